Source: an optimization exercise on an open RTL-to-GDS flow (aim: small area, a short achievable clock period and few clock cycles per item). Production flows keep margins and buffers that such runs may drop.
RTL that was checked went through simulation tests only; none was proved equivalent to the original.
Order is by start time. A run may have started before the one above it ended, and the first run may already hold edits.
Not every run is shown, and edits may drop behaviour that the tests do not exercise.
Only the layout flow was run in runs 2 and 5; the RTL was not checked for function there.

==> flow/design.v <==
package dvpf_pkg;
	localparam int SPEED_WIDTH_DEF    = 16;
	localparam int GAIN_FRAC_BITS_DEF = 8;
	localparam int GAIN_WIDTH      = 16;
	localparam int LIMIT_WIDTH     = 11;
	localparam int DRIVE_WIDTH     = 11;
	localparam int STEP_FRAC_BITS  = 16;
	localparam int CFG_INDEX_WIDTH = 3;
	localparam int CFG_DATA_WIDTH  = 16;
	localparam logic signed [DRIVE_WIDTH-1:0] PWM_MAX = 11'sd1023;
	localparam logic signed [DRIVE_WIDTH-1:0] PWM_MIN = -11'sd1023;
	localparam logic signed [LIMIT_WIDTH-1:0] INTEG_UPPER_RST = 11'sd50;
	localparam logic signed [LIMIT_WIDTH-1:0] INTEG_LOWER_RST = -11'sd50;
	localparam logic [CFG_INDEX_WIDTH-1:0] REG_FF_GAIN     = 3'd0;
	localparam logic [CFG_INDEX_WIDTH-1:0] REG_ACCEL_GAIN  = 3'd1;
	localparam logic [CFG_INDEX_WIDTH-1:0] REG_PROP_GAIN   = 3'd2;
	localparam logic [CFG_INDEX_WIDTH-1:0] REG_ISTEP_GAIN  = 3'd3;
	localparam logic [CFG_INDEX_WIDTH-1:0] REG_INTEG_UPPER = 3'd4;
	localparam logic [CFG_INDEX_WIDTH-1:0] REG_INTEG_LOWER = 3'd5;
	typedef struct packed {
		logic [GAIN_WIDTH-1:0]  ff_gain;
		logic [GAIN_WIDTH-1:0]  accel_gain;
		logic [GAIN_WIDTH-1:0]  prop_gain;
		logic [GAIN_WIDTH-1:0]  istep_gain;
		logic [LIMIT_WIDTH-1:0] integ_upper;
		logic [LIMIT_WIDTH-1:0] integ_lower;
	} cfg_t;
	typedef struct packed {
		logic load_s1;
		logic adv_s1;
		logic adv_s2;
	} pipe_ctl_t;
endpackage
module dvpf_cfg (
	input  logic                                 clk,
	input  logic                                 arst_n,
	input  logic                                 cfg_valid,
	output logic                                 cfg_ready,
	input  logic [dvpf_pkg::CFG_INDEX_WIDTH-1:0] cfg_index,
	input  logic [dvpf_pkg::CFG_DATA_WIDTH-1:0]  cfg_data,
	output dvpf_pkg::cfg_t                       regs
);
	dvpf_pkg::cfg_t regs_q;
	assign cfg_ready = 1'b1;
	assign regs      = regs_q;
	always_ff @(posedge clk or negedge arst_n) begin
		if (!arst_n) begin
			regs_q.ff_gain     <= '0;
			regs_q.accel_gain  <= '0;
			regs_q.prop_gain   <= '0;
			regs_q.istep_gain  <= '0;
			regs_q.integ_upper <= dvpf_pkg::INTEG_UPPER_RST;
			regs_q.integ_lower <= dvpf_pkg::INTEG_LOWER_RST;
		end else if (cfg_valid) begin
			unique case (cfg_index)
				dvpf_pkg::REG_FF_GAIN:     regs_q.ff_gain    <= cfg_data;
				dvpf_pkg::REG_ACCEL_GAIN:  regs_q.accel_gain <= cfg_data;
				dvpf_pkg::REG_PROP_GAIN:   regs_q.prop_gain  <= cfg_data;
				dvpf_pkg::REG_ISTEP_GAIN:  regs_q.istep_gain <= cfg_data;
				dvpf_pkg::REG_INTEG_UPPER:
					regs_q.integ_upper <= cfg_data[dvpf_pkg::LIMIT_WIDTH-1:0];
				dvpf_pkg::REG_INTEG_LOWER:
					regs_q.integ_lower <= cfg_data[dvpf_pkg::LIMIT_WIDTH-1:0];
				default: ;
			endcase
		end
	end
endmodule
module dvpf_chan #(
	parameter int SPEED_WIDTH    = dvpf_pkg::SPEED_WIDTH_DEF,
	parameter int GAIN_FRAC_BITS = dvpf_pkg::GAIN_FRAC_BITS_DEF
) (
	input  logic                                    clk,
	input  logic                                    arst_n,
	input  dvpf_pkg::pipe_ctl_t                     ctl,
	input  dvpf_pkg::cfg_t                          regs,
	input  logic signed [SPEED_WIDTH-1:0]           target,
	input  logic signed [SPEED_WIDTH-1:0]           speed,
	output logic signed [dvpf_pkg::DRIVE_WIDTH-1:0] drive
);
	localparam int W      = SPEED_WIDTH;
	localparam int F      = GAIN_FRAC_BITS;
	localparam int GW     = dvpf_pkg::GAIN_WIDTH;
	localparam int LW     = dvpf_pkg::LIMIT_WIDTH;
	localparam int DW     = dvpf_pkg::DRIVE_WIDTH;
	localparam int SH     = dvpf_pkg::STEP_FRAC_BITS - F;
	localparam int ERR_W  = W + 1;
	localparam int ESUM_W = W + 2;
	localparam int FF_W   = GW + W;
	localparam int AC_W   = GW + ERR_W;
	localparam int ST_W   = GW + 1 + ESUM_W;
	localparam int INT_W  = LW + F + 1;
	localparam int SUMI_W = ((ST_W > INT_W) ? ST_W : INT_W) + 1;
	localparam int TOT_W  = ((AC_W > INT_W) ? AC_W : INT_W) + 2;
	localparam logic signed [ST_W-1:0]  STEP_HALF  = ST_W'((1 << SH) >> 1);
	localparam logic signed [TOT_W-1:0] DRIVE_HALF = TOT_W'(1 << (F - 1));
	logic signed [W-1:0]      tgt_s1, spd_s1, last_tgt_q;
	logic signed [ERR_W-1:0]  err, dtgt, last_err_q;
	logic signed [ESUM_W-1:0] esum;
	logic signed [FF_W-1:0]   ff_x, ff_y, ff_s2;
	logic signed [AC_W-1:0]   ac_x, ac_y, ac_s2, p_x, p_y, p_s2;
	logic signed [ST_W-1:0]   st_x, st_y, st_s2, step_r;
	logic signed [SUMI_W-1:0] isum, lim_lo, lim_hi;
	logic signed [INT_W-1:0]  integ_q, integ_nx;
	logic signed [TOT_W-1:0]  total, rnd;
	logic signed [DW-1:0]     drive_nx, drive_q;
	assign err  = {tgt_s1[W-1], tgt_s1} - {spd_s1[W-1], spd_s1};
	assign dtgt = {tgt_s1[W-1], tgt_s1} - {last_tgt_q[W-1], last_tgt_q};
	assign esum = {err[ERR_W-1], err} + {last_err_q[ERR_W-1], last_err_q};
	assign ff_x = FF_W'($signed(regs.ff_gain));
	assign ff_y = FF_W'(tgt_s1);
	assign ac_x = AC_W'($signed(regs.accel_gain));
	assign ac_y = AC_W'(dtgt);
	assign p_x  = AC_W'($signed(regs.prop_gain));
	assign p_y  = AC_W'(err);
	assign st_x = ST_W'($signed({1'b0, regs.istep_gain}));
	assign st_y = ST_W'(esum);
	assign step_r = (st_s2 + STEP_HALF) >>> SH;
	assign isum   = SUMI_W'(integ_q) + SUMI_W'(step_r);
	assign lim_lo = SUMI_W'($signed(regs.integ_lower)) <<< F;
	assign lim_hi = SUMI_W'($signed(regs.integ_upper)) <<< F;
	always_comb begin
		if (isum < lim_lo) begin
			integ_nx = INT_W'(lim_lo);
		end else if (isum > lim_hi) begin
			integ_nx = INT_W'(lim_hi);
		end else begin
			integ_nx = INT_W'(isum);
		end
	end
	assign total = TOT_W'(ff_s2) + TOT_W'(ac_s2) + TOT_W'(p_s2) + TOT_W'(integ_nx);
	assign rnd   = (total + DRIVE_HALF) >>> F;
	always_comb begin
		if (rnd > TOT_W'(dvpf_pkg::PWM_MAX)) begin
			drive_nx = dvpf_pkg::PWM_MAX;
		end else if (rnd < TOT_W'(dvpf_pkg::PWM_MIN)) begin
			drive_nx = dvpf_pkg::PWM_MIN;
		end else begin
			drive_nx = rnd[DW-1:0];
		end
	end
	assign drive = drive_q;
	always_ff @(posedge clk) begin
		if (ctl.load_s1) begin
			tgt_s1 <= target;
			spd_s1 <= speed;
		end
		if (ctl.adv_s1) begin
			ff_s2 <= ff_x * ff_y;
			ac_s2 <= ac_x * ac_y;
			p_s2  <= p_x * p_y;
			st_s2 <= st_x * st_y;
		end
		if (ctl.adv_s2) begin
			drive_q <= drive_nx;
		end
	end
	always_ff @(posedge clk or negedge arst_n) begin
		if (!arst_n) begin
			last_tgt_q <= '0;
			last_err_q <= '0;
			integ_q    <= '0;
		end else begin
			if (ctl.adv_s1) begin
				last_tgt_q <= tgt_s1;
				last_err_q <= err;
			end
			if (ctl.adv_s2) begin
				integ_q <= integ_nx;
			end
		end
	end
endmodule
module dual_velocity_pi_feedforward #(
	parameter int SPEED_WIDTH    = dvpf_pkg::SPEED_WIDTH_DEF,
	parameter int GAIN_FRAC_BITS = dvpf_pkg::GAIN_FRAC_BITS_DEF
) (
	input  logic                                    clk,
	input  logic                                    arst_n,
	input  logic                                    sample_valid,
	output logic                                    sample_ready,
	input  logic signed [SPEED_WIDTH-1:0]           sample_target_a,
	input  logic signed [SPEED_WIDTH-1:0]           sample_target_b,
	input  logic signed [SPEED_WIDTH-1:0]           sample_speed_a,
	input  logic signed [SPEED_WIDTH-1:0]           sample_speed_b,
	output logic                                    command_valid,
	input  logic                                    command_ready,
	output logic signed [dvpf_pkg::DRIVE_WIDTH-1:0] command_drive_a,
	output logic signed [dvpf_pkg::DRIVE_WIDTH-1:0] command_drive_b,
	input  logic                                    cfg_valid,
	output logic                                    cfg_ready,
	input  logic [dvpf_pkg::CFG_INDEX_WIDTH-1:0]    cfg_index,
	input  logic [dvpf_pkg::CFG_DATA_WIDTH-1:0]     cfg_data
);
	dvpf_pkg::cfg_t      regs;
	dvpf_pkg::pipe_ctl_t ctl;
	logic                valid_s1, valid_s2, valid_q;
	assign ctl.adv_s2   = valid_s2 & (!valid_q | command_ready);
	assign ctl.adv_s1   = valid_s1 & (!valid_s2 | ctl.adv_s2);
	assign sample_ready = !valid_s1 | ctl.adv_s1;
	assign ctl.load_s1  = sample_valid & sample_ready;
	assign command_valid = valid_q;
	always_ff @(posedge clk or negedge arst_n) begin
		if (!arst_n) begin
			valid_s1 <= 1'b0;
			valid_s2 <= 1'b0;
			valid_q  <= 1'b0;
		end else begin
			valid_s1 <= ctl.load_s1 | (valid_s1 & !ctl.adv_s1);
			valid_s2 <= ctl.adv_s1 | (valid_s2 & !ctl.adv_s2);
			valid_q  <= ctl.adv_s2 | (valid_q & !command_ready);
		end
	end
	dvpf_cfg u_cfg (
		.clk       (clk),
		.arst_n    (arst_n),
		.cfg_valid (cfg_valid),
		.cfg_ready (cfg_ready),
		.cfg_index (cfg_index),
		.cfg_data  (cfg_data),
		.regs      (regs)
	);
	dvpf_chan #(
		.SPEED_WIDTH    (SPEED_WIDTH),
		.GAIN_FRAC_BITS (GAIN_FRAC_BITS)
	) u_chan_a (
		.clk    (clk),
		.arst_n (arst_n),
		.ctl    (ctl),
		.regs   (regs),
		.target (sample_target_a),
		.speed  (sample_speed_a),
		.drive  (command_drive_a)
	);
	dvpf_chan #(
		.SPEED_WIDTH    (SPEED_WIDTH),
		.GAIN_FRAC_BITS (GAIN_FRAC_BITS)
	) u_chan_b (
		.clk    (clk),
		.arst_n (arst_n),
		.ctl    (ctl),
		.regs   (regs),
		.target (sample_target_b),
		.speed  (sample_speed_b),
		.drive  (command_drive_b)
	);
endmodule
==> flow/run.sh <==
#!/bin/bash
# synth_recipe.tcl (not shown) runs the flow's synth.tcl, then flattens the netlist and writes it again
# the make line also repeats each setting of config.mk as NAME=value (left out here)
make -C /OpenROAD-flow-scripts/flow DESIGN_CONFIG=/design/flow/config.mk WORK_HOME=/design/flow/orfs CLKGATE_MAP_FILE= SYNTH_SCRIPT=/design/flow/synth_recipe.tcl finish
==> flow/config.mk <==
export PLATFORM = sky130hd
export DESIGN_NAME = dual_velocity_pi_feedforward
export DESIGN_NICKNAME = dual_velocity_pi_feedforward
export VERILOG_FILES = /design/flow/design.v
export SDC_FILE = /design/flow/constraint.sdc
export NUM_CORES = 4
export LEC_CHECK = 0
export CAP_MARGIN = 20
export CORE_MARGIN = 2
export CORE_UTILIZATION = 40
export SLEW_MARGIN = 20
==> flow/constraint.sdc <==
create_clock -name core_clock -period 11.0 [get_ports {clk}]
set_input_delay 2.2000 -clock core_clock [delete_from_list [all_inputs] [get_ports {clk}]]
set_output_delay 2.2000 -clock core_clock [all_outputs]
set_load 0.01 [all_outputs]
==> results of run 1 <==
-- flip-flops by register name, indices dropped and copies added (netlist names), 28 cells and up --
name / flops
u_cfg.regs_q: 86
u_chan_a.ac_s2: 33
u_chan_a.ff_s2: 32
u_chan_a.p_s2: 33
u_chan_a.st_s2: 28
u_chan_b.ac_s2: 33
u_chan_b.ff_s2: 32
u_chan_b.p_s2: 33
u_chan_b.st_s2: 28
-- layout make-up --
| class | count | area [µm²] |
|---|---|---|
| inverter | 2654 | 9970 |
| clock buffer | 86 | 1880 |
| sequential | 533 | 15100 |
| fill | 28023 | 163000 |
| clock inverter | 46 | 558 |
| tap | 3781 | 4730 |
| timing repair buffer | 381 | 3200 |
| multi-input combinational | 8439 | 89900 |
| antenna | 14 | 35.0 |
-- per-stage QoR --
step | instance area (µm²) | worst slack, ps
after floorplan | 116000 | 600
after global placement | 122000 | -222
after detailed placement | 122000 | -250
after CTS | 125000 | 28.6
after global routing | 125000 | -70.0
final | 125000 | 445
-- placed cells by master (no fill, tap or decap), drive strengths merged, types with 12 or more instances in the layout --
cell type,instances
a211o,13
a211oi,41
a21boi,16
a21o,121
a21oi,304
a31o,12
a31oi,36
and2,833
and3,59
buf,271
clkbuf,86
clkdlybuf4s50,110
clkinv,25
dfrtp,184
diode,14
edfxtp,338
fa,2350
ha,1042
inv,2664
mux2,125
mux2i,32
nand2,1491
nand2b,135
nand3,125
nand4,46
nor2,275
nor2b,135
nor3,106
nor4,13
o2111ai,15
o211ai,18
o21a,59
o21ai,257
o21bai,48
o31ai,27
or2,33
or3,34
xnor2,367
xor2,114
-- repair_timing --
action,in CTS,in global routing
pin swaps,1,16
gates resized for setup,8,95
setup endpoints to repair,14,37
gates cloned,0,2
setup buffers,1,17
-- worst max-delay path: cells and delay by family, from the launching register on --
kind | cells | cell delay, ps
compound gates | 18 | 3710
xor+xnor | 2 | 340
fa+ha+maj | 8 | 2880
buf+inv | 2 | 390
flops | 1 | 400
mux | 1 | 210
simple gates | 8 | 2340
-- worst paths after layout --
kind,slack [ps],from,endpoint
hold / removal,480,u_chan_b.integ_q[6],u_chan_b.integ_q[6]
setup / recovery,440,u_chan_a.st_s2[7],u_chan_a.drive_q[0]
min in group asynchronous,1360,arst_n,u_cfg.regs_q[35]
hold reg to reg,480,u_chan_b.integ_q[6],u_chan_b.integ_q[6]
setup reg to reg,440,u_chan_a.st_s2[7],u_chan_a.drive_q[0]
max in group asynchronous,7480,arst_n,u_cfg.regs_q[69]
-- logic make-up after synthesis --
| group | Yosys count | synth area share (%) |
|---|---|---|
| adder cells (fa/ha/maj) | 3392 | 51.9 |
| AND/OR/NAND/NOR | 3337 | 14.1 |
| buffers and inverters | 3084 | 10.0 |
| AO/OA/AOI/OAI | 1070 | 5.95 |
| flip-flops | 533 | 13.0 |
| XOR/XNOR | 481 | 3.64 |
| multiplexers | 157 | 1.49 |
| other | 1 | 0.00324 |
-- per-layer routing --
layer  track usage, %  up-vias  part of all wire (%)
met2             37.7     2168                    46
met3             2.98      431                   5.9
met1             32.1    41927                    44
li1                 -    36909                     -
met4             7.57       16                   3.8
met5                0        -                 0.031
==> flow_metrics.py, run 1 <==
metrics = {
    "die": {
        "die-area_um2": 294000,
        "die_w_um": 542,
        "start_util_pct": 40.2,
        "core_um2": 288000,
        "num_rows": 197,
        "io_pins": 113,
        "die_h_um": 542,
    },
    "detailed_routing": {
        "first_pass_iters": 6,
        "wirelength_um": 329000,
        "ant_nets": 0,
        "via_per_inst": 5.11,
        "first_iter_violations": 5240,
        "wl_per_cell_um": 20.6,
        "drc": 0,
        "vias": 81451,
    },
    "yosys": {
        "synth_area_um2": 116000,
        "synthArstFlopShare_pct": 36.6,
        "ys_seq_area_share_pct": 13.0,
        "synth_top_area_cell": "fa_1",
        "synth_top_area_share_pct": 40.6,
        "synthDistinctLibCells": 98,
        "synth_most_common_cell": "inv_1",
        "yosys-top-cells-count": "inv_1 (2653), fa_1 (2350), nand2_1 (1491)",
        "synth-edff-count": 338,
        "synth_seq_cells": 533,
        "syn_inst": 12055,
        "synth_nets": 15535,
        "synth_top_cells_by_area": "fa_1 (41%), ha_1 (11%), edfxtp_1 (8.8%)",
        "avgSynthCellArea_um2": 9.61,
        "yosysWarnings": 3,
        "ys.flop_type": "edfxtp_1",
    },
    "cts": {
        "ctsHtreeMaxLevel": 3,
        "clock_sinks": 533,
        "cts_buffers": 71,
        "cts_max_path_buffers": 3,
        "root_buffer": "clkbuf_16",
        "clock_latency_ps": 730,
        "cts_tree": "done",
        "clk_pin_slew_ps": 70,
        "ctsHoldBuffers": 0,
    },
    "sta": {
        "fin_crit_ps": 10560,
        "setup_viol_count_final": 0,
        "worst-slew-pin-transition_ps": 1220,
        "holdWs_ps": 483,
        "clock_skew_ps": 73.6,
        "slew_headroom_pct": 18.4,
        "max_freq_ghz": 0.0947,
        "rsz0062_at_grt": "true",
        "fin_crit_sh_pct": 96.0,
        "hold_viol_final": 0,
        "slew_violations": 0,
        "finalSetupTns_ps": 0,
    },
    "critical_path": {
        "crit_arrival_ps": 11010,
        "crit_top_cell": "ha_1",
        "r2r_cells": 39,
        "cpMaxStageDelayCell": "fa_1",
        "crit_type": "reg2reg",
        "cp.required_ps": 11450,
        "cp-start-kind": "flip-flop",
        "cp-end-kind": "flip-flop",
        "path_max_fanout": 9,
        "slowest_delay_ps": 500,
    },
    "grt": {
        "grt_antenna_before_repair": 31,
        "grt_max_degree": 128,
        "grt_overflow": 0,
        "grt_usage_pct": 23.2,
        "grt_pass1_wl_um": 522000,
        "grt_pass1_vias": 86901,
    },
    "place": {
        "placed_cells": 15768,
        "routabilityCongestion": 0.942,
        "dp_hpwl_um": 270000,
        "io_buffer_count": 111,
    },
    "cells_and_area": {
        "syn2layout_area_growth_pct": 8.18,
        "drive_gt1_share_pct": 5.78,
        "post-route-util_pct": 43.5,
        "nets": 15560,
        "final_cells": 15934,
    },
    "job": {
        "max_cap_viol_count": 0,
    },
    "run_status": {
        "status": "complete, no violations",
    },
    "hold_path": {
        "hp-class": "reg2reg",
        "hold_path_depth": 2,
    },
}
Testbench counts, summed over its fixed seeds: cycles 16,128, items 16,000.
Power of run 1 is not shown: default switching activity piles up to over one toggle a cycle in this logic, so the estimate is an artifact.
--- run 2: outline of the changes from run 1 ---
flow/design.v: 247 -> 5149 lines; modules unchanged: 0
  dvpf_cfg: edited, 35 -> 43 lines
  dvpf_chan: edited, 105 -> 4932 lines, shown in part
  dvpf_fa: new, 4 lines
  dvpf_ha: new, 4 lines
  dvpf_hs: new, 4 lines
  dvpf_pg: new, 4 lines
  dvpf_gc: new, 3 lines
  dual_velocity_pi_feedforward: edited, 74 -> 122 lines
  code outside the modules changed too, not shown
==> module dvpf_cfg as of run 2 <==
module dvpf_cfg (
	input  logic                                 clk,
	input  logic                                 arst_n,
	input  logic                                 cfg_valid,
	output logic                                 cfg_ready,
	input  logic [dvpf_pkg::CFG_INDEX_WIDTH-1:0] cfg_index,
	input  logic [dvpf_pkg::CFG_DATA_WIDTH-1:0]  cfg_data,
	output dvpf_pkg::booth_t                     kf,
	output dvpf_pkg::booth_t                     ka,
	output dvpf_pkg::booth_t                     kp,
	output dvpf_pkg::booth_t                     ki,
	output logic                                 ki_top,
	output logic [dvpf_pkg::LIMIT_WIDTH-1:0]     lim_hi_n,
	output logic [dvpf_pkg::LIMIT_WIDTH-1:0]     lim_lo_n
);
	dvpf_pkg::booth_t enc;
	assign cfg_ready = 1'b1;
	assign enc       = dvpf_pkg::booth_encode(cfg_data);
	always_ff @(posedge clk or negedge arst_n) begin
		if (!arst_n) begin
			kf     <= '0;
			ka     <= '0;
			kp     <= '0;
			ki     <= '0;
			ki_top <= 1'b0;
			lim_hi_n <= ~dvpf_pkg::INTEG_UPPER_RST;
			lim_lo_n <= ~dvpf_pkg::INTEG_LOWER_RST;
		end else if (cfg_valid) begin
			case (cfg_index)
				dvpf_pkg::REG_FF_GAIN:     kf <= enc;
				dvpf_pkg::REG_ACCEL_GAIN:  ka <= enc;
				dvpf_pkg::REG_PROP_GAIN:   kp <= enc;
				dvpf_pkg::REG_ISTEP_GAIN: begin
					ki     <= enc;
					ki_top <= cfg_data[15];
				end
				dvpf_pkg::REG_INTEG_UPPER: lim_hi_n <= ~cfg_data[dvpf_pkg::LIMIT_WIDTH-1:0];
				dvpf_pkg::REG_INTEG_LOWER: lim_lo_n <= ~cfg_data[dvpf_pkg::LIMIT_WIDTH-1:0];
				default: ;
			endcase
		end
	end
endmodule
==> module dvpf_chan, changes in run 2, first 42 of 5022 lines <==
@@ -1,91 +1,4919 @@
-module dvpf_chan #(
-	parameter int SPEED_WIDTH    = dvpf_pkg::SPEED_WIDTH_DEF,
-	parameter int GAIN_FRAC_BITS = dvpf_pkg::GAIN_FRAC_BITS_DEF
-) (
-	input  logic                                    clk,
-	input  logic                                    arst_n,
-	input  dvpf_pkg::pipe_ctl_t                     ctl,
-	input  dvpf_pkg::cfg_t                          regs,
-	input  logic signed [SPEED_WIDTH-1:0]           target,
-	input  logic signed [SPEED_WIDTH-1:0]           speed,
-	output logic signed [dvpf_pkg::DRIVE_WIDTH-1:0] drive
+module dvpf_chan (
+	input  logic               clk,
+	input  logic               arst_n,
+	input  logic               v0,
+	input  logic               v2,
+	input  logic [7:0]         kf_one, kf_two, kf_neg,
+	input  logic [7:0]         ka_one, ka_two, ka_neg,
+	input  logic [7:0]         kp_one, kp_two, kp_neg,
+	input  logic [7:0]         ki_one, ki_two, ki_neg,
+	input  logic               ki_top,
+	input  logic [10:0]        lim_hi_n,
+	input  logic [10:0]        lim_lo_n,
+	input  logic signed [15:0] target,
+	input  logic signed [15:0] speed,
+	output logic signed [10:0] drive
 );
-	localparam int W      = SPEED_WIDTH;
-	localparam int F      = GAIN_FRAC_BITS;
-	localparam int GW     = dvpf_pkg::GAIN_WIDTH;
-	localparam int LW     = dvpf_pkg::LIMIT_WIDTH;
-	localparam int DW     = dvpf_pkg::DRIVE_WIDTH;
-	localparam int SH     = dvpf_pkg::STEP_FRAC_BITS - F;
-	localparam int ERR_W  = W + 1;
-	localparam int ESUM_W = W + 2;
-	localparam int FF_W   = GW + W;
-	localparam int AC_W   = GW + ERR_W;
-	localparam int ST_W   = GW + 1 + ESUM_W;
-	localparam int INT_W  = LW + F + 1;
-	localparam int SUMI_W = ((ST_W > INT_W) ? ST_W : INT_W) + 1;
-	localparam int TOT_W  = ((AC_W > INT_W) ? AC_W : INT_W) + 2;
==> module dvpf_fa as of run 2 <==
module dvpf_fa (input logic a, b, c, output logic s, co);
	assign s  = a ^ b ^ c;
	assign co = (a & b) | (a & c) | (b & c);
endmodule
==> module dvpf_ha as of run 2 <==
module dvpf_ha (input logic a, b, output logic s, co);
	assign s  = a ^ b;
	assign co = a & b;
endmodule
==> module dvpf_hs as of run 2 <==
module dvpf_hs (input logic a, b, output logic s, co);
	assign s  = ~(a ^ b);
	assign co = a & ~b;
endmodule
==> module dvpf_pg as of run 2 <==
module dvpf_pg (input logic gh, ph, gl, pl, output logic g, p);
	assign g = gh | (ph & gl);
	assign p = ph & pl;
endmodule
==> module dvpf_gc as of run 2 <==
module dvpf_gc (input logic gh, ph, gl, output logic g);
	assign g = gh | (ph & gl);
endmodule
==> module dual_velocity_pi_feedforward as of run 2 <==
module dual_velocity_pi_feedforward (
	input  logic               clk,
	input  logic               arst_n,
	input  logic               sample_valid,
	output logic               sample_ready,
	input  logic signed [15:0] sample_target_a,
	input  logic signed [15:0] sample_target_b,
	input  logic signed [15:0] sample_speed_a,
	input  logic signed [15:0] sample_speed_b,
	output logic               command_valid,
	input  logic               command_ready,
	output logic signed [10:0] command_drive_a,
	output logic signed [10:0] command_drive_b,
	input  logic               cfg_valid,
	output logic               cfg_ready,
	input  logic [2:0]         cfg_index,
	input  logic [15:0]        cfg_data
);
	localparam int DEPTH = 5;
	localparam int QD = DEPTH + 1;
	localparam int CREDITS = QD + 1;
	dvpf_pkg::booth_t   kf, ka, kp, ki;
	logic               ki_top;
	logic [10:0]        lim_hi_n, lim_lo_n;
	logic [DEPTH-1:0]   vq;
	logic               push;
	logic signed [10:0] drive_a, drive_b;
	logic               accept, take, q0_free, to_q0, to_ring, from_ring;
	logic [4:0]         owed, owed_nx;
	logic [2:0]         head, tail, fill;
	logic [21:0]        ring [QD];
	assign push          = vq[DEPTH-1];
	assign accept        = sample_valid & sample_ready;
	assign take          = command_valid & command_ready;
	assign q0_free       = !command_valid | command_ready;
	assign from_ring     = q0_free & (fill != 3'd0);
	assign to_q0         = q0_free & (fill == 3'd0) & push;
	assign to_ring       = push & !to_q0;
	assign owed_nx       = owed + 5'(accept) - 5'(take);
	always_ff @(posedge clk or negedge arst_n) begin
		if (!arst_n) begin
			vq            <= '0;
			owed          <= '0;
			sample_ready  <= 1'b0;
			command_valid <= 1'b0;
			head          <= '0;
			tail          <= '0;
			fill          <= '0;
		end else begin
			vq           <= {vq[DEPTH-2:0], accept};
			owed         <= owed_nx;
			if (accept & !take)
				sample_ready <= owed < 5'(CREDITS - 1);
			else if (take & !accept)
				sample_ready <= owed < 5'(CREDITS + 1);
			else
				sample_ready <= owed < 5'(CREDITS);
			if (q0_free)
				command_valid <= from_ring | push;
			if (from_ring)
				head <= (head == 3'(QD - 1)) ? 3'd0 : head + 3'd1;
			if (to_ring)
				tail <= (tail == 3'(QD - 1)) ? 3'd0 : tail + 3'd1;
			fill <= fill + 3'(to_ring) - 3'(from_ring);
		end
	end
	always_ff @(posedge clk) begin
		if (from_ring)
			{command_drive_a, command_drive_b} <= ring[head];
		else if (to_q0)
			{command_drive_a, command_drive_b} <= {drive_a, drive_b};
		if (to_ring)
			ring[tail] <= {drive_a, drive_b};
	end
	dvpf_cfg u_cfg (
		.clk       (clk),
		.arst_n    (arst_n),
		.cfg_valid (cfg_valid),
		.cfg_ready (cfg_ready),
		.cfg_index (cfg_index),
		.cfg_data  (cfg_data),
		.kf        (kf),
		.ka        (ka),
		.kp        (kp),
		.ki        (ki),
		.ki_top    (ki_top),
		.lim_hi_n  (lim_hi_n),
		.lim_lo_n  (lim_lo_n)
	);
	dvpf_chan u_chan_a (
		.clk    (clk),
		.arst_n (arst_n),
		.v0     (vq[0]),
		.v2     (vq[2]),
		.kf_one (kf.one), .kf_two (kf.two), .kf_neg (kf.neg),
		.ka_one (ka.one), .ka_two (ka.two), .ka_neg (ka.neg),
		.kp_one (kp.one), .kp_two (kp.two), .kp_neg (kp.neg),
		.ki_one (ki.one), .ki_two (ki.two), .ki_neg (ki.neg),
		.ki_top (ki_top),
		.lim_hi_n (lim_hi_n),
		.lim_lo_n (lim_lo_n),
		.target (sample_target_a),
		.speed  (sample_speed_a),
		.drive  (drive_a)
	);
	dvpf_chan u_chan_b (
		.clk    (clk),
		.arst_n (arst_n),
		.v0     (vq[0]),
		.v2     (vq[2]),
		.kf_one (kf.one), .kf_two (kf.two), .kf_neg (kf.neg),
		.ka_one (ka.one), .ka_two (ka.two), .ka_neg (ka.neg),
		.kp_one (kp.one), .kp_two (kp.two), .kp_neg (kp.neg),
		.ki_one (ki.one), .ki_two (ki.two), .ki_neg (ki.neg),
		.ki_top (ki_top),
		.lim_hi_n (lim_hi_n),
		.lim_lo_n (lim_lo_n),
		.target (sample_target_b),
		.speed  (sample_speed_b),
		.drive  (drive_b)
	);
endmodule
removed: flow/run.sh
==> flow/flow/run.sh (new file) <==
#!/bin/bash
set -euo pipefail
bash standard.sh SETUP_SLACK_MARGIN=${SETUP_MARGIN:-6.5} finish > standard.log 2>&1
==> flow/standard.sh (new file) <==
#!/bin/bash
# synth_recipe.tcl (not shown) runs the flow's synth.tcl, then flattens the netlist and writes it again
# the make line also repeats each setting of config.mk as NAME=value (left out here)
make -C /OpenROAD-flow-scripts/flow DESIGN_CONFIG=/design/flow/config.mk WORK_HOME=/design/flow/orfs CLKGATE_MAP_FILE= SYNTH_SCRIPT=/design/flow/synth_recipe.tcl "${@:-finish}"
--- a/flow/config.mk
+++ b/flow/config.mk
@@ -7,5 +7,7 @@
 export LEC_CHECK = 0
 export CAP_MARGIN = 20
 export CORE_MARGIN = 2
-export CORE_UTILIZATION = 40
+export CORE_UTILIZATION = 60
 export SLEW_MARGIN = 20
+export SYNTH_HIERARCHICAL = 1
+export SYNTH_MINIMUM_KEEP_SIZE = 0
==> run 2 against run 1 <==
Against the previous run: clock-buffer cell count rose by 84; die area decreased by 48%; flip-flop and latch count is 605 higher; area after synthesis fell by 22%; first-iteration DRC count grew 3.4%; critical path type unchanged; critical endpoint is now u_chan_a.fr1[18].
==> flow_metrics.py, run 2 <==
metrics = {
    "detailed_routing": {
        "top_layer": "met5",
        "wl_per_cell_um": 26.8,
        "first_pass_iters": 6,
        "route.met2.wl_um": 119000,
        "wirelength_um": 261000,
        "drc": 0,
        "vias": 60813,
        "ant_nets": 0,
        "drt-met1-wl_um": 109000,
        "via_per_inst": 6.25,
        "dr_wl_met3_um": 22800,
        "first_iter_violations": 5418,
    },
    "critical_path": {
        "path_cells": "buf_4 > a22oi_1 > xnor2_1 > fa_1 > fa_1 > fa_1 > fa_1 > fa_1",
        "r2r_cells": 8,
        "crit_type": "reg2reg",
        "cp-start-kind": "flip-flop",
        "cp.required_ps": 11670,
        "cp-end-kind": "flip-flop",
        "r2r-start": "u_cfg.kp[21]",
        "rr_endpoint": "u_chan_a.fr1[18]",
        "cpMaxStageDelayCell": "dfrtp_1",
        "slowest_delay_ps": 1070,
        "crit_top_cell": "fa_1",
        "reg2reg_slack_ps": 6600,
        "path_max_fanout": 20,
        "crit_arrival_ps": 5070,
    },
    "sta": {
        "slew_headroom_pct": 23.4,
        "holdWs_ps": 317,
        "setup_viol_count_final": 0,
        "hold_viol_final": 0,
        "max_freq_ghz": 0.227,
        "clock_skew_ps": 23.9,
        "fin_crit_ps": 4400,
        "worst-slew-pin-transition_ps": 1150,
        "slew_violations": 0,
        "fin_crit_sh_pct": 40.0,
        "finalSetupTns_ps": 0,
        "rsz0062_at_grt": "false",
    },
    "yosys": {
        "avgSynthCellArea_um2": 11.3,
        "synth_top_cells_by_area": "fa_1 (26%), dfxtp_1 (16%), xnor2_1 (11%)",
        "yosys-top-cells-count": "fa_1 (1156), xnor2_1 (1112), a22oi_1 (1024)",
        "ys.flop_type": "dfxtp_1",
        "synthDistinctLibCells": 54,
        "synthArstFlopShare_pct": 21.4,
        "synth_area_um2": 90100,
        "synth-edff-count": 154,
        "synth_most_common_cell": "fa_1",
        "yosysWarnings": 9,
        "synth_top_area_cell": "fa_1",
        "synth_nets": 9737,
        "synth_seq_cells": 1138,
        "ys_seq_area_share_pct": 28.4,
        "syn_inst": 7949,
        "synth_top_area_share_pct": 25.7,
    },
    "hold_path": {
        "hold_end": "u_chan_b.dt2[16]",
        "hp-start": "u_chan_b.dt1[16]",
        "hold_path_depth": 0,
        "hp-class": "reg2reg",
    },
    "cts": {
        "ctsHtreeMaxLevel": 4,
        "cts_max_path_buffers": 3,
        "cts_buffers": 130,
        "postCtsSetupRepairBufs": 0,
        "clk_pin_slew_ps": 60,
        "clock_latency_ps": 800,
        "clock_sinks": 1138,
        "cts_tree": "done",
        "root_buffer": "clkbuf_16",
    },
    "place": {
        "dp_hpwl_um": 189000,
        "io_buffer_count": 111,
        "dpl_cell_area_um2": 92000,
        "routabilityCongestion": 0.887,
        "placed_cells": 9490,
    },
    "die": {
        "die-area_um2": 153000,
        "start_util_pct": 60.3,
        "die_h_um": 392,
        "io_pins": 113,
        "num_rows": 142,
        "die_w_um": 392,
        "core_um2": 149000,
    },
    "cells_and_area": {
        "drive_gt1_share_pct": 6.87,
        "final_cells": 9732,
        "top_register": "ring",
        "fin_area_um2": 96600,
        "top_regs": "ring x132, u_chan_a.fr0 x33, u_chan_b.fr0 x33",
        "largest_reg_flops": 132,
        "final_common_cell": "fa_1",
        "syn2layout_area_growth_pct": 7.14,
        "mostFrequentLayoutCells": "fa_1 (1156), xnor2_1 (1112), a22oi_1 (1024), dfxtp_1 (738), ha_1 (544)",
        "nets": 9394,
    },
    "grt": {
        "grt_pass1_vias": 64731,
        "grt_overflow": 0,
        "grt_antenna_before_repair": 8,
        "grt_max_degree": 69,
        "grt_pass1_wl_um": 399000,
        "grt_usage_pct": 34.6,
    },
    "job": {
        "max_cap_viol_count": 0,
    },
    "run_status": {
        "status": "complete, no violations",
    },
}
-- run 2: how the worst max path moves through the flow --
stage | start | to | slack, ps | cells after the start
final | u_cfg.kp[21] | u_chan_a.fr1[18] | 6600 | 8
after global routing | u_chan_a.integ_q[18] | u_chan_a.integ_q[4] | 6550 | 13
after CTS | u_cfg.ka[21] | u_chan_a.fr1[21] | 6610 | 8
after detailed placement | command_ready | fill[2] | 6140 | 11
after global placement | command_ready | fill[2] | 6130 | 11
after floorplan | command_ready | ring[2][0] | 6670 | 4
-- run 2: worst max-delay path: cells and delay by family, from the launching register on --
kind | cells | cell delay (ps)
adder cells (fa/ha/maj) | 5 | 2300
flip-flops | 1 | 1070
buffers and inverters | 1 | 450
XOR/XNOR | 1 | 310
AO/OA/AOI/OAI | 1 | 140
-- run 2: final cells by class --
type / instances / area [µm²]
Antenna cell: 2 / 5.00
Clock buffer: 170 / 3610
Clock inverter: 70 / 908
Fill cell: 11817 / 52900
Inverter: 352 / 1320
Multi-Input combinational cell: 5751 / 60500
Sequential cell: 1138 / 25600
Tap cell: 2016 / 2520
Timing Repair Buffer: 233 / 2040
-- run 2: what timing repair did --
action / in CTS / in global routing
hold buffers: 0 / 0
setup endpoints to repair: 0 / 15
resized for setup: 0 / 2
-- run 2: Yosys stat by module (local to each module, per instance) --
module                        cells inside  flip-flops and latches
dvpf_fa                                  1                       0
dual_velocity_pi_feedforward           418                     175
dvpf_ha                                  1                       0
dvpf_hs                                  2                       0
dvpf_gc                                  1                       0
dvpf_cfg                               445                     119
dvpf_pg                                  2                       0
dvpf_chan                             2332                     422
-- run 2: cells by family (layout without fill, tap and decap cells) --
group	after synthesis	in the layout	synth area share [%]
AND/OR/NAND/NOR	705	705	4.11
XOR/XNOR	1353	1353	13.1
buffers and inverters	1060	825	4.60
multiplexers	185	185	2.19
other	1	3	0.00416
flip-flops	1138	1138	28.4
AO/OA/AOI/OAI	1804	1804	14.3
adder cells (fa/ha/maj)	1703	1703	33.3
-- run 2: routing by layer --
metal,track usage (%),vias up
met2,54.2,2926
met3,8.01,614
met1,46.8,31082
met4,12.9,4
li1,-,26187
met5,0,-
-- run 2: through the flow --
step	setup slack, ps	util [%]
2_1_floorplan	6670	-
3_3_place_gp	6130	61.6
3_5_place_dp	6140	61.6
4_1_cts	6610	64.6
5_1_grt	6550	64.6
6_report	6600	64.6
Power of run 2 is left out for the same reason.
==> run 3: too many edits to list; what changed since run 2 <==
flow/design.v: 5149 -> 5306 lines; modules unchanged: 5
  dvpf_cfg: edited, 43 -> 54 lines
  dvpf_chan: edited, 4932 -> 5073 lines, shown in part
  dual_velocity_pi_feedforward: edited, 122 -> 127 lines
==> module dvpf_cfg as of run 3 <==
module dvpf_cfg (
	input  logic                                 clk,
	input  logic                                 arst_n,
	input  logic                                 cfg_valid,
	output logic                                 cfg_ready,
	input  logic [dvpf_pkg::CFG_INDEX_WIDTH-1:0] cfg_index,
	input  logic [dvpf_pkg::CFG_DATA_WIDTH-1:0]  cfg_data,
	output dvpf_pkg::booth_t                     kf,
	output dvpf_pkg::booth_t                     ka,
	output dvpf_pkg::booth_t                     kp,
	output dvpf_pkg::booth_t                     ki,
	output logic                                 ki_top,
	output logic [dvpf_pkg::LIMIT_WIDTH-1:0]     lim_hi_n,
	output logic [dvpf_pkg::LIMIT_WIDTH-1:0]     lim_lo_n
);
	dvpf_pkg::booth_t                     enc;
	logic                                 wr_q;
	logic [dvpf_pkg::CFG_INDEX_WIDTH-1:0] idx_q;
	logic [dvpf_pkg::CFG_DATA_WIDTH-1:0]  data_q;
	assign cfg_ready = 1'b1;
	assign enc       = dvpf_pkg::booth_encode(data_q);
	always_ff @(posedge clk) begin
		idx_q  <= cfg_index;
		data_q <= cfg_data;
	end
	always_ff @(posedge clk or negedge arst_n) begin
		if (!arst_n) begin
			wr_q   <= 1'b0;
			kf     <= '0;
			ka     <= '0;
			kp     <= '0;
			ki     <= '0;
			ki_top <= 1'b0;
			lim_hi_n <= ~dvpf_pkg::INTEG_UPPER_RST;
			lim_lo_n <= ~dvpf_pkg::INTEG_LOWER_RST;
		end else begin
			wr_q <= cfg_valid;
			if (wr_q) begin
				case (idx_q)
					dvpf_pkg::REG_FF_GAIN:     kf <= enc;
					dvpf_pkg::REG_ACCEL_GAIN:  ka <= enc;
					dvpf_pkg::REG_PROP_GAIN:   kp <= enc;
					dvpf_pkg::REG_ISTEP_GAIN: begin
						ki     <= enc;
						ki_top <= data_q[15];
					end
					dvpf_pkg::REG_INTEG_UPPER: lim_hi_n <= ~data_q[dvpf_pkg::LIMIT_WIDTH-1:0];
					dvpf_pkg::REG_INTEG_LOWER: lim_lo_n <= ~data_q[dvpf_pkg::LIMIT_WIDTH-1:0];
					default: ;
				endcase
			end
		end
	end
endmodule
==> module dvpf_chan, changes in run 3, first 107 of 3538 lines <==
@@ -22,8 +22,10 @@
 	logic signed [25:0] rnd, rnd_q;
 	logic [27:0] sr0;
 	logic [27:0] sr1;
-	logic [33:0] kr0;
-	logic [33:0] kr1;
+	logic [33:0] kr0_0;
+	logic [33:0] kr0_1;
+	logic [33:0] kr1_0;
+	logic [33:0] kr1_1;
 	logic [33:0] fr0;
 	logic [33:0] fr1;
 	logic [33:0] fr2;
@@ -1746,150 +1748,102 @@
 	logic pp2311;
 	logic pp2312;
 	logic pp2313;
-	logic pp2314;
-	logic pp2315;
-	logic pp2316;
-	logic pp2317;
-	logic pp2318;
-	logic pp2319;
-	logic pp2320;
-	logic pp2321;
-	logic pp2322;
-	logic pp2323;
-	logic pp2324;
-	logic pp2325;
-	logic pp2326;
-	logic pp2327;
-	logic pp2328;
-	logic pp2329;
-	logic pp2330;
-	logic pp2331;
-	logic pp2332;
-	logic pp2333;
-	logic pp2334;
-	logic pp2335;
-	logic pp2336;
-	logic pp2337;
-	logic pp2338;
-	logic pp2339;
-	logic pp2340;
-	logic pp2341;
-	logic pp2342;
-	logic pp2343;
-	logic pp2344;
-	logic pp2345;
-	logic pp2346;
-	logic pp2347;
-	logic pp2348;
-	logic pp2349;
-	logic pp2350;
-	logic pp2351;
-	logic pp2352;
-	logic pp2353;
-	logic pp2354;
-	logic pp2355;
-	logic pp2356;
-	logic pp2357;
-	logic pp2358;
-	logic pp2359;
-	logic pp2360;
-	logic pp2361;
-	logic pp2362;
-	logic pp2363;
-	logic pp2364;
-	logic pp2365;
-	logic pp2366;
-	logic pp2367;
-	logic pp2368;
-	logic pp2369;
-	logic pp2370;
-	logic pp2371;
-	logic pp2372;
-	logic pp2373;
-	logic pp2374;
-	logic pp2375;
-	logic pp2376;
-	logic pp2377;
-	logic pp2378;
-	logic pp2379;
-	logic pp2380;
-	logic pp2381;
-	logic pp2382;
-	logic pp2383;
-	logic pp2384;
-	logic pp2385;
-	logic pp2386;
-	logic pp2387;
-	logic pp2388;
-	logic pp2389;
-	logic pp2390;
-	logic pp2391;
-	logic pp2392;
-	logic pp2393;
-	logic pp2394;
-	logic pp2395;
-	logic pp2396;
-	logic pp2397;
-	logic pp2398;
-	logic pp2399;
-	logic pp2400;
-	logic pp2401;
-	logic pp2402;
-	logic pp2403;
==> module dual_velocity_pi_feedforward, changes in run 3 <==
@@ -25,17 +25,19 @@
 	logic [DEPTH-1:0]   vq;
 	logic               push;
 	logic signed [10:0] drive_a, drive_b;
-	logic               accept, take, q0_free, to_q0, to_ring, from_ring;
+	logic               accept, take, q0_free, ring_any;
 	logic [4:0]         owed, owed_nx;
-	logic [2:0]         head, tail, fill;
+	logic [2:0]         head, tail, fill, head_inc, tail_inc, fill_free, fill_held;
 	logic [21:0]        ring [QD];
 	assign push          = vq[DEPTH-1];
 	assign accept        = sample_valid & sample_ready;
 	assign take          = command_valid & command_ready;
 	assign q0_free       = !command_valid | command_ready;
-	assign from_ring     = q0_free & (fill != 3'd0);
-	assign to_q0         = q0_free & (fill == 3'd0) & push;
-	assign to_ring       = push & !to_q0;
+	assign ring_any      = fill != 3'd0;
+	assign head_inc      = (head == 3'(QD - 1)) ? 3'd0 : head + 3'd1;
+	assign tail_inc      = (tail == 3'(QD - 1)) ? 3'd0 : tail + 3'd1;
+	assign fill_free     = ring_any ? fill - 3'd1 + 3'(push) : 3'd0;
+	assign fill_held     = fill + 3'(push);
 	assign owed_nx       = owed + 5'(accept) - 5'(take);
 	always_ff @(posedge clk or negedge arst_n) begin
 		if (!arst_n) begin
@@ -55,21 +57,24 @@
 				sample_ready <= owed < 5'(CREDITS + 1);
 			else
 				sample_ready <= owed < 5'(CREDITS);
-			if (q0_free)
-				command_valid <= from_ring | push;
-			if (from_ring)
-				head <= (head == 3'(QD - 1)) ? 3'd0 : head + 3'd1;
-			if (to_ring)
-				tail <= (tail == 3'(QD - 1)) ? 3'd0 : tail + 3'd1;
-			fill <= fill + 3'(to_ring) - 3'(from_ring);
+			if (q0_free) begin
+				command_valid <= ring_any | push;
+				fill          <= fill_free;
+				if (ring_any)
+					head <= head_inc;
+				if (ring_any & push)
+					tail <= tail_inc;
+			end else begin
+				fill <= fill_held;
+				if (push)
+					tail <= tail_inc;
+			end
 		end
 	end
 	always_ff @(posedge clk) begin
-		if (from_ring)
-			{command_drive_a, command_drive_b} <= ring[head];
-		else if (to_q0)
-			{command_drive_a, command_drive_b} <= {drive_a, drive_b};
-		if (to_ring)
+		if (q0_free)
+			{command_drive_a, command_drive_b} <= ring_any ? ring[head] : {drive_a, drive_b};
+		if (push)
 			ring[tail] <= {drive_a, drive_b};
 	end
 	dvpf_cfg u_cfg (
==> flow/flow/run.sh (replaced) <==
#!/bin/bash
set -euo pipefail
bash standard.sh SETUP_SLACK_MARGIN=${SETUP_MARGIN:-7.0} finish > standard.log 2>&1
==> run 3 against run 2 <==
Against the previous run: area after synthesis increased by 3.2%; routed wire length decreased by 0.69%; still clean on timing, DRC and antenna; cell area increased by 3.5%; critical endpoint is now command_drive_a[8]; synthesized cell count increased by 2.2%.
==> flow_metrics.py, run 3 <==
metrics = {
    "sta": {
        "max_freq_ghz": 0.254,
        "worst-slew-pin-transition_ps": 1200,
        "fin_crit_ps": 3940,
        "fin_crit_sh_pct": 35.8,
        "finalSetupTns_ps": 0,
        "rsz0062_at_grt": "true",
        "slew_violations": 0,
        "setup_viol_count_final": 0,
        "slew_headroom_pct": 19.9,
        "clock_skew_ps": 42.4,
        "hold_viol_final": 0,
    },
    "critical_path": {
        "path_max_fanout": 1,
        "r2r_cells": 7,
        "worst-path-stages": 1,
        "reg2reg_slack_ps": 7150,
        "cp.required_ps": 8800,
        "crit_type": "reg2out",
        "cp-end-kind": "output port",
        "cp-start-kind": "flip-flop",
        "endpoint": "command_drive_a[8]",
        "path_cells": "clkdlybuf4s50_1",
        "rr_endpoint": "u_chan_a.kr1_1[14]",
        "cp_top_family": "buffers and inverters",
        "slowest_delay_ps": 560,
        "cp-startpoint": "command_drive_a[8]",
        "cpMaxStageDelayCell": "clkdlybuf4s50_1",
        "crit_arrival_ps": 1740,
        "critical_path_buf_inv_count": 1,
        "r2r-start": "u_cfg.ka[8]",
    },
    "grt": {
        "grt_antenna_before_repair": 2,
        "grt_pass1_vias": 66559,
        "grt_pass1_wl_um": 399000,
        "grt_max_degree": 81,
        "grt_usage_pct": 33.1,
        "grt_overflow": 0,
    },
    "yosys": {
        "yosysWarnings": 9,
        "synth-simple-area-share_pct": 4.04,
        "syn_inst": 8121,
        "synth_top_area_share_pct": 24.9,
        "synthDistinctLibCells": 53,
        "yosys-top-cells-count": "fa_1 (1157), xnor2_1 (1112), a22oi_1 (1025)",
        "synth-xor-area-share_pct": 12.7,
        "synth_top_cells_by_area": "fa_1 (25%), dfxtp_1 (18%), xnor2_1 (10%)",
        "synth_top_area_cell": "fa_1",
        "ys.flop_type": "dfxtp_1",
        "synth_comb_area_leader": "adder cells",
        "avgSynthCellArea_um2": 11.5,
        "synth_compound_area_share_pct": 13.9,
        "synthArstFlopShare_pct": 19.6,
        "ys_seq_area_share_pct": 29.8,
        "synthMuxAreaShare_pct": 2.09,
        "synth_most_common_cell": "fa_1",
        "synth_nets": 9961,
        "synth_seq_cells": 1248,
        "synth_fa_ha_area_share_pct": 32.9,
        "synth_area_um2": 93000,
        "synth-edff-count": 154,
    },
    "place": {
        "routabilityCongestion": 0.895,
        "placed_cells": 9703,
        "dp_hpwl_um": 191000,
        "io_buffer_count": 111,
    },
    "cells_and_area": {
        "syn2layout_area_growth_pct": 7.44,
        "final_cells": 9967,
        "ff_latch_area_um2": 27900,
        "top_register": "ring",
        "mostFrequentLayoutCells": "fa_1 (1157), xnor2_1 (1112), a22oi_1 (1025), dfxtp_1 (849), ha_1 (595)",
        "top_regs": "ring x132, u_chan_a.fr0 x33, u_chan_b.fr0 x33",
        "largest_reg_flops": 132,
        "drive_gt1_share_pct": 7.16,
        "fill_cells": 12116,
        "multiInputGateArea_um2": 61200,
        "final_common_cell": "fa_1",
        "nets": 9645,
    },
    "detailed_routing": {
        "vias": 61742,
        "via_per_inst": 6.19,
        "ant_nets": 0,
        "first_pass_iters": 7,
        "wl_per_cell_um": 26.0,
        "drc": 0,
        "wirelength_um": 259000,
        "first_iter_violations": 5185,
    },
    "die": {
        "num_rows": 144,
        "io_pins": 113,
        "die_w_um": 398,
        "start_util_pct": 60.4,
        "die-area_um2": 158000,
        "core_um2": 154000,
        "die_h_um": 398,
    },
    "cts": {
        "root_buffer": "clkbuf_16",
        "ctsResizeCount": 8,
        "ctsHtreeMaxLevel": 4,
        "clock_latency_ps": 790,
        "clk_pin_slew_ps": 60,
        "cts_tree": "done",
        "cts_max_path_buffers": 3,
        "clock_sinks": 1248,
        "postCtsSetupRepairBufs": 0,
        "ctsHoldBuffers": 0,
        "cts_buffers": 144,
    },
    "hold_path": {
        "hp-class": "reg2reg",
    },
    "run_status": {
        "status": "complete, no violations",
    },
    "job": {
        "max_cap_viol_count": 0,
    },
}
-- run 3: cell count changes after synthesis, sizes merged, moves of 2 or more --
| cell | change |
|---|---|
| nand2b | +2 |
| ha | +51 |
| mux2i | -2 |
| xor2 | -2 |
| nand2 | +8 |
| dfxtp | +109 |
| inv | -6 |
| clkbuf | +11 |
| nand3 | +3 |
| o21ai | +5 |
| buf | -10 |
| o31ai | +2 |
-- run 3: layer usage --
layer,part of all wire (%),up-vias,track usage [%]
met2,46,2685,52.6
met3,7.4,516,5.76
met1,43,31704,45.3
met5,0,-,0
met4,3.6,0,13.1
li1,-,26837,-
-- run 3: cell families (layout without fill, tap and decap cells) --
group,after synthesis,in the layout
muxes,182,182
xor gates and xnor gates,1351,1351
buffers and inverters,1055,855
other,1,3
adders and majority gates,1755,1755
AOI/OAI and AO/OA,1812,1812
and+or+nand+nor,717,717
DFF,1248,1248
-- run 3: modules after synthesis, one instance, submodules excluded --
module	times used	cells
dvpf_chan	2	2377
dvpf_ha	492	1
dvpf_gc	204	1
dvpf_pg	286	2
dvpf_cfg	1	465
dvpf_fa	1138	1
dvpf_hs	34	2
dual_velocity_pi_feedforward	1	428
-- run 3: worst min-delay path by stage --
stage,from,end,slack (ps),cells after the start
6_report,u_chan_b.e1[1],u_chan_b.e2[1],320,0
3_5_place_dp,u_chan_b.e1[10],u_chan_b.e2[10],310,0
2_1_floorplan,u_chan_a.e1[0],u_chan_a.e2[0],310,0
5_1_grt,u_chan_b.e1[1],u_chan_b.e2[1],320,0
4_1_cts,u_chan_b.e1[1],u_chan_b.e2[1],320,0
3_3_place_gp,u_chan_a.e1[5],u_chan_a.e2[5],310,0
-- run 3: per-stage QoR --
step / hold WS, ps / util, % / cell area [µm²] / setup slack, ps
floorplan: 310 / - / 93000 / 7330
detailed placement: 312 / 61.7 / 95000 / 6670
CTS: 323 / 64.9 / 99900 / 7010
finish: 320 / 64.9 / 99900 / 7060
global route: 324 / 64.9 / 99900 / 6990
global placement: 313 / 61.7 / 95000 / 6640
-- run 3: worst reg2reg max path, delay by kind of cell (launching register included) --
family	cells	cell delay [ps]
DFF	1	900
AOI/OAI and AO/OA	1	190
adders and majority gates	4	2030
xor gates and xnor gates	1	220
buffers and inverters	1	400
-- run 3: layout make-up --
cell class / count / share of cell area [%]
antenna: 2 / 0.00501
clock inverter: 62 / 0.827
timing repair buffer: 247 / 2.13
tap: 2044 / 2.56
multi-input combinational: 5818 / 61.2
inverter: 346 / 1.30
clock buffer: 200 / 4.11
sequential: 1248 / 27.9
Testbench counts for the RTL of run 3, summed over its fixed seeds: cycles 16,224, items 16,000.
Power of run 3 is left out for the same reason.
==> inputs of run 4 (changes only) <==
==> flow/flow/run.sh (replaced) <==
#!/bin/bash
set -euo pipefail
bash standard.sh SETUP_SLACK_MARGIN=${SETUP_MARGIN:-7.5} \
	"BUFFER_PORTS_ARGS=-buffer_cell sky130_fd_sc_hd__buf_2" finish > standard.log 2>&1
==> run 4 against run 3 <==
Against the previous run: still clean; non-clock buffer count rose by 64; register-to-register slack improved by 240 ps; sequential share of layout area fell by 0.11 points; worst setup slack improved by 250 ps; area after synthesis did not move; largest cell class unchanged.
==> flow_metrics.py, run 4 <==
metrics = {
    "run_status": {
        "status": "complete, no violations",
    },
    "die": {
        "io_pins": 113,
        "core_um2": 154000,
        "start_util_pct": 60.4,
        "die_h_um": 398,
        "num_rows": 144,
        "die_w_um": 398,
        "die-area_um2": 158000,
    },
    "yosys": {
        "ys.flop_type": "dfxtp_1",
        "synth_most_common_cell": "fa_1",
        "syn_inst": 8121,
        "synth-edff-count": 154,
        "synth_seq_cells": 1248,
        "synth_top_area_share_pct": 24.9,
        "synth_top_cells_by_area": "fa_1 (25%), dfxtp_1 (18%), xnor2_1 (10%)",
        "yosysWarnings": 9,
        "synth_top_area_cell": "fa_1",
        "synth_area_um2": 93000,
        "synthDistinctLibCells": 53,
        "synth_nets": 9961,
        "ys_seq_area_share_pct": 29.8,
        "synthArstFlopShare_pct": 19.6,
        "avgSynthCellArea_um2": 11.5,
        "yosys-top-cells-count": "fa_1 (1157), xnor2_1 (1112), a22oi_1 (1025)",
    },
    "cts": {
        "cts_tree": "done",
        "cts_max_path_buffers": 3,
        "clk_pin_slew_ps": 60,
        "clock_sinks": 1248,
        "root_buffer": "clkbuf_16",
        "cts_buffers": 145,
        "clock_latency_ps": 790,
        "ctsHtreeMaxLevel": 4,
    },
    "cells_and_area": {
        "top_register": "ring",
        "drive_gt1_share_pct": 11.2,
        "post-route-util_pct": 65.7,
        "fin_area_um2": 101000,
        "top_regs": "ring x132, u_chan_a.fr0 x33, u_chan_b.fr0 x33",
        "final_common_cell": "fa_1",
        "nets": 9710,
        "syn2layout_area_growth_pct": 8.82,
        "largest_reg_flops": 132,
        "mostFrequentLayoutCells": "fa_1 (1134), xnor2_1 (1111), a22oi_1 (1025), dfxtp_1 (798), ha_1 (589)",
    },
    "detailed_routing": {
        "first_iter_violations": 5584,
        "wl_per_cell_um": 27.1,
        "wirelength_um": 272000,
        "first_pass_iters": 6,
        "via_per_inst": 6.25,
        "ant_nets": 0,
        "vias": 62695,
        "drc": 0,
    },
    "critical_path": {
        "cp_top_family": "flip-flops",
        "crit_arrival_ps": 1490,
        "cp.required_ps": 8800,
        "critical_path_buf_inv_count": 1,
        "path_max_fanout": 1,
        "crit_type": "reg2out",
        "slowest_delay_ps": 500,
        "cp-start-kind": "flip-flop",
        "cpMaxStageDelayCell": "edfxtp_1",
        "cp-end-kind": "output port",
        "path_cells": "buf_2",
    },
    "sta": {
        "slew_headroom_pct": 21.2,
        "finalSetupTns_ps": 0,
        "max_freq_ghz": 0.271,
        "fin_crit_ps": 3690,
        "worst-slew-pin-transition_ps": 1180,
        "hold_viol_final": 0,
        "rsz0062_at_grt": "true",
        "layout_setup_ws_ps": 7310,
        "slew_violations": 0,
        "fin_crit_sh_pct": 33.5,
        "setup_viol_count_final": 0,
        "clock_skew_ps": 28.2,
    },
    "place": {
        "routabilityCongestion": 0.925,
        "dpl_cell_area_um2": 94400,
        "io_buffer_count": 111,
        "dp_hpwl_um": 194000,
        "pre_cts_slack_ps": 6490,
    },
    "grt": {
        "grt_pass1_wl_um": 408000,
        "grt_pass1_vias": 67057,
        "grt_overflow": 0,
        "grt_antenna_before_repair": 4,
        "grt_max_degree": 79,
        "grt_usage_pct": 34.1,
    },
    "job": {
        "max_cap_viol_count": 0,
    },
    "hold_path": {
        "hp-class": "reg2reg",
    },
}
run 4: Yosys stat by module (local to each module, per instance):
module / times used / flops+latches / cells inside / cell area (µm²)
dual_velocity_pi_feedforward: 1 / 175 / 428 / 6940
dvpf_gc: 204 / 0 / 1 / 7.51
dvpf_ha: 492 / 0 / 1 / 12.5
dvpf_fa: 1138 / 0 / 1 / 20.0
dvpf_hs: 34 / 0 / 2 / 16.3
dvpf_pg: 286 / 0 / 2 / 13.8
dvpf_chan: 2 / 467 / 2377 / 23100
dvpf_cfg: 1 / 139 / 465 / 5010
run 4: path summary, 6_finish.rpt:
path                                          start                       to  slack (ps)  cells past startpoint
max in group asynchronous                    arst_n  u_chan_a.last_tgt_q[13]        8000                      3
worst min register to register       u_chan_b.e1[2]           u_chan_b.e2[2]         320                      0
worst max register to register  u_chan_b.integ_q[9]      u_chan_b.integ_q[3]        7390                     15
worst max-delay path             command_drive_a[7]       command_drive_a[7]        7310                      1
worst min-delay path                 u_chan_b.e1[2]           u_chan_b.e2[2]         320                      0
min in group asynchronous                    arst_n      u_chan_b.integ_q[3]        1340                      1
run 4: metrics by stage:
step	cells	hold slack (ps)
detailed placement	9691	312
floorplan	8121	310
global placement	9691	312
finish	10038	323
global route	10037	330
CTS	9995	314
run 4: final cells by class:
cell class	instances	area, µm²
sequential	1248	28100
inverter	346	1300
antenna	1	2.50
tap	2044	2560
timing repair buffer	311	2710
clock inverter	67	837
multi-input combinational	5818	61500
fill	12034	52800
clock buffer	203	4180
run 4: kinds of logic (layout without fill, tap and decap cells):
kind of cell    Yosys count  count (layout)  synth area share, %
xor+xnor               1351            1351                 12.7
simple gates            717             717                 4.04
mux                     182             182                 2.09
buf+inv                1055             927                 4.45
compound gates         1812            1812                 13.9
other cells               1               2              0.00403
flops                  1248            1248                 29.8
fa+ha+maj              1755            1755                 32.9
run 4: what timing repair did:
item	4_1_cts	5_1_grt
gates cloned	5	0
setup buffers	29	41
endpoints found under the setup margin	310	240
hold buffers	0	0
resized for setup	193	112
pin swaps	58	36
run 4: routing by layer:
layer	share of wire, %	track usage (%)	routed length [µm]
met2	46	54.9	126000
met1	41	45.2	112000
met4	4.0	14.0	10700
met3	8.6	6.73	23300
met5	0	0	0
Power of run 4 is left out for the same reason.
==> inputs of run 5 (changes only) <==
--- a/flow/design.v
+++ b/flow/design.v
@@ -5208,6 +5208,7 @@
 	logic [4:0]         owed, owed_nx;
 	logic [2:0]         head, tail, fill, head_inc, tail_inc, fill_free, fill_held;
 	logic [21:0]        ring [QD];
+	logic [21:0]        q0, q0_next;
 	assign push          = vq[DEPTH-1];
 	assign accept        = sample_valid & sample_ready;
 	assign take          = command_valid & command_ready;
@@ -5218,6 +5219,8 @@
 	assign fill_free     = ring_any ? fill - 3'd1 + 3'(push) : 3'd0;
 	assign fill_held     = fill + 3'(push);
 	assign owed_nx       = owed + 5'(accept) - 5'(take);
+	assign q0_next       = ring_any ? ring[head] : {drive_a, drive_b};
+	assign {command_drive_a, command_drive_b} = q0;
 	always_ff @(posedge clk or negedge arst_n) begin
 		if (!arst_n) begin
 			vq            <= '0;
@@ -5236,8 +5239,8 @@
 				sample_ready <= owed < 5'(CREDITS + 1);
 			else
 				sample_ready <= owed < 5'(CREDITS);
+			command_valid <= (command_valid & !command_ready) | ring_any | push;
 			if (q0_free) begin
-				command_valid <= ring_any | push;
 				fill          <= fill_free;
 				if (ring_any)
 					head <= head_inc;
@@ -5252,7 +5255,7 @@
 	end
 	always_ff @(posedge clk) begin
 		if (q0_free)
-			{command_drive_a, command_drive_b} <= ring_any ? ring[head] : {drive_a, drive_b};
+			q0 <= q0_next;
 		if (push)
 			ring[tail] <= {drive_a, drive_b};
 	end
==> flow/flow/run.sh (replaced) <==
#!/bin/bash
set -euo pipefail
bash standard.sh SETUP_SLACK_MARGIN=${SETUP_MARGIN:-7.7} \
	"BUFFER_PORTS_ARGS=-buffer_cell sky130_fd_sc_hd__buf_2" finish > standard.log 2>&1
--- a/flow/config.mk
+++ b/flow/config.mk
@@ -7,7 +7,8 @@
 export LEC_CHECK = 0
 export CAP_MARGIN = 20
 export CORE_MARGIN = 2
-export CORE_UTILIZATION = 60
+export CORE_UTILIZATION = 72
+export PLACE_DENSITY = 0.78
 export SLEW_MARGIN = 20
 export SYNTH_HIERARCHICAL = 1
 export SYNTH_MINIMUM_KEEP_SIZE = 0
==> run 5 against run 4 <==
Against the previous run: maximum frequency is 2.5% higher; largest cell class unchanged; flip-flop and latch count stayed put; via count is 5.6% higher.
==> flow_metrics.py, run 5 <==
metrics = {
    "grt": {
        "grt_pass1_vias": 68723,
        "grt_antenna_before_repair": 17,
        "grt_max_degree": 69,
        "grt_overflow": 0,
        "grt_usage_pct": 42.0,
        "grt_pass1_wl_um": 417000,
    },
    "critical_path": {
        "critical_path_buf_inv_count": 2,
        "cp-end-kind": "flip-flop",
        "crit_arrival_ps": 4230,
        "cp.required_ps": 11640,
        "crit_top_cell": "a21o_1",
        "cpMaxStageDelayCell": "fa_2",
        "cp-start-kind": "flip-flop",
        "cp_top_family": "adder cells",
        "crit_type": "reg2reg",
        "slowest_delay_ps": 600,
        "path_cells": "fa_2 > fa_1 > ha_1 > and2_1 > a21o_1 > a21o_1 > a21o_1 > a21o_1 > xor2_4 > buf_6 > buf_6 > mux2i_1 > o211ai_1 > o21ai_1",
        "path_max_fanout": 3,
    },
    "detailed_routing": {
        "wirelength_um": 283000,
        "first_iter_violations": 9152,
        "first_pass_iters": 7,
        "drc": 0,
        "via_per_inst": 6.79,
        "vias": 66184,
        "wl_per_cell_um": 29.0,
        "ant_nets": 0,
    },
    "place": {
        "dp_hpwl_um": 189000,
        "io_buffer_count": 111,
        "routabilityCongestion": 0.971,
        "pre_cts_slack_ps": 6510,
    },
    "cells_and_area": {
        "final_common_cell": "fa_1",
        "drive_gt1_share_pct": 14.7,
        "top_regs": "ring x132, u_chan_a.fr0 x33, u_chan_b.fr0 x33",
        "fill_cells": 7673,
        "nets": 9799,
        "multiInputGateArea_um2": 62400,
        "mostFrequentLayoutCells": "fa_1 (1091), xnor2_1 (1087), a22oi_1 (966), dfxtp_1 (739), ha_1 (579)",
        "top_register": "ring",
        "largest_reg_flops": 132,
        "ff_latch_area_um2": 28100,
        "syn2layout_area_growth_pct": 10.5,
    },
    "yosys": {
        "synth_top_cells_by_area": "fa_1 (25%), dfxtp_1 (18%), xnor2_1 (10%)",
        "synth-edff-count": 154,
        "synth_seq_cells": 1248,
        "synth_top_area_cell": "fa_1",
        "synthDistinctLibCells": 56,
        "synth_area_um2": 93000,
        "ys.flop_type": "dfxtp_1",
        "synth_most_common_cell": "fa_1",
        "syn_inst": 8121,
        "synth_nets": 9961,
        "synthArstFlopShare_pct": 19.6,
        "yosys-top-cells-count": "fa_1 (1157), xnor2_1 (1112), a22oi_1 (1025)",
        "synth_top_area_share_pct": 24.9,
        "yosysWarnings": 9,
        "ys_seq_area_share_pct": 29.8,
        "avgSynthCellArea_um2": 11.5,
    },
    "cts": {
        "clock_sinks": 1248,
        "clk_pin_slew_ps": 60,
        "cts_tree": "done",
        "root_buffer": "clkbuf_16",
        "cts_buffers": 137,
        "cts_max_path_buffers": 3,
        "ctsHtreeMaxLevel": 4,
        "clock_latency_ps": 800,
    },
    "sta": {
        "slew_violations": 0,
        "fin_crit_sh_pct": 32.7,
        "max_freq_ghz": 0.278,
        "hold_viol_final": 0,
        "slew_headroom_pct": 18.6,
        "fin_crit_ps": 3600,
        "setup_viol_count_final": 0,
        "rsz0062_at_grt": "true",
        "holdWs_ps": 326,
        "finalSetupTns_ps": 0,
        "layout_setup_ws_ps": 7400,
        "clock_skew_ps": 43.4,
        "worst-slew-pin-transition_ps": 1220,
    },
    "run_status": {
        "status": "complete, no violations",
    },
    "die": {
        "core_um2": 128000,
        "start_util_pct": 72.8,
        "io_pins": 113,
        "num_rows": 131,
        "die_w_um": 363,
        "die-area_um2": 132000,
        "die_h_um": 363,
    },
    "hold_path": {
        "hp-class": "reg2reg",
    },
    "job": {
        "max_cap_viol_count": 0,
    },
}
[run 5: cell count changes after synthesis, sizes merged]
cell    delta
bufbuf     +1
buf        -1
[run 5: kinds of logic (layout without fill, tap and decap cells)]
logic type | count (synthesis) | count (layout) | share of synthesized area (%)
buf+inv | 1055 | 1007 | 4.47
xor+xnor | 1351 | 1353 | 12.7
mux | 182 | 182 | 2.09
compound gates | 1812 | 1812 | 13.9
flops | 1248 | 1248 | 29.8
fa+ha+maj | 1755 | 1755 | 32.9
other cells | 1 | 7 | 0.00403
simple gates | 717 | 717 | 4.04
[run 5: routing by layer]
layer	GRT usage [%]	part of all wire [%]	vias up	routed length, µm
met4	21.7	6.3	10	17900
met2	62.7	43	4935	122000
met1	54.2	37	32867	103000
met5	0	0.022	-	61
li1	-	-	27159	-
met3	15.1	14	1213	39200
[run 5: path summary, 6_finish.rpt]
path                                        endpoint  cells past startpoint                 start  slack, ps
worst min register to register        u_chan_b.e2[6]                      0        u_chan_b.e1[6]        330
worst max-delay path            u_chan_b.integ_q[18]                     14  u_chan_b.integ_q[11]       7400
worst max register to register  u_chan_b.integ_q[18]                     14  u_chan_b.integ_q[11]       7400
min in group asynchronous        u_chan_b.integ_q[3]                      1                arst_n       1340
worst min-delay path                  u_chan_b.e2[6]                      0        u_chan_b.e1[6]        330
max in group asynchronous                      vq[0]                      3                arst_n       7960
[run 5: worst reg2reg max path: stages (launching register included)]
cell and delay [ps]:
dfrtp_1 400, fa_2 600, fa_1 420, ha_1 310
and2_1 180, a21o_1 160, a21o_1 180, a21o_1 180
a21o_1 210, xor2_4 180, buf_6 130, buf_6 130
mux2i_1 120, o211ai_1 190, o21ai_1 90
[run 5: per-module statistics from Yosys, one instance, submodules excluded]
module,flip-flops and latches,times used,cells inside,cell area [µm²]
dvpf_pg,0,286,2,13.8
dvpf_ha,0,492,1,12.5
dual_velocity_pi_feedforward,175,1,428,6950
dvpf_gc,0,204,1,7.51
dvpf_hs,0,34,2,16.3
dvpf_chan,467,2,2377,23100
dvpf_cfg,139,1,465,5010
dvpf_fa,0,1138,1,20.0
[run 5: through the flow]
| step | area [µm²] | instances | utilization, % |
|---|---|---|---|
| final | 103000 | 9743 | 80.4 |
| after detailed placement | 93800 | 9297 | 73.4 |
| after global placement | 93800 | 9297 | 73.4 |
| after CTS | 101000 | 9645 | 78.7 |
| after floorplan | 93200 | 8121 | - |
| after global routing | 103000 | 9737 | 80.4 |
[run 5: timing repair]
action / CTS / global route
cloned: 3 / 4
setup buffers: 90 / 88
endpoints found under the setup margin: 401 / 210
pin swaps: 55 / 123
hold buffers: 0 / 0
gates resized for setup: 292 / 298
[run 5: final cells by class]
| cell class | count | area share [%] |
|---|---|---|
| Antenna cell | 6 | 0.0146 |
| Timing Repair Buffer | 406 | 3.89 |
| Clock inverter | 81 | 1.04 |
| Inverter | 346 | 1.27 |
| Clock buffer | 174 | 3.64 |
| Sequential cell | 1248 | 27.4 |
| Tap cell | 1662 | 2.02 |
| Multi-Input combinational cell | 5820 | 60.7 |
Power of run 5 is left out for the same reason.
==> inputs of run 6 (changes only) <==
--- a/flow/design.v
+++ b/flow/design.v
@@ -3005,47 +3005,47 @@
 	dvpf_ha u47 (.a(t0[15]), .b(s0n[15]), .s(s45), .co(c46));
 	dvpf_ha u50 (.a(t0[15]), .b(s0n[15]), .s(s48), .co(c49));
 	assign g51 = c1 | s0;
-	dvpf_gc u53 (.gh(c4), .ph(s3), .gl(g51), .g(g52));
-	dvpf_pg u56 (.gh(c10), .ph(s9), .gl(c7), .pl(s6), .g(g54), .p(p55));
-	dvpf_pg u59 (.gh(c16), .ph(s15), .gl(c13), .pl(s12), .g(g57), .p(p58));
-	dvpf_pg u62 (.gh(c22), .ph(s21), .gl(c19), .pl(s18), .g(g60), .p(p61));
-	dvpf_pg u65 (.gh(c28), .ph(s27), .gl(c25), .pl(s24), .g(g63), .p(p64));
-	dvpf_pg u68 (.gh(c34), .ph(s33), .gl(c31), .pl(s30), .g(g66), .p(p67));
-	dvpf_pg u71 (.gh(c40), .ph(s39), .gl(c37), .pl(s36), .g(g69), .p(p70));
-	dvpf_pg u74 (.gh(c46), .ph(s45), .gl(c43), .pl(s42), .g(g72), .p(p73));
-	dvpf_gc u76 (.gh(g54), .ph(p55), .gl(g52), .g(g75));
-	dvpf_pg u79 (.gh(g60), .ph(p61), .gl(g57), .pl(p58), .g(g77), .p(p78));
-	dvpf_pg u82 (.gh(g66), .ph(p67), .gl(g63), .pl(p64), .g(g80), .p(p81));
-	dvpf_pg u85 (.gh(g72), .ph(p73), .gl(g69), .pl(p70), .g(g83), .p(p84));
-	dvpf_gc u87 (.gh(g77), .ph(p78), .gl(g75), .g(g86));
-	dvpf_pg u90 (.gh(g83), .ph(p84), .gl(g80), .pl(p81), .g(g88), .p(p89));
-	dvpf_gc u92 (.gh(g88), .ph(p89), .gl(g86), .g(g91));
-	dvpf_gc u94 (.gh(g80), .ph(p81), .gl(g86), .g(g93));
-	dvpf_gc u96 (.gh(g57), .ph(p58), .gl(g75), .g(g95));
-	dvpf_gc u98 (.gh(g63), .ph(p64), .gl(g86), .g(g97));
-	dvpf_gc u100 (.gh(g69), .ph(p70), .gl(g93), .g(g99));
-	dvpf_gc u102 (.gh(c7), .ph(s6), .gl(g52), .g(g101));
-	dvpf_gc u104 (.gh(c13), .ph(s12), .gl(g75), .g(g103));
-	dvpf_gc u106 (.gh(c19), .ph(s18), .gl(g95), .g(g105));
-	dvpf_gc u108 (.gh(c25), .ph(s24), .gl(g86), .g(g107));
-	dvpf_gc u110 (.gh(c31), .ph(s30), .gl(g97), .g(g109));
-	dvpf_gc u112 (.gh(c37), .ph(s36), .gl(g93), .g(g111));
-	dvpf_gc u114 (.gh(c43), .ph(s42), .gl(g99), .g(g113));
+	dvpf_gcn u53 (.gh(c4), .ph(s3), .gl(g51), .g(g52));
+	dvpf_pgn u56 (.gh(c10), .ph(s9), .gl(c7), .pl(s6), .g(g54), .p(p55));
+	dvpf_pgn u59 (.gh(c16), .ph(s15), .gl(c13), .pl(s12), .g(g57), .p(p58));
+	dvpf_pgn u62 (.gh(c22), .ph(s21), .gl(c19), .pl(s18), .g(g60), .p(p61));
+	dvpf_pgn u65 (.gh(c28), .ph(s27), .gl(c25), .pl(s24), .g(g63), .p(p64));
+	dvpf_pgn u68 (.gh(c34), .ph(s33), .gl(c31), .pl(s30), .g(g66), .p(p67));
+	dvpf_pgn u71 (.gh(c40), .ph(s39), .gl(c37), .pl(s36), .g(g69), .p(p70));
+	dvpf_pgn u74 (.gh(c46), .ph(s45), .gl(c43), .pl(s42), .g(g72), .p(p73));
+	dvpf_gcp u76 (.gh(g54), .ph(p55), .gl(g52), .g(g75));
+	dvpf_pgp u79 (.gh(g60), .ph(p61), .gl(g57), .pl(p58), .g(g77), .p(p78));
+	dvpf_pgp u82 (.gh(g66), .ph(p67), .gl(g63), .pl(p64), .g(g80), .p(p81));
+	dvpf_pgp u85 (.gh(g72), .ph(p73), .gl(g69), .pl(p70), .g(g83), .p(p84));
+	dvpf_gcn u87 (.gh(g77), .ph(p78), .gl(g75), .g(g86));
+	dvpf_pgn u90 (.gh(g83), .ph(p84), .gl(g80), .pl(p81), .g(g88), .p(p89));
+	dvpf_gcp u92 (.gh(g88), .ph(p89), .gl(g86), .g(g91));
+	dvpf_gcn u94 (.gh(g80), .ph(p81), .gl(~g86), .g(g93));
+	dvpf_gcp u96 (.gh(g57), .ph(p58), .gl(~g75), .g(g95));
+	dvpf_gcp u98 (.gh(g63), .ph(p64), .gl(g86), .g(g97));
+	dvpf_gcp u100 (.gh(g69), .ph(p70), .gl(g93), .g(g99));
+	dvpf_gcn u102 (.gh(c7), .ph(s6), .gl(~g52), .g(g101));
+	dvpf_gcn u104 (.gh(c13), .ph(s12), .gl(g75), .g(g103));
+	dvpf_gcn u106 (.gh(c19), .ph(s18), .gl(g95), .g(g105));
+	dvpf_gcn u108 (.gh(c25), .ph(s24), .gl(~g86), .g(g107));
+	dvpf_gcn u110 (.gh(c31), .ph(s30), .gl(g97), .g(g109));
+	dvpf_gcn u112 (.gh(c37), .ph(s36), .gl(~g93), .g(g111));
+	dvpf_gcn u114 (.gh(c43), .ph(s42), .gl(g99), .g(g113));
 	assign y115 = s3 ^ g51;
-	assign y116 = s6 ^ g52;
-	assign y117 = s9 ^ g101;
+	assign y116 = s6 ^ ~g52;
+	assign y117 = s9 ^ ~g101;
 	assign y118 = s12 ^ g75;
-	assign y119 = s15 ^ g103;
+	assign y119 = s15 ^ ~g103;
 	assign y120 = s18 ^ g95;
-	assign y121 = s21 ^ g105;
-	assign y122 = s24 ^ g86;
-	assign y123 = s27 ^ g107;
+	assign y121 = s21 ^ ~g105;
+	assign y122 = s24 ^ ~g86;
+	assign y123 = s27 ^ ~g107;
 	assign y124 = s30 ^ g97;
-	assign y125 = s33 ^ g109;
-	assign y126 = s36 ^ g93;
-	assign y127 = s39 ^ g111;
+	assign y125 = s33 ^ ~g109;
+	assign y126 = s36 ^ ~g93;
+	assign y127 = s39 ^ ~g111;
 	assign y128 = s42 ^ g99;
-	assign y129 = s45 ^ g113;
+	assign y129 = s45 ^ ~g113;
 	assign y130 = s48 ^ g91;
 	dvpf_hs u133 (.a(t0[0]), .b(last_tgt_q[0]), .s(s131), .co(c132));
 	dvpf_hs u136 (.a(t0[1]), .b(last_tgt_q[1]), .s(s134), .co(c135));
@@ -3065,47 +3065,47 @@
 	dvpf_hs u178 (.a(t0[15]), .b(last_tgt_q[15]), .s(s176), .co(c177));
 	dvpf_hs u181 (.a(t0[15]), .b(last_tgt_q[15]), .s(s179), .co(c180));
 	assign g182 = c132 | s131;
-	dvpf_gc u184 (.gh(c135), .ph(s134), .gl(g182), .g(g183));
-	dvpf_pg u187 (.gh(c141), .ph(s140), .gl(c138), .pl(s137), .g(g185), .p(p186));
-	dvpf_pg u190 (.gh(c147), .ph(s146), .gl(c144), .pl(s143), .g(g188), .p(p189));
-	dvpf_pg u193 (.gh(c153), .ph(s152), .gl(c150), .pl(s149), .g(g191), .p(p192));
-	dvpf_pg u196 (.gh(c159), .ph(s158), .gl(c156), .pl(s155), .g(g194), .p(p195));
-	dvpf_pg u199 (.gh(c165), .ph(s164), .gl(c162), .pl(s161), .g(g197), .p(p198));
-	dvpf_pg u202 (.gh(c171), .ph(s170), .gl(c168), .pl(s167), .g(g200), .p(p201));
-	dvpf_pg u205 (.gh(c177), .ph(s176), .gl(c174), .pl(s173), .g(g203), .p(p204));
-	dvpf_gc u207 (.gh(g185), .ph(p186), .gl(g183), .g(g206));
-	dvpf_pg u210 (.gh(g191), .ph(p192), .gl(g188), .pl(p189), .g(g208), .p(p209));
-	dvpf_pg u213 (.gh(g197), .ph(p198), .gl(g194), .pl(p195), .g(g211), .p(p212));
-	dvpf_pg u216 (.gh(g203), .ph(p204), .gl(g200), .pl(p201), .g(g214), .p(p215));
-	dvpf_gc u218 (.gh(g208), .ph(p209), .gl(g206), .g(g217));
-	dvpf_pg u221 (.gh(g214), .ph(p215), .gl(g211), .pl(p212), .g(g219), .p(p220));
-	dvpf_gc u223 (.gh(g219), .ph(p220), .gl(g217), .g(g222));
-	dvpf_gc u225 (.gh(g211), .ph(p212), .gl(g217), .g(g224));
-	dvpf_gc u227 (.gh(g188), .ph(p189), .gl(g206), .g(g226));
-	dvpf_gc u229 (.gh(g194), .ph(p195), .gl(g217), .g(g228));
-	dvpf_gc u231 (.gh(g200), .ph(p201), .gl(g224), .g(g230));
-	dvpf_gc u233 (.gh(c138), .ph(s137), .gl(g183), .g(g232));
-	dvpf_gc u235 (.gh(c144), .ph(s143), .gl(g206), .g(g234));
-	dvpf_gc u237 (.gh(c150), .ph(s149), .gl(g226), .g(g236));
-	dvpf_gc u239 (.gh(c156), .ph(s155), .gl(g217), .g(g238));
-	dvpf_gc u241 (.gh(c162), .ph(s161), .gl(g228), .g(g240));
-	dvpf_gc u243 (.gh(c168), .ph(s167), .gl(g224), .g(g242));
-	dvpf_gc u245 (.gh(c174), .ph(s173), .gl(g230), .g(g244));
+	dvpf_gcn u184 (.gh(c135), .ph(s134), .gl(g182), .g(g183));
+	dvpf_pgn u187 (.gh(c141), .ph(s140), .gl(c138), .pl(s137), .g(g185), .p(p186));
+	dvpf_pgn u190 (.gh(c147), .ph(s146), .gl(c144), .pl(s143), .g(g188), .p(p189));
+	dvpf_pgn u193 (.gh(c153), .ph(s152), .gl(c150), .pl(s149), .g(g191), .p(p192));
+	dvpf_pgn u196 (.gh(c159), .ph(s158), .gl(c156), .pl(s155), .g(g194), .p(p195));
+	dvpf_pgn u199 (.gh(c165), .ph(s164), .gl(c162), .pl(s161), .g(g197), .p(p198));
+	dvpf_pgn u202 (.gh(c171), .ph(s170), .gl(c168), .pl(s167), .g(g200), .p(p201));
+	dvpf_pgn u205 (.gh(c177), .ph(s176), .gl(c174), .pl(s173), .g(g203), .p(p204));
+	dvpf_gcp u207 (.gh(g185), .ph(p186), .gl(g183), .g(g206));
+	dvpf_pgp u210 (.gh(g191), .ph(p192), .gl(g188), .pl(p189), .g(g208), .p(p209));
+	dvpf_pgp u213 (.gh(g197), .ph(p198), .gl(g194), .pl(p195), .g(g211), .p(p212));
+	dvpf_pgp u216 (.gh(g203), .ph(p204), .gl(g200), .pl(p201), .g(g214), .p(p215));
+	dvpf_gcn u218 (.gh(g208), .ph(p209), .gl(g206), .g(g217));
+	dvpf_pgn u221 (.gh(g214), .ph(p215), .gl(g211), .pl(p212), .g(g219), .p(p220));
+	dvpf_gcp u223 (.gh(g219), .ph(p220), .gl(g217), .g(g222));
+	dvpf_gcn u225 (.gh(g211), .ph(p212), .gl(~g217), .g(g224));
+	dvpf_gcp u227 (.gh(g188), .ph(p189), .gl(~g206), .g(g226));
+	dvpf_gcp u229 (.gh(g194), .ph(p195), .gl(g217), .g(g228));
+	dvpf_gcp u231 (.gh(g200), .ph(p201), .gl(g224), .g(g230));
+	dvpf_gcn u233 (.gh(c138), .ph(s137), .gl(~g183), .g(g232));
+	dvpf_gcn u235 (.gh(c144), .ph(s143), .gl(g206), .g(g234));
+	dvpf_gcn u237 (.gh(c150), .ph(s149), .gl(g226), .g(g236));
+	dvpf_gcn u239 (.gh(c156), .ph(s155), .gl(~g217), .g(g238));
+	dvpf_gcn u241 (.gh(c162), .ph(s161), .gl(g228), .g(g240));
+	dvpf_gcn u243 (.gh(c168), .ph(s167), .gl(~g224), .g(g242));
+	dvpf_gcn u245 (.gh(c174), .ph(s173), .gl(g230), .g(g244));
 	assign y246 = s134 ^ g182;
-	assign y247 = s137 ^ g183;
-	assign y248 = s140 ^ g232;
+	assign y247 = s137 ^ ~g183;
+	assign y248 = s140 ^ ~g232;
 	assign y249 = s143 ^ g206;
-	assign y250 = s146 ^ g234;
+	assign y250 = s146 ^ ~g234;
 	assign y251 = s149 ^ g226;
-	assign y252 = s152 ^ g236;
-	assign y253 = s155 ^ g217;
-	assign y254 = s158 ^ g238;
+	assign y252 = s152 ^ ~g236;
+	assign y253 = s155 ^ ~g217;
+	assign y254 = s158 ^ ~g238;
 	assign y255 = s161 ^ g228;
-	assign y256 = s164 ^ g240;
-	assign y257 = s167 ^ g224;
-	assign y258 = s170 ^ g242;
+	assign y256 = s164 ^ ~g240;
+	assign y257 = s167 ^ ~g224;
+	assign y258 = s170 ^ ~g242;
 	assign y259 = s173 ^ g230;
-	assign y260 = s176 ^ g244;
+	assign y260 = s176 ^ ~g244;
 	assign y261 = s179 ^ g222;
 	dvpf_fa u264 (.a(t0[0]), .b(s0n[0]), .c(last_err_q[0]), .s(s262), .co(c263));
 	dvpf_fa u267 (.a(t0[1]), .b(s0n[1]), .c(last_err_q[1]), .s(s265), .co(c266));
@@ -3142,50 +3142,50 @@
 	dvpf_ha u360 (.a(s307), .b(c305), .s(s358), .co(c359));
 	dvpf_ha u363 (.a(s310), .b(c308), .s(s361), .co(c362));
 	dvpf_ha u366 (.a(s313), .b(c311), .s(s364), .co(c365));
-	dvpf_gc u368 (.gh(c317), .ph(s316), .gl(s262), .g(g367));
-	dvpf_pg u371 (.gh(c323), .ph(s322), .gl(c320), .pl(s319), .g(g369), .p(p370));
-	dvpf_pg u374 (.gh(c329), .ph(s328), .gl(c326), .pl(s325), .g(g372), .p(p373));
-	dvpf_pg u377 (.gh(c335), .ph(s334), .gl(c332), .pl(s331), .g(g375), .p(p376));
-	dvpf_pg u380 (.gh(c341), .ph(s340), .gl(c338), .pl(s337), .g(g378), .p(p379));
-	dvpf_pg u383 (.gh(c347), .ph(s346), .gl(c344), .pl(s343), .g(g381), .p(p382));
-	dvpf_pg u386 (.gh(c353), .ph(s352), .gl(c350), .pl(s349), .g(g384), .p(p385));
-	dvpf_pg u389 (.gh(c359), .ph(s358), .gl(c356), .pl(s355), .g(g387), .p(p388));
-	dvpf_gc u391 (.gh(g369), .ph(p370), .gl(g367), .g(g390));
-	dvpf_pg u394 (.gh(g375), .ph(p376), .gl(g372), .pl(p373), .g(g392), .p(p393));
-	dvpf_pg u397 (.gh(g381), .ph(p382), .gl(g378), .pl(p379), .g(g395), .p(p396));
-	dvpf_pg u400 (.gh(g387), .ph(p388), .gl(g384), .pl(p385), .g(g398), .p(p399));
-	dvpf_gc u402 (.gh(g392), .ph(p393), .gl(g390), .g(g401));
-	dvpf_pg u405 (.gh(g398), .ph(p399), .gl(g395), .pl(p396), .g(g403), .p(p404));
-	dvpf_gc u407 (.gh(g403), .ph(p404), .gl(g401), .g(g406));
-	dvpf_gc u409 (.gh(g395), .ph(p396), .gl(g401), .g(g408));
-	dvpf_gc u411 (.gh(g372), .ph(p373), .gl(g390), .g(g410));
-	dvpf_gc u413 (.gh(g378), .ph(p379), .gl(g401), .g(g412));
-	dvpf_gc u415 (.gh(g384), .ph(p385), .gl(g408), .g(g414));
-	dvpf_gc u417 (.gh(c320), .ph(s319), .gl(g367), .g(g416));
-	dvpf_gc u419 (.gh(c326), .ph(s325), .gl(g390), .g(g418));
-	dvpf_gc u421 (.gh(c332), .ph(s331), .gl(g410), .g(g420));
-	dvpf_gc u423 (.gh(c338), .ph(s337), .gl(g401), .g(g422));
-	dvpf_gc u425 (.gh(c344), .ph(s343), .gl(g412), .g(g424));
-	dvpf_gc u427 (.gh(c350), .ph(s349), .gl(g408), .g(g426));
-	dvpf_gc u429 (.gh(c356), .ph(s355), .gl(g414), .g(g428));
-	dvpf_gc u431 (.gh(c362), .ph(s361), .gl(g406), .g(g430));
+	dvpf_gcn u368 (.gh(c317), .ph(s316), .gl(s262), .g(g367));
+	dvpf_pgn u371 (.gh(c323), .ph(s322), .gl(c320), .pl(s319), .g(g369), .p(p370));
+	dvpf_pgn u374 (.gh(c329), .ph(s328), .gl(c326), .pl(s325), .g(g372), .p(p373));
+	dvpf_pgn u377 (.gh(c335), .ph(s334), .gl(c332), .pl(s331), .g(g375), .p(p376));
+	dvpf_pgn u380 (.gh(c341), .ph(s340), .gl(c338), .pl(s337), .g(g378), .p(p379));
+	dvpf_pgn u383 (.gh(c347), .ph(s346), .gl(c344), .pl(s343), .g(g381), .p(p382));
+	dvpf_pgn u386 (.gh(c353), .ph(s352), .gl(c350), .pl(s349), .g(g384), .p(p385));
+	dvpf_pgn u389 (.gh(c359), .ph(s358), .gl(c356), .pl(s355), .g(g387), .p(p388));
+	dvpf_gcp u391 (.gh(g369), .ph(p370), .gl(g367), .g(g390));
+	dvpf_pgp u394 (.gh(g375), .ph(p376), .gl(g372), .pl(p373), .g(g392), .p(p393));
+	dvpf_pgp u397 (.gh(g381), .ph(p382), .gl(g378), .pl(p379), .g(g395), .p(p396));
+	dvpf_pgp u400 (.gh(g387), .ph(p388), .gl(g384), .pl(p385), .g(g398), .p(p399));
+	dvpf_gcn u402 (.gh(g392), .ph(p393), .gl(g390), .g(g401));
+	dvpf_pgn u405 (.gh(g398), .ph(p399), .gl(g395), .pl(p396), .g(g403), .p(p404));
+	dvpf_gcp u407 (.gh(g403), .ph(p404), .gl(g401), .g(g406));
+	dvpf_gcn u409 (.gh(g395), .ph(p396), .gl(~g401), .g(g408));
+	dvpf_gcp u411 (.gh(g372), .ph(p373), .gl(~g390), .g(g410));
+	dvpf_gcp u413 (.gh(g378), .ph(p379), .gl(g401), .g(g412));
+	dvpf_gcp u415 (.gh(g384), .ph(p385), .gl(g408), .g(g414));
+	dvpf_gcn u417 (.gh(c320), .ph(s319), .gl(~g367), .g(g416));
+	dvpf_gcn u419 (.gh(c326), .ph(s325), .gl(g390), .g(g418));
+	dvpf_gcn u421 (.gh(c332), .ph(s331), .gl(g410), .g(g420));
+	dvpf_gcn u423 (.gh(c338), .ph(s337), .gl(~g401), .g(g422));
+	dvpf_gcn u425 (.gh(c344), .ph(s343), .gl(g412), .g(g424));
+	dvpf_gcn u427 (.gh(c350), .ph(s349), .gl(~g408), .g(g426));
+	dvpf_gcn u429 (.gh(c356), .ph(s355), .gl(g414), .g(g428));
+	dvpf_gcn u431 (.gh(c362), .ph(s361), .gl(g406), .g(g430));
 	assign y432 = s316 ^ s262;
-	assign y433 = s319 ^ g367;
-	assign y434 = s322 ^ g416;
+	assign y433 = s319 ^ ~g367;
+	assign y434 = s322 ^ ~g416;
 	assign y435 = s325 ^ g390;
-	assign y436 = s328 ^ g418;
+	assign y436 = s328 ^ ~g418;
 	assign y437 = s331 ^ g410;
-	assign y438 = s334 ^ g420;
-	assign y439 = s337 ^ g401;
-	assign y440 = s340 ^ g422;
+	assign y438 = s334 ^ ~g420;
+	assign y439 = s337 ^ ~g401;
+	assign y440 = s340 ^ ~g422;
 	assign y441 = s343 ^ g412;
-	assign y442 = s346 ^ g424;
-	assign y443 = s349 ^ g408;
-	assign y444 = s352 ^ g426;
+	assign y442 = s346 ^ ~g424;
+	assign y443 = s349 ^ ~g408;
+	assign y444 = s352 ^ ~g426;
 	assign y445 = s355 ^ g414;
-	assign y446 = s358 ^ g428;
+	assign y446 = s358 ^ ~g428;
 	assign y447 = s361 ^ g406;
-	assign y448 = s364 ^ g430;
+	assign y448 = s364 ^ ~g430;
 	assign pp449 = (ki_one[0] & es1[0]) ^ ki_neg[0];
 	assign pp450 = ((ki_one[0] & es1[1]) | (ki_two[0] & es1[0])) ^ ki_neg[0];
 	assign pp451 = ((ki_one[0] & es1[2]) | (ki_two[0] & es1[1])) ^ ki_neg[0];
@@ -3509,12 +3509,12 @@
 	dvpf_ha u1035 (.a(c936), .b(s938), .s(s1033), .co(c1034));
 	dvpf_ha u1038 (.a(c939), .b(s941), .s(s1036), .co(c1037));
 	assign g1039 = pp450 & c1019;
-	dvpf_pg u1042 (.gh(c1025), .ph(s1024), .gl(c1022), .pl(s1021), .g(g1040), .p(p1041));
-	dvpf_pg u1045 (.gh(c1031), .ph(s1030), .gl(c1028), .pl(s1027), .g(g1043), .p(p1044));
-	dvpf_pg u1048 (.gh(c1037), .ph(s1036), .gl(c1034), .pl(s1033), .g(g1046), .p(p1047));
-	dvpf_gc u1050 (.gh(g1040), .ph(p1041), .gl(g1039), .g(g1049));
-	dvpf_pg u1053 (.gh(g1046), .ph(p1047), .gl(g1043), .pl(p1044), .g(g1051), .p(p1052));
-	dvpf_gc u1055 (.gh(g1051), .ph(p1052), .gl(g1049), .g(g1054));
+	dvpf_pgn u1042 (.gh(c1025), .ph(s1024), .gl(c1022), .pl(s1021), .g(g1040), .p(p1041));
+	dvpf_pgn u1045 (.gh(c1031), .ph(s1030), .gl(c1028), .pl(s1027), .g(g1043), .p(p1044));
+	dvpf_pgn u1048 (.gh(c1037), .ph(s1036), .gl(c1034), .pl(s1033), .g(g1046), .p(p1047));
+	dvpf_gcp u1050 (.gh(g1040), .ph(p1041), .gl(~g1039), .g(g1049));
+	dvpf_pgp u1053 (.gh(g1046), .ph(p1047), .gl(g1043), .pl(p1044), .g(g1051), .p(p1052));
+	dvpf_gcn u1055 (.gh(g1051), .ph(p1052), .gl(g1049), .g(g1054));
 	dvpf_fa u1058 (.a(sr0[0]), .b(sr1[0]), .c(integ_q[0]), .s(s1056), .co(c1057));
 	dvpf_fa u1061 (.a(sr0[1]), .b(sr1[1]), .c(integ_q[1]), .s(s1059), .co(c1060));
 	dvpf_fa u1064 (.a(sr0[2]), .b(sr1[2]), .c(integ_q[2]), .s(s1062), .co(c1063));
@@ -3561,58 +3561,58 @@
 	dvpf_ha u1183 (.a(s1104), .b(c1102), .s(s1181), .co(c1182));
 	dvpf_ha u1186 (.a(s1107), .b(c1105), .s(s1184), .co(c1185));
 	dvpf_ha u1189 (.a(s1110), .b(c1108), .s(s1187), .co(c1188));
-	dvpf_gc u1191 (.gh(c1137), .ph(s1136), .gl(c1134), .g(g1190));
-	dvpf_pg u1194 (.gh(c1143), .ph(s1142), .gl(c1140), .pl(s1139), .g(g1192), .p(p1193));
-	dvpf_pg u1197 (.gh(c1149), .ph(s1148), .gl(c1146), .pl(s1145), .g(g1195), .p(p1196));
-	dvpf_pg u1200 (.gh(c1155), .ph(s1154), .gl(c1152), .pl(s1151), .g(g1198), .p(p1199));
-	dvpf_pg u1203 (.gh(c1161), .ph(s1160), .gl(c1158), .pl(s1157), .g(g1201), .p(p1202));
-	dvpf_pg u1206 (.gh(c1167), .ph(s1166), .gl(c1164), .pl(s1163), .g(g1204), .p(p1205));
-	dvpf_pg u1209 (.gh(c1173), .ph(s1172), .gl(c1170), .pl(s1169), .g(g1207), .p(p1208));
-	dvpf_pg u1212 (.gh(c1179), .ph(s1178), .gl(c1176), .pl(s1175), .g(g1210), .p(p1211));
-	dvpf_pg u1215 (.gh(c1185), .ph(s1184), .gl(c1182), .pl(s1181), .g(g1213), .p(p1214));
-	dvpf_gc u1217 (.gh(c1140), .ph(s1139), .gl(g1190), .g(g1216));
-	dvpf_gc u1219 (.gh(g1192), .ph(p1193), .gl(g1190), .g(g1218));
-	dvpf_pg u1222 (.gh(c1152), .ph(s1151), .gl(g1195), .pl(p1196), .g(g1220), .p(p1221));
-	dvpf_pg u1225 (.gh(g1198), .ph(p1199), .gl(g1195), .pl(p1196), .g(g1223), .p(p1224));
-	dvpf_pg u1228 (.gh(c1164), .ph(s1163), .gl(g1201), .pl(p1202), .g(g1226), .p(p1227));
-	dvpf_pg u1231 (.gh(g1204), .ph(p1205), .gl(g1201), .pl(p1202), .g(g1229), .p(p1230));
-	dvpf_pg u1234 (.gh(c1176), .ph(s1175), .gl(g1207), .pl(p1208), .g(g1232), .p(p1233));
-	dvpf_pg u1237 (.gh(g1210), .ph(p1211), .gl(g1207), .pl(p1208), .g(g1235), .p(p1236));
-	dvpf_gc u1239 (.gh(c1146), .ph(s1145), .gl(g1218), .g(g1238));
-	dvpf_gc u1241 (.gh(g1195), .ph(p1196), .gl(g1218), .g(g1240));
-	dvpf_gc u1243 (.gh(g1220), .ph(p1221), .gl(g1218), .g(g1242));
-	dvpf_gc u1245 (.gh(g1223), .ph(p1224), .gl(g1218), .g(g1244));
-	dvpf_pg u1248 (.gh(c1170), .ph(s1169), .gl(g1229), .pl(p1230), .g(g1246), .p(p1247));
-	dvpf_pg u1251 (.gh(g1207), .ph(p1208), .gl(g1229), .pl(p1230), .g(g1249), .p(p1250));
-	dvpf_pg u1254 (.gh(g1232), .ph(p1233), .gl(g1229), .pl(p1230), .g(g1252), .p(p1253));
-	dvpf_pg u1257 (.gh(g1235), .ph(p1236), .gl(g1229), .pl(p1230), .g(g1255), .p(p1256));
-	dvpf_gc u1259 (.gh(c1158), .ph(s1157), .gl(g1244), .g(g1258));
-	dvpf_gc u1261 (.gh(g1201), .ph(p1202), .gl(g1244), .g(g1260));
-	dvpf_gc u1263 (.gh(g1226), .ph(p1227), .gl(g1244), .g(g1262));
-	dvpf_gc u1265 (.gh(g1229), .ph(p1230), .gl(g1244), .g(g1264));
-	dvpf_gc u1267 (.gh(g1246), .ph(p1247), .gl(g1244), .g(g1266));
-	dvpf_gc u1269 (.gh(g1249), .ph(p1250), .gl(g1244), .g(g1268));
-	dvpf_gc u1271 (.gh(g1252), .ph(p1253), .gl(g1244), .g(g1270));
-	dvpf_gc u1273 (.gh(g1255), .ph(p1256), .gl(g1244), .g(g1272));
-	dvpf_gc u1275 (.gh(c1182), .ph(s1181), .gl(g1272), .g(g1274));
-	dvpf_gc u1277 (.gh(g1213), .ph(p1214), .gl(g1272), .g(g1276));
+	dvpf_gcn u1191 (.gh(c1137), .ph(s1136), .gl(c1134), .g(g1190));
+	dvpf_pgn u1194 (.gh(c1143), .ph(s1142), .gl(c1140), .pl(s1139), .g(g1192), .p(p1193));
+	dvpf_pgn u1197 (.gh(c1149), .ph(s1148), .gl(c1146), .pl(s1145), .g(g1195), .p(p1196));
+	dvpf_pgn u1200 (.gh(c1155), .ph(s1154), .gl(c1152), .pl(s1151), .g(g1198), .p(p1199));
+	dvpf_pgn u1203 (.gh(c1161), .ph(s1160), .gl(c1158), .pl(s1157), .g(g1201), .p(p1202));
+	dvpf_pgn u1206 (.gh(c1167), .ph(s1166), .gl(c1164), .pl(s1163), .g(g1204), .p(p1205));
+	dvpf_pgn u1209 (.gh(c1173), .ph(s1172), .gl(c1170), .pl(s1169), .g(g1207), .p(p1208));
+	dvpf_pgn u1212 (.gh(c1179), .ph(s1178), .gl(c1176), .pl(s1175), .g(g1210), .p(p1211));
+	dvpf_pgn u1215 (.gh(c1185), .ph(s1184), .gl(c1182), .pl(s1181), .g(g1213), .p(p1214));
+	dvpf_gcn u1217 (.gh(c1140), .ph(s1139), .gl(~g1190), .g(g1216));
+	dvpf_gcp u1219 (.gh(g1192), .ph(p1193), .gl(g1190), .g(g1218));
+	dvpf_pgn u1222 (.gh(c1152), .ph(s1151), .gl(~g1195), .pl(~p1196), .g(g1220), .p(p1221));
+	dvpf_pgp u1225 (.gh(g1198), .ph(p1199), .gl(g1195), .pl(p1196), .g(g1223), .p(p1224));
+	dvpf_pgn u1228 (.gh(c1164), .ph(s1163), .gl(~g1201), .pl(~p1202), .g(g1226), .p(p1227));
+	dvpf_pgp u1231 (.gh(g1204), .ph(p1205), .gl(g1201), .pl(p1202), .g(g1229), .p(p1230));
+	dvpf_pgn u1234 (.gh(c1176), .ph(s1175), .gl(~g1207), .pl(~p1208), .g(g1232), .p(p1233));
+	dvpf_pgp u1237 (.gh(g1210), .ph(p1211), .gl(g1207), .pl(p1208), .g(g1235), .p(p1236));
+	dvpf_gcn u1239 (.gh(c1146), .ph(s1145), .gl(g1218), .g(g1238));
+	dvpf_gcp u1241 (.gh(g1195), .ph(p1196), .gl(~g1218), .g(g1240));
+	dvpf_gcp u1243 (.gh(g1220), .ph(p1221), .gl(~g1218), .g(g1242));
+	dvpf_gcn u1245 (.gh(g1223), .ph(p1224), .gl(g1218), .g(g1244));
+	dvpf_pgn u1248 (.gh(c1170), .ph(s1169), .gl(g1229), .pl(p1230), .g(g1246), .p(p1247));
+	dvpf_pgn u1251 (.gh(~g1207), .ph(~p1208), .gl(g1229), .pl(p1230), .g(g1249), .p(p1250));
+	dvpf_pgn u1254 (.gh(~g1232), .ph(~p1233), .gl(g1229), .pl(p1230), .g(g1252), .p(p1253));
+	dvpf_pgn u1257 (.gh(g1235), .ph(p1236), .gl(g1229), .pl(p1230), .g(g1255), .p(p1256));
+	dvpf_gcn u1259 (.gh(c1158), .ph(s1157), .gl(~g1244), .g(g1258));
+	dvpf_gcp u1261 (.gh(g1201), .ph(p1202), .gl(g1244), .g(g1260));
+	dvpf_gcp u1263 (.gh(g1226), .ph(p1227), .gl(g1244), .g(g1262));
+	dvpf_gcn u1265 (.gh(g1229), .ph(p1230), .gl(~g1244), .g(g1264));
+	dvpf_gcp u1267 (.gh(g1246), .ph(p1247), .gl(g1244), .g(g1266));
+	dvpf_gcp u1269 (.gh(g1249), .ph(p1250), .gl(g1244), .g(g1268));
+	dvpf_gcp u1271 (.gh(g1252), .ph(p1253), .gl(g1244), .g(g1270));
+	dvpf_gcp u1273 (.gh(g1255), .ph(p1256), .gl(g1244), .g(g1272));
+	dvpf_gcn u1275 (.gh(c1182), .ph(s1181), .gl(g1272), .g(g1274));
+	dvpf_gcp u1277 (.gh(g1213), .ph(p1214), .gl(~g1272), .g(g1276));
 	assign y1278 = s1136 ^ c1134;
-	assign y1279 = s1139 ^ g1190;
-	assign y1280 = s1142 ^ g1216;
+	assign y1279 = s1139 ^ ~g1190;
+	assign y1280 = s1142 ^ ~g1216;
 	assign y1281 = s1145 ^ g1218;
-	assign y1282 = s1148 ^ g1238;
+	assign y1282 = s1148 ^ ~g1238;
 	assign y1283 = s1151 ^ g1240;
 	assign y1284 = s1154 ^ g1242;
-	assign y1285 = s1157 ^ g1244;
-	assign y1286 = s1160 ^ g1258;
+	assign y1285 = s1157 ^ ~g1244;
+	assign y1286 = s1160 ^ ~g1258;
 	assign y1287 = s1163 ^ g1260;
 	assign y1288 = s1166 ^ g1262;
-	assign y1289 = s1169 ^ g1264;
+	assign y1289 = s1169 ^ ~g1264;
 	assign y1290 = s1172 ^ g1266;
 	assign y1291 = s1175 ^ g1268;
 	assign y1292 = s1178 ^ g1270;
 	assign y1293 = s1181 ^ g1272;
-	assign y1294 = s1184 ^ g1274;
+	assign y1294 = s1184 ^ ~g1274;
 	assign y1295 = s1187 ^ g1276;
 	assign s1296 = ~(s1056 ^ sr0[27]);
 	assign c1297 = s1056 | sr0[27];
@@ -3682,32 +3682,32 @@
 	dvpf_ha u1433 (.a(s1357), .b(c1356), .s(s1431), .co(c1432));
 	dvpf_ha u1436 (.a(c1131), .b(c1358), .s(s1434), .co(c1435));
 	assign g1437 = s1296 & 1'b1;
-	dvpf_gc u1439 (.gh(c1360), .ph(s1359), .gl(g1437), .g(g1438));
-	dvpf_pg u1442 (.gh(c1366), .ph(s1365), .gl(c1363), .pl(s1362), .g(g1440), .p(p1441));
-	dvpf_pg u1445 (.gh(c1372), .ph(s1371), .gl(c1369), .pl(s1368), .g(g1443), .p(p1444));
-	dvpf_pg u1448 (.gh(c1378), .ph(s1377), .gl(c1375), .pl(s1374), .g(g1446), .p(p1447));
-	dvpf_pg u1451 (.gh(c1384), .ph(s1383), .gl(c1381), .pl(s1380), .g(g1449), .p(p1450));
-	dvpf_pg u1454 (.gh(c1390), .ph(s1389), .gl(c1387), .pl(s1386), .g(g1452), .p(p1453));
-	dvpf_pg u1457 (.gh(c1396), .ph(s1395), .gl(c1393), .pl(s1392), .g(g1455), .p(p1456));
-	dvpf_pg u1460 (.gh(c1402), .ph(s1401), .gl(c1399), .pl(s1398), .g(g1458), .p(p1459));
-	dvpf_pg u1463 (.gh(c1408), .ph(s1407), .gl(c1405), .pl(s1404), .g(g1461), .p(p1462));
-	dvpf_pg u1466 (.gh(c1414), .ph(s1413), .gl(c1411), .pl(s1410), .g(g1464), .p(p1465));
-	dvpf_pg u1469 (.gh(c1420), .ph(s1419), .gl(c1417), .pl(s1416), .g(g1467), .p(p1468));
-	dvpf_pg u1472 (.gh(c1426), .ph(s1425), .gl(c1423), .pl(s1422), .g(g1470), .p(p1471));
-	dvpf_pg u1475 (.gh(c1432), .ph(s1431), .gl(c1429), .pl(s1428), .g(g1473), .p(p1474));
-	dvpf_gc u1477 (.gh(g1440), .ph(p1441), .gl(g1438), .g(g1476));
-	dvpf_pg u1480 (.gh(g1446), .ph(p1447), .gl(g1443), .pl(p1444), .g(g1478), .p(p1479));
-	dvpf_pg u1483 (.gh(g1452), .ph(p1453), .gl(g1449), .pl(p1450), .g(g1481), .p(p1482));
-	dvpf_pg u1486 (.gh(g1458), .ph(p1459), .gl(g1455), .pl(p1456), .g(g1484), .p(p1485));
-	dvpf_pg u1489 (.gh(g1464), .ph(p1465), .gl(g1461), .pl(p1462), .g(g1487), .p(p1488));
-	dvpf_pg u1492 (.gh(g1470), .ph(p1471), .gl(g1467), .pl(p1468), .g(g1490), .p(p1491));
-	dvpf_gc u1494 (.gh(g1478), .ph(p1479), .gl(g1476), .g(g1493));
-	dvpf_pg u1497 (.gh(g1484), .ph(p1485), .gl(g1481), .pl(p1482), .g(g1495), .p(p1496));
-	dvpf_pg u1500 (.gh(g1490), .ph(p1491), .gl(g1487), .pl(p1488), .g(g1498), .p(p1499));
-	dvpf_gc u1502 (.gh(g1495), .ph(p1496), .gl(g1493), .g(g1501));
-	dvpf_pg u1505 (.gh(g1473), .ph(p1474), .gl(g1498), .pl(p1499), .g(g1503), .p(p1504));
-	dvpf_gc u1507 (.gh(g1503), .ph(p1504), .gl(g1501), .g(g1506));
-	assign y1508 = s1434 ^ g1506;
+	dvpf_gcn u1439 (.gh(c1360), .ph(s1359), .gl(g1437), .g(g1438));
+	dvpf_pgn u1442 (.gh(c1366), .ph(s1365), .gl(c1363), .pl(s1362), .g(g1440), .p(p1441));
+	dvpf_pgn u1445 (.gh(c1372), .ph(s1371), .gl(c1369), .pl(s1368), .g(g1443), .p(p1444));
+	dvpf_pgn u1448 (.gh(c1378), .ph(s1377), .gl(c1375), .pl(s1374), .g(g1446), .p(p1447));
+	dvpf_pgn u1451 (.gh(c1384), .ph(s1383), .gl(c1381), .pl(s1380), .g(g1449), .p(p1450));
+	dvpf_pgn u1454 (.gh(c1390), .ph(s1389), .gl(c1387), .pl(s1386), .g(g1452), .p(p1453));
+	dvpf_pgn u1457 (.gh(c1396), .ph(s1395), .gl(c1393), .pl(s1392), .g(g1455), .p(p1456));
+	dvpf_pgn u1460 (.gh(c1402), .ph(s1401), .gl(c1399), .pl(s1398), .g(g1458), .p(p1459));
+	dvpf_pgn u1463 (.gh(c1408), .ph(s1407), .gl(c1405), .pl(s1404), .g(g1461), .p(p1462));
+	dvpf_pgn u1466 (.gh(c1414), .ph(s1413), .gl(c1411), .pl(s1410), .g(g1464), .p(p1465));
+	dvpf_pgn u1469 (.gh(c1420), .ph(s1419), .gl(c1417), .pl(s1416), .g(g1467), .p(p1468));
+	dvpf_pgn u1472 (.gh(c1426), .ph(s1425), .gl(c1423), .pl(s1422), .g(g1470), .p(p1471));
+	dvpf_pgn u1475 (.gh(c1432), .ph(s1431), .gl(c1429), .pl(s1428), .g(g1473), .p(p1474));
+	dvpf_gcp u1477 (.gh(g1440), .ph(p1441), .gl(g1438), .g(g1476));
+	dvpf_pgp u1480 (.gh(g1446), .ph(p1447), .gl(g1443), .pl(p1444), .g(g1478), .p(p1479));
+	dvpf_pgp u1483 (.gh(g1452), .ph(p1453), .gl(g1449), .pl(p1450), .g(g1481), .p(p1482));
+	dvpf_pgp u1486 (.gh(g1458), .ph(p1459), .gl(g1455), .pl(p1456), .g(g1484), .p(p1485));
+	dvpf_pgp u1489 (.gh(g1464), .ph(p1465), .gl(g1461), .pl(p1462), .g(g1487), .p(p1488));
+	dvpf_pgp u1492 (.gh(g1470), .ph(p1471), .gl(g1467), .pl(p1468), .g(g1490), .p(p1491));
+	dvpf_gcn u1494 (.gh(g1478), .ph(p1479), .gl(g1476), .g(g1493));
+	dvpf_pgn u1497 (.gh(g1484), .ph(p1485), .gl(g1481), .pl(p1482), .g(g1495), .p(p1496));
+	dvpf_pgn u1500 (.gh(g1490), .ph(p1491), .gl(g1487), .pl(p1488), .g(g1498), .p(p1499));
+	dvpf_gcp u1502 (.gh(g1495), .ph(p1496), .gl(g1493), .g(g1501));
+	dvpf_pgp u1505 (.gh(g1473), .ph(p1474), .gl(g1498), .pl(p1499), .g(g1503), .p(p1504));
+	dvpf_gcn u1507 (.gh(g1503), .ph(p1504), .gl(g1501), .g(g1506));
+	assign y1508 = s1434 ^ ~g1506;
 	assign s1509 = ~(s1056 ^ sr0[27]);
 	assign c1510 = s1056 | sr0[27];
 	assign s1511 = ~(s1059 ^ c1057);
@@ -3775,31 +3775,31 @@
 	dvpf_ha u1643 (.a(s1568), .b(c1567), .s(s1641), .co(c1642));
 	dvpf_ha u1646 (.a(s1570), .b(c1569), .s(s1644), .co(c1645));
 	dvpf_ha u1649 (.a(c1131), .b(c1571), .s(s1647), .co(c1648));
-	dvpf_pg u1652 (.gh(c1579), .ph(s1578), .gl(c1576), .pl(s1575), .g(g1650), .p(p1651));
-	dvpf_pg u1655 (.gh(c1585), .ph(s1584), .gl(c1582), .pl(s1581), .g(g1653), .p(p1654));
-	dvpf_pg u1658 (.gh(c1591), .ph(s1590), .gl(c1588), .pl(s1587), .g(g1656), .p(p1657));
-	dvpf_pg u1661 (.gh(c1597), .ph(s1596), .gl(c1594), .pl(s1593), .g(g1659), .p(p1660));
-	dvpf_pg u1664 (.gh(c1603), .ph(s1602), .gl(c1600), .pl(s1599), .g(g1662), .p(p1663));
-	dvpf_pg u1667 (.gh(c1609), .ph(s1608), .gl(c1606), .pl(s1605), .g(g1665), .p(p1666));
-	dvpf_pg u1670 (.gh(c1615), .ph(s1614), .gl(c1612), .pl(s1611), .g(g1668), .p(p1669));
-	dvpf_pg u1673 (.gh(c1621), .ph(s1620), .gl(c1618), .pl(s1617), .g(g1671), .p(p1672));
-	dvpf_pg u1676 (.gh(c1627), .ph(s1626), .gl(c1624), .pl(s1623), .g(g1674), .p(p1675));
-	dvpf_pg u1679 (.gh(c1633), .ph(s1632), .gl(c1630), .pl(s1629), .g(g1677), .p(p1678));
-	dvpf_pg u1682 (.gh(c1639), .ph(s1638), .gl(c1636), .pl(s1635), .g(g1680), .p(p1681));
-	dvpf_pg u1685 (.gh(c1645), .ph(s1644), .gl(c1642), .pl(s1641), .g(g1683), .p(p1684));
-	dvpf_gc u1687 (.gh(g1650), .ph(p1651), .gl(c1573), .g(g1686));
-	dvpf_pg u1690 (.gh(g1656), .ph(p1657), .gl(g1653), .pl(p1654), .g(g1688), .p(p1689));
-	dvpf_pg u1693 (.gh(g1662), .ph(p1663), .gl(g1659), .pl(p1660), .g(g1691), .p(p1692));
-	dvpf_pg u1696 (.gh(g1668), .ph(p1669), .gl(g1665), .pl(p1666), .g(g1694), .p(p1695));
-	dvpf_pg u1699 (.gh(g1674), .ph(p1675), .gl(g1671), .pl(p1672), .g(g1697), .p(p1698));
-	dvpf_pg u1702 (.gh(g1680), .ph(p1681), .gl(g1677), .pl(p1678), .g(g1700), .p(p1701));
-	dvpf_gc u1704 (.gh(g1688), .ph(p1689), .gl(g1686), .g(g1703));
-	dvpf_pg u1707 (.gh(g1694), .ph(p1695), .gl(g1691), .pl(p1692), .g(g1705), .p(p1706));
-	dvpf_pg u1710 (.gh(g1700), .ph(p1701), .gl(g1697), .pl(p1698), .g(g1708), .p(p1709));
-	dvpf_gc u1712 (.gh(g1705), .ph(p1706), .gl(g1703), .g(g1711));
-	dvpf_pg u1715 (.gh(g1683), .ph(p1684), .gl(g1708), .pl(p1709), .g(g1713), .p(p1714));
-	dvpf_gc u1717 (.gh(g1713), .ph(p1714), .gl(g1711), .g(g1716));
-	assign y1718 = s1647 ^ g1716;
+	dvpf_pgn u1652 (.gh(c1579), .ph(s1578), .gl(c1576), .pl(s1575), .g(g1650), .p(p1651));
+	dvpf_pgn u1655 (.gh(c1585), .ph(s1584), .gl(c1582), .pl(s1581), .g(g1653), .p(p1654));
+	dvpf_pgn u1658 (.gh(c1591), .ph(s1590), .gl(c1588), .pl(s1587), .g(g1656), .p(p1657));
+	dvpf_pgn u1661 (.gh(c1597), .ph(s1596), .gl(c1594), .pl(s1593), .g(g1659), .p(p1660));
+	dvpf_pgn u1664 (.gh(c1603), .ph(s1602), .gl(c1600), .pl(s1599), .g(g1662), .p(p1663));
+	dvpf_pgn u1667 (.gh(c1609), .ph(s1608), .gl(c1606), .pl(s1605), .g(g1665), .p(p1666));
+	dvpf_pgn u1670 (.gh(c1615), .ph(s1614), .gl(c1612), .pl(s1611), .g(g1668), .p(p1669));
+	dvpf_pgn u1673 (.gh(c1621), .ph(s1620), .gl(c1618), .pl(s1617), .g(g1671), .p(p1672));
+	dvpf_pgn u1676 (.gh(c1627), .ph(s1626), .gl(c1624), .pl(s1623), .g(g1674), .p(p1675));
+	dvpf_pgn u1679 (.gh(c1633), .ph(s1632), .gl(c1630), .pl(s1629), .g(g1677), .p(p1678));
+	dvpf_pgn u1682 (.gh(c1639), .ph(s1638), .gl(c1636), .pl(s1635), .g(g1680), .p(p1681));
+	dvpf_pgn u1685 (.gh(c1645), .ph(s1644), .gl(c1642), .pl(s1641), .g(g1683), .p(p1684));
+	dvpf_gcp u1687 (.gh(g1650), .ph(p1651), .gl(~c1573), .g(g1686));
+	dvpf_pgp u1690 (.gh(g1656), .ph(p1657), .gl(g1653), .pl(p1654), .g(g1688), .p(p1689));
+	dvpf_pgp u1693 (.gh(g1662), .ph(p1663), .gl(g1659), .pl(p1660), .g(g1691), .p(p1692));
+	dvpf_pgp u1696 (.gh(g1668), .ph(p1669), .gl(g1665), .pl(p1666), .g(g1694), .p(p1695));
+	dvpf_pgp u1699 (.gh(g1674), .ph(p1675), .gl(g1671), .pl(p1672), .g(g1697), .p(p1698));
+	dvpf_pgp u1702 (.gh(g1680), .ph(p1681), .gl(g1677), .pl(p1678), .g(g1700), .p(p1701));
+	dvpf_gcn u1704 (.gh(g1688), .ph(p1689), .gl(g1686), .g(g1703));
+	dvpf_pgn u1707 (.gh(g1694), .ph(p1695), .gl(g1691), .pl(p1692), .g(g1705), .p(p1706));
+	dvpf_pgn u1710 (.gh(g1700), .ph(p1701), .gl(g1697), .pl(p1698), .g(g1708), .p(p1709));
+	dvpf_gcp u1712 (.gh(g1705), .ph(p1706), .gl(g1703), .g(g1711));
+	dvpf_pgp u1715 (.gh(g1683), .ph(p1684), .gl(g1708), .pl(p1709), .g(g1713), .p(p1714));
+	dvpf_gcn u1717 (.gh(g1713), .ph(p1714), .gl(g1711), .g(g1716));
+	assign y1718 = s1647 ^ ~g1716;
 	assign pp1719 = (kf_one[0] & t1[0]) ^ kf_neg[0];
 	assign pp1720 = ((kf_one[0] & t1[1]) | (kf_two[0] & t1[0])) ^ kf_neg[0];
 	assign pp1721 = ((kf_one[0] & t1[2]) | (kf_two[0] & t1[1])) ^ kf_neg[0];
@@ -4755,113 +4755,113 @@
 	dvpf_ha u3689 (.a(c3586), .b(s3588), .s(s3687), .co(c3688));
 	dvpf_ha u3692 (.a(c3589), .b(s3591), .s(s3690), .co(c3691));
 	dvpf_ha u3695 (.a(c3592), .b(s3594), .s(s3693), .co(c3694));
-	dvpf_gc u3697 (.gh(c3601), .ph(s3600), .gl(c3598), .g(g3696));
-	dvpf_pg u3700 (.gh(c3607), .ph(s3606), .gl(c3604), .pl(s3603), .g(g3698), .p(p3699));
-	dvpf_pg u3703 (.gh(c3613), .ph(s3612), .gl(c3610), .pl(s3609), .g(g3701), .p(p3702));
-	dvpf_pg u3706 (.gh(c3619), .ph(s3618), .gl(c3616), .pl(s3615), .g(g3704), .p(p3705));
-	dvpf_pg u3709 (.gh(c3625), .ph(s3624), .gl(c3622), .pl(s3621), .g(g3707), .p(p3708));
-	dvpf_pg u3712 (.gh(c3631), .ph(s3630), .gl(c3628), .pl(s3627), .g(g3710), .p(p3711));
-	dvpf_pg u3715 (.gh(c3637), .ph(s3636), .gl(c3634), .pl(s3633), .g(g3713), .p(p3714));
-	dvpf_pg u3718 (.gh(c3643), .ph(s3642), .gl(c3640), .pl(s3639), .g(g3716), .p(p3717));
-	dvpf_pg u3721 (.gh(c3649), .ph(s3648), .gl(c3646), .pl(s3645), .g(g3719), .p(p3720));
-	dvpf_pg u3724 (.gh(c3655), .ph(s3654), .gl(c3652), .pl(s3651), .g(g3722), .p(p3723));
-	dvpf_pg u3727 (.gh(c3661), .ph(s3660), .gl(c3658), .pl(s3657), .g(g3725), .p(p3726));
-	dvpf_pg u3730 (.gh(c3667), .ph(s3666), .gl(c3664), .pl(s3663), .g(g3728), .p(p3729));
-	dvpf_pg u3733 (.gh(c3673), .ph(s3672), .gl(c3670), .pl(s3669), .g(g3731), .p(p3732));
-	dvpf_pg u3736 (.gh(c3679), .ph(s3678), .gl(c3676), .pl(s3675), .g(g3734), .p(p3735));
-	dvpf_pg u3739 (.gh(c3685), .ph(s3684), .gl(c3682), .pl(s3681), .g(g3737), .p(p3738));
-	dvpf_pg u3742 (.gh(c3691), .ph(s3690), .gl(c3688), .pl(s3687), .g(g3740), .p(p3741));
-	dvpf_gc u3744 (.gh(c3604), .ph(s3603), .gl(g3696), .g(g3743));
-	dvpf_gc u3746 (.gh(g3698), .ph(p3699), .gl(g3696), .g(g3745));
-	dvpf_pg u3749 (.gh(c3616), .ph(s3615), .gl(g3701), .pl(p3702), .g(g3747), .p(p3748));
-	dvpf_pg u3752 (.gh(g3704), .ph(p3705), .gl(g3701), .pl(p3702), .g(g3750), .p(p3751));
-	dvpf_pg u3755 (.gh(c3628), .ph(s3627), .gl(g3707), .pl(p3708), .g(g3753), .p(p3754));
-	dvpf_pg u3758 (.gh(g3710), .ph(p3711), .gl(g3707), .pl(p3708), .g(g3756), .p(p3757));
-	dvpf_pg u3761 (.gh(c3640), .ph(s3639), .gl(g3713), .pl(p3714), .g(g3759), .p(p3760));
-	dvpf_pg u3764 (.gh(g3716), .ph(p3717), .gl(g3713), .pl(p3714), .g(g3762), .p(p3763));
-	dvpf_pg u3767 (.gh(c3652), .ph(s3651), .gl(g3719), .pl(p3720), .g(g3765), .p(p3766));
-	dvpf_pg u3770 (.gh(g3722), .ph(p3723), .gl(g3719), .pl(p3720), .g(g3768), .p(p3769));
-	dvpf_pg u3773 (.gh(c3664), .ph(s3663), .gl(g3725), .pl(p3726), .g(g3771), .p(p3772));
-	dvpf_pg u3776 (.gh(g3728), .ph(p3729), .gl(g3725), .pl(p3726), .g(g3774), .p(p3775));
-	dvpf_pg u3779 (.gh(c3676), .ph(s3675), .gl(g3731), .pl(p3732), .g(g3777), .p(p3778));
-	dvpf_pg u3782 (.gh(g3734), .ph(p3735), .gl(g3731), .pl(p3732), .g(g3780), .p(p3781));
-	dvpf_pg u3785 (.gh(c3688), .ph(s3687), .gl(g3737), .pl(p3738), .g(g3783), .p(p3784));
-	dvpf_pg u3788 (.gh(g3740), .ph(p3741), .gl(g3737), .pl(p3738), .g(g3786), .p(p3787));
-	dvpf_gc u3790 (.gh(c3610), .ph(s3609), .gl(g3745), .g(g3789));
-	dvpf_gc u3792 (.gh(g3701), .ph(p3702), .gl(g3745), .g(g3791));
-	dvpf_gc u3794 (.gh(g3747), .ph(p3748), .gl(g3745), .g(g3793));
-	dvpf_gc u3796 (.gh(g3750), .ph(p3751), .gl(g3745), .g(g3795));
-	dvpf_pg u3799 (.gh(c3634), .ph(s3633), .gl(g3756), .pl(p3757), .g(g3797), .p(p3798));
-	dvpf_pg u3802 (.gh(g3713), .ph(p3714), .gl(g3756), .pl(p3757), .g(g3800), .p(p3801));
-	dvpf_pg u3805 (.gh(g3759), .ph(p3760), .gl(g3756), .pl(p3757), .g(g3803), .p(p3804));
-	dvpf_pg u3808 (.gh(g3762), .ph(p3763), .gl(g3756), .pl(p3757), .g(g3806), .p(p3807));
-	dvpf_pg u3811 (.gh(c3658), .ph(s3657), .gl(g3768), .pl(p3769), .g(g3809), .p(p3810));
-	dvpf_pg u3814 (.gh(g3725), .ph(p3726), .gl(g3768), .pl(p3769), .g(g3812), .p(p3813));
-	dvpf_pg u3817 (.gh(g3771), .ph(p3772), .gl(g3768), .pl(p3769), .g(g3815), .p(p3816));
-	dvpf_pg u3820 (.gh(g3774), .ph(p3775), .gl(g3768), .pl(p3769), .g(g3818), .p(p3819));
-	dvpf_pg u3823 (.gh(c3682), .ph(s3681), .gl(g3780), .pl(p3781), .g(g3821), .p(p3822));
-	dvpf_pg u3826 (.gh(g3737), .ph(p3738), .gl(g3780), .pl(p3781), .g(g3824), .p(p3825));
-	dvpf_pg u3829 (.gh(g3783), .ph(p3784), .gl(g3780), .pl(p3781), .g(g3827), .p(p3828));
-	dvpf_pg u3832 (.gh(g3786), .ph(p3787), .gl(g3780), .pl(p3781), .g(g3830), .p(p3831));
-	dvpf_gc u3834 (.gh(c3622), .ph(s3621), .gl(g3795), .g(g3833));
-	dvpf_gc u3836 (.gh(g3707), .ph(p3708), .gl(g3795), .g(g3835));
-	dvpf_gc u3838 (.gh(g3753), .ph(p3754), .gl(g3795), .g(g3837));
-	dvpf_gc u3840 (.gh(g3756), .ph(p3757), .gl(g3795), .g(g3839));
-	dvpf_gc u3842 (.gh(g3797), .ph(p3798), .gl(g3795), .g(g3841));
-	dvpf_gc u3844 (.gh(g3800), .ph(p3801), .gl(g3795), .g(g3843));
-	dvpf_gc u3846 (.gh(g3803), .ph(p3804), .gl(g3795), .g(g3845));
-	dvpf_gc u3848 (.gh(g3806), .ph(p3807), .gl(g3795), .g(g3847));
-	dvpf_pg u3851 (.gh(c3670), .ph(s3669), .gl(g3818), .pl(p3819), .g(g3849), .p(p3850));
-	dvpf_pg u3854 (.gh(g3731), .ph(p3732), .gl(g3818), .pl(p3819), .g(g3852), .p(p3853));
-	dvpf_pg u3857 (.gh(g3777), .ph(p3778), .gl(g3818), .pl(p3819), .g(g3855), .p(p3856));
-	dvpf_pg u3860 (.gh(g3780), .ph(p3781), .gl(g3818), .pl(p3819), .g(g3858), .p(p3859));
-	dvpf_pg u3863 (.gh(g3821), .ph(p3822), .gl(g3818), .pl(p3819), .g(g3861), .p(p3862));
-	dvpf_pg u3866 (.gh(g3824), .ph(p3825), .gl(g3818), .pl(p3819), .g(g3864), .p(p3865));
-	dvpf_pg u3869 (.gh(g3827), .ph(p3828), .gl(g3818), .pl(p3819), .g(g3867), .p(p3868));
-	dvpf_pg u3872 (.gh(g3830), .ph(p3831), .gl(g3818), .pl(p3819), .g(g3870), .p(p3871));
-	dvpf_gc u3874 (.gh(c3646), .ph(s3645), .gl(g3847), .g(g3873));
-	dvpf_gc u3876 (.gh(g3719), .ph(p3720), .gl(g3847), .g(g3875));
-	dvpf_gc u3878 (.gh(g3765), .ph(p3766), .gl(g3847), .g(g3877));
-	dvpf_gc u3880 (.gh(g3768), .ph(p3769), .gl(g3847), .g(g3879));
-	dvpf_gc u3882 (.gh(g3809), .ph(p3810), .gl(g3847), .g(g3881));
-	dvpf_gc u3884 (.gh(g3812), .ph(p3813), .gl(g3847), .g(g3883));
-	dvpf_gc u3886 (.gh(g3815), .ph(p3816), .gl(g3847), .g(g3885));
-	dvpf_gc u3888 (.gh(g3818), .ph(p3819), .gl(g3847), .g(g3887));
-	dvpf_gc u3890 (.gh(g3849), .ph(p3850), .gl(g3847), .g(g3889));
-	dvpf_gc u3892 (.gh(g3852), .ph(p3853), .gl(g3847), .g(g3891));
-	dvpf_gc u3894 (.gh(g3855), .ph(p3856), .gl(g3847), .g(g3893));
-	dvpf_gc u3896 (.gh(g3858), .ph(p3859), .gl(g3847), .g(g3895));
-	dvpf_gc u3898 (.gh(g3861), .ph(p3862), .gl(g3847), .g(g3897));
-	dvpf_gc u3900 (.gh(g3864), .ph(p3865), .gl(g3847), .g(g3899));
-	dvpf_gc u3902 (.gh(g3867), .ph(p3868), .gl(g3847), .g(g3901));
-	dvpf_gc u3904 (.gh(g3870), .ph(p3871), .gl(g3847), .g(g3903));
-	dvpf_gc u3906 (.gh(c3694), .ph(s3693), .gl(g3903), .g(g3905));
-	assign y3907 = s3621 ^ g3795;
-	assign y3908 = s3624 ^ g3833;
+	dvpf_gcn u3697 (.gh(c3601), .ph(s3600), .gl(c3598), .g(g3696));
+	dvpf_pgn u3700 (.gh(c3607), .ph(s3606), .gl(c3604), .pl(s3603), .g(g3698), .p(p3699));
+	dvpf_pgn u3703 (.gh(c3613), .ph(s3612), .gl(c3610), .pl(s3609), .g(g3701), .p(p3702));
+	dvpf_pgn u3706 (.gh(c3619), .ph(s3618), .gl(c3616), .pl(s3615), .g(g3704), .p(p3705));
+	dvpf_pgn u3709 (.gh(c3625), .ph(s3624), .gl(c3622), .pl(s3621), .g(g3707), .p(p3708));
+	dvpf_pgn u3712 (.gh(c3631), .ph(s3630), .gl(c3628), .pl(s3627), .g(g3710), .p(p3711));
+	dvpf_pgn u3715 (.gh(c3637), .ph(s3636), .gl(c3634), .pl(s3633), .g(g3713), .p(p3714));
+	dvpf_pgn u3718 (.gh(c3643), .ph(s3642), .gl(c3640), .pl(s3639), .g(g3716), .p(p3717));
+	dvpf_pgn u3721 (.gh(c3649), .ph(s3648), .gl(c3646), .pl(s3645), .g(g3719), .p(p3720));
+	dvpf_pgn u3724 (.gh(c3655), .ph(s3654), .gl(c3652), .pl(s3651), .g(g3722), .p(p3723));
+	dvpf_pgn u3727 (.gh(c3661), .ph(s3660), .gl(c3658), .pl(s3657), .g(g3725), .p(p3726));
+	dvpf_pgn u3730 (.gh(c3667), .ph(s3666), .gl(c3664), .pl(s3663), .g(g3728), .p(p3729));
+	dvpf_pgn u3733 (.gh(c3673), .ph(s3672), .gl(c3670), .pl(s3669), .g(g3731), .p(p3732));
+	dvpf_pgn u3736 (.gh(c3679), .ph(s3678), .gl(c3676), .pl(s3675), .g(g3734), .p(p3735));
+	dvpf_pgn u3739 (.gh(c3685), .ph(s3684), .gl(c3682), .pl(s3681), .g(g3737), .p(p3738));
+	dvpf_pgn u3742 (.gh(c3691), .ph(s3690), .gl(c3688), .pl(s3687), .g(g3740), .p(p3741));
+	dvpf_gcn u3744 (.gh(c3604), .ph(s3603), .gl(~g3696), .g(g3743));
+	dvpf_gcp u3746 (.gh(g3698), .ph(p3699), .gl(g3696), .g(g3745));
+	dvpf_pgn u3749 (.gh(c3616), .ph(s3615), .gl(~g3701), .pl(~p3702), .g(g3747), .p(p3748));
+	dvpf_pgp u3752 (.gh(g3704), .ph(p3705), .gl(g3701), .pl(p3702), .g(g3750), .p(p3751));
+	dvpf_pgn u3755 (.gh(c3628), .ph(s3627), .gl(~g3707), .pl(~p3708), .g(g3753), .p(p3754));
+	dvpf_pgp u3758 (.gh(g3710), .ph(p3711), .gl(g3707), .pl(p3708), .g(g3756), .p(p3757));
+	dvpf_pgn u3761 (.gh(c3640), .ph(s3639), .gl(~g3713), .pl(~p3714), .g(g3759), .p(p3760));
+	dvpf_pgp u3764 (.gh(g3716), .ph(p3717), .gl(g3713), .pl(p3714), .g(g3762), .p(p3763));
+	dvpf_pgn u3767 (.gh(c3652), .ph(s3651), .gl(~g3719), .pl(~p3720), .g(g3765), .p(p3766));
+	dvpf_pgp u3770 (.gh(g3722), .ph(p3723), .gl(g3719), .pl(p3720), .g(g3768), .p(p3769));
+	dvpf_pgn u3773 (.gh(c3664), .ph(s3663), .gl(~g3725), .pl(~p3726), .g(g3771), .p(p3772));
+	dvpf_pgp u3776 (.gh(g3728), .ph(p3729), .gl(g3725), .pl(p3726), .g(g3774), .p(p3775));
+	dvpf_pgn u3779 (.gh(c3676), .ph(s3675), .gl(~g3731), .pl(~p3732), .g(g3777), .p(p3778));
+	dvpf_pgp u3782 (.gh(g3734), .ph(p3735), .gl(g3731), .pl(p3732), .g(g3780), .p(p3781));
+	dvpf_pgn u3785 (.gh(c3688), .ph(s3687), .gl(~g3737), .pl(~p3738), .g(g3783), .p(p3784));
+	dvpf_pgp u3788 (.gh(g3740), .ph(p3741), .gl(g3737), .pl(p3738), .g(g3786), .p(p3787));
+	dvpf_gcn u3790 (.gh(c3610), .ph(s3609), .gl(g3745), .g(g3789));
+	dvpf_gcp u3792 (.gh(g3701), .ph(p3702), .gl(~g3745), .g(g3791));
+	dvpf_gcp u3794 (.gh(g3747), .ph(p3748), .gl(~g3745), .g(g3793));
+	dvpf_gcn u3796 (.gh(g3750), .ph(p3751), .gl(g3745), .g(g3795));
+	dvpf_pgn u3799 (.gh(c3634), .ph(s3633), .gl(g3756), .pl(p3757), .g(g3797), .p(p3798));
+	dvpf_pgn u3802 (.gh(~g3713), .ph(~p3714), .gl(g3756), .pl(p3757), .g(g3800), .p(p3801));
+	dvpf_pgn u3805 (.gh(~g3759), .ph(~p3760), .gl(g3756), .pl(p3757), .g(g3803), .p(p3804));
+	dvpf_pgn u3808 (.gh(g3762), .ph(p3763), .gl(g3756), .pl(p3757), .g(g3806), .p(p3807));
+	dvpf_pgn u3811 (.gh(c3658), .ph(s3657), .gl(g3768), .pl(p3769), .g(g3809), .p(p3810));
+	dvpf_pgn u3814 (.gh(~g3725), .ph(~p3726), .gl(g3768), .pl(p3769), .g(g3812), .p(p3813));
+	dvpf_pgn u3817 (.gh(~g3771), .ph(~p3772), .gl(g3768), .pl(p3769), .g(g3815), .p(p3816));
+	dvpf_pgn u3820 (.gh(g3774), .ph(p3775), .gl(g3768), .pl(p3769), .g(g3818), .p(p3819));
+	dvpf_pgn u3823 (.gh(c3682), .ph(s3681), .gl(g3780), .pl(p3781), .g(g3821), .p(p3822));
+	dvpf_pgn u3826 (.gh(~g3737), .ph(~p3738), .gl(g3780), .pl(p3781), .g(g3824), .p(p3825));
+	dvpf_pgn u3829 (.gh(~g3783), .ph(~p3784), .gl(g3780), .pl(p3781), .g(g3827), .p(p3828));
+	dvpf_pgn u3832 (.gh(g3786), .ph(p3787), .gl(g3780), .pl(p3781), .g(g3830), .p(p3831));
+	dvpf_gcn u3834 (.gh(c3622), .ph(s3621), .gl(~g3795), .g(g3833));
+	dvpf_gcp u3836 (.gh(g3707), .ph(p3708), .gl(g3795), .g(g3835));
+	dvpf_gcp u3838 (.gh(g3753), .ph(p3754), .gl(g3795), .g(g3837));
+	dvpf_gcn u3840 (.gh(g3756), .ph(p3757), .gl(~g3795), .g(g3839));
+	dvpf_gcp u3842 (.gh(g3797), .ph(p3798), .gl(g3795), .g(g3841));
+	dvpf_gcp u3844 (.gh(g3800), .ph(p3801), .gl(g3795), .g(g3843));
+	dvpf_gcp u3846 (.gh(g3803), .ph(p3804), .gl(g3795), .g(g3845));
+	dvpf_gcp u3848 (.gh(g3806), .ph(p3807), .gl(g3795), .g(g3847));
+	dvpf_pgn u3851 (.gh(c3670), .ph(s3669), .gl(~g3818), .pl(~p3819), .g(g3849), .p(p3850));
+	dvpf_pgp u3854 (.gh(g3731), .ph(p3732), .gl(g3818), .pl(p3819), .g(g3852), .p(p3853));
+	dvpf_pgp u3857 (.gh(g3777), .ph(p3778), .gl(g3818), .pl(p3819), .g(g3855), .p(p3856));
+	dvpf_pgn u3860 (.gh(g3780), .ph(p3781), .gl(~g3818), .pl(~p3819), .g(g3858), .p(p3859));
+	dvpf_pgp u3863 (.gh(g3821), .ph(p3822), .gl(g3818), .pl(p3819), .g(g3861), .p(p3862));
+	dvpf_pgp u3866 (.gh(g3824), .ph(p3825), .gl(g3818), .pl(p3819), .g(g3864), .p(p3865));
+	dvpf_pgp u3869 (.gh(g3827), .ph(p3828), .gl(g3818), .pl(p3819), .g(g3867), .p(p3868));
+	dvpf_pgp u3872 (.gh(g3830), .ph(p3831), .gl(g3818), .pl(p3819), .g(g3870), .p(p3871));
+	dvpf_gcn u3874 (.gh(c3646), .ph(s3645), .gl(g3847), .g(g3873));
+	dvpf_gcp u3876 (.gh(g3719), .ph(p3720), .gl(~g3847), .g(g3875));
+	dvpf_gcp u3878 (.gh(g3765), .ph(p3766), .gl(~g3847), .g(g3877));
+	dvpf_gcn u3880 (.gh(g3768), .ph(p3769), .gl(g3847), .g(g3879));
+	dvpf_gcp u3882 (.gh(g3809), .ph(p3810), .gl(~g3847), .g(g3881));
+	dvpf_gcp u3884 (.gh(g3812), .ph(p3813), .gl(~g3847), .g(g3883));
+	dvpf_gcp u3886 (.gh(g3815), .ph(p3816), .gl(~g3847), .g(g3885));
+	dvpf_gcp u3888 (.gh(g3818), .ph(p3819), .gl(~g3847), .g(g3887));
+	dvpf_gcp u3890 (.gh(g3849), .ph(p3850), .gl(~g3847), .g(g3889));
+	dvpf_gcn u3892 (.gh(g3852), .ph(p3853), .gl(g3847), .g(g3891));
+	dvpf_gcn u3894 (.gh(g3855), .ph(p3856), .gl(g3847), .g(g3893));
+	dvpf_gcp u3896 (.gh(g3858), .ph(p3859), .gl(~g3847), .g(g3895));
+	dvpf_gcn u3898 (.gh(g3861), .ph(p3862), .gl(g3847), .g(g3897));
+	dvpf_gcn u3900 (.gh(g3864), .ph(p3865), .gl(g3847), .g(g3899));
+	dvpf_gcn u3902 (.gh(g3867), .ph(p3868), .gl(g3847), .g(g3901));
+	dvpf_gcn u3904 (.gh(g3870), .ph(p3871), .gl(g3847), .g(g3903));
+	dvpf_gcn u3906 (.gh(c3694), .ph(s3693), .gl(~g3903), .g(g3905));
+	assign y3907 = s3621 ^ ~g3795;
+	assign y3908 = s3624 ^ ~g3833;
 	assign y3909 = s3627 ^ g3835;
 	assign y3910 = s3630 ^ g3837;
-	assign y3911 = s3633 ^ g3839;
+	assign y3911 = s3633 ^ ~g3839;
 	assign y3912 = s3636 ^ g3841;
 	assign y3913 = s3639 ^ g3843;
 	assign y3914 = s3642 ^ g3845;
 	assign y3915 = s3645 ^ g3847;
-	assign y3916 = s3648 ^ g3873;
+	assign y3916 = s3648 ^ ~g3873;
 	assign y3917 = s3651 ^ g3875;
 	assign y3918 = s3654 ^ g3877;
-	assign y3919 = s3657 ^ g3879;
+	assign y3919 = s3657 ^ ~g3879;
 	assign y3920 = s3660 ^ g3881;
 	assign y3921 = s3663 ^ g3883;
 	assign y3922 = s3666 ^ g3885;
 	assign y3923 = s3669 ^ g3887;
 	assign y3924 = s3672 ^ g3889;
-	assign y3925 = s3675 ^ g3891;
-	assign y3926 = s3678 ^ g3893;
+	assign y3925 = s3675 ^ ~g3891;
+	assign y3926 = s3678 ^ ~g3893;
 	assign y3927 = s3681 ^ g3895;
-	assign y3928 = s3684 ^ g3897;
-	assign y3929 = s3687 ^ g3899;
-	assign y3930 = s3690 ^ g3901;
-	assign y3931 = s3693 ^ g3903;
-	assign y3932 = ~c3595 ^ g3905;
+	assign y3928 = s3684 ^ ~g3897;
+	assign y3929 = s3687 ^ ~g3899;
+	assign y3930 = s3690 ^ ~g3901;
+	assign y3931 = s3693 ^ ~g3903;
+	assign y3932 = ~c3595 ^ ~g3905;
 	always_ff @(posedge clk) begin
 		t0  <= target;
 		s0n <= ~speed;
@@ -4896,7 +4896,7 @@
 		sr0[23] <= c1011;
 		sr0[24] <= c1014;
 		sr0[25] <= c1016;
-		sr0[27] <= g1054;
+		sr0[27] <= ~g1054;
 		sr1[0] <= s944;
 		sr1[1] <= s947;
 		sr1[2] <= s950;
@@ -5177,6 +5177,20 @@
 module dvpf_gc (input logic gh, ph, gl, output logic g);
 	assign g = gh | (ph & gl);
 endmodule
+module dvpf_pgn (input logic gh, ph, gl, pl, output logic g, p);
+	assign g = ~(gh | (ph & gl));
+	assign p = ~(ph & pl);
+endmodule
+module dvpf_gcn (input logic gh, ph, gl, output logic g);
+	assign g = ~(gh | (ph & gl));
+endmodule
+module dvpf_pgp (input logic gh, ph, gl, pl, output logic g, p);
+	assign g = ~(gh & (ph | gl));
+	assign p = ~(ph | pl);
+endmodule
+module dvpf_gcp (input logic gh, ph, gl, output logic g);
+	assign g = ~(gh & (ph | gl));
+endmodule
 module dual_velocity_pi_feedforward (
 	input  logic               clk,
 	input  logic               arst_n,
@@ -5196,30 +5210,27 @@
 	input  logic [15:0]        cfg_data
 );
 	localparam int DEPTH = 5;
-	localparam int QD = DEPTH + 1;
-	localparam int CREDITS = QD + 1;
+	localparam int CREDITS = DEPTH + 2;
+	localparam int QD = CREDITS;
 	dvpf_pkg::booth_t   kf, ka, kp, ki;
 	logic               ki_top;
 	logic [10:0]        lim_hi_n, lim_lo_n;
 	logic [DEPTH-1:0]   vq;
 	logic               push;
 	logic signed [10:0] drive_a, drive_b;
-	logic               accept, take, q0_free, ring_any;
+	logic               accept, take;
 	logic [4:0]         owed, owed_nx;
-	logic [2:0]         head, tail, fill, head_inc, tail_inc, fill_free, fill_held;
+	logic [2:0]         head, tail, fill, head_inc, tail_inc;
 	logic [21:0]        ring [QD];
-	logic [21:0]        q0, q0_next;
-	assign push          = vq[DEPTH-1];
-	assign accept        = sample_valid & sample_ready;
-	assign take          = command_valid & command_ready;
-	assign q0_free       = !command_valid | command_ready;
-	assign ring_any      = fill != 3'd0;
-	assign head_inc      = (head == 3'(QD - 1)) ? 3'd0 : head + 3'd1;
-	assign tail_inc      = (tail == 3'(QD - 1)) ? 3'd0 : tail + 3'd1;
-	assign fill_free     = ring_any ? fill - 3'd1 + 3'(push) : 3'd0;
-	assign fill_held     = fill + 3'(push);
-	assign owed_nx       = owed + 5'(accept) - 5'(take);
-	assign q0_next       = ring_any ? ring[head] : {drive_a, drive_b};
+	logic [21:0]        q0, stay, next;
+	assign push     = vq[DEPTH-1];
+	assign accept   = sample_valid & sample_ready;
+	assign take     = command_valid & command_ready;
+	assign head_inc = (head == 3'(QD - 1)) ? 3'd0 : head + 3'd1;
+	assign tail_inc = (tail == 3'(QD - 1)) ? 3'd0 : tail + 3'd1;
+	assign owed_nx  = owed + 5'(accept) - 5'(take);
+	assign stay     = (fill != 3'd0) ? ring[head] : {drive_a, drive_b};
+	assign next     = (fill > 3'd1) ? ring[head_inc] : {drive_a, drive_b};
 	assign {command_drive_a, command_drive_b} = q0;
 	always_ff @(posedge clk or negedge arst_n) begin
 		if (!arst_n) begin
@@ -5239,23 +5250,20 @@
 				sample_ready <= owed < 5'(CREDITS + 1);
 			else
 				sample_ready <= owed < 5'(CREDITS);
-			command_valid <= (command_valid & !command_ready) | ring_any | push;
-			if (q0_free) begin
-				fill          <= fill_free;
-				if (ring_any)
-					head <= head_inc;
-				if (ring_any & push)
-					tail <= tail_inc;
+			if (take) begin
+				command_valid <= (fill > 3'd1) | push;
+				fill          <= fill - 3'd1 + 3'(push);
+				head          <= head_inc;
 			end else begin
-				fill <= fill_held;
-				if (push)
-					tail <= tail_inc;
+				command_valid <= (fill != 3'd0) | push;
+				fill          <= fill + 3'(push);
 			end
+			if (push)
+				tail <= tail_inc;
 		end
 	end
 	always_ff @(posedge clk) begin
-		if (q0_free)
-			q0 <= q0_next;
+		q0 <= take ? next : stay;
 		if (push)
 			ring[tail] <= {drive_a, drive_b};
 	end
==> flow/flow/run.sh (replaced) <==
#!/bin/bash
set -euo pipefail
bash standard.sh SETUP_SLACK_MARGIN=${SETUP_MARGIN:-7.45} \
	"BUFFER_PORTS_ARGS=-buffer_cell sky130_fd_sc_hd__buf_2" finish > standard.log 2>&1
--- a/flow/config.mk
+++ b/flow/config.mk
@@ -7,8 +7,9 @@
 export LEC_CHECK = 0
 export CAP_MARGIN = 20
 export CORE_MARGIN = 2
-export CORE_UTILIZATION = 72
-export PLACE_DENSITY = 0.78
+export CORE_UTILIZATION = 60
+export CTS_CLUSTER_DIAMETER = 80
+export CTS_CLUSTER_SIZE = 24
 export SLEW_MARGIN = 20
 export SYNTH_HIERARCHICAL = 1
 export SYNTH_MINIMUM_KEEP_SIZE = 0
==> run 6 against run 5 <==
Against the previous run: still clean; first-iteration DRC count is 29% lower; clock-buffer cell count is 76 lower; worst setup slack better by 93 ps; sequential share of layout area is 0.89 points higher; critical path depth is 7 lower; cell area is 2.1% lower; area after synthesis is 2.5% higher; critical endpoint is now u_chan_b.fr1[17]; largest cell class unchanged.
==> flow_metrics.py, run 6 <==
metrics = {
    "critical_path": {
        "path_cells": "buf_4 > a22oi_1 > xnor2_1 > fa_1 > fa_1 > fa_1 > fa_1",
        "cp.required_ps": 11580,
        "reg2reg_slack_ps": 7500,
        "cp-startpoint": "u_cfg.kp[14]",
        "crit_arrival_ps": 4080,
        "cp-end-kind": "flip-flop",
        "path_max_fanout": 18,
        "cp-start-kind": "flip-flop",
        "r2r_cells": 7,
        "worst-path-stages": 7,
        "slowest_delay_ps": 670,
        "r2r-start": "u_cfg.kp[14]",
        "crit_top_cell": "fa_1",
        "critical_path_buf_inv_count": 1,
        "cpMaxStageDelayCell": "dfrtp_2",
        "cp_top_family": "adder cells",
        "crit_type": "reg2reg",
    },
    "cts": {
        "ctsHoldBuffers": 0,
        "cts_max_path_buffers": 3,
        "cts_tree": "done",
        "ctsHtreeMaxLevel": 3,
        "clock_sinks": 1270,
        "clock_latency_ps": 760,
        "root_buffer": "clkbuf_16",
        "cts_buffers": 85,
        "clk_pin_slew_ps": 90,
    },
    "hold_path": {
        "hp-start": "u_chan_a.e1[1]",
        "hp-class": "reg2reg",
        "hold_path_depth": 0,
    },
    "yosys": {
        "synth_seq_cells": 1270,
        "ys_seq_area_share_pct": 29.6,
        "yosysWarnings": 9,
        "synthDistinctLibCells": 73,
        "synth_top_area_share_pct": 24.3,
        "synth_top_cells_by_area": "fa_1 (24%), dfxtp_1 (18%), xnor2_1 (11%)",
        "ys.flop_type": "dfxtp_1",
        "synth_top_area_cell": "fa_1",
        "synth_area_um2": 95400,
        "synth-edff-count": 154,
        "synth_most_common_cell": "xnor2_1",
        "synthArstFlopShare_pct": 19.3,
        "avgSynthCellArea_um2": 11.2,
        "synth_nets": 10336,
        "syn_inst": 8496,
        "yosys-top-cells-count": "xnor2_1 (1184), fa_1 (1157), a22oi_1 (1045)",
    },
    "place": {
        "dp_hpwl_um": 201000,
        "io_buffer_count": 111,
        "pre_cts_slack_ps": 6870,
        "routabilityCongestion": 0.910,
        "dpl_cell_area_um2": 96700,
    },
    "detailed_routing": {
        "wl_per_cell_um": 26.8,
        "first_iter_violations": 6524,
        "wirelength_um": 275000,
        "via_per_inst": 6.30,
        "drc": 0,
        "ant_nets": 0,
        "first_pass_iters": 6,
        "vias": 64668,
    },
    "grt": {
        "grt_pass1_wl_um": 420000,
        "grt_max_degree": 127,
        "grt_usage_pct": 34.1,
        "grt_pass1_vias": 66747,
        "grt_overflow": 0,
        "grt_antenna_before_repair": 15,
    },
    "sta": {
        "worst-slew-pin-transition_ps": 1170,
        "slew_violations": 0,
        "finalSetupTns_ps": 0,
        "clock_skew_ps": 55.2,
        "fin_crit_sh_pct": 31.9,
        "max_freq_ghz": 0.285,
        "slew_headroom_pct": 21.3,
        "fin_crit_ps": 3500,
        "hold_viol_final": 0,
        "setup_viol_count_final": 0,
        "rsz0062_at_grt": "true",
        "layout_setup_ws_ps": 7500,
    },
    "cells_and_area": {
        "post-route-util_pct": 63.6,
        "top_regs": "ring x154, u_chan_a.fr0 x33, u_chan_b.fr0 x33",
        "fin_area_um2": 101000,
        "final_common_cell": "xnor2_1",
        "top_register": "ring",
        "syn2layout_area_growth_pct": 5.50,
        "drive_gt1_share_pct": 14.2,
        "nets": 9961,
        "mostFrequentLayoutCells": "xnor2_1 (1177), fa_1 (1136), a22oi_1 (1045), dfxtp_1 (831), ha_1 (591)",
        "largest_reg_flops": 154,
    },
    "run_status": {
        "status": "complete, no violations",
    },
    "die": {
        "die-area_um2": 162000,
        "start_util_pct": 60.3,
        "die_h_um": 403,
        "num_rows": 146,
        "core_um2": 158000,
        "io_pins": 113,
        "die_w_um": 403,
    },
    "job": {
        "max_cap_viol_count": 0,
    },
}
## run 6: cell types whose count changed after synthesis, moves of 72 or more
cell / previous run / this run
a21o_1: 492 / 5
a21oi_2: 0 / 324
and2_1: 323 / 35
nand2_1: 267 / 496
inv_1: 345 / 449
o21ai_1: 12 / 108
o21ai_2: 0 / 76
nor2_1: 51 / 126
xnor2_1: 1112 / 1184
xor2_1: 239 / 167
## run 6: stage by stage
stage | instances | hold slack, ps
2_1_floorplan | 8496 | 310
3_3_place_gp | 10071 | 313
3_5_place_dp | 10071 | 312
4_1_cts | 10239 | 330
5_1_grt | 10267 | 339
6_report | 10270 | 329
## run 6: per-layer routing
layer	track usage (%)	vias up	share of wire, %
met5	0	-	0.030
met4	9.78	14	2.7
met3	7.13	460	10
met2	52.3	3100	44
met1	49.1	33091	43
li1	-	28003	-
## run 6: modules after synthesis (local to each module, per instance)
module                        copies in the design  cells  flops+latches  cell area, µm²
dvpf_chan                                        2   2425            467           23300
dvpf_gcp                                        90      1              0            5.00
dvpf_fa                                       1138      1              0            20.0
dvpf_gcn                                       114      1              0            8.76
dual_velocity_pi_feedforward                     1    707            197            9360
dvpf_cfg                                         1    465            139            5010
dvpf_hs                                         34      2              0            16.3
dvpf_pgp                                        76      2              0            12.5
dvpf_pgn                                       210      2              0            12.5
dvpf_ha                                        492      1              0            12.5
## run 6: cell families (layout without fill, tap and decap cells)
family,after synthesis,in the layout,share of synthesized area [%]
xor+xnor,1351,1352,12.4
fa+ha+maj,1755,1755,32.1
simple gates,798,799,3.80
mux,166,166,2.13
compound gates,1957,1957,15.0
flops,1270,1270,29.6
other cells,1,5,0.00393
buf+inv,1198,894,4.95
## run 6: timing repair
item,CTS,global route
endpoints found under the hold margin,0,0
setup buffers,7,22
gates cloned,1,5
resized for setup,46,149
pin swaps,1,20
setup endpoints to repair,184,184
## run 6: area by class of cell
cell class | count | area (µm²)
Multi-Input combinational cell | 6030 | 62900
Fill cell | 12682 | 57600
Sequential cell | 1270 | 28400
Tap cell | 2072 | 2590
Clock buffer | 98 | 2210
Timing Repair Buffer | 284 | 1980
Inverter | 450 | 1690
Clock inverter | 62 | 807
Antenna cell | 4 | 10.0
## run 6: path summary, 6_finish.rpt
| kind | end |
|---|---|
| setup / recovery | u_chan_b.fr1[17] |
| hold / removal | u_chan_a.e2[1] |
| setup reg to reg | u_chan_b.fr1[17] |
| hold reg to reg | u_chan_a.e2[1] |
| max in group asynchronous | u_cfg.kf[9] |
| min in group asynchronous | u_chan_b.integ_q[17] |
## run 6: worst register-to-register path: stages, from the launching register on
cell and delay (ps):
dfrtp_2 670, buf_4 370, a22oi_1 180, xnor2_1 170, fa_1 550, fa_1 440, fa_1 410, fa_1 560
Testbench counts for the RTL of run 6, summed over its fixed seeds: cycles 16,224, items 16,000.
Power of run 6 is left out for the same reason.
==> inputs of run 7 (changes only) <==
==> flow/flow/run.sh (replaced) <==
#!/bin/bash
set -euo pipefail
bash standard.sh SETUP_SLACK_MARGIN=${SETUP_MARGIN:-7.7} \
	"BUFFER_PORTS_ARGS=-buffer_cell sky130_fd_sc_hd__buf_2" finish > standard.log 2>&1
--- a/flow/config.mk
+++ b/flow/config.mk
@@ -8,8 +8,8 @@
 export CAP_MARGIN = 20
 export CORE_MARGIN = 2
 export CORE_UTILIZATION = 60
-export CTS_CLUSTER_DIAMETER = 80
-export CTS_CLUSTER_SIZE = 24
+export CTS_CLUSTER_DIAMETER = 100
+export CTS_CLUSTER_SIZE = 30
 export SLEW_MARGIN = 20
 export SYNTH_HIERARCHICAL = 1
 export SYNTH_MINIMUM_KEEP_SIZE = 0
==> run 7 against run 6 <==
Against the previous run: still clean; clock skew is 24 ps lower; worst setup slack improved by 21 ps; die area did not move; sequential share of layout area is 0.16 points lower; via count rose by 0.17%; critical path type is now reg2out; critical endpoint is now command_valid; largest cell class unchanged.
==> flow_metrics.py, run 7 <==
metrics = {
    "critical_path": {
        "cp-startpoint": "command_valid",
        "rr_endpoint": "u_chan_b.integ_q[3]",
        "cp-end-kind": "output port",
        "crit_arrival_ps": 1280,
        "r2r_cells": 15,
        "cpMaxStageDelayCell": "dfrtp_2",
        "critical_path_buf_inv_count": 1,
        "crit_type": "reg2out",
        "cp-start-kind": "flip-flop",
        "path_cells": "buf_6",
        "cp_top_family": "flip-flops",
        "path_max_fanout": 2,
        "slowest_delay_ps": 430,
        "r2r-start": "u_chan_b.integ_q[11]",
        "cp.required_ps": 8800,
        "reg2reg_slack_ps": 7560,
    },
    "yosys": {
        "ys_seq_area_share_pct": 29.6,
        "synthArstFlopShare_pct": 19.3,
        "synth_top_cells_by_area": "fa_1 (24%), dfxtp_1 (18%), xnor2_1 (11%)",
        "yosysWarnings": 9,
        "synth_area_um2": 95400,
        "yosys-top-cells-count": "xnor2_1 (1184), fa_1 (1157), a22oi_1 (1045)",
        "synth_seq_cells": 1270,
        "synth-edff-count": 154,
        "synth_top_area_share_pct": 24.3,
        "ys.flop_type": "dfxtp_1",
        "synth_most_common_cell": "xnor2_1",
        "syn_inst": 8496,
        "synth_nets": 10336,
        "synth_top_area_cell": "fa_1",
        "avgSynthCellArea_um2": 11.2,
        "synthDistinctLibCells": 73,
    },
    "cells_and_area": {
        "drive_gt1_share_pct": 16.6,
        "mostFrequentLayoutCells": "xnor2_1 (1174), fa_1 (1117), a22oi_1 (1030), dfxtp_1 (749), ha_1 (573)",
        "syn2layout_area_growth_pct": 6.65,
        "nets": 10028,
        "largest_reg_flops": 154,
        "top_regs": "ring x154, u_chan_a.fr0 x33, u_chan_b.fr0 x33",
        "final_common_cell": "xnor2_1",
        "top_register": "ring",
    },
    "die": {
        "core_um2": 158000,
        "die_h_um": 403,
        "io_pins": 113,
        "die_w_um": 403,
        "start_util_pct": 60.3,
        "die-area_um2": 162000,
        "num_rows": 146,
    },
    "detailed_routing": {
        "ant_nets": 0,
        "wirelength_um": 280000,
        "vias": 64781,
        "first_iter_violations": 6255,
        "wl_per_cell_um": 27.1,
        "via_per_inst": 6.28,
        "first_pass_iters": 6,
        "drc": 0,
    },
    "sta": {
        "fin_crit_ps": 3480,
        "setup_viol_count_final": 0,
        "worst-slew-pin-transition_ps": 1130,
        "hold_viol_final": 0,
        "slew_violations": 0,
        "fin_crit_sh_pct": 31.7,
        "clock_skew_ps": 31.6,
        "finalSetupTns_ps": 0,
        "max_freq_ghz": 0.287,
        "rsz0062_at_grt": "true",
        "slew_headroom_pct": 22.6,
    },
    "grt": {
        "grt_usage_pct": 34.2,
        "grt_pass1_wl_um": 422000,
        "grt_max_degree": 132,
        "grt_pass1_vias": 66546,
        "grt_antenna_before_repair": 14,
        "grt_overflow": 0,
    },
    "hold_path": {
        "hold_path_depth": 0,
        "hp-class": "reg2reg",
        "hp-start": "u_chan_b.e1[2]",
        "hold_end": "u_chan_b.e2[2]",
    },
    "cts": {
        "root_buffer": "clkbuf_16",
        "cts_max_path_buffers": 3,
        "ctsHoldBuffers": 0,
        "clock_latency_ps": 730,
        "clk_pin_slew_ps": 110,
        "ctsHtreeMaxLevel": 2,
        "cts_buffers": 55,
        "clock_sinks": 1270,
        "cts_tree": "done",
    },
    "place": {
        "routabilityCongestion": 0.896,
        "io_buffer_count": 111,
        "dp_hpwl_um": 199000,
    },
    "run_status": {
        "status": "complete, no violations",
    },
    "job": {
        "max_cap_viol_count": 0,
    },
}
## run 7: cell counts after synthesis
Identical to the previous run, type by type.
## run 7: area by class of cell
class | instances | area [µm²]
well taps | 2072 | 2590
flip-flops and latches | 1270 | 28600
repair buffers | 383 | 3530
clock buffers | 82 | 1520
inverters | 450 | 1690
fillers | 12530 | 56500
clock inverters | 22 | 319
multi-input cells | 6028 | 63500
diodes | 8 | 20.0
## run 7: logic make-up (layout without fill, tap and decap cells)
family          Yosys count  in the layout  share of synthesized area (%)
other cells               1              9                        0.00393
fa+ha+maj              1755           1755                           32.1
buf+inv                1198            937                           4.95
simple gates            798            798                           3.80
mux                     166            166                           2.13
compound gates         1957           1957                           15.0
xor+xnor               1351           1351                           12.4
flops                  1270           1270                           29.6
## run 7: what timing repair did
| item | CTS | global route |
|---|---|---|
| pin swaps | 51 | 103 |
| cloned | 3 | 3 |
| endpoints found under the setup margin | 449 | 348 |
| gates resized for setup | 318 | 234 |
| setup buffers | 77 | 54 |
## run 7: metrics by stage
stage          instances  hold WS [ps]  utilization, %  worst slack, ps  area, µm²
6_report           10315           329            64.3             7520     102000
5_1_grt            10307           334            64.3             7420     102000
4_1_cts            10250           332            63.4             7460     100000
3_5_place_dp       10066           312            61.1             6630      96700
3_3_place_gp       10066           312            61.1             6670      96700
2_1_floorplan       8496           310               -             7310      95500
## run 7: how the worst max path moves through the flow
stage / endpoint / slack, ps / cells after the start
after floorplan: owed[4] / 7310 / 11
after global placement: u_cfg.kf[7] / 6670 / 3
after detailed placement: u_cfg.kf[6] / 6630 / 3
after CTS: command_valid / 7460 / 1
after global routing: u_chan_b.integ_q[17] / 7420 / 15
final: command_valid / 7520 / 1
## run 7: per-module statistics from Yosys (local to each module, per instance)
| module | cell area [µm²] | flip-flops and latches |
|---|---|---|
| dvpf_pgp | 12.5 | 0 |
| dvpf_hs | 16.3 | 0 |
| dvpf_cfg | 5010 | 139 |
| dvpf_pgn | 12.5 | 0 |
| dvpf_ha | 12.5 | 0 |
| dvpf_gcp | 5.00 | 0 |
| dvpf_fa | 20.0 | 0 |
| dual_velocity_pi_feedforward | 9360 | 197 |
| dvpf_gcn | 8.76 | 0 |
| dvpf_chan | 23300 | 467 |
## run 7: per-layer routing
metal	up-vias	share of wire (%)	track usage [%]
met5	-	0.015	0
met4	8	3.5	10.5
met3	541	10	8.18
met2	3138	44	52.1
met1	32971	42	48.5
li1	28123	-	-
Power of run 7 is left out for the same reason.
==> inputs of run 8 (changes only) <==
==> flow/flow/run.sh (replaced) <==
#!/bin/bash
set -euo pipefail
bash standard.sh SETUP_SLACK_MARGIN=${SETUP_MARGIN:-7.5} \
	"BUFFER_PORTS_ARGS=-buffer_cell sky130_fd_sc_hd__buf_2" finish > standard.log 2>&1
--- a/flow/config.mk
+++ b/flow/config.mk
@@ -5,11 +5,12 @@
 export SDC_FILE = /design/flow/constraint.sdc
 export NUM_CORES = 4
 export LEC_CHECK = 0
+export ABC_AREA = 1
 export CAP_MARGIN = 20
 export CORE_MARGIN = 2
 export CORE_UTILIZATION = 60
-export CTS_CLUSTER_DIAMETER = 100
-export CTS_CLUSTER_SIZE = 30
+export CTS_CLUSTER_DIAMETER = 90
+export CTS_CLUSTER_SIZE = 28
 export SLEW_MARGIN = 20
 export SYNTH_HIERARCHICAL = 1
 export SYNTH_MINIMUM_KEEP_SIZE = 0
==> run 8 against run 7 <==
Against the previous run: routed wire length is 3.5% higher; largest cell class unchanged; cell area grew 0.95%; first-iteration DRC count grew 17%; sequential share of layout area is 0.48 points lower; global-route usage up 0.97 points; critical path type is now reg2reg; via count up 7.8%; worst setup slack got worse by 35 ps; maximum frequency fell by 0.98%; synthesized cell count is 10% higher; hold slack better by 0.52 ps.
==> flow_metrics.py, run 8 <==
metrics = {
    "cells_and_area": {
        "top_register": "ring",
        "final_cells": 11549,
        "nets": 11260,
        "final_common_cell": "nand2_1",
        "syn2layout_area_growth_pct": 7.20,
        "largest_reg_flops": 154,
        "drive_gt1_share_pct": 14.5,
        "mostFrequentLayoutCells": "nand2_1 (1340), xor2_1 (1178), fa_1 (1137), o22ai_1 (1016), dfxtp_1 (857)",
        "top_regs": "ring x154, u_chan_a.fr0 x33, u_chan_b.fr0 x33",
    },
    "grt": {
        "grt_max_degree": 138,
        "grt_usage_pct": 35.1,
        "grt_overflow": 0,
        "grt_pass1_wl_um": 433000,
        "grt_antenna_before_repair": 10,
        "grt_pass1_vias": 69597,
    },
    "die": {
        "start_util_pct": 60.5,
        "die_h_um": 404,
        "io_pins": 113,
        "die_w_um": 404,
        "num_rows": 146,
        "core_um2": 158000,
        "die-area_um2": 163000,
    },
    "yosys": {
        "ys.flop_type": "dfxtp_1",
        "synth_most_common_cell": "nand2_1",
        "synth_top_area_cell": "fa_1",
        "synth-edff-count": 154,
        "yosysWarnings": 9,
        "synth_top_area_share_pct": 24.2,
        "synth_seq_cells": 1270,
        "synth_top_cells_by_area": "fa_1 (24%), dfxtp_1 (18%), xor2_1 (11%)",
        "ys_seq_area_share_pct": 29.4,
        "synth_area_um2": 95800,
        "syn_inst": 9374,
        "synthDistinctLibCells": 44,
        "yosys-top-cells-count": "nand2_1 (1347), xor2_1 (1180), fa_1 (1157)",
        "avgSynthCellArea_um2": 10.2,
        "synthArstFlopShare_pct": 19.3,
        "synth_nets": 11214,
    },
    "critical_path": {
        "endpoint": "u_chan_a.fr1[20]",
        "rr_endpoint": "u_chan_a.fr1[20]",
        "cp-startpoint": "u_cfg.kp[17]",
        "slowest_delay_ps": 590,
        "path_max_fanout": 7,
        "crit_type": "reg2reg",
        "cp-start-kind": "flip-flop",
        "r2r_cells": 6,
        "cp.required_ps": 11610,
        "crit_arrival_ps": 4130,
        "crit_top_cell": "fa_1",
        "r2r-start": "u_cfg.kp[17]",
        "reg2reg_slack_ps": 7480,
        "cpMaxStageDelayCell": "dfrtp_4",
        "path_cells": "o21ai_0 > xor2_1 > fa_1 > fa_1 > fa_1 > fa_1",
        "cp-end-kind": "flip-flop",
    },
    "sta": {
        "finalSetupTns_ps": 0,
        "rsz0062_at_grt": "true",
        "worst-slew-pin-transition_ps": 1020,
        "slew_violations": 0,
        "fin_crit_ps": 3520,
        "setup_viol_count_final": 0,
        "slew_headroom_pct": 31.2,
        "layout_setup_ws_ps": 7480,
        "max_freq_ghz": 0.284,
        "fin_crit_sh_pct": 32.0,
        "hold_viol_final": 0,
        "clock_skew_ps": 50.3,
    },
    "place": {
        "io_buffer_count": 111,
        "pre_cts_slack_ps": 6700,
        "routabilityCongestion": 0.943,
        "placed_cells": 11110,
        "dp_hpwl_um": 212000,
    },
    "job": {
        "max_cap_viol_count": 0,
    },
    "cts": {
        "cts_buffers": 69,
        "cts_tree": "done",
        "clock_latency_ps": 720,
        "ctsHoldBuffers": 0,
        "clock_sinks": 1270,
        "root_buffer": "clkbuf_16",
        "cts_max_path_buffers": 3,
        "clk_pin_slew_ps": 100,
        "ctsHtreeMaxLevel": 3,
    },
    "run_status": {
        "status": "complete, no violations",
    },
    "detailed_routing": {
        "ant_nets": 0,
        "wl_per_cell_um": 25.1,
        "first_iter_violations": 7332,
        "vias": 69839,
        "first_pass_iters": 5,
        "drc": 0,
        "wirelength_um": 289000,
        "via_per_inst": 6.05,
    },
    "hold_path": {
        "hp-class": "reg2reg",
    },
}
## run 8: critical path, delay by kind of cell, from the launching register on
family	cells	cell delay (ps)
AOI/OAI and AO/OA	1	540
xor gates and xnor gates	1	360
adders and majority gates	4	1920
DFF	1	590
## run 8: metal layers
layer,global-route usage (%),share of wire (%)
met1,49.3,42
met2,52.6,43
met3,8.58,11
met4,14.0,4.3
met5,0,0.023
## run 8: cell families after synthesis
| logic type | count (synthesis) | share of synthesized area, % |
|---|---|---|
| compound gates | 1741 | 12.1 |
| xor+xnor | 1339 | 12.3 |
| fa+ha+maj | 1752 | 32.0 |
| buf+inv | 1366 | 6.27 |
| flops | 1270 | 29.4 |
| other cells | 1 | 0.00391 |
| simple gates | 1905 | 7.97 |
## run 8: through the flow
step           hold WS, ps  util, %  instance area [µm²]
5_1_grt                327     64.8               103000
3_3_place_gp           311     61.1                96700
6_report               330     64.8               103000
4_1_cts                331     63.4               100000
2_1_floorplan          310        -                95800
3_5_place_dp           312     61.1                96800
## run 8: worst min-delay path by stage
stage,startpoint,to,cells past startpoint
global route,u_chan_b.e1[16],u_chan_b.e2[16],0
floorplan,u_chan_a.e1[0],u_chan_a.e2[0],0
CTS,u_chan_b.e1[16],u_chan_b.e2[16],0
global placement,u_chan_a.e1[5],u_chan_a.e2[5],0
detailed placement,u_chan_a.e1[12],u_chan_a.e2[12],0
finish,u_chan_b.e1[16],u_chan_b.e2[16],0
## run 8: what timing repair did
item                                    in CTS  in global routing
pin swaps                                    1                 29
gates resized for setup                     92                207
gates cloned                                 0                  6
endpoints found under the setup margin     219                245
setup buffers                              120                184
## run 8: layout make-up
type	count	area [µm²]
Antenna cell	1	2.50
Clock buffer	85	1870
Clock inverter	42	671
Fill cell	13024	55700
Inverter	862	3630
Multi-Input combinational cell	6740	62000
Sequential cell	1270	28400
Tap cell	2072	2590
Timing Repair Buffer	473	3500
Timing Repair inverter	4	25.0
## run 8: Yosys stat by module, one instance, submodules excluded
module | cells | times used | flip-flops and latches | area [µm²]
dvpf_pgp | 2 | 76 | 0 | 12.5
dvpf_gcn | 1 | 114 | 0 | 8.76
dual_velocity_pi_feedforward | 1114 | 1 | 197 | 9780
dvpf_hs | 2 | 34 | 0 | 16.3
dvpf_chan | 2616 | 2 | 467 | 23200
dvpf_ha | 1 | 492 | 0 | 12.5
dvpf_pgn | 2 | 210 | 0 | 12.5
dvpf_gcp | 1 | 90 | 0 | 5.00
dvpf_fa | 1 | 1138 | 0 | 20.0
dvpf_cfg | 554 | 1 | 139 | 5170
Power of run 8 is left out for the same reason.
==> inputs of run 9 (changes only) <==
--- a/flow/design.v
+++ b/flow/design.v
@@ -46,19 +46,11 @@
 	output logic [dvpf_pkg::LIMIT_WIDTH-1:0]     lim_hi_n,
 	output logic [dvpf_pkg::LIMIT_WIDTH-1:0]     lim_lo_n
 );
-	dvpf_pkg::booth_t                     enc;
-	logic                                 wr_q;
-	logic [dvpf_pkg::CFG_INDEX_WIDTH-1:0] idx_q;
-	logic [dvpf_pkg::CFG_DATA_WIDTH-1:0]  data_q;
+	dvpf_pkg::booth_t enc;
 	assign cfg_ready = 1'b1;
-	assign enc       = dvpf_pkg::booth_encode(data_q);
-	always_ff @(posedge clk) begin
-		idx_q  <= cfg_index;
-		data_q <= cfg_data;
-	end
+	assign enc       = dvpf_pkg::booth_encode(cfg_data);
 	always_ff @(posedge clk or negedge arst_n) begin
 		if (!arst_n) begin
-			wr_q   <= 1'b0;
 			kf     <= '0;
 			ka     <= '0;
 			kp     <= '0;
@@ -66,22 +58,19 @@
 			ki_top <= 1'b0;
 			lim_hi_n <= ~dvpf_pkg::INTEG_UPPER_RST;
 			lim_lo_n <= ~dvpf_pkg::INTEG_LOWER_RST;
-		end else begin
-			wr_q <= cfg_valid;
-			if (wr_q) begin
-				case (idx_q)
-					dvpf_pkg::REG_FF_GAIN:     kf <= enc;
-					dvpf_pkg::REG_ACCEL_GAIN:  ka <= enc;
-					dvpf_pkg::REG_PROP_GAIN:   kp <= enc;
-					dvpf_pkg::REG_ISTEP_GAIN: begin
-						ki     <= enc;
-						ki_top <= data_q[15];
-					end
-					dvpf_pkg::REG_INTEG_UPPER: lim_hi_n <= ~data_q[dvpf_pkg::LIMIT_WIDTH-1:0];
-					dvpf_pkg::REG_INTEG_LOWER: lim_lo_n <= ~data_q[dvpf_pkg::LIMIT_WIDTH-1:0];
-					default: ;
-				endcase
-			end
+		end else if (cfg_valid) begin
+			case (cfg_index)
+				dvpf_pkg::REG_FF_GAIN:     kf <= enc;
+				dvpf_pkg::REG_ACCEL_GAIN:  ka <= enc;
+				dvpf_pkg::REG_PROP_GAIN:   kp <= enc;
+				dvpf_pkg::REG_ISTEP_GAIN: begin
+					ki     <= enc;
+					ki_top <= cfg_data[15];
+				end
+				dvpf_pkg::REG_INTEG_UPPER: lim_hi_n <= ~cfg_data[dvpf_pkg::LIMIT_WIDTH-1:0];
+				dvpf_pkg::REG_INTEG_LOWER: lim_lo_n <= ~cfg_data[dvpf_pkg::LIMIT_WIDTH-1:0];
+				default: ;
+			endcase
 		end
 	end
 endmodule
@@ -5191,7 +5180,10 @@
 module dvpf_gcp (input logic gh, ph, gl, output logic g);
 	assign g = ~(gh & (ph | gl));
 endmodule
-module dual_velocity_pi_feedforward (
+module dual_velocity_pi_feedforward #(
+	parameter int SPEED_WIDTH    = 16,
+	parameter int GAIN_FRAC_BITS = 8
+) (
 	input  logic               clk,
 	input  logic               arst_n,
 	input  logic               sample_valid,
==> flow/flow/run.sh (replaced) <==
#!/bin/bash
set -euo pipefail
bash standard.sh SETUP_SLACK_MARGIN=${SETUP_MARGIN:-7.7} \
	"BUFFER_PORTS_ARGS=-buffer_cell sky130_fd_sc_hd__buf_2" finish > standard.log 2>&1
--- a/flow/config.mk
+++ b/flow/config.mk
@@ -5,12 +5,11 @@
 export SDC_FILE = /design/flow/constraint.sdc
 export NUM_CORES = 4
 export LEC_CHECK = 0
-export ABC_AREA = 1
 export CAP_MARGIN = 20
 export CORE_MARGIN = 2
 export CORE_UTILIZATION = 60
-export CTS_CLUSTER_DIAMETER = 90
-export CTS_CLUSTER_SIZE = 28
+export CTS_CLUSTER_DIAMETER = 100
+export CTS_CLUSTER_SIZE = 30
 export SLEW_MARGIN = 20
 export SYNTH_HIERARCHICAL = 1
 export SYNTH_MINIMUM_KEEP_SIZE = 0
==> run 9 against run 8 <==
Against the previous run: now fails the layout checks on antenna rules; register-to-register slack better by 110 ps; clock-buffer cell count is 6 lower; cell count is 11% lower; clock skew is 1.1 ps lower; first-iteration DRC count is 9.9% lower; die area is 0.85% lower; non-clock buffer count is 57 lower; worst setup slack better by 57 ps; synthesized cell count is 9.6% lower; maximum frequency is 1.6% higher; largest cell class unchanged.
==> flow_metrics.py, run 9 <==
metrics = {
    "die": {
        "core_um2": 158000,
        "die_w_um": 402,
        "die_h_um": 402,
        "num_rows": 146,
        "start_util_pct": 60.2,
        "io_pins": 113,
        "die-area_um2": 161000,
    },
    "critical_path": {
        "crit_arrival_ps": 1260,
        "cpMaxStageDelayCell": "dfrtp_2",
        "cp.required_ps": 8800,
        "r2r-start": "u_chan_a.integ_q[15]",
        "path_max_fanout": 2,
        "cp-startpoint": "command_valid",
        "path_cells": "buf_6",
        "cp_top_family": "flip-flops",
        "cp-start-kind": "flip-flop",
        "cp-end-kind": "output port",
        "critical_path_buf_inv_count": 1,
        "crit_type": "reg2out",
        "slowest_delay_ps": 430,
    },
    "cts": {
        "clock_sinks": 1250,
        "ctsHtreeMaxLevel": 2,
        "cts_tree": "done",
        "cts_buffers": 53,
        "clk_pin_slew_ps": 120,
        "root_buffer": "clkbuf_16",
        "clock_latency_ps": 750,
        "ctsHoldBuffers": 0,
        "cts_max_path_buffers": 3,
    },
    "sta": {
        "hold_viol_final": 0,
        "fin_crit_sh_pct": 31.5,
        "clock_skew_ps": 49.2,
        "slew_violations": 0,
        "max_freq_ghz": 0.289,
        "setup_viol_count_final": 0,
        "layout_setup_ws_ps": 7540,
        "holdWs_ps": 314,
        "rsz0062_at_grt": "true",
        "slew_headroom_pct": 18.7,
        "finalSetupTns_ps": 0,
        "fin_crit_ps": 3460,
        "worst-slew-pin-transition_ps": 1220,
    },
    "grt": {
        "grt_max_degree": 88,
        "grt_antenna_before_repair": 12,
        "grt_usage_pct": 34.8,
        "grt_pass1_vias": 67517,
        "grt_overflow": 0,
        "grt_pass1_wl_um": 426000,
    },
    "cells_and_area": {
        "mostFrequentLayoutCells": "xnor2_1 (1174), fa_1 (1116), a22oi_1 (1023), dfxtp_1 (718), ha_1 (561)",
        "nets": 10040,
        "top_regs": "ring x154, u_chan_a.fr0 x33, u_chan_b.fr0 x33",
        "fill_cells": 12331,
        "ff_latch_area_um2": 28200,
        "multiInputGateArea_um2": 63800,
        "fin_area_um2": 102000,
        "final_common_cell": "xnor2_1",
        "largest_reg_flops": 154,
        "syn2layout_area_growth_pct": 7.71,
        "drive_gt1_share_pct": 17.9,
        "top_register": "ring",
    },
    "yosys": {
        "synth_top_area_cell": "fa_1",
        "synth-edff-count": 154,
        "synth_seq_cells": 1250,
        "synth_nets": 10316,
        "ys_seq_area_share_pct": 29.3,
        "synth_top_cells_by_area": "fa_1 (24%), dfxtp_1 (18%), xnor2_1 (11%)",
        "yosysWarnings": 9,
        "synthArstFlopShare_pct": 19.5,
        "ys.flop_type": "dfxtp_1",
        "avgSynthCellArea_um2": 11.2,
        "yosys-top-cells-count": "xnor2_1 (1184), fa_1 (1157), a22oi_1 (1045)",
        "synthDistinctLibCells": 73,
        "synth_top_area_share_pct": 24.4,
        "syn_inst": 8476,
        "synth_most_common_cell": "xnor2_1",
        "synth_area_um2": 95000,
    },
    "place": {
        "pre_cts_slack_ps": 6410,
        "dp_hpwl_um": 197000,
        "io_buffer_count": 111,
        "routabilityCongestion": 0.907,
        "dpl_cell_area_um2": 96200,
    },
    "detailed_routing": {
        "first_iter_violations": 6605,
        "wl_per_cell_um": 27.9,
        "vias": 65645,
        "first_pass_iters": 6,
        "via_per_inst": 6.36,
        "ant_nets": 1,
        "wirelength_um": 288000,
        "drc": 0,
    },
    "hold_path": {
        "hp-class": "reg2reg",
        "hp-start": "u_chan_b.e1[8]",
    },
    "run_status": {
        "status": "complete, but fails checks",
        "so.violations": "antenna rules",
    },
    "job": {
        "max_cap_viol_count": 0,
    },
}
## run 9: cell count changes after synthesis, moves of 149 or more
cell and delta:
a22oi_1 +1045, buf_2 -289, clkbuf_1 +516, inv_1 -361
nand2_1 -851, nand3_1 -198, nor2_1 -149, o22ai_1 -1000
xnor2_1 +1027, xor2_1 -1013
## run 9: kinds of logic (layout without fill, tap and decap cells)
family / count (synthesis) / count (layout) / share of synthesized area [%]
AOI/OAI and AO/OA: 1957 / 1957 / 15.1
adders and majority gates: 1755 / 1755 / 32.3
xor gates and xnor gates: 1351 / 1351 / 12.5
muxes: 166 / 166 / 2.14
DFF: 1250 / 1250 / 29.3
and+or+nand+nor: 798 / 799 / 3.81
other: 1 / 13 / 0.00395
buffers and inverters: 1198 / 963 / 4.96
## run 9: per-module statistics from Yosys (local to each module, per instance), a selection
module,cells,area (µm²),copies in the design,flip-flops and latches
dual_velocity_pi_feedforward,707,9360,1,197
dvpf_cfg,445,4600,1,119
dvpf_fa,1,20.0,1138,0
dvpf_ha,1,12.5,492,0
dvpf_hs,2,16.3,34,0
dvpf_pgn,2,12.5,210,0
## run 9: per-layer routing
layer	GRT usage, %	routed length [µm]	share of wire, %
met2	53.4	128000	44
met1	48.6	119000	41
met5	0	70	0.024
met3	8.21	29900	10
met4	11.8	11700	4.1
## run 9: worst paths after layout
path                                           to  slack (ps)  depth (start not counted)
max                                 command_valid        7540                          1
min                                u_chan_b.e2[8]         310                          0
max reg2reg                   u_chan_a.integ_q[6]        7590                         14
min reg2reg                        u_chan_b.e2[8]         310                          0
max in group asynchronous  u_chan_a.last_tgt_q[9]        7910                          3
min in group asynchronous     u_chan_b.integ_q[5]        1470                          1
## run 9: repair_timing
action,in CTS,in global routing
resized for setup,391,248
endpoints found under the setup margin,385,314
setup buffers,99,81
endpoints found under the hold margin,0,0
pin swaps,113,117
cloned,6,2
## run 9: final cells by class
type                       count  area share (%)
clock buffer                  79            1.47
multi-input combinational   6029            62.4
antenna                       12          0.0294
timing repair buffer         416            4.08
tap                         2072            2.53
sequential                  1250            27.6
clock inverter                18           0.232
inverter                     450            1.65
## run 9: worst register-to-register path, stage by stage (launching register included)
cell and delay [ps]:
dfrtp_2 430, fa_2 590, buf_6 120, fa_2 470
ha_4 310, nand2_4 60, nor2_4 100, nand2_1 70
o21ai_2 190, a21oi_2 100, xnor2_2 160, buf_6 150
nand3b_1 230, buf_12 220, o22ai_1 140
## run 9: through the flow
stage                     util [%]  cells
after CTS                     63.5  10231
after global routing          64.8  10315
after detailed placement      61.0  10029
final                         64.8  10326
after global placement        61.0  10029
after floorplan                  -   8476
Testbench counts for the RTL of run 9, summed over its fixed seeds: cycles 16,224, items 16,000.
Power of run 9 is left out for the same reason.
==> inputs of run 10 (changes only) <==
==> flow/flow/run.sh (replaced) <==
#!/bin/bash
set -euo pipefail
bash standard.sh SETUP_SLACK_MARGIN=${SETUP_MARGIN:-7.55} \
	"BUFFER_PORTS_ARGS=-buffer_cell sky130_fd_sc_hd__buf_2" finish > standard.log 2>&1
==> run 10 against run 9 <==
Against the previous run: routed wire length down 2.4%; the run now finishes clean; clock-buffer cell count did not move; cell count down 0.70%; register-to-register slack lost 60 ps; synthesized cell count unchanged; sequential share of layout area increased by 0.48 points; largest cell class unchanged; critical endpoint unchanged; maximum frequency decreased by 1.1%; hold slack gained 15 ps; worst setup slack worse by 37 ps; global-route usage down 0.55 points.
==> flow_metrics.py, run 10 <==
metrics = {
    "detailed_routing": {
        "ant_nets": 0,
        "drc": 0,
        "first_iter_violations": 6693,
        "wl_per_cell_um": 27.4,
        "via_per_inst": 6.29,
        "first_pass_iters": 6,
        "vias": 64519,
        "wirelength_um": 281000,
    },
    "cells_and_area": {
        "top_register": "ring",
        "largest_reg_flops": 154,
        "drive_gt1_share_pct": 15.3,
        "mostFrequentLayoutCells": "xnor2_1 (1180), fa_1 (1129), a22oi_1 (1045), dfxtp_1 (750), ha_1 (585)",
        "nets": 9966,
        "syn2layout_area_growth_pct": 5.52,
        "top_regs": "ring x154, u_chan_a.fr0 x33, u_chan_b.fr0 x33",
        "final_common_cell": "xnor2_1",
    },
    "yosys": {
        "synth_top_area_share_pct": 24.4,
        "avgSynthCellArea_um2": 11.2,
        "synthDistinctLibCells": 73,
        "synthArstFlopShare_pct": 19.5,
        "synth-edff-count": 154,
        "synth_area_um2": 95000,
        "ys_seq_area_share_pct": 29.3,
        "yosysWarnings": 9,
        "synth_top_area_cell": "fa_1",
        "synth_top_cells_by_area": "fa_1 (24%), dfxtp_1 (18%), xnor2_1 (11%)",
        "syn_inst": 8476,
        "synth_nets": 10316,
        "synth_most_common_cell": "xnor2_1",
        "ys.flop_type": "dfxtp_1",
        "synth_seq_cells": 1250,
        "yosys-top-cells-count": "xnor2_1 (1184), fa_1 (1157), a22oi_1 (1045)",
    },
    "critical_path": {
        "path_cells": "buf_6",
        "slowest_delay_ps": 430,
        "critical_path_buf_inv_count": 1,
        "cp-end-kind": "output port",
        "cpMaxStageDelayCell": "dfrtp_2",
        "path_max_fanout": 2,
        "cp.required_ps": 8800,
        "crit_type": "reg2out",
        "crit_arrival_ps": 1300,
        "cp_top_family": "flip-flops",
        "cp-start-kind": "flip-flop",
    },
    "run_status": {
        "status": "complete, no violations",
    },
    "die": {
        "die_h_um": 402,
        "core_um2": 158000,
        "io_pins": 113,
        "num_rows": 146,
        "start_util_pct": 60.2,
        "die-area_um2": 161000,
        "die_w_um": 402,
    },
    "place": {
        "io_buffer_count": 111,
        "routabilityCongestion": 0.912,
        "dp_hpwl_um": 199000,
    },
    "cts": {
        "cts_max_path_buffers": 3,
        "root_buffer": "clkbuf_16",
        "ctsHtreeMaxLevel": 2,
        "cts_buffers": 55,
        "clock_sinks": 1250,
        "clk_pin_slew_ps": 120,
        "clock_latency_ps": 740,
        "cts_tree": "done",
        "ctsHoldBuffers": 0,
    },
    "hold_path": {
        "hp-class": "reg2reg",
    },
    "grt": {
        "grt_pass1_wl_um": 420000,
        "grt_antenna_before_repair": 14,
        "grt_overflow": 0,
        "grt_usage_pct": 34.2,
        "grt_pass1_vias": 66321,
        "grt_max_degree": 83,
    },
    "sta": {
        "max_freq_ghz": 0.286,
        "fin_crit_ps": 3500,
        "finalSetupTns_ps": 0,
        "clock_skew_ps": 51.8,
        "worst-slew-pin-transition_ps": 1270,
        "fin_crit_sh_pct": 31.8,
        "hold_viol_final": 0,
        "slew_headroom_pct": 15.3,
        "slew_violations": 0,
        "setup_viol_count_final": 0,
        "rsz0062_at_grt": "true",
    },
    "job": {
        "max_cap_viol_count": 0,
    },
}
-- run 10: metrics by stage --
step | setup WS (ps) | utilization [%] | cell area, µm² | std cells | hold WS [ps]
after global placement | 6590 | 61.0 | 96300 | 10040 | 312
after global routing | 7410 | 63.5 | 100000 | 10244 | 337
after floorplan | 7310 | - | 95000 | 8476 | 310
final | 7500 | 63.5 | 100000 | 10254 | 329
after CTS | 7460 | 62.7 | 98900 | 10180 | 336
after detailed placement | 6560 | 61.0 | 96300 | 10040 | 312
-- run 10: modules after synthesis, one instance, submodules excluded, a selection --
module	cells	flip-flops and latches	times used	cell area [µm²]
dvpf_chan	2425	467	2	23300
dual_velocity_pi_feedforward	707	197	1	9360
dvpf_cfg	445	119	1	4600
dvpf_fa	1	0	1138	20.0
dvpf_hs	2	0	34	16.3
dvpf_ha	1	0	492	12.5
dvpf_pgp	2	0	76	12.5
dvpf_pgn	2	0	210	12.5
-- run 10: path summary, 6_finish.rpt --
kind | startpoint | to | slack (ps) | depth (start not counted)
worst max register to register | u_chan_b.e2[3] | u_chan_b.fr1[17] | 7530 | 6
max in group asynchronous | arst_n | u_chan_a.last_err_q[9] | 7850 | 3
min in group asynchronous | arst_n | u_chan_b.integ_q[11] | 1510 | 1
worst min-delay path | u_chan_b.e1[12] | u_chan_b.e2[12] | 330 | 0
worst min register to register | u_chan_b.e1[12] | u_chan_b.e2[12] | 330 | 0
worst max-delay path | command_valid | command_valid | 7500 | 1
-- run 10: logic make-up (layout without fill, tap and decap cells) --
kind of cell / Yosys count / count (layout) / synth area share (%)
AO/OA/AOI/OAI: 1957 / 1957 / 15.1
XOR/XNOR: 1351 / 1352 / 12.5
adder cells (fa/ha/maj): 1755 / 1755 / 32.3
buffers and inverters: 1198 / 893 / 4.96
flip-flops: 1250 / 1250 / 29.3
multiplexers: 166 / 166 / 2.14
other: 1 / 11 / 0.00395
AND/OR/NAND/NOR: 798 / 798 / 3.81
-- run 10: layout make-up --
cell class	count	area, µm²
inverter	450	1690
timing repair buffer	340	2770
fill	12712	57600
clock buffer	79	1510
antenna	10	25.0
sequential	1250	28200
clock inverter	24	335
tap	2072	2590
multi-input combinational	6029	63100
-- run 10: layer usage --
metal	GRT usage [%]	vias up	part of all wire (%)
li1	-	27958	-
met1	48.3	32987	42
met2	52.4	3114	44
met3	8.32	450	10
met4	10.4	10	3.4
met5	0	-	0.022
-- run 10: timing repair --
action,4_1_cts,5_1_grt
cloned,4,1
setup buffers,33,63
pin swaps,18,73
endpoints found under the setup margin,311,297
gates resized for setup,154,212
Power of run 10 is left out for the same reason.
==> inputs of run 11 (changes only) <==
==> flow/flow/run.sh (replaced) <==
#!/bin/bash
set -euo pipefail
bash standard.sh SETUP_SLACK_MARGIN=${SETUP_MARGIN:-7.6} \
	"BUFFER_PORTS_ARGS=-buffer_cell sky130_fd_sc_hd__buf_2" finish > standard.log 2>&1
--- a/flow/config.mk
+++ b/flow/config.mk
@@ -8,8 +8,8 @@
 export CAP_MARGIN = 20
 export CORE_MARGIN = 2
 export CORE_UTILIZATION = 60
-export CTS_CLUSTER_DIAMETER = 100
-export CTS_CLUSTER_SIZE = 30
+export CTS_CLUSTER_DIAMETER = 90
+export CTS_CLUSTER_SIZE = 28
 export SLEW_MARGIN = 20
 export SYNTH_HIERARCHICAL = 1
 export SYNTH_MINIMUM_KEEP_SIZE = 0
==> run 11 against run 10 <==
Against the previous run: via count rose by 0.68%; critical path depth unchanged; register-to-register slack better by 70 ps; still clean on timing, DRC and antenna; routed wire length is 0.87% higher; worst setup slack better by 53 ps; largest cell class unchanged.
==> flow_metrics.py, run 11 <==
metrics = {
    "critical_path": {
        "cp_top_family": "flip-flops",
        "cp.required_ps": 8800,
        "path_cells": "buf_6",
        "cp-startpoint": "command_valid",
        "path_max_fanout": 2,
        "crit_type": "reg2out",
        "reg2reg_slack_ps": 7600,
        "slowest_delay_ps": 420,
        "r2r_cells": 13,
        "critical_path_buf_inv_count": 1,
        "cp-start-kind": "flip-flop",
        "cp-end-kind": "output port",
        "crit_arrival_ps": 1250,
        "cpMaxStageDelayCell": "dfrtp_2",
        "r2r-start": "u_chan_a.integ_q[13]",
        "worst-path-stages": 1,
    },
    "cells_and_area": {
        "mostFrequentLayoutCells": "xnor2_1 (1174), fa_1 (1128), a22oi_1 (1045), dfxtp_1 (738), ha_1 (576)",
        "final_common_cell": "xnor2_1",
        "drive_gt1_share_pct": 15.8,
        "top_regs": "ring x154, u_chan_a.fr0 x33, u_chan_b.fr0 x33",
        "post-route-util_pct": 64.1,
        "largest_reg_flops": 154,
        "top_register": "ring",
        "nets": 9972,
        "fill_cells": 12556,
        "syn2layout_area_growth_pct": 6.45,
    },
    "detailed_routing": {
        "first_pass_iters": 8,
        "wl_per_cell_um": 27.6,
        "first_iter_violations": 6665,
        "ant_nets": 0,
        "wirelength_um": 283000,
        "vias": 64958,
        "drc": 0,
        "via_per_inst": 6.33,
    },
    "yosys": {
        "synth_most_common_cell": "xnor2_1",
        "synth_nets": 10316,
        "ys.flop_type": "dfxtp_1",
        "synth-edff-count": 154,
        "synth_seq_cells": 1250,
        "syn_inst": 8476,
        "synth_top_area_cell": "fa_1",
        "avgSynthCellArea_um2": 11.2,
        "yosys-top-cells-count": "xnor2_1 (1184), fa_1 (1157), a22oi_1 (1045)",
        "synth_top_area_share_pct": 24.4,
        "synth_top_cells_by_area": "fa_1 (24%), dfxtp_1 (18%), xnor2_1 (11%)",
        "yosysWarnings": 9,
        "synth_area_um2": 95000,
        "synthDistinctLibCells": 73,
        "synthArstFlopShare_pct": 19.5,
        "ys_seq_area_share_pct": 29.3,
    },
    "cts": {
        "clock_sinks": 1250,
        "clk_pin_slew_ps": 110,
        "root_buffer": "clkbuf_16",
        "ctsHoldBuffers": 0,
        "clock_latency_ps": 710,
        "ctsHtreeMaxLevel": 3,
        "cts_tree": "done",
        "cts_max_path_buffers": 3,
        "cts_buffers": 67,
    },
    "die": {
        "die_h_um": 402,
        "core_um2": 158000,
        "die-area_um2": 161000,
        "num_rows": 146,
        "start_util_pct": 60.2,
        "io_pins": 113,
        "die_w_um": 402,
    },
    "grt": {
        "grt_pass1_wl_um": 422000,
        "grt_pass1_vias": 66997,
        "grt_overflow": 0,
        "grt_max_degree": 136,
        "grt_antenna_before_repair": 16,
        "grt_usage_pct": 34.4,
    },
    "sta": {
        "slew_headroom_pct": 12.5,
        "worst-slew-pin-transition_ps": 1310,
        "rsz0062_at_grt": "true",
        "clock_skew_ps": 32.9,
        "hold_viol_final": 0,
        "fin_crit_ps": 3450,
        "fin_crit_sh_pct": 31.3,
        "slew_violations": 0,
        "finalSetupTns_ps": 0,
        "holdWs_ps": 328,
        "setup_viol_count_final": 0,
        "max_freq_ghz": 0.290,
    },
    "place": {
        "dp_hpwl_um": 200000,
        "io_buffer_count": 111,
        "routabilityCongestion": 0.900,
    },
    "hold_path": {
        "hold_path_depth": 0,
        "hp-start": "u_chan_b.e1[6]",
        "hp-class": "reg2reg",
    },
    "run_status": {
        "status": "complete, no violations",
    },
    "job": {
        "max_cap_viol_count": 0,
    },
}
-- run 11: changes by cell type in the layout (fill, tap and decap cells not counted), sizes merged --
cell,delta
diode,-2
buf,-7
inv,+3
bufinv,+1
clkbuf,+10
clkinv,+5
nor2b,+1
-- run 11: final cells by class --
class                           instances  area (µm²)  area share [%]
Sequential cell                      1250       28200            27.9
Inverter                              450        1690            1.67
Clock inverter                         33         468           0.463
Multi-Input combinational cell       6030       63300            62.6
Clock buffer                           89        1880            1.86
Tap cell                             2072        2590            2.56
Antenna cell                            8        20.0          0.0198
Timing Repair Buffer                  333        2970            2.94
-- run 11: final timing paths --
check,end
setup reg to reg,u_chan_a.integ_q[8]
hold / removal,u_chan_b.e2[6]
max in group asynchronous,u_cfg.kp[21]
setup / recovery,command_valid
min in group asynchronous,vq[2]
hold reg to reg,u_chan_b.e2[6]
-- run 11: metal layers --
metal	global-route usage [%]	vias to the layer above	part of all wire, %
met4	11.2	12	3.6
met2	51.9	3360	44
li1	-	27995	-
met3	7.73	545	10
met5	0.446	-	0.10
met1	49.4	33046	42
-- run 11: per-stage QoR --
step                      instance area (µm²)  std cells  setup WS [ps]
after CTS                               99500      10186           7510
after detailed placement                96200      10034           6620
after global placement                  96200      10034           6680
after floorplan                         95000       8476           7310
final                                  101000      10265           7550
after global routing                   101000      10258           7420
-- run 11: modules after synthesis (local to each module, per instance), excerpt --
module	area, µm²	cells	flops+latches	times used
dvpf_gcp	5.00	1	0	90
dvpf_cfg	4600	445	119	1
dvpf_chan	23300	2425	467	2
dvpf_pgp	12.5	2	0	76
dvpf_gcn	8.76	1	0	114
dvpf_ha	12.5	1	0	492
dvpf_fa	20.0	1	0	1138
dual_velocity_pi_feedforward	9360	707	197	1
dvpf_pgn	12.5	2	0	210
-- run 11: repair_timing --
action                                 4_1_cts  5_1_grt
setup endpoints to repair                  319      307
setup buffers                               27       68
resized for setup                          200      225
endpoints found under the hold margin        0        0
cloned                                       3        3
pin swaps                                   11       74
-- run 11: worst register-to-register path, stage by stage (launching register included) --
cell,delay [ps]
dfrtp_2,440
fa_2,600
fa_1,420
ha_1,330
nand2_1,100
nor2_2,140
nand2_1,80
o21ai_2,160
a21oi_2,100
xnor2_2,290
buf_6,200
mux2i_2,220
o211ai_1,120
o21ai_0,130
-- run 11: kinds of logic after synthesis --
kind of cell,count (synthesis),synth area share (%)
multiplexers,166,2.14
other,1,0.00395
XOR/XNOR,1351,12.5
AND/OR/NAND/NOR,798,3.81
AO/OA/AOI/OAI,1957,15.1
adder cells (fa/ha/maj),1755,32.3
flip-flops,1250,29.3
buffers and inverters,1198,4.96
Power of run 11 is left out for the same reason.

[port drivers added, routing unchanged]
The flow's constraints put no driver on any port. The routed layouts listed below were extracted and timed again, unchanged, in two steps. Step 1: set_driving_cell puts a clkbuf_16 on clk and a buf_2 on each other input, an assumption about the parent block. Step 2 moves the port delays by t, midway between the first and last clock arrival at a register: inputs arrive t later, outputs are due t later. That takes back most of the time a late clock gives input paths. Slacks: no drivers / after step 1 / after step 2; pairs: no drivers / after step 1.
run | shift t [ns] | slack for setup (ns) | hold WS [ns] | worst setup path at the end | worst data-port slew with drivers (ns)
run 1 | 0.800 | 0.445 / 0.445 / 0.445 | 0.483 / 0.483 / 0.483 | register to register | 0.15
run 2 | 0.864 | 6.599 / 6.599 / 6.164 | 0.317 / 0.317 / 0.317 | input to register | 0.10
run 3 | 0.861 | 7.059 / 6.970 / 6.659 | 0.320 / 0.320 / 0.320 | input to register | 0.07
run 4 | 0.856 | 7.314 / 7.236 / 7.153 | 0.323 / 0.323 / 0.323 | input, reset recovery | 0.08
run 5 | 0.853 | 7.402 / 7.375 / 7.124 | 0.326 / 0.326 / 0.326 | input, reset recovery | 0.05
run 6 | 0.816 | 7.495 / 7.429 / 7.148 | 0.329 / 0.329 / 0.329 | input to register | 0.05
run 7 | 0.801 | 7.517 / 7.434 / 7.148 | 0.329 / 0.329 / 0.329 | input to register | 0.05
run 8 | 0.796 | 7.482 / 7.403 / 7.071 | 0.330 / 0.330 / 0.330 | input, reset recovery | 0.05
run 9 | 0.821 | 7.539 / 7.447 / 7.115 | 0.314 / 0.314 / 0.314 | input to register | 0.14
run 10 | 0.807 | 7.502 / 7.409 / 7.089 | 0.329 / 0.329 / 0.329 | input, reset recovery | 0.15
run 11 | 0.789 | 7.554 / 7.460 / 7.022 | 0.328 / 0.328 / 0.328 | input to register | 0.13
For run 11, which loses most, drivers alone change the setup slack by -0.094 ns; drivers and shift together by -0.532 ns. The worst setup slack also covers recovery checks on asynchronous resets.
